Context: an optimization exercise on an open-source flow, tuned for small area. The choices shown serve that exercise and are no tape-out recipe.
Where RTL was checked, it was by simulation tests only, not by an equivalence proof against the original.
The runs stand in the order in which they began. Some may have run side by side, so a run need not build on the results above it, and the first need not be the original design.
Not every run is shown, and edits may drop behaviour that the tests do not exercise.
The RTL of runs 8, 20 and 21 was laid out without a check of its function.
Power is estimated from default activity; no workload was simulated. The clock port is modelled as an ideal driver; clocking choices that lean on that would not hold on a real chip.

==> flow/design.v <==
`default_nettype none
package msix_pkg;
    localparam int HDR_W  = 64;
    localparam int DATA_W = 64;
    localparam int BEAT_W = HDR_W + DATA_W;
    typedef enum logic [7:0] {
        KIND_MRD  = 8'h00,
        KIND_MWR  = 8'h40,
        KIND_CPL  = 8'h4a,
        KIND_INTR = 8'h30
    } kind_t;
    localparam logic [3:0] CPL_OK          = 4'h0;
    localparam logic [3:0] CPL_UNSUPPORTED = 4'h1;
    typedef struct packed {
        kind_t       kind;
        logic [3:0]  bar;
        logic [3:0]  length;
        logic [7:0]  tag;
        logic [39:0] addr;
    } req_hdr_t;
    typedef struct packed {
        kind_t       kind;
        logic [15:0] vector;
        logic [39:0] rsvd;
    } intr_hdr_t;
    typedef union packed {
        req_hdr_t  req;
        intr_hdr_t intr;
    } hdr_word_u;
endpackage
`default_nettype wire
`timescale 1ns/1ps
`default_nettype none
module msix_shim_top #(
    parameter int TABLE_SIZE    = 8,
    parameter int TABLE_OFFSET  = 32'h2000,
    parameter int MSIX_BAR      = 0,
    parameter int BAR_LOG2_SIZE = 14
) (
    input  logic                        clk,
    input  logic                        rst_n,
    input  logic                        rx_in_valid,
    output logic                        rx_in_ready,
    input  logic [msix_pkg::BEAT_W-1:0] rx_in_data,
    input  logic                        rx_in_last,
    output logic                        rx_out_valid,
    input  logic                        rx_out_ready,
    output logic [msix_pkg::BEAT_W-1:0] rx_out_data,
    output logic                        rx_out_last,
    input  logic                        tx_in_valid,
    output logic                        tx_in_ready,
    input  logic [msix_pkg::BEAT_W-1:0] tx_in_data,
    input  logic                        tx_in_last,
    output logic                        tx_out_valid,
    input  logic                        tx_out_ready,
    output logic [msix_pkg::BEAT_W-1:0] tx_out_data,
    output logic                        tx_out_last
);
    logic [1023:0] ring;
    logic [4:0]    phase;
    logic          clearing;
    logic          rx_sop;
    logic          tx_sop;
    logic          half;        
    logic [31:0] st31, st30, st1, st0;
    assign st31 = ring[1023:992];
    assign st30 = ring[991:960];
    assign st1  = ring[63:32];
    assign st0  = ring[31:0];
    logic [7:0] rx_kind;
    logic [3:0] rx_len;
    logic [4:0] rx_w;
    logic       is_tbl, is_wr, len2, form_ok, ph_w, ph_pair;
    logic       wr_now, wr_acc, cpl_go;
    assign rx_kind = rx_in_data[63:56];
    assign rx_len  = rx_in_data[51:48];
    assign rx_w    = rx_in_data[6:2];
    assign is_tbl  = rx_sop && (rx_kind[7] == 1'b0) && (rx_kind[5:0] == 6'd0) &&
                     (rx_in_data[55:52] == 4'd0) &&
                     (rx_in_data[13:7] == 7'b1000000);
    assign is_wr   = rx_kind[6];
    assign len2    = (rx_len == 4'd2);
    assign form_ok = (rx_len == 4'd1) || (len2 && !rx_in_data[2]);
    assign ph_w    = (phase == rx_w);
    assign ph_pair = (phase[4:1] == rx_w[4:1]);
    assign wr_now = rx_in_valid && is_tbl && is_wr && form_ok && !clearing &&
                    (len2 ? (ph_pair && (!phase[0] || half)) : ph_w);
    assign wr_acc = len2 ? phase[0] : 1'b1;
    assign cpl_go = rx_in_valid && is_tbl && !is_wr && !clearing && ph_w && tx_sop;
    assign rx_out_valid = rx_in_valid && !is_tbl;
    assign rx_out_data  = rx_in_data;
    assign rx_out_last  = rx_in_last;
    assign rx_in_ready = !is_tbl ? rx_out_ready :
                         is_wr   ? (!form_ok || (wr_now && wr_acc)) :
                                   (cpl_go && tx_out_ready);
    logic       is_intr, vec_big, intr_slot, intr_go;
    assign is_intr   = tx_sop && (tx_in_data[63:56] == 8'h30);
    assign vec_big   = |tx_in_data[55:43];
    assign intr_slot = !clearing && !wr_now && (phase == {tx_in_data[42:40], 2'b10});
    assign intr_go   = intr_slot && !vec_big && !st30[0] && !cpl_go;
    assign tx_in_ready = is_intr ? (vec_big || (intr_slot && (st30[0] || (!cpl_go && tx_out_ready))))
                                 : (!cpl_go && tx_out_ready);
    assign tx_out_valid = cpl_go || (tx_in_valid && (is_intr ? intr_go : !cpl_go));
    always_comb begin
        if (cpl_go) begin
            tx_out_data = {(form_ok && len2) ? st30 : 32'h0,
                           form_ok ? st31 : 32'h0,
                           8'h4a, 3'b000, !form_ok, rx_in_data[51:0]};
            tx_out_last = 1'b1;
        end else if (is_intr) begin
            tx_out_data = {32'h0, st31, 8'h40, 4'h0, 4'd1, 8'h00, st0[7:0], st1};
            tx_out_last = 1'b1;
        end else begin
            tx_out_data = tx_in_data;
            tx_out_last = tx_in_last;
        end
    end
    always_ff @(posedge clk) begin
        if (!rst_n) begin
            phase    <= 5'd0;
            clearing <= 1'b1;
            rx_sop   <= 1'b1;
            tx_sop   <= 1'b1;
            half     <= 1'b0;
        end else begin
            half  <= wr_now && len2 && !phase[0];
            phase <= phase + 5'd1;
            if (phase == 5'd31) clearing <= 1'b0;
            if (rx_in_valid && rx_in_ready) rx_sop <= rx_in_last;
            if (tx_in_valid && tx_in_ready) tx_sop <= tx_in_last;
        end
    end
    logic [31:0] ring_in;
    always_comb begin
        if (wr_now)
            ring_in = (len2 && phase[0]) ? rx_in_data[127:96] : rx_in_data[95:64];
        else if (clearing)
            ring_in = 32'h0;
        else
            ring_in = st31;
    end
    always_ff @(posedge clk) begin
        ring <= {ring[991:0], ring_in};
    end
endmodule
`default_nettype wire
==> flow/run.sh <==
#!/bin/bash
# synth_recipe.tcl (not shown) runs the flow's synth.tcl, then flattens the netlist and writes it again
# the make line also repeats each setting of config.mk as NAME=value (left out here)
make -C /OpenROAD-flow-scripts/flow DESIGN_CONFIG=/design/flow/config.mk WORK_HOME=/design/flow/orfs CLKGATE_MAP_FILE= SYNTH_SCRIPT=/design/flow/synth_recipe.tcl finish
==> flow/config.mk <==
export PLATFORM = sky130hd
export DESIGN_NAME = msix_shim_top
export DESIGN_NICKNAME = msix_shim_top
export VERILOG_FILES = /design/flow/design.v
export SDC_FILE = /design/flow/constraint.sdc
export NUM_CORES = 4
export LEC_CHECK = 0
export CAP_MARGIN = 20
export CORE_MARGIN = 2
export CORE_UTILIZATION = 40
export SLEW_MARGIN = 20
==> flow/constraint.sdc <==
create_clock -name core_clock -period 4.5 [get_ports {clk}]
set_input_delay 0.9000 -clock core_clock [delete_from_list [all_inputs] [get_ports {clk}]]
set_output_delay 0.9000 -clock core_clock [all_outputs]
set_load 0.01 [all_outputs]
==> results of run 1 <==
report_power, final:
group	switching (uW)	internal, uW	leakage, uW
sequential	5.18	9150	0.00832
clock	3250	4680	0.00155
combinational	249	435	0.00420
synthesized netlist by cell type (2+ instances only):
cell type and instances:
sky130_fd_sc_hd__a22o_1 64, sky130_fd_sc_hd__dfxtp_1 1033, sky130_fd_sc_hd__xor2_1 3, sky130_fd_sc_hd__buf_2 4, sky130_fd_sc_hd__nor4_1 3, sky130_fd_sc_hd__buf_1 5
sky130_fd_sc_hd__nor4_2 2, sky130_fd_sc_hd__and3_1 8, sky130_fd_sc_hd__nor3b_1 2, sky130_fd_sc_hd__xnor2_1 7, sky130_fd_sc_hd__nand2b_1 5, sky130_fd_sc_hd__nor2_1 44
sky130_fd_sc_hd__inv_1 2, sky130_fd_sc_hd__buf_4 132, sky130_fd_sc_hd__mux2i_1 74, sky130_fd_sc_hd__a21oi_1 36, sky130_fd_sc_hd__buf_6 5, sky130_fd_sc_hd__nor3_1 3
sky130_fd_sc_hd__nand2_1 33, sky130_fd_sc_hd__and2_1 5, sky130_fd_sc_hd__nand4_1 5, sky130_fd_sc_hd__nand3_1 48, sky130_fd_sc_hd__nor2b_1 10, sky130_fd_sc_hd__nor4b_2 3
sky130_fd_sc_hd__clkbuf_1 29, sky130_fd_sc_hd__ha_1 3, sky130_fd_sc_hd__o21ai_1 7, sky130_fd_sc_hd__o21ai_0 28
metal layers:
metal	wire length [um]	up-vias	global-route usage	part of all wire
met5	9	-	0	0.00018
met4	1670	2	0.0722	0.033
met3	2970	108	0.0399	0.058
met2	22900	442	0.250	0.45
met1	23800	5814	0.211	0.46
li1	-	6233	-	-
cells by family after synthesis:
group / Yosys count
flip-flops: 1033
AO/OA/AOI/OAI: 145
buffers and inverters: 178
AND/OR/NAND/NOR: 180
multiplexers: 75
XOR/XNOR: 10
adder cells (fa/ha/maj): 3
how the worst max path moves through the flow:
stage | start | to
2_1_floorplan | rx_in_data[56] | tx_out_data[100]
3_3_place_gp | rx_in_data[60] | tx_out_data[103]
3_5_place_dp | rx_in_data[60] | tx_out_data[112]
4_1_cts | rx_in_data[48] | tx_out_valid
5_1_grt | rx_in_data[58] | tx_out_data[64]
6_report | rx_in_data[8] | tx_out_data[91]
flip-flops by register name, summed over array words and instances (netlist names):
register / flops
rx_sop: 1
tx_sop: 1
ring: 1024
half: 1
clearing: 1
phase: 5
cell type report:
class / instances / area share
Sequential cell: 1033 / 0.618
Timing Repair Buffer: 586 / 0.170
Multi-Input combinational cell: 413 / 0.0871
Clock buffer: 133 / 0.0812
Tap cell: 790 / 0.0295
Clock inverter: 30 / 0.0137
Inverter: 3 / 0.000337
Antenna cell: 3 / 0.000224
critical path, stage by stage:
cell and delay [ns]:
sky130_fd_sc_hd__clkdlybuf4s50_1 0.48, sky130_fd_sc_hd__nor4_4 0.25, sky130_fd_sc_hd__nand4_1 0.13, sky130_fd_sc_hd__buf_4 0.17, sky130_fd_sc_hd__or4_4 0.48, sky130_fd_sc_hd__buf_6 0.15
sky130_fd_sc_hd__mux2i_4 0.18, sky130_fd_sc_hd__buf_4 0.14, sky130_fd_sc_hd__buf_6 0.12, sky130_fd_sc_hd__buf_16 0.15, sky130_fd_sc_hd__a22o_1 0.18, sky130_fd_sc_hd__buf_2 0.13
metrics by stage:
stage	setup slack, ns	hold slack [ns]
CTS	0.0188	0.303
global placement	-0.509	0.310
global route	-0.00698	0.305
finish	0.129	0.303
detailed placement	-0.565	0.312
floorplan	0.913	0.310
what timing repair did:
| item | in CTS | in global routing |
|---|---|---|
| endpoints found under the hold margin | 0 | 0 |
| setup endpoints to repair | 125 | 35 |
| gates cloned | 2 | 0 |
| setup buffers | 7 | 3 |
| resized for setup | 233 | 17 |
| pin swaps | 4 | 3 |
==> reports/qor.yml, run 1 <==
grt:
  grt_first_pass_wirelength_um: 76500
  grt_overflow: 0
  grt_use_total: 0.160
  via_count_of_the_first_global_routing_pass: 13200
  grt_start_max_net_pins: 38
  antenna_found_initial: 6
placed_design:
  post_dp_cell_area_um2: 30300
  place.port_buffers: 525
  place.detailed.hpwl_um: 34800
  dpl.cell_count: 2813
  gp_congestion: 0.874
critical_path:
  crit-reg2reg-launch: "phase[2]"
  critPathLaunchType: "primary input"
  critical_path_required_ns: 3.60
  timing.critical_path.to_type: "output port"
  ff2ff_setup_slack_ns: 2.00
  crit_path_dat_ns: 3.47
  worst-path-max-fanout: 9
  r2r_cells: 8
  setup.worst_path.class: "primary input to output port"
  r2r-end: "ring[17]"
clocking:
  clock-root-buffer: "sky130_fd_sc_hd__clkbuf_16"
  cts-root-to-sink-buffers: 3
  cts_htree_levels: 3
  cts_tree: "built"
  numCtsBuffers: 91
  cts_num_sinks: 1033
  hold_buffers: 0
  clk-insertion-delay-late_ns: 0.63
  cts.reportedPaths.clkPinSlew_ns: 0.06
power_and_ir_drop:
  power.ir.vdd_worst_uv: 274
  power_leakage_uw: 0.0141
  power_density_nw_per_um2: 531
  total_power_uw: 17800
synth:
  share_of_the_synthesized_area_in_the_top_cell_type: 0.837
  postSynthNetCount: 1891
  postSynthRegisterBits: 1033
  post_synth_mux_area_share: 0.0305
  synth_cells: 1624
  synth_top_cells_by_area: "sky130_fd_sc_hd__dfxtp_1, sky130_fd_sc_hd__buf_4, sky130_fd_sc_hd__mux2i_1"
  synth_seq_area_share: 0.837
  compound_cell_area_share_of_the_yosys_netlist: 0.0407
  ys.flop_type: "sky130_fd_sc_hd__dfxtp_1"
  synth.lib_cells_used.distinct: 49
  yosysWarnings: 1
  combinational_family_with_the_most_area_after_synthesis: "buffers and inverters"
  synth_simple_gate_area_share: 0.0377
  post_synth_edffs: 0
  synth_fa_ha_area_frac: 0.00152
  synth-async-reset-ratio: 0
  synth_area_leader_cell: "sky130_fd_sc_hd__dfxtp_1"
  avgSynthCellArea_um2: 15.2
  synth.cell_area_um2: 24700
  xor_xnor_share_of_the_synthesized_area: 0.00355
timing:
  max_slew_violation_count: 0
  worst-slew-pin-transition_ns: 0.896
  clock-skew-final_ns: 0.0233
  finalSetupViolCount: 0
  achievable-frequency_ghz: 0.229
  finalHoldViolations: 0
  final_min_period_over_clock_period: 0.971
  tns_ns: 0
  slew_limit_headroom: 0.401
  post-route-min-period_ns: 4.37
final_layout:
  areaGrowthSynthToFinish_pct: 35.4
  regArea_um2: 20700
  multi_input_area_um2: 2920
  finalInstanceArea_um2: 33500
  post_route_cells_drive_above_1_share: 0.119
  fin_util: 0.545
  final_nets: 2395
  final_common_cell: "sky130_fd_sc_hd__dfxtp_1"
  layout.filler_cells: 4981
  mostFrequentLayoutCells: "sky130_fd_sc_hd__dfxtp_1, sky130_fd_sc_hd__clkdlybuf4s50_1, sky130_fd_sc_hd__clkbuf_16, sky130_fd_sc_hd__dlygate4sd2_1, sky130_fd_sc_hd__mux2i_1"
  final_cells: 2991
min_path:
  min_to: "ring[266]"
  hold-path-cell-count: 0
  hp-class: "register to register"
  min_from: "ring[234]"
floorplan:
  die_extent_in_x_um: 253
  starting_utilization_of_the_core_area: 0.402
  ports_placed_on_the_boundary: 526
  num_rows: 91
  core_um2: 61400
  dieArea_um2: 63800
  die_h_um: 253
detailed_routing:
  avgRoutedWirePerCell_um: 17.2
  post_drt_via_cell_ratio: 4.21
  drt_pre_antenna_iters: 4
  route.final.wire_length_um: 51400
  initialDrtViolationCount: 475
  drt_drc_violations_left: 0
  route.vias.total: 12600
  number_of_antenna_violating_nets_in_the_routed_design: 0
run:
  max-cap-violations: 0
status:
  result_of_the_run: "no timing/DRC/antenna violations"
==> inputs of run 2 (changes only) <==
--- a/flow/config.mk
+++ b/flow/config.mk
@@ -8,4 +8,5 @@
 export CAP_MARGIN = 20
 export CORE_MARGIN = 2
 export CORE_UTILIZATION = 40
+export CTS_BUF_LIST = sky130_fd_sc_hd__clkbuf_4 sky130_fd_sc_hd__clkbuf_8
 export SLEW_MARGIN = 20
==> run 2 against run 1 <==
Still clean on timing, DRC and antenna. Flip-flop and latch count is the same. Sequential share of layout area shrank 0.11 points. Cell count grew 3.4%. Wire length grew 0.97%. Core utilization grew 0.098 points. Largest cell class unchanged. Highest routed layer unchanged.
==> reports/qor.yml, run 2 <==
floorplan:
  die_extent_in_x_um: 253  # unchanged
  starting_utilization_of_the_core_area: 0.402  # unchanged
  dieArea_um2: 63800  # unchanged
  ports_placed_on_the_boundary: 526  # unchanged
  core_um2: 61400  # unchanged
  num_rows: 91  # unchanged
  die_h_um: 253  # unchanged
clocking:
  numCtsBuffers: 150  # +65%
  clock-root-buffer: "sky130_fd_sc_hd__clkbuf_8"
  cts.reportedPaths.clkPinSlew_ns: 0.06  # about the same
  cts_tree: "built"
  cts_htree_levels: 4  # +1
  clk-insertion-delay-late_ns: 0.77  # +0.14 ns
  cts_num_sinks: 1033  # unchanged
  hold_buffers: 0  # unchanged
  cts-root-to-sink-buffers: 3  # unchanged
placed_design:
  place.port_buffers: 525  # unchanged
  place_worst_setup_slack_ns: -0.565  # unchanged
  gp_congestion: 0.874  # unchanged
  place.detailed.hpwl_um: 34800  # unchanged
power_and_ir_drop:
  power_leakage_uw: 0.0143  # +1.4%
  switching_share: 0.205  # +0.00774
  power_report.internal_total_uw: 13900  # -2.5%
  p_seq_frac: 0.523  # +0.008
  comb_power_share: 0.039  # about the same
  power_density_nw_per_um2: 522  # -1.7%
  power_dissipated_by_switching_net_loads_uw: 3580  # +2.3%
  clockPowerShare: 0.438  # -0.008
  total_power_uw: 17500  # -1.5%
  power.ir.vdd_worst_uv: 201  # -27%
timing:
  finalHoldViolations: 0  # unchanged
  achievable-frequency_ghz: 0.230  # +0.32%
  post-route-min-period_ns: 4.36  # -0.0138 ns
  finalSetupViolCount: 0  # unchanged
  slew_limit_headroom: 0.405  # +0.00441
  tns_ns: 0  # unchanged
  unrepaired_setup_endpoints_after_global_routing: "no"
  final_min_period_over_clock_period: 0.968  # -0.00307
  setup_ws_ns: 0.143  # +0.0138 ns
  worst-slew-pin-transition_ns: 0.889  # -0.00659 ns
  clock-skew-final_ns: 0.0362  # +0.0129 ns
  max_slew_violation_count: 0  # unchanged
final_layout:
  final_nets: 2454  # +2.5%
  top_regs: "ring: 1024 flops, phase: 5 flops"
  largest_reg_flops: 1024  # unchanged
  registers.top_by_ff_count: "ring"
  final_common_cell: "sky130_fd_sc_hd__dfxtp_1"
  areaGrowthSynthToFinish_pct: 35.7
  layout.filler_cells: 4959  # -0.44%
  post_route_cells_drive_above_1_share: 0.165  # +0.0465
  mostFrequentLayoutCells: "sky130_fd_sc_hd__dfxtp_1, sky130_fd_sc_hd__clkdlybuf4s50_1, sky130_fd_sc_hd__clkbuf_8, sky130_fd_sc_hd__dlygate4sd2_1, sky130_fd_sc_hd__mux2i_1"
detailed_routing:
  post_drt_via_cell_ratio: 4.17  # -0.97%
  avgRoutedWirePerCell_um: 16.8  # -2.4%
  route.final.wire_length_um: 51900  # +0.97%
  drt_pre_antenna_iters: 4  # unchanged
  drt_drc_violations_left: 0  # unchanged
  initialDrtViolationCount: 424  # -11%
  number_of_antenna_violating_nets_in_the_routed_design: 0  # unchanged
  route.vias.total: 12900  # +2.4%
critical_path:
  r2r_cells: 8  # unchanged
  setup.worst_path.end: "tx_out_data[91]"
  crit-reg2reg-launch: "phase[2]"
  critPathLaunchType: "primary input"
  ff2ff_setup_slack_ns: 1.98  # -0.02 ns
  timing.critical_path.to_type: "output port"
  setup.worst_path.class: "primary input to output port"
  critical_path_origin: "rx_in_data[13]"
  worst-path-max-fanout: 9  # unchanged
  crit_path_dat_ns: 3.46  # about the same
  r2r-end: "ring[17]"
  critical_path_required_ns: 3.60  # about the same
grt:
  grt_first_pass_wirelength_um: 77800  # +1.7%
  grt_start_max_net_pins: 38  # unchanged
  via_count_of_the_first_global_routing_pass: 13600  # +3.3%
  grt_overflow: 0  # unchanged
  antenna_found_initial: 7  # +1
  grt_use_total: 0.164  # +0.00350
status:
  result_of_the_run: "no timing/DRC/antenna violations"
synth:
  postSynthRegisterBits: 1033  # unchanged
  synth_seq_area_share: 0.837  # unchanged
  yosysMostFrequentCell: "sky130_fd_sc_hd__dfxtp_1"
  postSynthNetCount: 1891  # unchanged
  netlist_top_cells_count: "sky130_fd_sc_hd__dfxtp_1, sky130_fd_sc_hd__buf_4, sky130_fd_sc_hd__mux2i_1, sky130_fd_sc_hd__a22o_1, sky130_fd_sc_hd__nand3_1"
  synth_cells: 1624  # unchanged
  synth_area_leader_cell: "sky130_fd_sc_hd__dfxtp_1"
  synth-async-reset-ratio: 0  # unchanged
  share_of_the_synthesized_area_in_the_top_cell_type: 0.837  # unchanged
  synth.lib_cells_used.distinct: 49  # unchanged
  avgSynthCellArea_um2: 15.2  # unchanged
  synth.cell_area_um2: 24700  # unchanged
  synth_top_cells_by_area: "sky130_fd_sc_hd__dfxtp_1, sky130_fd_sc_hd__buf_4, sky130_fd_sc_hd__mux2i_1"
  yosysWarnings: 1  # unchanged
  post_synth_edffs: 0  # unchanged
  ys.flop_type: "sky130_fd_sc_hd__dfxtp_1"
min_path:
  hp-class: "register to register"
run:
  max-cap-violations: 0  # unchanged
[run 2: cell count changes in the layout (fill, tap and decap cells not counted), moves of 5 or more]
cell,change
sky130_fd_sc_hd__bufinv_16,-6
sky130_fd_sc_hd__clkbuf_1,-16
sky130_fd_sc_hd__clkbuf_16,-93
sky130_fd_sc_hd__clkbuf_4,+44
sky130_fd_sc_hd__clkbuf_8,+166
sky130_fd_sc_hd__clkinv_2,+6
sky130_fd_sc_hd__inv_8,+5
[run 2: layout make-up]
class	count	area [um^2]	share of cell area
clock inverters	30	302	0.00900
inverters	3	11.3	0.000336
diodes	4	10.0	0.000299
flip-flops and latches	1033	20700	0.617
well taps	790	988	0.0295
multi-input cells	413	2910	0.0868
repair buffers	586	5670	0.169
clock buffers	234	2950	0.0879
[run 2: power groups by stage]
stage | sequential [uW] | clock [uW] | combinational (uW)
6_report | 9150 | 7650 | 682
5_1_grt | 9150 | 8340 | 723
4_1_cts | 9150 | 7920 | 687
3_5_place_dp | 9350 | 0 | 727
3_3_place_gp | 9350 | 0 | 728
2_1_floorplan | 9350 | 0 | 255
[run 2: kinds of logic (layout without fill, tap and decap cells)]
kind of cell / Yosys count / after routing / synth area share
AOI/OAI and AO/OA: 145 / 145 / 0.0407
and+or+nand+nor: 180 / 180 / 0.0377
muxes: 75 / 75 / 0.0305
xor gates and xnor gates: 10 / 10 / 0.00355
DFF: 1033 / 1033 / 0.837
other: 0 / 4 / 0
adders and majority gates: 3 / 3 / 0.00152
buffers and inverters: 178 / 853 / 0.0488
[run 2: worst min-delay path by stage]
stage | from | endpoint | cells past startpoint
after global placement | ring[721] | ring[753] | 0
after detailed placement | ring[390] | ring[422] | 0
after floorplan | ring[68] | ring[100] | 0
after CTS | ring[679] | ring[711] | 0
after global routing | ring[737] | ring[769] | 0
final | ring[596] | ring[628] | 0
[run 2: through the flow]
step                      cell area, um^2  utilization  hold WS, ns  instances
final                               33500        0.546        0.301       3093
after global routing                33500        0.546        0.308       3090
after CTS                           33400        0.545        0.296       3086
after detailed placement            30300        0.493        0.312       2813
after global placement              30300        0.493        0.310       2813
after floorplan                     24700            -        0.310       1624
[run 2: worst max-delay path, cell delays in order]
cell	delay, ns
sky130_fd_sc_hd__clkdlybuf4s15_1	0.19
sky130_fd_sc_hd__nor4b_4	0.27
sky130_fd_sc_hd__buf_4	0.18
sky130_fd_sc_hd__nand4_1	0.09
sky130_fd_sc_hd__buf_4	0.17
sky130_fd_sc_hd__or4_4	0.59
sky130_fd_sc_hd__buf_6	0.15
sky130_fd_sc_hd__mux2i_4	0.18
sky130_fd_sc_hd__buf_4	0.15
sky130_fd_sc_hd__buf_6	0.12
sky130_fd_sc_hd__buf_16	0.15
sky130_fd_sc_hd__a22o_1	0.18
sky130_fd_sc_hd__buf_2	0.13
[run 2: timing repair]
action,CTS,global route
endpoints found under the setup margin,125,36
endpoints found under the hold margin,0,0
pin swaps,3,6
gates resized for setup,233,24
cloned,2,0
setup buffers,7,3
[run 2: layer usage]
metal | vias to the layer above | global-route usage | share of wire
met5 | - | 0 | 0.00017
met4 | 2 | 0.0627 | 0.020
met3 | 90 | 0.0536 | 0.059
met2 | 448 | 0.258 | 0.46
met1 | 5979 | 0.210 | 0.46
li1 | 6383 | - | -
==> inputs of run 3 (changes only) <==
--- a/flow/config.mk
+++ b/flow/config.mk
@@ -8,5 +8,6 @@
 export CAP_MARGIN = 20
 export CORE_MARGIN = 2
 export CORE_UTILIZATION = 40
-export CTS_BUF_LIST = sky130_fd_sc_hd__clkbuf_4 sky130_fd_sc_hd__clkbuf_8
+export CTS_CLUSTER_DIAMETER = 100
+export CTS_CLUSTER_SIZE = 30
 export SLEW_MARGIN = 20
==> run 3 against run 2 <==
Still clean on timing, DRC and antenna. Critical path depth unchanged. Setup slack worse by 0.017 ns. Clock power down 46%. Cell area is 6.5% lower. Wire length down 4.4%. Sequential share of layout area increased by 4.3 points. Cell count is 7.1% lower. Clock skew decreased by 0.013 ns. Flip-flop and latch count unchanged. Core utilization down 3.5 points. Largest power group unchanged.
==> reports/qor.yml, run 3 <==
timing:
  final_min_period_over_clock_period: 0.972  # +0.00371
  clock-skew-final_ns: 0.0235  # -0.0127 ns
  hold_ws_ns: 0.322  # +0.0211 ns
  worst-slew-pin-transition_ns: 0.889  # +0.000499 ns
  setup_ws_ns: 0.126  # -0.0167 ns
  achievable-frequency_ghz: 0.229  # -0.38%
  tns_ns: 0  # unchanged
  slew_limit_headroom: 0.405  # about the same
  finalHoldViolations: 0  # unchanged
  max_slew_violation_count: 0  # unchanged
  post-route-min-period_ns: 4.37  # +0.0167 ns
  finalSetupViolCount: 0  # unchanged
critical_path:
  critPathLaunchType: "primary input"
  worstPathCellList: "clkdlybuf4s15_1 > nor4b_4 > buf_4 > nand4_1 > buf_4 > or4_4 > buf_6 > mux2i_4 > buf_4 > buf_6 > buf_16 > a22o_1 > buf_2"
  r2r_cells: 8  # unchanged
  setup.worst_path.class: "primary input to output port"
  worst_path_largest_cell_delay_ns: 0.48  # -0.11 ns
  cp_num_buf_inv: 8  # unchanged
  worst-path-max-fanout: 9  # unchanged
  crit_family: "buffers and inverters"
  critical_path_required_ns: 3.60  # about the same
  crit_path_dat_ns: 3.47  # about the same
  crit-reg2reg-launch: "phase[2]"
  cp_slowest_cell: "sky130_fd_sc_hd__or4_4"
  r2r-end: "ring[17]"
  timing.critical_path.to_type: "output port"
  crit_path_frequent_cell: "sky130_fd_sc_hd__buf_4"
  ff2ff_setup_slack_ns: 2.00  # +0.02 ns
grt:
  antenna_found_initial: 7  # unchanged
  grt_overflow: 0  # unchanged
  grt_first_pass_wirelength_um: 73600  # -5.4%
  grt_start_max_net_pins: 38  # unchanged
  via_count_of_the_first_global_routing_pass: 12600  # -7.4%
  grt_use_total: 0.153  # -0.0106
synth:
  post_synth_edffs: 0  # unchanged
  synth.cell_area_um2: 24700  # unchanged
  synth_seq_area_share: 0.837  # unchanged
  synth.lib_cells_used.distinct: 49  # unchanged
  netlist_top_cells_count: "sky130_fd_sc_hd__dfxtp_1, sky130_fd_sc_hd__buf_4, sky130_fd_sc_hd__mux2i_1, sky130_fd_sc_hd__a22o_1, sky130_fd_sc_hd__nand3_1"
  ys.flop_type: "sky130_fd_sc_hd__dfxtp_1"
  share_of_the_synthesized_area_in_the_top_cell_type: 0.837  # unchanged
  synth-async-reset-ratio: 0  # unchanged
  synth_top_cells_by_area: "sky130_fd_sc_hd__dfxtp_1, sky130_fd_sc_hd__buf_4, sky130_fd_sc_hd__mux2i_1"
  postSynthRegisterBits: 1033  # unchanged
  postSynthNetCount: 1891  # unchanged
  synth_cells: 1624  # unchanged
  avgSynthCellArea_um2: 15.2  # unchanged
  synth_area_leader_cell: "sky130_fd_sc_hd__dfxtp_1"
  yosysMostFrequentCell: "sky130_fd_sc_hd__dfxtp_1"
  yosysWarnings: 1  # unchanged
detailed_routing:
  drt_drc_violations_left: 0  # unchanged
  route.final.wire_length_um: 49600  # -4.4%
  drt_pre_antenna_iters: 4  # unchanged
  avgRoutedWirePerCell_um: 17.3  # +3.0%
  detailroute.wirelength.met2_um: 22300  # -5.6%
  number_of_antenna_violating_nets_in_the_routed_design: 0  # unchanged
  met1_length_um: 23200  # -3.6%
  post_drt_via_cell_ratio: 4.25  # +1.8%
  wl_met3_um: 2590  # -16%
  route.vias.total: 12200  # -5.5%
  top_signal_layer_used: "met5"
  initialDrtViolationCount: 456  # +7.5%
final_layout:
  registers.top_by_ff_count: "ring"
  top_regs: "ring: 1024 flops, phase: 5 flops"
  final_common_cell: "sky130_fd_sc_hd__dfxtp_1"
  largest_reg_flops: 1024  # unchanged
  multi_input_area_um2: 2920  # +0.26%
  post_route_cells_drive_above_1_share: 0.0760  # -0.0893
  regArea_um2: 20700  # unchanged
  mostFrequentLayoutCells: "sky130_fd_sc_hd__dfxtp_1, sky130_fd_sc_hd__clkdlybuf4s50_1, sky130_fd_sc_hd__dlygate4sd2_1, sky130_fd_sc_hd__mux2i_1, sky130_fd_sc_hd__a22o_1"
  final_nets: 2344  # -4.5%
  fin_util: 0.511  # -0.0354
  areaGrowthSynthToFinish_pct: 26.9
  layout.filler_cells: 5133  # +3.5%
min_path:
  min_from: "ring[338]"
  hold-path-cell-count: 0  # unchanged
  min_to: "ring[370]"
  hp-class: "register to register"
clocking:
  cts.reportedPaths.clkPinSlew_ns: 0.10  # +0.04 ns
  cts_tree: "built"
  clock-root-buffer: "sky130_fd_sc_hd__clkbuf_16"
  cts_num_sinks: 1033  # unchanged
  numCtsBuffers: 40  # -73%
  cts_htree_levels: 2  # -2
  clk-insertion-delay-late_ns: 0.59  # -0.18 ns
  cts-root-to-sink-buffers: 3  # unchanged
status:
  result_of_the_run: "no timing/DRC/antenna violations"
floorplan:
  ports_placed_on_the_boundary: 526  # unchanged
  die_extent_in_x_um: 253  # unchanged
  die_h_um: 253  # unchanged
  dieArea_um2: 63800  # unchanged
  num_rows: 91  # unchanged
  starting_utilization_of_the_core_area: 0.402  # unchanged
  core_um2: 61400  # unchanged
power_and_ir_drop:
  power_density_nw_per_um2: 446  # -15%
  power.ir.vdd_worst_uv: 233  # +16%
  power_leakage_uw: 0.0130  # -8.6%
run:
  max-cap-violations: 0  # unchanged
placed_design:
  gp_congestion: 0.874  # unchanged
  place.port_buffers: 525  # unchanged
  place.detailed.hpwl_um: 34800  # unchanged
  place_worst_setup_slack_ns: -0.565  # unchanged
-- run 3: worst max-delay path by stage --
stage	start	endpoint	slack, ns	depth (start not counted)
after global placement	rx_in_data[60]	tx_out_data[103]	-0.51	10
final	rx_in_data[55]	tx_out_data[95]	0.13	13
after CTS	rx_in_data[48]	tx_out_valid	0.02	8
after floorplan	rx_in_data[56]	tx_out_data[100]	0.91	8
after global routing	rx_in_data[58]	tx_out_data[64]	-0.008	12
after detailed placement	rx_in_data[60]	tx_out_data[112]	-0.57	10
-- run 3: metrics by stage --
| step | instance area [um^2] | total power, uW | instances |
|---|---|---|---|
| after floorplan | 24700 | 9610 | 1624 |
| after CTS | 31200 | 14200 | 2866 |
| after global routing | 31300 | 14500 | 2870 |
| after global placement | 30300 | 10100 | 2813 |
| after detailed placement | 30300 | 10100 | 2813 |
| final | 31300 | 14000 | 2872 |
-- run 3: cell families (layout without fill, tap and decap cells) --
family / after synthesis / after routing / synth area share
buffers and inverters: 178 / 633 / 0.0488
DFF: 1033 / 1033 / 0.837
xor gates and xnor gates: 10 / 10 / 0.00355
AOI/OAI and AO/OA: 145 / 145 / 0.0407
and+or+nand+nor: 180 / 180 / 0.0377
other: 0 / 3 / 0
adders and majority gates: 3 / 3 / 0.00152
muxes: 75 / 75 / 0.0305
-- run 3: cell type report --
cell class,instances,share of cell area
flip-flops and latches,1033,0.660
inverters,3,0.000359
multi-input cells,413,0.0930
clock buffers,40,0.0319
well taps,790,0.0315
repair buffers,586,0.181
clock inverters,4,0.00208
diodes,3,0.000240
-- run 3: power by group --
part	total (uW)	switching, uW	internal, uW	leakage (uW)
sequential	9140	5.10	9140	0.00832
clock	4150	2510	1650	0.000524
combinational	684	249	435	0.00420
total	14000	2760	11200	0.0130
-- run 3: metal layers --
layer,global-route usage,vias to the layer above
li1,-,6063
met1,0.206,5664
met2,0.246,382
met3,0.0341,83
met4,0.0505,4
met5,0,-
-- run 3: worst register-to-register path: cells and delay by family (launching register included) --
| kind | cells | cell delay [ns] |
|---|---|---|
| compound gates | 2 | 0.81 |
| buf+inv | 3 | 0.57 |
| flops | 1 | 0.46 |
| simple gates | 2 | 0.46 |
| xor+xnor | 1 | 0.15 |
-- run 3: repair_timing --
item / 4_1_cts / 5_1_grt
setup buffers: 7 / 3
resized for setup: 233 / 17
endpoints found under the setup margin: 125 / 36
gates cloned: 2 / 0
pin swaps: 4 / 3
hold buffers: 0 / 0
==> inputs of run 4 (changes only) <==
==> flow/flow/run.sh (new file) <==
#!/bin/bash
set -euo pipefail
source flow/knobs.sh
CTS_ARGS_V="-sink_clustering_enable -repair_clock_nets -dont_use_dummy_load"
[[ -n "${CTS_SIZE:-}" ]] && CTS_ARGS_V+=" -sink_clustering_size ${CTS_SIZE}"
[[ -n "${CTS_DIAM:-}" ]] && CTS_ARGS_V+=" -sink_clustering_max_diameter ${CTS_DIAM}"

bash standard.sh \
  BUFFER_PORTS_ARGS="-buffer_cell sky130_fd_sc_hd__buf_1" \
  CTS_ARGS="${CTS_ARGS_V}" \
  finish > make_finish.log 2>&1
==> flow/flow/knobs.sh (new file) <==
CTS_SIZE=30; CTS_DIAM=100
==> flow/standard.sh (new file) <==
#!/bin/bash
# synth_recipe.tcl (not shown) runs the flow's synth.tcl, then flattens the netlist and writes it again
# the make line also repeats each setting of config.mk as NAME=value (left out here)
make -C /OpenROAD-flow-scripts/flow DESIGN_CONFIG=/design/flow/config.mk WORK_HOME=/design/flow/orfs CLKGATE_MAP_FILE= SYNTH_SCRIPT=/design/flow/synth_recipe.tcl "${@:-finish}"
--- a/flow/config.mk
+++ b/flow/config.mk
@@ -8,6 +8,4 @@
 export CAP_MARGIN = 20
 export CORE_MARGIN = 2
 export CORE_UTILIZATION = 40
-export CTS_CLUSTER_DIAMETER = 100
-export CTS_CLUSTER_SIZE = 30
 export SLEW_MARGIN = 20
removed: flow/run.sh
==> run 4 against run 3 <==
Synthesized cell count unchanged. Core utilization down 5.8 points. Flip-flop and latch count did not move. First-iteration DRC count increased by 14%. Total power shrank 2.7%. Die area is the same. Maximum frequency up 2.7%. Sequential share of layout area grew 8.5 points. Sequential power barely moved.
==> reports/qor.yml, run 4 <==
synth:
  synth_simple_gate_area_share: 0.0377  # unchanged
  combinational_family_with_the_most_area_after_synthesis: "buffers and inverters"
  synth_top_cells_by_area: "sky130_fd_sc_hd__dfxtp_1, sky130_fd_sc_hd__buf_4, sky130_fd_sc_hd__mux2i_1"
  compound_cell_area_share_of_the_yosys_netlist: 0.0407  # unchanged
  synth_cells: 1624  # unchanged
  synth-async-reset-ratio: 0  # unchanged
  postSynthRegisterBits: 1033  # unchanged
  ys.flop_type: "sky130_fd_sc_hd__dfxtp_1"
  post_synth_mux_area_share: 0.0305  # unchanged
  post_synth_edffs: 0  # unchanged
  yosysWarnings: 1  # unchanged
  postSynthNetCount: 1891  # unchanged
  synth_area_leader_cell: "sky130_fd_sc_hd__dfxtp_1"
  synth_seq_area_share: 0.837  # unchanged
  avgSynthCellArea_um2: 15.2  # unchanged
  netlist_top_cells_count: "sky130_fd_sc_hd__dfxtp_1, sky130_fd_sc_hd__buf_4, sky130_fd_sc_hd__mux2i_1, sky130_fd_sc_hd__a22o_1, sky130_fd_sc_hd__nand3_1"
  synth.lib_cells_used.distinct: 49  # unchanged
  share_of_the_synthesized_area_in_the_top_cell_type: 0.837  # unchanged
  synth_fa_ha_area_frac: 0.00152  # unchanged
  yosysMostFrequentCell: "sky130_fd_sc_hd__dfxtp_1"
  xor_xnor_share_of_the_synthesized_area: 0.00355  # unchanged
  synth.cell_area_um2: 24700  # unchanged
final_layout:
  post_route_cells_drive_above_1_share: 0.0426  # -0.0334
  final_common_cell: "sky130_fd_sc_hd__dfxtp_1"
  mostFrequentLayoutCells: "sky130_fd_sc_hd__dfxtp_1, sky130_fd_sc_hd__buf_1, sky130_fd_sc_hd__mux2i_1, sky130_fd_sc_hd__a22o_1, sky130_fd_sc_hd__nand3_1"
  registers.top_by_ff_count: "ring"
  areaGrowthSynthToFinish_pct: 12.5
  largest_reg_flops: 1024  # unchanged
  top_regs: "ring: 1024 flops, phase: 5 flops"
  antenna-diode-count: 0  # -3
  final_nets: 2310  # -1.5%
grt:
  via_count_of_the_first_global_routing_pass: 11800  # -6.7%
  antenna_found_initial: 1  # -6
  global_route.usage.met3: 0.0273  # -0.00680
  grtUsageMet2: 0.221  # -0.0248
  grt_first_pass_wirelength_um: 68100  # -7.4%
  grt_start_max_net_pins: 87  # +130%
  grt_use_total: 0.141  # -0.0122
  gr-max-usage-layer: "met2"
  global_route_track_usage_on_met1: 0.194  # -0.0127
  grt_overflow: 0  # unchanged
timing:
  clock-skew-final_ns: 0.0496  # +0.0261 ns
  hold_ws_ns: 0.305  # -0.0177 ns
  worst-slew-pin-transition_ns: 0.669  # -0.221 ns
  unrepaired_setup_endpoints_after_global_routing: "no"
  final_min_period_over_clock_period: 0.946  # -0.0258
  slew_limit_headroom: 0.553  # +0.148
  max_slew_violation_count: 0  # unchanged
  finalHoldViolations: 0  # unchanged
  finalSetupViolCount: 0  # unchanged
  tns_ns: 0  # unchanged
  achievable-frequency_ghz: 0.235  # +2.7%
  post-route-min-period_ns: 4.26  # -0.116 ns
clocking:
  cts_num_sinks: 1033  # unchanged
  post-cts-setup-buffers: 0  # -7
  numCtsBuffers: 40  # unchanged
  cts_tree: "built"
  clk-insertion-delay-late_ns: 0.59  # about the same
  cts_htree_levels: 2  # unchanged
  cts-root-to-sink-buffers: 3  # unchanged
  hold_buffers: 0  # unchanged
  cts.repair.resized: 0  # -100%
  clock-root-buffer: "sky130_fd_sc_hd__clkbuf_16"
  cts.reportedPaths.clkPinSlew_ns: 0.10  # about the same
critical_path:
  cp_slowest_cell: "sky130_fd_sc_hd__or4_4"
  worst_path_largest_cell_delay_ns: 0.69  # +0.21 ns
  worstPathCellList: "buf_1 > nor4b_2 > buf_4 > nand4_1 > or4_4 > mux2i_4 > buf_4 > a22o_1 > buf_1"
  worst-path-max-fanout: 14  # +5
  timing.critical_path.to_type: "output port"
  setup.worst_path.class: "primary input to output port"
  crit_path_dat_ns: 3.36  # -0.11 ns
  critical_path_required_ns: 3.60  # about the same
  critPathLaunchType: "primary input"
detailed_routing:
  avgRoutedWirePerCell_um: 16.4  # -5.1%
  route.vias.total: 12100  # -0.57%
  route.final.wire_length_um: 46400  # -6.5%
  drt_pre_antenna_iters: 4  # unchanged
  initialDrtViolationCount: 519  # +14%
  number_of_antenna_violating_nets_in_the_routed_design: 0  # unchanged
  drt_drc_violations_left: 0  # unchanged
  post_drt_via_cell_ratio: 4.28  # +0.87%
power_and_ir_drop:
  power_density_nw_per_um2: 490  # +9.8%
  power.ir.vdd_worst_uv: 295  # +26%
  total_power_uw: 13600  # -2.7%
  power_leakage_uw: 0.0111  # -15%
run:
  max-cap-violations: 0  # unchanged
floorplan:
  core_um2: 61400  # unchanged
  die_extent_in_x_um: 253  # unchanged
  dieArea_um2: 63800  # unchanged
  ports_placed_on_the_boundary: 526  # unchanged
  die_h_um: 253  # unchanged
  starting_utilization_of_the_core_area: 0.402  # unchanged
  num_rows: 91  # unchanged
placed_design:
  place.detailed.hpwl_um: 32500  # -6.5%
  place.port_buffers: 525  # unchanged
  gp_congestion: 0.912  # +4.3%
min_path:
  hp-class: "register to register"
status:
  result_of_the_run: "no timing/DRC/antenna violations"
==> run 4: final cells by class <==
class	instances	area, um^2
timing repair buffer	552	2250
multi-input combinational	413	2850
sequential	1033	20700
fill	5435	33600
inverter	3	11.3
clock buffer	40	1000
tap	790	988
==> run 4: kinds of logic (layout without fill, tap and decap cells) <==
family / count (synthesis) / in the layout
muxes: 75 / 75
adders and majority gates: 3 / 3
xor gates and xnor gates: 10 / 10
AOI/OAI and AO/OA: 145 / 145
buffers and inverters: 178 / 595
and+or+nand+nor: 180 / 180
DFF: 1033 / 1033
==> run 4: routing by layer <==
metal	vias to the layer above	wire length (um)
met5	-	13
met4	2	1380
met3	78	2590
met2	415	20400
met1	5669	22000
li1	5963	-
==> run 4: final timing paths <==
check,start,to,slack (ns),cells past startpoint
min reg2reg,ring[679],ring[711],0.30,0
max,rx_in_data[60],tx_out_data[72],0.24,9
max reg2reg,rx_sop,tx_sop,1.94,7
min,ring[679],ring[711],0.30,0
==> run 4: critical path: cells and delay by family <==
| kind | cells | cell delay (ns) |
|---|---|---|
| multiplexers | 1 | 0.32 |
| AO/OA/AOI/OAI | 1 | 0.16 |
| AND/OR/NAND/NOR | 3 | 1.24 |
| buffers and inverters | 4 | 0.73 |
==> run 4: power breakdown <==
| group | leakage (uW) | internal (uW) | total [uW] | switching, uW |
|---|---|---|---|---|
| registers | 0.00832 | 9140 | 9140 | 5.32 |
| clock network | 0.000493 | 1610 | 4050 | 2440 |
| logic | 0.00232 | 168 | 409 | 242 |
==> run 4: metrics by stage <==
step | cells | util | cell area [um^2] | setup slack, ns
after global routing | 2831 | 0.453 | 27800 | 0.153
after floorplan | 1624 | - | 24700 | 0.913
after global placement | 2791 | 0.436 | 26800 | 0.244
after CTS | 2831 | 0.453 | 27800 | 0.222
after detailed placement | 2791 | 0.436 | 26800 | 0.229
final | 2831 | 0.453 | 27800 | 0.242
==> inputs of run 5 (changes only) <==
--- a/flow/config.mk
+++ b/flow/config.mk
@@ -7,5 +7,6 @@
 export LEC_CHECK = 0
 export CAP_MARGIN = 20
 export CORE_MARGIN = 2
-export CORE_UTILIZATION = 40
+export CORE_UTILIZATION = 60
+export PLACE_DENSITY = 0.7
 export SLEW_MARGIN = 20
==> run 5 against run 4 <==
Still clean. Count of clock-buffer cells in the layout unchanged. Global-route usage increased by 5.1 points. Via count decreased by 0.53%. Critical path depth decreased by 2. Non-clock buffer count decreased by 13. Maximum frequency increased by 2.7%. Setup slack improved by 0.11 ns. Register-to-register slack got worse by 0.39 ns. Combinational power decreased by 3%. Critical endpoint is now tx_out_data[115]. Highest routed layer unchanged.
==> reports/qor.yml, run 5 <==
timing:
  achievable-frequency_ghz: 0.241  # +2.7%
  finalHoldViolations: 0  # unchanged
  clock-skew-final_ns: 0.0349  # -0.0147 ns
  worst-slew-pin-transition_ns: 0.895  # +0.227 ns
  unrepaired_setup_endpoints_after_global_routing: "no"
  post-route-min-period_ns: 4.15  # -0.112 ns
  tns_ns: 0  # unchanged
  final_min_period_over_clock_period: 0.921  # -0.0250
  slew_limit_headroom: 0.403  # -0.150
  max_slew_violation_count: 0  # unchanged
  finalSetupViolCount: 0  # unchanged
power_and_ir_drop:
  power_leakage_uw: 0.0110  # -0.86%
  power_density_nw_per_um2: 497  # +1.4%
  power.ir.vdd_worst_uv: 263  # -11%
final_layout:
  top_regs: "ring: 1024 flops, phase: 5 flops"
  post_route_cells_drive_above_1_share: 0.0345  # -0.00811
  layout.filler_cells: 2992  # -45%
  final_nets: 2297  # -0.56%
  areaGrowthSynthToFinish_pct: 10.5
  largest_reg_flops: 1024  # unchanged
  final_common_cell: "sky130_fd_sc_hd__dfxtp_1"
  mostFrequentLayoutCells: "sky130_fd_sc_hd__dfxtp_1, sky130_fd_sc_hd__buf_1, sky130_fd_sc_hd__mux2i_1, sky130_fd_sc_hd__a22o_1, sky130_fd_sc_hd__nand3_1"
  finalInstanceArea_um2: 27300  # -1.8%
  registers.top_by_ff_count: "ring"
  multi_input_area_um2: 2840  # -0.26%
  regArea_um2: 20700  # unchanged
critical_path:
  worstPathCellList: "buf_1 > nor4b_2 > nand4_1 > or4_4 > and2_4 > a22o_1 > buf_1"
  cp_slowest_cell: "sky130_fd_sc_hd__or4_4"
  setup.worst_path.end: "tx_out_data[115]"
  crit_cells: 7  # -2
  worst-path-max-fanout: 66  # +52
  critical_path_origin: "rx_in_data[63]"
  worst_path_largest_cell_delay_ns: 0.69  # about the same
  timing.critical_path.to_type: "output port"
  critPathLaunchType: "primary input"
  r2r_cells: 6  # -1
  crit-reg2reg-launch: "phase[2]"
  crit_family: "simple AND/OR/NAND/NOR gates"
  setup.worst_path.class: "primary input to output port"
  r2r-end: "ring[19]"
  cp_num_buf_inv: 2  # -2
  crit_path_frequent_cell: "sky130_fd_sc_hd__buf_1"
  critical_path_required_ns: 3.60  # about the same
  ff2ff_setup_slack_ns: 1.55  # -0.39 ns
  crit_path_dat_ns: 3.25  # -0.11 ns
clocking:
  hold_buffers: 0  # unchanged
  cts.repair.resized: 0  # unchanged
  cts.reportedPaths.clkPinSlew_ns: 0.10  # about the same
  clock-root-buffer: "sky130_fd_sc_hd__clkbuf_16"
  cts-root-to-sink-buffers: 3  # unchanged
  cts_htree_levels: 2  # unchanged
  cts_tree: "built"
  numCtsBuffers: 40  # unchanged
  cts_num_sinks: 1033  # unchanged
  post-cts-setup-buffers: 0  # unchanged
  clk-insertion-delay-late_ns: 0.56  # -0.03 ns
synth:
  synth.lib_cells_used.distinct: 49  # unchanged
  post_synth_edffs: 0  # unchanged
  postSynthRegisterBits: 1033  # unchanged
  netlist_top_cells_count: "sky130_fd_sc_hd__dfxtp_1, sky130_fd_sc_hd__buf_4, sky130_fd_sc_hd__mux2i_1, sky130_fd_sc_hd__a22o_1, sky130_fd_sc_hd__nand3_1"
  yosysWarnings: 1  # unchanged
  share_of_the_synthesized_area_in_the_top_cell_type: 0.837  # unchanged
  avgSynthCellArea_um2: 15.2  # unchanged
  synth_area_leader_cell: "sky130_fd_sc_hd__dfxtp_1"
  postSynthNetCount: 1891  # unchanged
  synth_top_cells_by_area: "sky130_fd_sc_hd__dfxtp_1, sky130_fd_sc_hd__buf_4, sky130_fd_sc_hd__mux2i_1"
  synth-async-reset-ratio: 0  # unchanged
  yosysMostFrequentCell: "sky130_fd_sc_hd__dfxtp_1"
  synth_cells: 1624  # unchanged
  synth_seq_area_share: 0.837  # unchanged
  ys.flop_type: "sky130_fd_sc_hd__dfxtp_1"
  synth.cell_area_um2: 24700  # unchanged
placed_design:
  post_dp_cell_area_um2: 26300  # -1.8%
  place.port_buffers: 525  # unchanged
  place.detailed.hpwl_um: 29900  # -8.0%
  gp_congestion: 0.897  # -1.6%
min_path:
  hp-class: "register to register"
grt:
  grt_overflow: 0  # unchanged
  via_count_of_the_first_global_routing_pass: 11000  # -7.0%
  grt_use_total: 0.192  # +0.0510
  antenna_found_initial: 1  # unchanged
  grt_start_max_net_pins: 91  # +4.6%
  grt_first_pass_wirelength_um: 61700  # -9.5%
detailed_routing:
  drt_pre_antenna_iters: 4  # unchanged
  route.final.wire_length_um: 43300  # -6.7%
  initialDrtViolationCount: 608  # +17%
  route.vias.total: 12100  # -0.53%
  post_drt_via_cell_ratio: 4.71  # +10%
  number_of_antenna_violating_nets_in_the_routed_design: 0  # unchanged
  avgRoutedWirePerCell_um: 16.9  # +3.1%
  drt_drc_violations_left: 0  # unchanged
floorplan:
  ports_placed_on_the_boundary: 526  # unchanged
  starting_utilization_of_the_core_area: 0.606  # +0.204
  num_rows: 74  # -19%
  core_um2: 40700  # -34%
  die_extent_in_x_um: 207  # -18%
  dieArea_um2: 42800  # -33%
  die_h_um: 207  # -18%
run:
  max-cap-violations: 0  # unchanged
status:
  result_of_the_run: "no timing/DRC/antenna violations"
run 5: cell counts after synthesis:
No cell type changed its count.
run 5: worst min path at each step:
| stage | slack, ns | end | cells past startpoint | from |
|---|---|---|---|---|
| floorplan | 0.31 | ring[100] | 0 | ring[68] |
| global placement | 0.31 | ring[645] | 0 | ring[613] |
| detailed placement | 0.31 | ring[351] | 0 | ring[319] |
| CTS | 0.29 | ring[161] | 0 | ring[129] |
| global route | 0.28 | ring[161] | 0 | ring[129] |
| finish | 0.29 | ring[161] | 0 | ring[129] |
run 5: cells by family after synthesis:
| group | count (synthesis) | synth area share |
|---|---|---|
| compound gates | 145 | 0.0407 |
| simple gates | 180 | 0.0377 |
| xor+xnor | 10 | 0.00355 |
| mux | 75 | 0.0305 |
| flops | 1033 | 0.837 |
| fa+ha+maj | 3 | 0.00152 |
| buf+inv | 178 | 0.0488 |
run 5: where the power goes:
part,switching (uW),leakage (uW),internal [uW],total [uW]
clock network,2410,0.000493,1610,4020
logic,232,0.00222,163,395
registers,5.19,0.00832,9140,9140
run 5: layout make-up:
type | instances | share of cell area
antenna | 1 | 0.0000917
clock buffer | 40 | 0.0367
multi-input combinational | 413 | 0.104
tap | 532 | 0.0244
sequential | 1033 | 0.758
inverter | 3 | 0.000413
timing repair buffer | 539 | 0.0765
run 5: stage by stage:
step / total power [uW] / util / std cells / hold WS, ns / worst slack (ns)
after floorplan: 9610 / - / 1624 / 0.310 / 0.913
after global placement: 9750 / 0.645 / 2520 / 0.310 / 0.382
after detailed placement: 9750 / 0.645 / 2520 / 0.312 / 0.347
after CTS: 13700 / 0.670 / 2560 / 0.290 / 0.341
after global routing: 14000 / 0.670 / 2560 / 0.285 / 0.244
final: 13600 / 0.670 / 2561 / 0.288 / 0.355
run 5: metal layers:
metal | vias to the layer above | routed length [um] | part of all wire | GRT usage
li1 | 5941 | - | - | -
met1 | 5711 | 21000 | 0.49 | 0.282
met2 | 346 | 19400 | 0.45 | 0.300
met3 | 63 | 1810 | 0.042 | 0.0276
met4 | 2 | 979 | 0.023 | 0.0550
met5 | - | 12 | 0.00028 | 0
==> inputs of run 6 (changes only) <==
--- a/flow/flow/run.sh
+++ b/flow/flow/run.sh
@@ -4,6 +4,7 @@
 CTS_ARGS_V="-sink_clustering_enable -repair_clock_nets -dont_use_dummy_load"
 [[ -n "${CTS_SIZE:-}" ]] && CTS_ARGS_V+=" -sink_clustering_size ${CTS_SIZE}"
 [[ -n "${CTS_DIAM:-}" ]] && CTS_ARGS_V+=" -sink_clustering_max_diameter ${CTS_DIAM}"
+[[ -n "${CTS_BUFS:-}" ]] && CTS_ARGS_V+=" -buf_list {${CTS_BUFS}}"
 
 bash standard.sh \
   BUFFER_PORTS_ARGS="-buffer_cell sky130_fd_sc_hd__buf_1" \
==> flow/flow/knobs.sh (replaced) <==
CTS_SIZE=20; CTS_DIAM=60; CTS_BUFS="sky130_fd_sc_hd__clkbuf_4 sky130_fd_sc_hd__clkbuf_8"
--- a/flow/config.mk
+++ b/flow/config.mk
@@ -7,6 +7,5 @@
 export LEC_CHECK = 0
 export CAP_MARGIN = 20
 export CORE_MARGIN = 2
-export CORE_UTILIZATION = 60
-export PLACE_DENSITY = 0.7
+export CORE_UTILIZATION = 40
 export SLEW_MARGIN = 20
==> run 6 against run 5 <==
Critical endpoint is now tx_out_data[72]. Clock skew increased by 0.079 ns. Clock power decreased by 5.5%. Cell area increased by 1.5%. Largest cell class unchanged.
==> reports/qor.yml, run 6 <==
status:
  result_of_the_run: "no timing/DRC/antenna violations"
placed_design:
  place.detailed.hpwl_um: 32500  # +8.7%
  dpl.cell_count: 2791  # +11%
  post_dp_cell_area_um2: 26800  # +1.9%
  place.port_buffers: 525  # unchanged
  gp_congestion: 0.912  # +1.7%
  place_worst_setup_slack_ns: 0.229  # -0.118 ns
grt:
  antenna_found_initial: 3  # +2
  grt_use_total: 0.144  # -0.0478
  grt_start_max_net_pins: 87  # -4.4%
  via_count_of_the_first_global_routing_pass: 12000  # +9.9%
  grt_first_pass_wirelength_um: 69300  # +12%
  grt_overflow: 0  # unchanged
timing:
  worst-slew-pin-transition_ns: 0.632  # -0.263 ns
  finalHoldViolations: 0  # unchanged
  clock-skew-final_ns: 0.114  # +0.0787 ns
  finalSetupViolCount: 0  # unchanged
  unrepaired_setup_endpoints_after_global_routing: "no"
  achievable-frequency_ghz: 0.232  # -3.7%
  max_slew_violation_count: 0  # unchanged
  slew_limit_headroom: 0.577  # +0.174
  final_min_period_over_clock_period: 0.956  # +0.0351
  setup_ws_ns: 0.197  # -0.158 ns
  tns_ns: 0  # unchanged
  post-route-min-period_ns: 4.30  # +0.158 ns
final_layout:
  final_common_cell: "sky130_fd_sc_hd__dfxtp_1"
  final_nets: 2336  # +1.7%
  post_route_cells_drive_above_1_share: 0.0547  # +0.0202
  areaGrowthSynthToFinish_pct: 12.1
  finalInstanceArea_um2: 27700  # +1.5%
  top_regs: "ring: 1024 flops, phase: 5 flops"
  largest_reg_flops: 1024  # unchanged
  mostFrequentLayoutCells: "sky130_fd_sc_hd__dfxtp_1, sky130_fd_sc_hd__buf_1, sky130_fd_sc_hd__mux2i_1, sky130_fd_sc_hd__clkbuf_8, sky130_fd_sc_hd__a22o_1"
  final_cells: 2861  # +12%
  registers.top_by_ff_count: "ring"
min_path:
  hp-class: "register to register"
  hold-path-cell-count: 0  # unchanged
power_and_ir_drop:
  power_dissipated_by_switching_net_loads_uw: 2720  # +2.8%
  power_density_nw_per_um2: 482  # -2.9%
  clockPowerShare: 0.285  # -0.011
  power_report.internal_total_uw: 10600  # -2.5%
  power.ir.vdd_worst_uv: 297  # +13%
  switching_share: 0.204  # +0.00853
  power_leakage_uw: 0.0111  # +0.70%
  total_power_uw: 13400  # -1.5%
  comb_power_share: 0.031  # +0.002
  p_seq_frac: 0.685  # +0.011
detailed_routing:
  number_of_antenna_violating_nets_in_the_routed_design: 0  # unchanged
  route.vias.total: 12300  # +2.0%
  drt_drc_violations_left: 0  # unchanged
  initialDrtViolationCount: 487  # -20%
  post_drt_via_cell_ratio: 4.30  # -8.7%
  avgRoutedWirePerCell_um: 16.4  # -3.2%
  drt_pre_antenna_iters: 5  # +1
  route.final.wire_length_um: 46800  # +8.2%
synth:
  synth_area_leader_cell: "sky130_fd_sc_hd__dfxtp_1"
  synth-async-reset-ratio: 0  # unchanged
  synth_seq_area_share: 0.837  # unchanged
  ys.flop_type: "sky130_fd_sc_hd__dfxtp_1"
  synth_top_cells_by_area: "sky130_fd_sc_hd__dfxtp_1, sky130_fd_sc_hd__buf_4, sky130_fd_sc_hd__mux2i_1"
  postSynthRegisterBits: 1033  # unchanged
  avgSynthCellArea_um2: 15.2  # unchanged
  synth.lib_cells_used.distinct: 49  # unchanged
  netlist_top_cells_count: "sky130_fd_sc_hd__dfxtp_1, sky130_fd_sc_hd__buf_4, sky130_fd_sc_hd__mux2i_1, sky130_fd_sc_hd__a22o_1, sky130_fd_sc_hd__nand3_1"
  synth.cell_area_um2: 24700  # unchanged
  postSynthNetCount: 1891  # unchanged
  share_of_the_synthesized_area_in_the_top_cell_type: 0.837  # unchanged
  synth_cells: 1624  # unchanged
  post_synth_edffs: 0  # unchanged
  yosysWarnings: 1  # unchanged
  yosysMostFrequentCell: "sky130_fd_sc_hd__dfxtp_1"
clocking:
  hold_buffers: 0  # unchanged
  post-cts-setup-buffers: 0  # unchanged
  numCtsBuffers: 66  # +65%
  cts_htree_levels: 3  # +1
  cts_num_sinks: 1033  # unchanged
  cts.reportedPaths.clkPinSlew_ns: 0.11  # about the same
  cts_tree: "built"
  cts.repair.resized: 0  # unchanged
  cts-root-to-sink-buffers: 3  # unchanged
  clk-insertion-delay-late_ns: 0.66  # +0.10 ns
  clock-root-buffer: "sky130_fd_sc_hd__clkbuf_8"
critical_path:
  r2r_cells: 7  # +1
  critPathLaunchType: "primary input"
  worst-path-max-fanout: 14  # -79%
  critical_path_required_ns: 3.60  # about the same
  setup.worst_path.class: "primary input to output port"
  timing.critical_path.to_type: "output port"
  crit_path_dat_ns: 3.40  # +0.15 ns
floorplan:
  dieArea_um2: 63800  # +49%
  die_extent_in_x_um: 253  # +22%
  die_h_um: 253  # +22%
  starting_utilization_of_the_core_area: 0.402  # -0.204
  core_um2: 61400  # +51%
  num_rows: 91  # +23%
  ports_placed_on_the_boundary: 526  # unchanged
run:
  max-cap-violations: 0  # unchanged
## run 6: cell counts after synthesis
No cell type changed its count.
## run 6: routing by layer
layer | wire [um] | part of all wire | GRT usage | vias up
met5 | 13 | 0.00028 | 0 | -
met4 | 1420 | 0.030 | 0.0575 | 2
met3 | 3010 | 0.064 | 0.0371 | 105
met2 | 20500 | 0.44 | 0.223 | 445
met1 | 21900 | 0.47 | 0.194 | 5738
li1 | - | - | - | 6013
## run 6: per-stage QoR
step / util / hold slack (ns)
6_report: 0.451 / 0.228
2_1_floorplan: - / 0.310
5_1_grt: 0.451 / 0.214
3_3_place_gp: 0.436 / 0.310
4_1_cts: 0.451 / 0.217
3_5_place_dp: 0.436 / 0.312
## run 6: worst paths after layout
path | start | to | slack, ns
max | rx_in_data[60] | tx_out_data[72] | 0.20
min | ring[129] | ring[161] | 0.23
max reg2reg | rx_sop | tx_sop | 1.94
min reg2reg | ring[129] | ring[161] | 0.23
## run 6: cell type report
| cell class | instances | area, um^2 |
|---|---|---|
| fillers | 5464 | 33700 |
| flip-flops and latches | 1033 | 20700 |
| multi-input cells | 413 | 2850 |
| repair buffers | 552 | 2250 |
| well taps | 790 | 988 |
| clock buffers | 66 | 908 |
| inverters | 3 | 11.3 |
| diodes | 4 | 10.0 |
## run 6: critical path, cell delays in order
cell and delay (ns):
sky130_fd_sc_hd__buf_1 0.09, sky130_fd_sc_hd__nor4b_2 0.32, sky130_fd_sc_hd__buf_4 0.18, sky130_fd_sc_hd__nand4_1 0.23
sky130_fd_sc_hd__or4_4 0.69, sky130_fd_sc_hd__mux2i_4 0.36, sky130_fd_sc_hd__buf_4 0.31, sky130_fd_sc_hd__a22o_1 0.16
sky130_fd_sc_hd__buf_1 0.16
## run 6: cell families after synthesis
| logic type | count (synthesis) | share of synthesized area |
|---|---|---|
| flops | 1033 | 0.837 |
| mux | 75 | 0.0305 |
| buf+inv | 178 | 0.0488 |
| xor+xnor | 10 | 0.00355 |
| compound gates | 145 | 0.0407 |
| simple gates | 180 | 0.0377 |
| fa+ha+maj | 3 | 0.00152 |
## run 6: power groups by stage
| stage | sequential (uW) | combinational (uW) | clock [uW] |
|---|---|---|---|
| floorplan | 9350 | 255 | 0 |
| global placement | 9350 | 410 | 0 |
| detailed placement | 9360 | 410 | 0 |
| CTS | 9150 | 412 | 4000 |
| global route | 9150 | 442 | 4340 |
| finish | 9150 | 410 | 3800 |
==> inputs of run 7 (changes only) <==
==> flow/flow/knobs.sh (replaced) <==
CTS_SIZE=30; CTS_DIAM=100
--- a/flow/config.mk
+++ b/flow/config.mk
@@ -5,7 +5,9 @@
 export SDC_FILE = /design/flow/constraint.sdc
 export NUM_CORES = 4
 export LEC_CHECK = 0
+export ABC_AREA = 1
 export CAP_MARGIN = 20
 export CORE_MARGIN = 2
-export CORE_UTILIZATION = 40
+export CORE_UTILIZATION = 60
+export PLACE_DENSITY = 0.7
 export SLEW_MARGIN = 20
==> run 7 against run 6 <==
Die area decreased by 31%. Flip-flop and latch count unchanged. Largest power group unchanged. Count of clock-buffer cells in the layout shrank 26.
==> reports/qor.yml, run 7 <==
detailed_routing:
  wl_met3_um: 3160  # +4.7%
  met1_length_um: 22900  # +4.7%
  route.final.wire_length_um: 52900  # +13%
  avgRoutedWirePerCell_um: 18.6  # +14%
  drt_pre_antenna_iters: 5  # unchanged
  top_signal_layer_used: "met5"
  detailroute.wirelength.met2_um: 25200  # +23%
  drt_drc_violations_left: 0  # unchanged
  number_of_antenna_violating_nets_in_the_routed_design: 0  # unchanged
  route.vias.total: 13600  # +11%
  initialDrtViolationCount: 887  # +82%
  post_drt_via_cell_ratio: 4.79  # +11%
run:
  max-cap-violations: 0  # unchanged
final_layout:
  mostFrequentLayoutCells: "sky130_fd_sc_hd__dfxtp_1, sky130_fd_sc_hd__buf_1, sky130_fd_sc_hd__nand2_1, sky130_fd_sc_hd__inv_1, sky130_fd_sc_hd__nor2_1"
  areaGrowthSynthToFinish_pct: 10.3
  largest_reg_flops: 1024  # unchanged
  top_regs: "ring: 1024 flops, phase: 5 flops"
  final_common_cell: "sky130_fd_sc_hd__dfxtp_1"
  post_route_cells_drive_above_1_share: 0.0440  # -0.0107
  final_nets: 2566  # +9.8%
  registers.top_by_ff_count: "ring"
  final_cells: 2837  # -0.84%
clocking:
  cts_tree: "built"
  hold_buffers: 0  # unchanged
  cts_num_sinks: 1033  # unchanged
  cts-root-to-sink-buffers: 3  # unchanged
  cts_htree_levels: 2  # -1
  clock-root-buffer: "sky130_fd_sc_hd__clkbuf_16"
  clk-insertion-delay-late_ns: 0.58  # -0.08 ns
  cts.repair.resized: 0  # unchanged
  cts.reportedPaths.clkPinSlew_ns: 0.11  # about the same
  post-cts-setup-buffers: 0  # unchanged
  numCtsBuffers: 40  # -39%
floorplan:
  ports_placed_on_the_boundary: 526  # unchanged
  die_h_um: 210  # -17%
  num_rows: 75  # -18%
  starting_utilization_of_the_core_area: 0.606  # +0.204
  die_extent_in_x_um: 210  # -17%
  dieArea_um2: 43900  # -31%
  core_um2: 41900  # -32%
synth:
  ys.flop_type: "sky130_fd_sc_hd__dfxtp_1"
  yosysMostFrequentCell: "sky130_fd_sc_hd__dfxtp_1"
  netlist_top_cells_count: "sky130_fd_sc_hd__dfxtp_1, sky130_fd_sc_hd__nand2_1, sky130_fd_sc_hd__buf_4, sky130_fd_sc_hd__inv_1, sky130_fd_sc_hd__nor2_1"
  synth_top_cells_by_area: "sky130_fd_sc_hd__dfxtp_1, sky130_fd_sc_hd__buf_4, sky130_fd_sc_hd__nand2_1"
  synth-async-reset-ratio: 0  # unchanged
  yosysWarnings: 1  # unchanged
  postSynthNetCount: 2164  # +14%
  share_of_the_synthesized_area_in_the_top_cell_type: 0.815  # -0.0222
  synth.cell_area_um2: 25400  # +2.7%
  synth.lib_cells_used.distinct: 35  # -29%
  synth_seq_area_share: 0.815  # -0.0222
  postSynthRegisterBits: 1033  # unchanged
  post_synth_edffs: 0  # unchanged
  avgSynthCellArea_um2: 13.4  # -12%
  synth_area_leader_cell: "sky130_fd_sc_hd__dfxtp_1"
  synth_cells: 1897  # +17%
timing:
  finalSetupViolCount: 0  # unchanged
  tns_ns: 0  # unchanged
  finalHoldViolations: 0  # unchanged
  slew_limit_headroom: 0.500  # -0.0773
  post-route-min-period_ns: 4.27  # -0.0323 ns
  clock-skew-final_ns: 0.0654  # -0.0483 ns
  unrepaired_setup_endpoints_after_global_routing: "no"
  achievable-frequency_ghz: 0.234  # +0.76%
  max_slew_violation_count: 0  # unchanged
  worst-slew-pin-transition_ns: 0.750  # +0.118 ns
  final_min_period_over_clock_period: 0.949  # -0.00717
placed_design:
  dpl.cell_count: 2796  # +0.18%
  gp_congestion: 0.942  # +3.3%
  place.detailed.hpwl_um: 35800  # +10%
  place.port_buffers: 525  # unchanged
critical_path:
  worst-path-max-fanout: 36  # +22
  critical_path_origin: "rx_in_data[2]"
  crit-reg2reg-launch: "phase[0]"
  setup.worst_path.class: "primary input to output port"
  critical_path_required_ns: 3.60  # about the same
  critPathLaunchType: "primary input"
  timing.critical_path.to_type: "output port"
  crit_path_dat_ns: 3.37  # -0.03 ns
grt:
  grt_overflow: 0  # unchanged
  grt_start_max_net_pins: 106  # +22%
  antenna_found_initial: 2  # -1
  via_count_of_the_first_global_routing_pass: 13700  # +14%
  grt_first_pass_wirelength_um: 77600  # +12%
  grt_use_total: 0.238  # +0.0931
power_and_ir_drop:
  power_leakage_uw: 0.0113  # +1.9%
  power_density_nw_per_um2: 488  # +1.2%
  total_power_uw: 13600  # +2.2%
  power.ir.vdd_worst_uv: 340  # +14%
min_path:
  min_from: "ring[544]"
  hp-class: "register to register"
status:
  result_of_the_run: "no timing/DRC/antenna violations"
-- run 7: critical path, cell delays in order --
cell and delay, ns:
sky130_fd_sc_hd__buf_1 0.22, sky130_fd_sc_hd__inv_1 0.14, sky130_fd_sc_hd__nand2_1 0.09, sky130_fd_sc_hd__nand2_1 0.08
sky130_fd_sc_hd__nand2_1 0.12, sky130_fd_sc_hd__nor3_4 0.07, sky130_fd_sc_hd__nand2_4 0.10, sky130_fd_sc_hd__inv_4 0.06
sky130_fd_sc_hd__nor2_8 0.54, sky130_fd_sc_hd__inv_1 0.48, sky130_fd_sc_hd__o21ai_0 0.35, sky130_fd_sc_hd__buf_1 0.20
-- run 7: kinds of logic (layout without fill, tap and decap cells) --
family                   after synthesis  after routing  share of synthesized area
AO/OA/AOI/OAI                        190            190                     0.0506
XOR/XNOR                               1              1                   0.000345
adder cells (fa/ha/maj)                3              3                    0.00148
buffers and inverters                291            691                     0.0642
flip-flops                          1033           1033                      0.815
multiplexers                          32             32                     0.0126
other                                  0              1                          0
AND/OR/NAND/NOR                      347            347                     0.0557
-- run 7: final cells by class --
cell class	instances	area [um^2]
flip-flops and latches	1033	20700
diodes	1	2.50
fillers	3019	13900
multi-input cells	573	3080
well taps	539	674
clock buffers	40	1000
inverters	111	419
repair buffers	540	2120
-- run 7: path summary, 6_finish.rpt --
check | end | slack (ns) | cells past startpoint
setup / recovery | tx_out_data[40] | 0.23 | 12
hold reg to reg | ring[576] | 0.29 | 0
setup reg to reg | ring[2] | 1.83 | 8
hold / removal | ring[576] | 0.29 | 0
-- run 7: through the flow --
| step | hold slack, ns | utilization | worst slack (ns) | area (um^2) |
|---|---|---|---|---|
| floorplan | 0.310 | - | 1.39 | 25400 |
| global placement | 0.310 | 0.644 | 0.374 | 27000 |
| detailed placement | 0.312 | 0.644 | 0.243 | 27000 |
| CTS | 0.289 | 0.668 | 0.238 | 28000 |
| global route | 0.297 | 0.668 | 0.0756 | 28000 |
| finish | 0.286 | 0.668 | 0.229 | 28000 |
-- run 7: metal layers --
| layer | global-route usage | vias up |
|---|---|---|
| met5 | 0 | - |
| met4 | 0.0787 | 4 |
| met3 | 0.0470 | 126 |
| met2 | 0.401 | 489 |
| met1 | 0.309 | 6365 |
| li1 | - | 6612 |
-- run 7: power breakdown --
group	leakage, uW	switching (uW)	internal (uW)
Sequential	0.00832	5.72	9140
Combinational	0.00251	280	161
Clock	0.000493	2450	1610
Total	0.0113	2730	10900
==> inputs of run 8 (changes only) <==
--- a/flow/design.v
+++ b/flow/design.v
@@ -101,19 +101,22 @@
     assign tx_in_ready = is_intr ? (vec_big || (intr_slot && (st30[0] || (!cpl_go && tx_out_ready))))
                                  : (!cpl_go && tx_out_ready);
     assign tx_out_valid = cpl_go || (tx_in_valid && (is_intr ? intr_go : !cpl_go));
+    logic sel_p, sel_c, sel_i, sel_c_lo, sel_c_hi;
+    assign sel_c    = cpl_go;
+    assign sel_i    = !cpl_go && is_intr;
+    assign sel_p    = !cpl_go && !is_intr;
+    assign sel_c_lo = cpl_go && form_ok;
+    assign sel_c_hi = cpl_go && form_ok && len2;
     always_comb begin
-        if (cpl_go) begin
-            tx_out_data = {(form_ok && len2) ? st30 : 32'h0,
-                           form_ok ? st31 : 32'h0,
-                           8'h4a, 3'b000, !form_ok, rx_in_data[51:0]};
-            tx_out_last = 1'b1;
-        end else if (is_intr) begin
-            tx_out_data = {32'h0, st31, 8'h40, 4'h0, 4'd1, 8'h00, st0[7:0], st1};
-            tx_out_last = 1'b1;
-        end else begin
-            tx_out_data = tx_in_data;
-            tx_out_last = tx_in_last;
-        end
+        tx_out_data[127:96] = ({32{sel_p}} & tx_in_data[127:96]) | ({32{sel_c_hi}} & st30);
+        tx_out_data[95:64]  = ({32{sel_p}} & tx_in_data[95:64]) | ({32{sel_c_lo || sel_i}} & st31);
+        tx_out_data[63:56]  = ({8{sel_p}} & tx_in_data[63:56]) | (sel_c ? 8'h4a : 8'h00) | (sel_i ? 8'h40 : 8'h00);
+        tx_out_data[55:52]  = ({4{sel_p}} & tx_in_data[55:52]) | {3'b000, sel_c && !form_ok};
+        tx_out_data[51:48]  = ({4{sel_p}} & tx_in_data[51:48]) | ({4{sel_c}} & rx_in_data[51:48]) | {3'b000, sel_i};
+        tx_out_data[47:40]  = ({8{sel_p}} & tx_in_data[47:40]) | ({8{sel_c}} & rx_in_data[47:40]);
+        tx_out_data[39:32]  = ({8{sel_p}} & tx_in_data[39:32]) | ({8{sel_c}} & rx_in_data[39:32]) | ({8{sel_i}} & st0[7:0]);
+        tx_out_data[31:0]   = ({32{sel_p}} & tx_in_data[31:0]) | ({32{sel_c}} & rx_in_data[31:0]) | ({32{sel_i}} & st1);
+        tx_out_last         = tx_in_last || !sel_p;
     end
     always_ff @(posedge clk) begin
         if (!rst_n) begin
@@ -131,14 +134,12 @@
         end
     end
     logic [31:0] ring_in;
-    always_comb begin
-        if (wr_now)
-            ring_in = (len2 && phase[0]) ? rx_in_data[127:96] : rx_in_data[95:64];
-        else if (clearing)
-            ring_in = 32'h0;
-        else
-            ring_in = st31;
-    end
+    logic        in_lo, in_hi, in_keep;
+    assign in_hi   = wr_now && len2 && phase[0];
+    assign in_lo   = wr_now && !(len2 && phase[0]);
+    assign in_keep = !wr_now && !clearing;
+    assign ring_in = ({32{in_lo}} & rx_in_data[95:64]) | ({32{in_hi}} & rx_in_data[127:96]) |
+                     ({32{in_keep}} & st31);
     always_ff @(posedge clk) begin
         ring <= {ring[991:0], ring_in};
     end
--- a/flow/config.mk
+++ b/flow/config.mk
@@ -5,7 +5,6 @@
 export SDC_FILE = /design/flow/constraint.sdc
 export NUM_CORES = 4
 export LEC_CHECK = 0
-export ABC_AREA = 1
 export CAP_MARGIN = 20
 export CORE_MARGIN = 2
 export CORE_UTILIZATION = 60
==> run 8 against run 7 <==
Count of clock-buffer cells in the layout up 1. Sequential share of layout area up 1.4 points. Wire length rose by 13%. Core utilization increased by 0.58 points. Non-clock buffer count grew 6. Highest routed layer unchanged. Global-route usage is 3.3 points higher. Register-to-register slack lost 0.15 ns. Critical endpoint is now tx_out_data[116].
==> reports/qor.yml, run 8 <==
status:
  result_of_the_run: "no timing/DRC/antenna violations"
power_and_ir_drop:
  power_leakage_uw: 0.0108  # -4.3%
  clockPowerShare: 0.302  # +0.004
  power_density_nw_per_um2: 500  # +2.5%
  power.ir.vdd_worst_uv: 338  # -0.46%
  power_report.internal_total_uw: 11000  # +0.38%
  switching_share: 0.202  # +0.00197
  power_dissipated_by_switching_net_loads_uw: 2780  # +1.6%
  total_power_uw: 13700  # +0.63%
  comb_power_share: 0.031  # about the same
  p_seq_frac: 0.666  # -0.004
floorplan:
  num_rows: 74  # -1.3%
  ports_placed_on_the_boundary: 526  # unchanged
  dieArea_um2: 42900  # -2.4%
  core_um2: 40700  # -2.7%
  die_h_um: 207  # -1.2%
  starting_utilization_of_the_core_area: 0.608  # +0.00143
  die_extent_in_x_um: 207  # -1.2%
synth:
  synth_top_cells_by_area: "sky130_fd_sc_hd__dfxtp_1, sky130_fd_sc_hd__buf_4, sky130_fd_sc_hd__mux2i_1"
  synth.cell_area_um2: 24800  # -2.4%
  post_synth_edffs: 0  # unchanged
  yosysMostFrequentCell: "sky130_fd_sc_hd__dfxtp_1"
  synth-async-reset-ratio: 0  # unchanged
  postSynthRegisterBits: 1033  # unchanged
  avgSynthCellArea_um2: 15.1  # +13%
  netlist_top_cells_count: "sky130_fd_sc_hd__dfxtp_1, sky130_fd_sc_hd__buf_4, sky130_fd_sc_hd__mux2i_1, sky130_fd_sc_hd__a22o_1, sky130_fd_sc_hd__nand3_1"
  synth_cells: 1641  # -13%
  yosysWarnings: 1  # unchanged
  postSynthNetCount: 1908  # -12%
  synth_area_leader_cell: "sky130_fd_sc_hd__dfxtp_1"
  share_of_the_synthesized_area_in_the_top_cell_type: 0.835  # +0.0203
  synth_seq_area_share: 0.835  # +0.0203
  synth.lib_cells_used.distinct: 47  # +34%
  ys.flop_type: "sky130_fd_sc_hd__dfxtp_1"
clocking:
  clk-insertion-delay-late_ns: 0.58  # about the same
  cts.reportedPaths.clkPinSlew_ns: 0.10  # about the same
  clock-root-buffer: "sky130_fd_sc_hd__clkbuf_16"
  post-cts-setup-buffers: 0  # unchanged
  cts_num_sinks: 1033  # unchanged
  cts_tree: "built"
  hold_buffers: 0  # unchanged
  cts_htree_levels: 2  # unchanged
  cts-root-to-sink-buffers: 3  # unchanged
  numCtsBuffers: 41  # +2.5%
detailed_routing:
  avgRoutedWirePerCell_um: 23.0  # +23%
  drt_drc_violations_left: 0  # unchanged
  number_of_antenna_violating_nets_in_the_routed_design: 0  # unchanged
  route.final.wire_length_um: 59500  # +13%
  route.vias.total: 12900  # -5.1%
  initialDrtViolationCount: 932  # +5.1%
  drt_pre_antenna_iters: 5  # unchanged
  post_drt_via_cell_ratio: 4.98  # +4.0%
run:
  max-cap-violations: 0  # unchanged
grt:
  grt_start_max_net_pins: 67  # -37%
  antenna_found_initial: 5  # +3
  via_count_of_the_first_global_routing_pass: 13300  # -2.7%
  grt_first_pass_wirelength_um: 84900  # +9.4%
  grt_use_total: 0.270  # +0.0329
  grt_overflow: 0  # unchanged
min_path:
  min_from: "ring[1]"
  hp-class: "register to register"
  hold-path-cell-count: 0  # unchanged
  min_to: "ring[33]"
timing:
  achievable-frequency_ghz: 0.230  # -1.7%
  unrepaired_setup_endpoints_after_global_routing: "no"
  finalSetupViolCount: 0  # unchanged
  slew_limit_headroom: 0.414  # -0.0855
  clock-skew-final_ns: 0.109  # +0.0439 ns
  setup_ws_ns: 0.156  # -0.0736 ns
  worst-slew-pin-transition_ns: 0.876  # +0.126 ns
  max_slew_violation_count: 0  # unchanged
  finalHoldViolations: 0  # unchanged
  final_min_period_over_clock_period: 0.965  # +0.0164
  tns_ns: 0  # unchanged
  post-route-min-period_ns: 4.34  # +0.0736 ns
final_layout:
  multi_input_area_um2: 2910  # -5.4%
  mostFrequentLayoutCells: "sky130_fd_sc_hd__dfxtp_1, sky130_fd_sc_hd__buf_1, sky130_fd_sc_hd__mux2i_1, sky130_fd_sc_hd__a22o_1, sky130_fd_sc_hd__nand3_1"
  post_route_cells_drive_above_1_share: 0.0385  # -0.00551
  registers.top_by_ff_count: "ring"
  layout.filler_cells: 2678  # -11%
  top_regs: "ring: 1024 flops, phase: 5 flops"
  final_common_cell: "sky130_fd_sc_hd__dfxtp_1"
  regArea_um2: 20700  # unchanged
  largest_reg_flops: 1024  # unchanged
  final_nets: 2323  # -9.5%
  areaGrowthSynthToFinish_pct: 10.9
critical_path:
  critPathLaunchType: "primary input"
  r2r_cells: 6  # -2
  worst-path-max-fanout: 22  # -39%
  r2r-end: "ring[23]"
  ff2ff_setup_slack_ns: 1.68  # -0.15 ns
  critical_path_required_ns: 3.60  # about the same
  timing.critical_path.to_type: "output port"
  crit-reg2reg-launch: "phase[1]"
  crit_path_dat_ns: 3.44  # +0.07 ns
  setup.worst_path.class: "primary input to output port"
placed_design:
  place.detailed.hpwl_um: 40600  # +13%
  place_worst_setup_slack_ns: 0.0457  # -0.197 ns
  gp_congestion: 1.05  # +12%
  place.port_buffers: 525  # unchanged
==> run 8: layer usage <==
metal | track usage | routed length, um | part of all wire | vias up
li1 | - | - | - | 6007
met1 | 0.337 | 24300 | 0.41 | 6252
met2 | 0.478 | 30300 | 0.51 | 530
met3 | 0.0502 | 3090 | 0.052 | 113
met4 | 0.0847 | 1760 | 0.030 | 2
met5 | 0 | 15 | 0.00025 | -
==> run 8: worst max-delay path by stage <==
stage / startpoint / end / slack, ns / cells after the start
after floorplan: rx_in_data[60] / tx_out_data[65] / 1.29 / 6
after global placement: rx_in_data[4] / tx_out_data[117] / 0.18 / 8
after detailed placement: rx_in_data[4] / tx_out_data[90] / 0.05 / 8
after CTS: tx_in_data[62] / tx_out_data[15] / 0.02 / 9
after global routing: rx_in_data[4] / tx_out_data[116] / 0.06 / 9
final: rx_in_valid / tx_out_data[116] / 0.16 / 9
==> run 8: critical path, stage by stage <==
cell and delay, ns:
sky130_fd_sc_hd__buf_1 0.27, sky130_fd_sc_hd__nand2b_1 0.15, sky130_fd_sc_hd__nor4b_2 0.46, sky130_fd_sc_hd__and3_4 0.36, sky130_fd_sc_hd__buf_4 0.32, sky130_fd_sc_hd__and3_2 0.25, sky130_fd_sc_hd__buf_6 0.25, sky130_fd_sc_hd__a22o_1 0.23
sky130_fd_sc_hd__buf_1 0.21
==> run 8: cells by family after synthesis <==
| logic type | count (synthesis) | share of synthesized area |
|---|---|---|
| adders and majority gates | 3 | 0.00152 |
| xor gates and xnor gates | 10 | 0.00354 |
| buffers and inverters | 180 | 0.0499 |
| and+or+nand+nor | 194 | 0.0405 |
| DFF | 1033 | 0.835 |
| AOI/OAI and AO/OA | 153 | 0.0415 |
| muxes | 68 | 0.0277 |
==> run 8: final cells by class <==
class | instances | area share
Clock buffer | 41 | 0.0374
Sequential cell | 1033 | 0.753
Inverter | 5 | 0.000683
Tap cell | 532 | 0.0242
Antenna cell | 4 | 0.000364
Timing Repair Buffer | 546 | 0.0785
Multi-Input combinational cell | 429 | 0.106
==> run 8: what timing repair did <==
item,4_1_cts,5_1_grt
cloned,1,0
setup endpoints to repair,5,21
pin swaps,1,0
gates resized for setup,2,2
==> run 8: power groups by stage <==
| stage | clock, uW | sequential [uW] | combinational [uW] |
|---|---|---|---|
| after floorplan | 0 | 9350 | 255 |
| after global placement | 0 | 9360 | 417 |
| after detailed placement | 0 | 9360 | 423 |
| after CTS | 4220 | 9150 | 430 |
| after global routing | 4500 | 9150 | 458 |
| final | 4150 | 9150 | 432 |
==> run 8: through the flow <==
stage / instance area [um^2] / instances / hold slack, ns / util
2_1_floorplan: 24800 / 1641 / 0.310 / -
3_3_place_gp: 26400 / 2544 / 0.310 / 0.648
3_5_place_dp: 26400 / 2544 / 0.312 / 0.648
4_1_cts: 27400 / 2586 / 0.273 / 0.673
5_1_grt: 27500 / 2589 / 0.281 / 0.674
6_report: 27500 / 2590 / 0.276 / 0.674
==> inputs of run 9 (changes only) <==
--- a/flow/design.v
+++ b/flow/design.v
@@ -101,21 +101,31 @@
     assign tx_in_ready = is_intr ? (vec_big || (intr_slot && (st30[0] || (!cpl_go && tx_out_ready))))
                                  : (!cpl_go && tx_out_ready);
     assign tx_out_valid = cpl_go || (tx_in_valid && (is_intr ? intr_go : !cpl_go));
+    logic [31:0] ring_in;
+    logic        in_lo, in_hi, in_keep;
+    assign in_hi   = wr_now && len2 && phase[0];
+    assign in_lo   = wr_now && !(len2 && phase[0]);
+    assign in_keep = !wr_now && !clearing;
     logic sel_p, sel_c, sel_i, sel_c_lo, sel_c_hi;
     assign sel_c    = cpl_go;
     assign sel_i    = !cpl_go && is_intr;
     assign sel_p    = !cpl_go && !is_intr;
     assign sel_c_lo = cpl_go && form_ok;
     assign sel_c_hi = cpl_go && form_ok && len2;
+    for (genvar i = 0; i < 32; i++) begin : g_o
+        msix_ao2 u_hi (.a(tx_in_data[96+i]), .sa(sel_p), .b(st30[i]), .sb(sel_c_hi), .y(tx_out_data[96+i]));
+        msix_ao2 u_lo (.a(tx_in_data[64+i]), .sa(sel_p), .b(st31[i]), .sb(sel_c_lo || sel_i), .y(tx_out_data[64+i]));
+        msix_ao3 u_ad (.a(tx_in_data[i]), .sa(sel_p), .b(rx_in_data[i]), .sb(sel_c), .c(st1[i]), .sc(sel_i), .y(tx_out_data[i]));
+        msix_ao3 u_in (.a(rx_in_data[64+i]), .sa(in_lo), .b(rx_in_data[96+i]), .sb(in_hi), .c(st31[i]), .sc(in_keep), .y(ring_in[i]));
+    end
+    for (genvar i = 0; i < 8; i++) begin : g_a
+        msix_ao3 u_ah (.a(tx_in_data[32+i]), .sa(sel_p), .b(rx_in_data[32+i]), .sb(sel_c), .c(st0[i]), .sc(sel_i), .y(tx_out_data[32+i]));
+        msix_ao2 u_tg (.a(tx_in_data[40+i]), .sa(sel_p), .b(rx_in_data[40+i]), .sb(sel_c), .y(tx_out_data[40+i]));
+    end
     always_comb begin
-        tx_out_data[127:96] = ({32{sel_p}} & tx_in_data[127:96]) | ({32{sel_c_hi}} & st30);
-        tx_out_data[95:64]  = ({32{sel_p}} & tx_in_data[95:64]) | ({32{sel_c_lo || sel_i}} & st31);
         tx_out_data[63:56]  = ({8{sel_p}} & tx_in_data[63:56]) | (sel_c ? 8'h4a : 8'h00) | (sel_i ? 8'h40 : 8'h00);
         tx_out_data[55:52]  = ({4{sel_p}} & tx_in_data[55:52]) | {3'b000, sel_c && !form_ok};
         tx_out_data[51:48]  = ({4{sel_p}} & tx_in_data[51:48]) | ({4{sel_c}} & rx_in_data[51:48]) | {3'b000, sel_i};
-        tx_out_data[47:40]  = ({8{sel_p}} & tx_in_data[47:40]) | ({8{sel_c}} & rx_in_data[47:40]);
-        tx_out_data[39:32]  = ({8{sel_p}} & tx_in_data[39:32]) | ({8{sel_c}} & rx_in_data[39:32]) | ({8{sel_i}} & st0[7:0]);
-        tx_out_data[31:0]   = ({32{sel_p}} & tx_in_data[31:0]) | ({32{sel_c}} & rx_in_data[31:0]) | ({32{sel_i}} & st1);
         tx_out_last         = tx_in_last || !sel_p;
     end
     always_ff @(posedge clk) begin
@@ -133,15 +143,20 @@
             if (tx_in_valid && tx_in_ready) tx_sop <= tx_in_last;
         end
     end
-    logic [31:0] ring_in;
-    logic        in_lo, in_hi, in_keep;
-    assign in_hi   = wr_now && len2 && phase[0];
-    assign in_lo   = wr_now && !(len2 && phase[0]);
-    assign in_keep = !wr_now && !clearing;
-    assign ring_in = ({32{in_lo}} & rx_in_data[95:64]) | ({32{in_hi}} & rx_in_data[127:96]) |
-                     ({32{in_keep}} & st31);
     always_ff @(posedge clk) begin
         ring <= {ring[991:0], ring_in};
     end
 endmodule
 `default_nettype wire
+module msix_ao2 (
+    input  logic a, sa, b, sb,
+    output logic y
+);
+    assign y = (a && sa) || (b && sb);
+endmodule
+module msix_ao3 (
+    input  logic a, sa, b, sb, c, sc,
+    output logic y
+);
+    assign y = (a && sa) || (b && sb) || (c && sc);
+endmodule
--- a/flow/config.mk
+++ b/flow/config.mk
@@ -10,3 +10,4 @@
 export CORE_UTILIZATION = 60
 export PLACE_DENSITY = 0.7
 export SLEW_MARGIN = 20
+export SYNTH_HIERARCHICAL = 1
==> run 9 against run 8 <==
Sequential power about the same. Cell area down 1.5%. Global-route usage decreased by 5.9 points. Critical path depth increased by 1. Core utilization is 0.64 points higher. Area after synthesis shrank 2.6%. First-iteration DRC count increased by 23%. Flip-flop and latch count stayed put. Count of clock-buffer cells in the layout down 1. Clock power decreased by 3%.
==> reports/qor.yml, run 9 <==
final_layout:
  post_route_cells_drive_above_1_share: 0.0428  # +0.00431
  top_regs: "ring: 1024 flops, phase: 5 flops"
  finalInstanceArea_um2: 27000  # -1.5%
  areaGrowthSynthToFinish_pct: 12.2
  registers.top_by_ff_count: "ring"
  final_nets: 2233  # -3.9%
  final_common_cell: "sky130_fd_sc_hd__dfxtp_1"
  largest_reg_flops: 1024  # unchanged
  mostFrequentLayoutCells: "sky130_fd_sc_hd__dfxtp_1, sky130_fd_sc_hd__buf_1, sky130_fd_sc_hd__inv_1, sky130_fd_sc_hd__a222oi_1, sky130_fd_sc_hd__a22o_1"
  layout.filler_cells: 2810  # +4.9%
synth:
  postSynthNetCount: 1773  # -7.1%
  postSynthRegisterBits: 1033  # unchanged
  ys.flop_type: "sky130_fd_sc_hd__dfxtp_1"
  yosysMostFrequentCell: "sky130_fd_sc_hd__dfxtp_1"
  avgSynthCellArea_um2: 16.0  # +6.1%
  synth_top_cells_by_area: "sky130_fd_sc_hd__dfxtp_1, sky130_fd_sc_hd__buf_4, sky130_fd_sc_hd__a222oi_1"
  synth.lib_cells_used.distinct: 44  # -6.4%
  yosysWarnings: 7  # +6
  synth-async-reset-ratio: 0  # unchanged
  synth_cells: 1506  # -8.2%
  share_of_the_synthesized_area_in_the_top_cell_type: 0.858  # +0.0224
  synth_seq_area_share: 0.858  # +0.0224
  synth_area_leader_cell: "sky130_fd_sc_hd__dfxtp_1"
  netlist_top_cells_count: "sky130_fd_sc_hd__dfxtp_1, sky130_fd_sc_hd__buf_4, sky130_fd_sc_hd__inv_1, sky130_fd_sc_hd__a222oi_1, sky130_fd_sc_hd__a22o_1"
  synth.cell_area_um2: 24100  # -2.6%
  post_synth_edffs: 0  # unchanged
min_path:
  min_to: "ring[640]"
  hold-path-cell-count: 0  # unchanged
  hp-class: "register to register"
  min_from: "ring[608]"
critical_path:
  r2r-end: "ring[18]"
  cp_num_buf_inv: 4  # unchanged
  crit_path_frequent_cell: "sky130_fd_sc_hd__buf_1"
  crit_path_dat_ns: 3.45  # about the same
  cp_slowest_cell: "sky130_fd_sc_hd__or4b_2"
  worst_path_largest_cell_delay_ns: 0.74  # +0.28 ns
  worstPathCellList: "buf_1 > or4b_2 > nor2_1 > and3_4 > nand2_1 > and2_4 > buf_12 > a222oi_1 > inv_1 > buf_1"
  crit_family: "simple AND/OR/NAND/NOR gates"
  worst-path-max-fanout: 48  # +120%
  r2r_cells: 7  # +1
  ff2ff_setup_slack_ns: 1.65  # -0.03 ns
  timing.critical_path.to_type: "output port"
  crit-reg2reg-launch: "phase[1]"
  setup.worst_path.class: "primary input to output port"
  critPathLaunchType: "primary input"
  critical_path_required_ns: 3.60  # about the same
timing:
  achievable-frequency_ghz: 0.230  # -0.14%
  unrepaired_setup_endpoints_after_global_routing: "no"
  max_slew_violation_count: 0  # unchanged
  post-route-min-period_ns: 4.35  # +0.00620 ns
  tns_ns: 0  # unchanged
  slew_limit_headroom: 0.554  # +0.139
  finalSetupViolCount: 0  # unchanged
  finalHoldViolations: 0  # unchanged
  final_min_period_over_clock_period: 0.967  # +0.00138
  clock-skew-final_ns: 0.0512  # -0.0581 ns
  worst-slew-pin-transition_ns: 0.669  # -0.207 ns
detailed_routing:
  post_drt_via_cell_ratio: 4.91  # -1.4%
  avgRoutedWirePerCell_um: 18.3  # -20%
  initialDrtViolationCount: 1146  # +23%
  number_of_antenna_violating_nets_in_the_routed_design: 0  # unchanged
  route.final.wire_length_um: 45700  # -23%
  drt_pre_antenna_iters: 9  # +4
  route.vias.total: 12200  # -5.2%
  drt_drc_violations_left: 0  # unchanged
power_and_ir_drop:
  power_density_nw_per_um2: 502  # +0.44%
  switching_share: 0.196  # -0.00603
  power_report.internal_total_uw: 10900  # -0.35%
  power.ir.vdd_worst_uv: 413  # +22%
  power_dissipated_by_switching_net_loads_uw: 2670  # -4.0%
  clockPowerShare: 0.297  # -0.005
  power_leakage_uw: 0.0108  # +0.13%
  comb_power_share: 0.030  # about the same
  p_seq_frac: 0.673  # +0.007
placed_design:
  post_dp_cell_area_um2: 26000  # -1.4%
  place.detailed.hpwl_um: 30700  # -24%
  place.port_buffers: 525  # unchanged
  gp_congestion: 0.956  # -9.2%
clocking:
  cts-root-to-sink-buffers: 3  # unchanged
  clk-insertion-delay-late_ns: 0.56  # -0.02 ns
  clock-root-buffer: "sky130_fd_sc_hd__clkbuf_16"
  post-cts-setup-buffers: 0  # unchanged
  cts_tree: "built"
  cts_htree_levels: 2  # unchanged
  numCtsBuffers: 40  # -2.4%
  cts.reportedPaths.clkPinSlew_ns: 0.10  # about the same
  cts_num_sinks: 1033  # unchanged
floorplan:
  ports_placed_on_the_boundary: 526  # unchanged
  starting_utilization_of_the_core_area: 0.607  # -0.000876
  die_extent_in_x_um: 204  # -1.3%
  num_rows: 73  # -1.4%
  dieArea_um2: 41800  # -2.6%
  die_h_um: 204  # -1.3%
  core_um2: 39700  # -2.5%
grt:
  via_count_of_the_first_global_routing_pass: 11200  # -16%
  grt_start_max_net_pins: 49  # -27%
  grt_first_pass_wirelength_um: 65900  # -22%
  antenna_found_initial: 2  # -3
  grt_use_total: 0.211  # -0.0591
  grt_overflow: 0  # unchanged
run:
  max-cap-violations: 0  # unchanged
status:
  result_of_the_run: "no timing/DRC/antenna violations"
==> run 9: cell count changes in the layout (fill, tap and decap cells not counted), moves of 35 or more <==
| cell | change |
|---|---|
| sky130_fd_sc_hd__a21oi_1 | -38 |
| sky130_fd_sc_hd__nand3_1 | -42 |
| sky130_fd_sc_hd__nand2_1 | -35 |
| sky130_fd_sc_hd__inv_1 | +75 |
| sky130_fd_sc_hd__mux2i_1 | -66 |
| sky130_fd_sc_hd__a222oi_1 | +72 |
==> run 9: kinds of logic after synthesis <==
group,share of synthesized area
multiplexers,0.000415
adder cells (fa/ha/maj),0.00156
buffers and inverters,0.0536
AO/OA/AOI/OAI,0.0613
flip-flops,0.858
XOR/XNOR,0.00363
AND/OR/NAND/NOR,0.0217
==> run 9: area by class of cell <==
| type | count | area, um^2 | area share |
|---|---|---|---|
| Antenna cell | 1 | 2.50 | 0.0000925 |
| Timing Repair Buffer | 551 | 2220 | 0.0821 |
| Clock buffer | 40 | 1000 | 0.0370 |
| Inverter | 80 | 304 | 0.0112 |
| Tap cell | 525 | 657 | 0.0243 |
| Multi-Input combinational cell | 260 | 2180 | 0.0805 |
| Sequential cell | 1033 | 20700 | 0.765 |
==> run 9: Yosys stat by module, one instance, submodules excluded <==
module | cells | times used
msix_ao3 | 2 | 72
msix_ao2 | 1 | 72
msix_shim_top | 1290 | 1
==> run 9: per-layer routing <==
metal / global-route usage / vias up / share of wire
li1: - / 5793 / -
met1: 0.315 / 5851 / 0.47
met2: 0.322 / 510 / 0.44
met3: 0.0319 / 82 / 0.064
met4: 0.0613 / 0 / 0.024
met5: 0 / - / 0
==> run 9: metrics by stage <==
stage / hold WS (ns) / total power, uW / util / std cells / setup slack, ns
5_1_grt: 0.312 / 14000 / 0.681 / 2490 / 0.0560
6_report: 0.298 / 13600 / 0.681 / 2490 / 0.149
3_3_place_gp: 0.310 / 9750 / 0.655 / 2449 / 0.277
4_1_cts: 0.299 / 13700 / 0.680 / 2489 / 0.154
2_1_floorplan: 0.310 / 9600 / - / 1506 / 0.0982
3_5_place_dp: 0.312 / 9750 / 0.655 / 2449 / 0.170
==> run 9: power by group through the flow <==
stage                     registers, uW  clock network [uW]  logic, uW
final                              9150                4030        402
after global routing               9150                4460        432
after CTS                          9150                4150        398
after detailed placement           9360                   0        395
after global placement             9360                   0        394
after floorplan                    9350                   0        248
==> run 9: worst max path at each step <==
stage	from	endpoint	slack, ns	cells past startpoint
3_3_place_gp	rx_in_data[56]	tx_out_data[19]	0.28	11
4_1_cts	rx_in_data[60]	tx_out_data[22]	0.15	11
6_report	rx_in_data[60]	tx_out_data[22]	0.15	10
5_1_grt	rx_in_data[56]	tx_out_data[5]	0.06	10
2_1_floorplan	rx_in_data[56]	tx_out_data[64]	0.1	8
3_5_place_dp	rx_in_data[56]	tx_out_data[22]	0.17	11
==> run 9: repair_timing <==
action	CTS	global route
gates resized for setup	0	2
hold endpoints to repair	0	0
setup endpoints to repair	0	5
hold buffers	0	0
==> run 9: worst register-to-register path: cells and delay by family, from the launching register on <==
kind                   cells  cell delay, ns
XOR/XNOR                   1            0.15
flip-flops                 1            0.37
AND/OR/NAND/NOR            4            1.43
buffers and inverters      1            0.10
AO/OA/AOI/OAI              1            0.69
==> inputs of run 10 (changes only) <==
==> flow/flow/knobs.sh (replaced) <==
CTS_SIZE=12; CTS_DIAM=50; CTS_BUFS="sky130_fd_sc_hd__clkbuf_4"
==> run 10 against run 9 <==
Core utilization is 0.61 points lower. Flip-flop and latch count stayed put. Synthesized cell count stayed put. Register-to-register slack better by 0.09 ns. Largest power group unchanged. Highest routed layer is now met5.
==> reports/qor.yml, run 10 <==
critical_path:
  setup.worst_path.class: "primary input to output port"
  setup.worst_path.end: "tx_out_data[31]"
  critical_path_required_ns: 3.60  # about the same
  r2r-end: "ring[18]"
  critical_path_origin: "rx_in_data[60]"
  ff2ff_setup_slack_ns: 1.74  # +0.09 ns
  crit_path_dat_ns: 3.48  # +0.03 ns
  crit-reg2reg-launch: "phase[1]"
  timing.critical_path.to_type: "output port"
  worst-path-max-fanout: 48  # unchanged
  r2r_cells: 7  # unchanged
  critPathLaunchType: "primary input"
placed_design:
  gp_congestion: 0.956  # unchanged
  place_worst_setup_slack_ns: 0.170  # unchanged
  place.port_buffers: 525  # unchanged
  post_dp_cell_area_um2: 26000  # unchanged
  place.detailed.hpwl_um: 30700  # unchanged
  dpl.cell_count: 2449  # unchanged
timing:
  hold_ws_ns: 0.243  # -0.0543 ns
  achievable-frequency_ghz: 0.228  # -0.77%
  max_slew_violation_count: 0  # unchanged
  slew_limit_headroom: 0.540  # -0.0141
  finalSetupViolCount: 0  # unchanged
  finalHoldViolations: 0  # unchanged
  worst-slew-pin-transition_ns: 0.690  # +0.0211 ns
  final_min_period_over_clock_period: 0.974  # +0.00753
  post-route-min-period_ns: 4.38  # +0.0339 ns
  clock-skew-final_ns: 0.0711  # +0.0199 ns
  unrepaired_setup_endpoints_after_global_routing: "no"
  tns_ns: 0  # unchanged
  setup_ws_ns: 0.116  # -0.0339 ns
synth:
  synth_cells: 1506  # unchanged
  synth-async-reset-ratio: 0  # unchanged
  compound_cell_area_share_of_the_yosys_netlist: 0.0613  # unchanged
  yosysMostFrequentCell: "sky130_fd_sc_hd__dfxtp_1"
  synth_seq_area_share: 0.858  # unchanged
  synth.cell_area_um2: 24100  # unchanged
  combinational_family_with_the_most_area_after_synthesis: "compound AO/OA/AOI/OAI gates"
  postSynthNetCount: 1773  # unchanged
  postSynthRegisterBits: 1033  # unchanged
  yosysWarnings: 7  # unchanged
  synth_area_leader_cell: "sky130_fd_sc_hd__dfxtp_1"
  post_synth_edffs: 0  # unchanged
  synth_simple_gate_area_share: 0.0217  # unchanged
  netlist_top_cells_count: "sky130_fd_sc_hd__dfxtp_1, sky130_fd_sc_hd__buf_4, sky130_fd_sc_hd__inv_1, sky130_fd_sc_hd__a222oi_1, sky130_fd_sc_hd__a22o_1"
  synth.lib_cells_used.distinct: 44  # unchanged
  ys.flop_type: "sky130_fd_sc_hd__dfxtp_1"
  synth_fa_ha_area_frac: 0.00156  # unchanged
  avgSynthCellArea_um2: 16.0  # unchanged
  xor_xnor_share_of_the_synthesized_area: 0.00363  # unchanged
  post_synth_mux_area_share: 0.000415  # unchanged
  synth_top_cells_by_area: "sky130_fd_sc_hd__dfxtp_1, sky130_fd_sc_hd__buf_4, sky130_fd_sc_hd__a222oi_1"
  share_of_the_synthesized_area_in_the_top_cell_type: 0.858  # unchanged
grt:
  via_count_of_the_first_global_routing_pass: 11600  # +3.9%
  grt_first_pass_wirelength_um: 66400  # +0.75%
  grt_use_total: 0.214  # +0.00249
  grt_start_max_net_pins: 49  # unchanged
  antenna_found_initial: 4  # +2
  grt_overflow: 0  # unchanged
clocking:
  clock-root-buffer: "sky130_fd_sc_hd__clkbuf_4"
  hold_buffers: 0  # unchanged
  cts.reportedPaths.clkPinSlew_ns: 0.12  # +0.02 ns
  clk-insertion-delay-late_ns: 0.80  # +0.24 ns
  cts_htree_levels: 3  # +1
  numCtsBuffers: 98  # +150%
  cts.repair.resized: 1  # +1
  post-cts-setup-buffers: 0  # unchanged
  cts-root-to-sink-buffers: 3  # unchanged
  cts_tree: "built"
  cts_num_sinks: 1033  # unchanged
final_layout:
  final_common_cell: "sky130_fd_sc_hd__dfxtp_1"
  mostFrequentLayoutCells: "sky130_fd_sc_hd__dfxtp_1, sky130_fd_sc_hd__buf_1, sky130_fd_sc_hd__clkbuf_4, sky130_fd_sc_hd__inv_1"
  registers.top_by_ff_count: "ring"
  post_route_cells_drive_above_1_share: 0.0712  # +0.0284
  largest_reg_flops: 1024  # unchanged
  layout.filler_cells: 2879  # +2.5%
  final_nets: 2291  # +2.6%
  finalInstanceArea_um2: 26800  # -0.89%
  areaGrowthSynthToFinish_pct: 11.2
  top_regs: "ring: 1024 flops, phase: 5 flops"
  final_cells: 2553  # +2.5%
detailed_routing:
  route.final.wire_length_um: 45300  # -0.79%
  number_of_antenna_violating_nets_in_the_routed_design: 0  # unchanged
  drt_drc_violations_left: 0  # unchanged
  avgRoutedWirePerCell_um: 17.7  # -3.2%
  post_drt_via_cell_ratio: 4.91  # about the same
  route.vias.total: 12500  # +2.5%
  drt_pre_antenna_iters: 10  # +1
  initialDrtViolationCount: 1139  # -0.61%
floorplan:
  core_um2: 39700  # unchanged
  starting_utilization_of_the_core_area: 0.607  # unchanged
  num_rows: 73  # unchanged
  ports_placed_on_the_boundary: 526  # unchanged
  dieArea_um2: 41800  # unchanged
  die_extent_in_x_um: 204  # unchanged
  die_h_um: 204  # unchanged
run:
  max-cap-violations: 0  # unchanged
min_path:
  hp-class: "register to register"
power_and_ir_drop:
  power_density_nw_per_um2: 484  # -3.6%
  power_leakage_uw: 0.0108  # -0.38%
  power.ir.vdd_worst_uv: 365  # -12%
status:
  result_of_the_run: "no timing/DRC/antenna violations"
==> run 10: cell counts after synthesis <==
Identical to the previous run, type by type.
==> run 10: final cells by class <==
| type | count | area (um^2) | share of cell area |
|---|---|---|---|
| Inverter | 80 | 304 | 0.0113 |
| Antenna cell | 6 | 15.0 | 0.000560 |
| Sequential cell | 1033 | 20700 | 0.772 |
| Clock buffer | 98 | 736 | 0.0274 |
| Multi-Input combinational cell | 260 | 2190 | 0.0817 |
| Tap cell | 525 | 657 | 0.0245 |
| Timing Repair Buffer | 551 | 2220 | 0.0828 |
==> run 10: Yosys stat by module (local to each module, per instance) <==
| module | flops+latches | copies in the design |
|---|---|---|
| msix_shim_top | 1033 | 1 |
| msix_ao3 | 0 | 72 |
| msix_ao2 | 0 | 72 |
==> run 10: where the power goes <==
| group | total (uW) | internal, uW | leakage, uW | switching [uW] |
|---|---|---|---|---|
| clock network | 3420 | 1010 | 0.000451 | 2420 |
| registers | 9150 | 9140 | 0.00832 | 6.07 |
| logic | 402 | 165 | 0.00204 | 237 |
| total | 13000 | 10300 | 0.0108 | 2660 |
==> run 10: logic make-up after synthesis <==
group	count (synthesis)
xor+xnor	10
simple gates	83
buf+inv	213
fa+ha+maj	3
flops	1033
compound gates	163
mux	1
==> run 10: layer usage <==
metal,up-vias,track usage,part of all wire
met5,-,0,0.00029
met4,2,0.0769,0.024
met3,81,0.0467,0.068
met2,548,0.318,0.44
met1,5975,0.311,0.46
li1,5935,-,-
==> run 10: through the flow <==
step                      power, uW   util
after detailed placement       9750  0.655
after global routing          13500  0.675
final                         13000  0.675
after CTS                     13100  0.674
after floorplan                9600      -
after global placement         9750  0.655
==> run 10: worst min-delay path by stage <==
| stage | startpoint | end | cells past startpoint |
|---|---|---|---|
| after floorplan | ring[68] | ring[100] | 0 |
| after detailed placement | ring[114] | ring[146] | 0 |
| after global placement | ring[8] | ring[40] | 0 |
| after global routing | ring[356] | ring[388] | 0 |
| final | ring[356] | ring[388] | 0 |
| after CTS | rx_in_data[119] | ring[23] | 3 |
==> run 10: worst max-delay path: stages <==
cell and delay, ns:
sky130_fd_sc_hd__buf_1 0.09, sky130_fd_sc_hd__or4b_2 0.75, sky130_fd_sc_hd__nor2_1 0.15, sky130_fd_sc_hd__and3_4 0.23, sky130_fd_sc_hd__nand2_1 0.15, sky130_fd_sc_hd__and2_4 0.28
sky130_fd_sc_hd__buf_12 0.20, sky130_fd_sc_hd__a222oi_1 0.45, sky130_fd_sc_hd__inv_1 0.08, sky130_fd_sc_hd__buf_1 0.14
==> inputs of run 11 (changes only) <==
==> flow/flow/knobs.sh (replaced) <==
CTS_SIZE=20; CTS_DIAM=60; CTS_BUFS="sky130_fd_sc_hd__clkbuf_8"
==> run 11 against run 10 <==
Still clean on timing, DRC and antenna. Combinational power about the same. Cell count decreased by 1.7%. Non-clock buffer count did not move. Register-to-register slack worse by 0.11 ns. Sequential power hardly changed. Worst hold slack better by 0.035 ns. Setup slack better by 0.020 ns. Area after synthesis unchanged. Critical path type unchanged. Largest cell class unchanged. Largest power group unchanged.
==> reports/qor.yml, run 11 <==
detailed_routing:
  initialDrtViolationCount: 1124  # -1.3%
  number_of_antenna_violating_nets_in_the_routed_design: 0  # unchanged
  post_drt_via_cell_ratio: 4.87  # -0.82%
  route.vias.total: 12200  # -2.5%
  route.final.wire_length_um: 45100  # -0.49%
  drt_pre_antenna_iters: 7  # -3
  avgRoutedWirePerCell_um: 18.0  # +1.3%
  drt_drc_violations_left: 0  # unchanged
critical_path:
  cp_num_buf_inv: 4  # unchanged
  setup.worst_path.end: "tx_out_data[31]"
  worst-path-max-fanout: 48  # unchanged
  worst_path_largest_cell_delay_ns: 0.74  # about the same
  r2r-end: "ring[29]"
  crit-reg2reg-launch: "phase[1]"
  worstPathCellList: "buf_1 > or4b_2 > nor2_1 > and3_4 > nand2_1 > and2_4 > buf_12 > a222oi_1 > inv_1 > buf_1"
  crit_path_frequent_cell: "sky130_fd_sc_hd__buf_1"
  setup.worst_path.class: "primary input to output port"
  critical_path_required_ns: 3.60  # about the same
  crit_family: "simple AND/OR/NAND/NOR gates"
  timing.critical_path.to_type: "output port"
  critPathLaunchType: "primary input"
  cp_slowest_cell: "sky130_fd_sc_hd__or4b_2"
  ff2ff_setup_slack_ns: 1.63  # -0.11 ns
  critical_path_origin: "rx_in_data[60]"
  crit_cells: 10  # unchanged
  r2r_cells: 7  # unchanged
  crit_path_dat_ns: 3.46  # -0.02 ns
synth:
  combinational_family_with_the_most_area_after_synthesis: "compound AO/OA/AOI/OAI gates"
  xor_xnor_share_of_the_synthesized_area: 0.00363  # unchanged
  synth_top_cells_by_area: "sky130_fd_sc_hd__dfxtp_1, sky130_fd_sc_hd__buf_4, sky130_fd_sc_hd__a222oi_1"
  synth_simple_gate_area_share: 0.0217  # unchanged
  post_synth_mux_area_share: 0.000415  # unchanged
  post_synth_edffs: 0  # unchanged
  synth_fa_ha_area_frac: 0.00156  # unchanged
  synth.lib_cells_used.distinct: 44  # unchanged
  synth.cell_area_um2: 24100  # unchanged
  postSynthRegisterBits: 1033  # unchanged
  share_of_the_synthesized_area_in_the_top_cell_type: 0.858  # unchanged
  yosysWarnings: 7  # unchanged
  postSynthNetCount: 1773  # unchanged
  compound_cell_area_share_of_the_yosys_netlist: 0.0613  # unchanged
  netlist_top_cells_count: "sky130_fd_sc_hd__dfxtp_1, sky130_fd_sc_hd__buf_4, sky130_fd_sc_hd__inv_1, sky130_fd_sc_hd__a222oi_1, sky130_fd_sc_hd__a22o_1"
  synth_area_leader_cell: "sky130_fd_sc_hd__dfxtp_1"
  synth-async-reset-ratio: 0  # unchanged
  synth_cells: 1506  # unchanged
  yosysMostFrequentCell: "sky130_fd_sc_hd__dfxtp_1"
  ys.flop_type: "sky130_fd_sc_hd__dfxtp_1"
  avgSynthCellArea_um2: 16.0  # unchanged
  synth_seq_area_share: 0.858  # unchanged
final_layout:
  final_cells: 2509  # -1.7%
  post_route_cells_drive_above_1_share: 0.0519  # -0.0193
  areaGrowthSynthToFinish_pct: 11.4
  layout.filler_cells: 2849  # -1.0%
  mostFrequentLayoutCells: "sky130_fd_sc_hd__dfxtp_1, sky130_fd_sc_hd__buf_1, sky130_fd_sc_hd__inv_1, sky130_fd_sc_hd__a222oi_1, sky130_fd_sc_hd__a22o_1"
  top_regs: "ring: 1024 flops, phase: 5 flops"
  registers.top_by_ff_count: "ring"
  largest_reg_flops: 1024  # unchanged
  final_common_cell: "sky130_fd_sc_hd__dfxtp_1"
  final_nets: 2252  # -1.7%
clocking:
  hold_buffers: 0  # unchanged
  numCtsBuffers: 59  # -40%
  cts_num_sinks: 1033  # unchanged
  cts.reportedPaths.clkPinSlew_ns: 0.10  # -0.02 ns
  cts-root-to-sink-buffers: 3  # unchanged
  cts_tree: "built"
  clock-root-buffer: "sky130_fd_sc_hd__clkbuf_8"
  cts_htree_levels: 2  # -1
  post-cts-setup-buffers: 0  # unchanged
  clk-insertion-delay-late_ns: 0.67  # -0.13 ns
placed_design:
  place.detailed.hpwl_um: 30700  # unchanged
  dpl.cell_count: 2449  # unchanged
  place.port_buffers: 525  # unchanged
  gp_congestion: 0.956  # unchanged
floorplan:
  starting_utilization_of_the_core_area: 0.607  # unchanged
  die_extent_in_x_um: 204  # unchanged
  dieArea_um2: 41800  # unchanged
  core_um2: 39700  # unchanged
  die_h_um: 204  # unchanged
  num_rows: 73  # unchanged
  ports_placed_on_the_boundary: 526  # unchanged
grt:
  grt_start_max_net_pins: 49  # unchanged
  grt_overflow: 0  # unchanged
  via_count_of_the_first_global_routing_pass: 11200  # -3.7%
  grt_use_total: 0.210  # -0.00386
  grt_first_pass_wirelength_um: 65300  # -1.6%
  antenna_found_initial: 2  # -2
timing:
  worst-slew-pin-transition_ns: 0.682  # -0.00860 ns
  final_min_period_over_clock_period: 0.970  # -0.00438
  finalSetupViolCount: 0  # unchanged
  clock-skew-final_ns: 0.0703  # -0.000831 ns
  post-route-min-period_ns: 4.36  # -0.0197 ns
  max_slew_violation_count: 0  # unchanged
  finalHoldViolations: 0  # unchanged
  tns_ns: 0  # unchanged
  achievable-frequency_ghz: 0.229  # +0.45%
  slew_limit_headroom: 0.546  # +0.00573
  unrepaired_setup_endpoints_after_global_routing: "no"
min_path:
  hp-class: "register to register"
power_and_ir_drop:
  power_density_nw_per_um2: 488  # +0.87%
  power.ir.vdd_worst_uv: 323  # -11%
  power_leakage_uw: 0.0108  # -0.26%
run:
  max-cap-violations: 0  # unchanged
status:
  result_of_the_run: "no timing/DRC/antenna violations"
[run 11: cell counts after synthesis]
No cell type changed its count.
[run 11: how the worst min path moves through the flow]
stage | start | endpoint | cells past startpoint
after floorplan | ring[68] | ring[100] | 0
after global placement | ring[8] | ring[40] | 0
after detailed placement | ring[114] | ring[146] | 0
after CTS | ring[772] | ring[804] | 0
after global routing | ring[772] | ring[804] | 0
final | ring[772] | ring[804] | 0
[run 11: cell families after synthesis]
kind of cell | Yosys count
mux | 1
fa+ha+maj | 3
simple gates | 83
xor+xnor | 10
compound gates | 163
buf+inv | 213
flops | 1033
[run 11: per-module statistics from Yosys (local to each module, per instance)]
module         times used  cell area [um^2]
msix_ao2               72              8.76
msix_ao3               72              13.8
msix_shim_top           1             22500
[run 11: cell type report]
cell class | instances | area (um^2) | share of cell area
sequential | 1033 | 20700 | 0.770
timing repair buffer | 551 | 2220 | 0.0827
multi-input combinational | 260 | 2180 | 0.0811
clock buffer | 59 | 812 | 0.0302
tap | 525 | 657 | 0.0245
inverter | 80 | 304 | 0.0113
antenna | 1 | 2.50 | 0.0000932
[run 11: per-layer routing]
metal,global-route usage,part of all wire,vias up
met5,0,0.00029,-
met1,0.312,0.47,5817
met4,0.0717,0.024,2
li1,-,-,5809
met2,0.313,0.44,526
met3,0.0362,0.069,70
[run 11: worst reg2reg max path: cells and delay by family, from the launching register on]
| family | cells | cell delay (ns) |
|---|---|---|
| buf+inv | 1 | 0.09 |
| compound gates | 1 | 0.71 |
| xor+xnor | 1 | 0.15 |
| simple gates | 4 | 1.44 |
| flops | 1 | 0.37 |
[run 11: power by group]
| group | total [uW] | leakage, uW | internal [uW] | switching [uW] |
|---|---|---|---|---|
| registers | 9150 | 0.00832 | 9140 | 6.12 |
| logic | 402 | 0.00204 | 165 | 237 |
| clock network | 3560 | 0.000424 | 1180 | 2380 |
[run 11: repair_timing]
item | CTS | global route
endpoints found under the hold margin | 0 | 0
gates resized for setup | 0 | 2
endpoints found under the setup margin | 0 | 40
[run 11: stage by stage]
| step | hold WS [ns] | power, uW | instance area, um^2 | util | setup WS (ns) |
|---|---|---|---|---|---|
| 2_1_floorplan | 0.310 | 9600 | 24100 | - | 0.0982 |
| 3_3_place_gp | 0.310 | 9750 | 26000 | 0.655 | 0.277 |
| 3_5_place_dp | 0.312 | 9750 | 26000 | 0.655 | 0.170 |
| 4_1_cts | 0.282 | 13200 | 26800 | 0.676 | 0.138 |
| 5_1_grt | 0.275 | 13600 | 26900 | 0.676 | 0.0639 |
| 6_report | 0.278 | 13100 | 26900 | 0.676 | 0.135 |
==> inputs of run 12 (changes only) <==
==> flow/flow/knobs.sh (replaced) <==
CTS_SIZE=10; CTS_DIAM=50; CTS_BUFS="sky130_fd_sc_hd__clkbuf_4"
==> run 12 against run 11 <==
Still clean. Setup slack gained 0.024 ns. Cell count increased by 2.2%. Sequential power about the same. Synthesized cell count is the same. Sequential share of layout area fell by 0.15 points. Global-route usage increased by 0.40 points. Non-clock buffer count stayed put. Core utilization is 0.13 points higher. Die area stayed put. Area after synthesis stayed put. Critical path type unchanged. Critical endpoint is now tx_out_data[22]. Highest routed layer unchanged.
==> reports/qor.yml, run 12 <==
clocking:
  clock-root-buffer: "sky130_fd_sc_hd__clkbuf_4"
  cts_htree_levels: 3  # +1
  cts_num_sinks: 1033  # unchanged
  cts_tree: "built"
  numCtsBuffers: 114  # +93%
  cts-root-to-sink-buffers: 3  # unchanged
  clk-insertion-delay-late_ns: 0.77  # +0.10 ns
  cts.reportedPaths.clkPinSlew_ns: 0.09  # about the same
synth:
  postSynthRegisterBits: 1033  # unchanged
  synth.lib_cells_used.distinct: 44  # unchanged
  avgSynthCellArea_um2: 16.0  # unchanged
  ys.flop_type: "sky130_fd_sc_hd__dfxtp_1"
  post_synth_edffs: 0  # unchanged
  synth_cells: 1506  # unchanged
  yosysMostFrequentCell: "sky130_fd_sc_hd__dfxtp_1"
  synth.cell_area_um2: 24100  # unchanged
  synth_top_cells_by_area: "sky130_fd_sc_hd__dfxtp_1, sky130_fd_sc_hd__buf_4, sky130_fd_sc_hd__a222oi_1"
  postSynthNetCount: 1773  # unchanged
  share_of_the_synthesized_area_in_the_top_cell_type: 0.858  # unchanged
  synth_seq_area_share: 0.858  # unchanged
  synth-async-reset-ratio: 0  # unchanged
  yosysWarnings: 7  # unchanged
  synth_area_leader_cell: "sky130_fd_sc_hd__dfxtp_1"
  netlist_top_cells_count: "sky130_fd_sc_hd__dfxtp_1, sky130_fd_sc_hd__buf_4, sky130_fd_sc_hd__inv_1, sky130_fd_sc_hd__a222oi_1, sky130_fd_sc_hd__a22o_1"
min_path:
  hp-class: "register to register"
floorplan:
  num_rows: 73  # unchanged
  die_extent_in_x_um: 204  # unchanged
  core_um2: 39700  # unchanged
  die_h_um: 204  # unchanged
  ports_placed_on_the_boundary: 526  # unchanged
  starting_utilization_of_the_core_area: 0.607  # unchanged
  dieArea_um2: 41800  # unchanged
critical_path:
  worst_path_largest_cell_delay_ns: 0.74  # about the same
  timing.critical_path.to_type: "output port"
  crit_path_dat_ns: 3.44  # -0.02 ns
  cp_slowest_cell: "sky130_fd_sc_hd__or4b_2"
  worstPathCellList: "buf_1 > or4b_2 > nor2_1 > and3_4 > nand2_1 > and2_4 > buf_12 > a222oi_1 > inv_1 > buf_1"
  crit_family: "simple AND/OR/NAND/NOR gates"
  crit_path_frequent_cell: "sky130_fd_sc_hd__buf_1"
  cp_num_buf_inv: 4  # unchanged
  critical_path_required_ns: 3.60  # about the same
  worst-path-max-fanout: 48  # unchanged
  setup.worst_path.class: "primary input to output port"
  critPathLaunchType: "primary input"
final_layout:
  registers.top_by_ff_count: "ring"
  areaGrowthSynthToFinish_pct: 11.6
  top_regs: "ring: 1024 flops, phase: 5 flops"
  post_route_cells_drive_above_1_share: 0.0780  # +0.0261
  largest_reg_flops: 1024  # unchanged
  mostFrequentLayoutCells: "sky130_fd_sc_hd__dfxtp_1, sky130_fd_sc_hd__buf_1, sky130_fd_sc_hd__clkbuf_4, sky130_fd_sc_hd__inv_1"
  finalInstanceArea_um2: 26900  # +0.20%
  final_common_cell: "sky130_fd_sc_hd__dfxtp_1"
  final_nets: 2307  # +2.4%
timing:
  worst-slew-pin-transition_ns: 0.669  # -0.0128 ns
  tns_ns: 0  # unchanged
  unrepaired_setup_endpoints_after_global_routing: "no"
  finalHoldViolations: 0  # unchanged
  finalSetupViolCount: 0  # unchanged
  max_slew_violation_count: 0  # unchanged
  slew_limit_headroom: 0.554  # +0.00856
  post-route-min-period_ns: 4.34  # -0.0243 ns
  setup_ws_ns: 0.160  # +0.0243 ns
  clock-skew-final_ns: 0.0644  # -0.00584 ns
  hold_ws_ns: 0.278  # -0.000918 ns
  achievable-frequency_ghz: 0.230  # +0.56%
  final_min_period_over_clock_period: 0.965  # -0.00541
detailed_routing:
  drt_pre_antenna_iters: 11  # +4
  initialDrtViolationCount: 1074  # -4.4%
  number_of_antenna_violating_nets_in_the_routed_design: 0  # unchanged
  drt_drc_violations_left: 0  # unchanged
  post_drt_via_cell_ratio: 4.91  # +0.82%
  route.final.wire_length_um: 45300  # +0.55%
  route.vias.total: 12600  # +3.1%
  avgRoutedWirePerCell_um: 17.7  # -1.6%
placed_design:
  post_dp_cell_area_um2: 26000  # unchanged
  place_worst_setup_slack_ns: 0.170  # unchanged
  place.port_buffers: 525  # unchanged
  place.detailed.hpwl_um: 30700  # unchanged
  gp_congestion: 0.956  # unchanged
grt:
  grt_start_max_net_pins: 49  # unchanged
  antenna_found_initial: 3  # +1
  via_count_of_the_first_global_routing_pass: 11700  # +5.3%
  grt_first_pass_wirelength_um: 66600  # +2.0%
  grt_overflow: 0  # unchanged
  grt_use_total: 0.214  # +0.00399
status:
  result_of_the_run: "no timing/DRC/antenna violations"
power_and_ir_drop:
  power_leakage_uw: 0.0109  # +0.93%
  clockPowerShare: 0.273  # about the same
  comb_power_share: 0.031  # about the same
  power_density_nw_per_um2: 488  # about the same
  power_dissipated_by_switching_net_loads_uw: 2670  # +1.6%
  power.ir.vdd_worst_uv: 294  # -8.9%
  switching_share: 0.203  # +0.00290
  p_seq_frac: 0.696  # -0.002
  power_report.internal_total_uw: 10500  # -0.17%
run:
  max-cap-violations: 0  # unchanged
run 12: cell types whose count changed in the layout (fill, tap and decap cells not counted), sizes merged:
cell,delta
clkbuf,+55
diode,+1
run 12: worst paths after layout:
check | startpoint | endpoint | slack, ns | depth (start not counted)
worst max-delay path | rx_in_data[60] | tx_out_data[22] | 0.16 | 10
worst max register to register | phase[1] | ring[18] | 1.60 | 7
worst min-delay path | ring[16] | ring[48] | 0.28 | 0
worst min register to register | ring[16] | ring[48] | 0.28 | 0
run 12: area by class of cell:
type                    count  area (um^2)
inverters                  80          304
flip-flops and latches   1033        20700
diodes                      2         5.00
fillers                  2885        12800
clock buffers             114          856
repair buffers            551         2220
well taps                 525          657
multi-input cells         260         2180
run 12: worst register-to-register path, delay by kind of cell, from the launching register on:
family / cells / cell delay, ns
DFF: 1 / 0.37
and+or+nand+nor: 4 / 1.45
xor gates and xnor gates: 1 / 0.15
AOI/OAI and AO/OA: 1 / 0.70
buffers and inverters: 1 / 0.10
run 12: kinds of logic (layout without fill, tap and decap cells):
logic type                 after synthesis  count (layout)  share of synthesized area
buffers and inverters                  213             745                     0.0536
AOI/OAI and AO/OA                      163             163                     0.0613
other                                    0               2                          0
DFF                                   1033            1033                      0.858
adders and majority gates                3               3                    0.00156
muxes                                    1               1                   0.000415
xor gates and xnor gates                10              10                    0.00363
and+or+nand+nor                         83              83                     0.0217
run 12: layer usage:
metal | wire length, um | track usage | vias up | share of wire
li1 | - | - | 5971 | -
met1 | 21100 | 0.308 | 5996 | 0.46
met2 | 20300 | 0.320 | 551 | 0.45
met3 | 2870 | 0.0432 | 79 | 0.063
met4 | 1090 | 0.0851 | 2 | 0.024
met5 | 13 | 0 | - | 0.00029
run 12: per-module statistics from Yosys (local to each module, per instance):
module | copies in the design | cell area, um^2 | cells
msix_shim_top | 1 | 22500 | 1290
msix_ao3 | 72 | 13.8 | 2
msix_ao2 | 72 | 8.76 | 1
run 12: what timing repair did:
item / CTS / global route
endpoints found under the setup margin: 3 / 40
hold buffers: 0 / 0
setup buffers: 0 / 0
endpoints found under the hold margin: 0 / 0
resized for setup: 1 / 2
run 12: metrics by stage:
step / std cells / total power [uW] / util
after global routing: 2565 / 13700 / 0.677
after global placement: 2449 / 9750 / 0.655
final: 2565 / 13100 / 0.677
after floorplan: 1506 / 9600 / -
after detailed placement: 2449 / 9750 / 0.655
after CTS: 2563 / 13300 / 0.677
run 12: power by group through the flow:
stage | logic [uW] | clock network [uW] | registers, uW
4_1_cts | 398 | 3780 | 9140
3_3_place_gp | 394 | 0 | 9360
2_1_floorplan | 248 | 0 | 9350
5_1_grt | 432 | 4130 | 9150
6_report | 402 | 3590 | 9140
3_5_place_dp | 395 | 0 | 9360
==> inputs of run 13 (changes only) <==
==> flow/flow/knobs.sh (replaced) <==
CTS_SIZE=14; CTS_DIAM=50; CTS_BUFS="sky130_fd_sc_hd__clkbuf_4 sky130_fd_sc_hd__clkbuf_8"
==> run 13 against run 12 <==
Still clean on timing, DRC and antenna. Non-clock buffer count stayed put. Core utilization grew 0.84 points. Global-route usage about the same. Synthesized cell count unchanged. Total power grew 4.9%. First-iteration DRC count grew 6.3%. Cell area increased by 1.2%. Combinational power about the same. Register-to-register slack better by 0.02 ns.
==> reports/qor.yml, run 13 <==
detailed_routing:
  initialDrtViolationCount: 1142  # +6.3%
  avgRoutedWirePerCell_um: 18.0  # +1.8%
  route.vias.total: 12400  # -1.4%
  drt_drc_violations_left: 0  # unchanged
  route.final.wire_length_um: 45600  # +0.67%
  drt_pre_antenna_iters: 9  # -2
  number_of_antenna_violating_nets_in_the_routed_design: 0  # unchanged
  post_drt_via_cell_ratio: 4.90  # -0.32%
timing:
  clock-skew-final_ns: 0.0599  # -0.00451 ns
  unrepaired_setup_endpoints_after_global_routing: "no"
  finalHoldViolations: 0  # unchanged
  max_slew_violation_count: 0  # unchanged
  worst-slew-pin-transition_ns: 0.678  # +0.00869 ns
  finalSetupViolCount: 0  # unchanged
  slew_limit_headroom: 0.548  # -0.00579
  post-route-min-period_ns: 4.36  # +0.0211 ns
  final_min_period_over_clock_period: 0.969  # +0.00470
  achievable-frequency_ghz: 0.229  # -0.48%
  tns_ns: 0  # unchanged
placed_design:
  gp_congestion: 0.956  # unchanged
  place.detailed.hpwl_um: 30700  # unchanged
  place.port_buffers: 525  # unchanged
final_layout:
  final_nets: 2280  # -1.2%
  fin_util: 0.686  # +0.00838
  mostFrequentLayoutCells: "sky130_fd_sc_hd__dfxtp_1, sky130_fd_sc_hd__buf_1, sky130_fd_sc_hd__clkbuf_8, sky130_fd_sc_hd__inv_1"
  final_common_cell: "sky130_fd_sc_hd__dfxtp_1"
  layout.filler_cells: 2799  # -3.0%
  areaGrowthSynthToFinish_pct: 13.0
  top_regs: "ring: 1024 flops, phase: 5 flops"
  registers.top_by_ff_count: "ring"
  post_route_cells_drive_above_1_share: 0.0651  # -0.0129
  largest_reg_flops: 1024  # unchanged
synth:
  netlist_top_cells_count: "sky130_fd_sc_hd__dfxtp_1, sky130_fd_sc_hd__buf_4, sky130_fd_sc_hd__inv_1, sky130_fd_sc_hd__a222oi_1, sky130_fd_sc_hd__a22o_1"
  post_synth_edffs: 0  # unchanged
  yosysMostFrequentCell: "sky130_fd_sc_hd__dfxtp_1"
  avgSynthCellArea_um2: 16.0  # unchanged
  ys.flop_type: "sky130_fd_sc_hd__dfxtp_1"
  synth_top_cells_by_area: "sky130_fd_sc_hd__dfxtp_1, sky130_fd_sc_hd__buf_4, sky130_fd_sc_hd__a222oi_1"
  synth_seq_area_share: 0.858  # unchanged
  synth.cell_area_um2: 24100  # unchanged
  synth_area_leader_cell: "sky130_fd_sc_hd__dfxtp_1"
  yosysWarnings: 7  # unchanged
  synth_cells: 1506  # unchanged
  synth.lib_cells_used.distinct: 44  # unchanged
  postSynthNetCount: 1773  # unchanged
  synth-async-reset-ratio: 0  # unchanged
  share_of_the_synthesized_area_in_the_top_cell_type: 0.858  # unchanged
  postSynthRegisterBits: 1033  # unchanged
clocking:
  cts.repair.resized: 0  # -1
  cts-root-to-sink-buffers: 3  # unchanged
  cts_num_sinks: 1033  # unchanged
  numCtsBuffers: 87  # -24%
  clk-insertion-delay-late_ns: 0.63  # -0.14 ns
  cts_tree: "built"
  cts.reportedPaths.clkPinSlew_ns: 0.09  # about the same
  hold_buffers: 0  # unchanged
  cts_htree_levels: 3  # unchanged
  post-cts-setup-buffers: 0  # unchanged
  clock-root-buffer: "sky130_fd_sc_hd__clkbuf_8"
critical_path:
  cp_slowest_cell: "sky130_fd_sc_hd__or4b_2"
  worst_path_largest_cell_delay_ns: 0.74  # about the same
  timing.critical_path.to_type: "output port"
  r2r_cells: 7  # unchanged
  worst-path-max-fanout: 48  # unchanged
  critPathLaunchType: "primary input"
  cp_num_buf_inv: 4  # unchanged
  crit-reg2reg-launch: "phase[1]"
  critical_path_required_ns: 3.60  # about the same
  worstPathCellList: "buf_1 > or4b_2 > nor2_1 > and3_4 > nand2_1 > and2_4 > buf_12 > a222oi_1 > inv_1 > buf_1"
  crit_path_frequent_cell: "sky130_fd_sc_hd__buf_1"
  ff2ff_setup_slack_ns: 1.62  # +0.02 ns
  setup.worst_path.class: "primary input to output port"
  r2r-end: "ring[18]"
  crit_family: "simple AND/OR/NAND/NOR gates"
  crit_path_dat_ns: 3.46  # +0.02 ns
run:
  max-cap-violations: 0  # unchanged
min_path:
  min_to: "ring[43]"
  hold-path-cell-count: 0  # unchanged
  min_from: "ring[11]"
  hp-class: "register to register"
floorplan:
  num_rows: 73  # unchanged
  starting_utilization_of_the_core_area: 0.607  # unchanged
  die_extent_in_x_um: 204  # unchanged
  ports_placed_on_the_boundary: 526  # unchanged
  die_h_um: 204  # unchanged
  dieArea_um2: 41800  # unchanged
  core_um2: 39700  # unchanged
grt:
  grt_overflow: 0  # unchanged
  via_count_of_the_first_global_routing_pass: 11500  # -1.9%
  grt_first_pass_wirelength_um: 66500  # -0.16%
  grt_use_total: 0.214  # about the same
  antenna_found_initial: 2  # -1
  grt_start_max_net_pins: 49  # unchanged
power_and_ir_drop:
  power_density_nw_per_um2: 506  # +3.6%
  power_leakage_uw: 0.0110  # +0.93%
  power.ir.vdd_worst_uv: 333  # +13%
status:
  result_of_the_run: "no timing/DRC/antenna violations"
==> run 13: cell counts after synthesis <==
Identical to the previous run, type by type.
==> run 13: worst max-delay path by stage <==
| stage | start | end | cells past startpoint |
|---|---|---|---|
| finish | rx_in_data[60] | tx_out_data[31] | 10 |
| global route | rx_in_data[56] | tx_out_data[19] | 10 |
| CTS | rx_in_data[60] | tx_out_data[22] | 11 |
| detailed placement | rx_in_data[56] | tx_out_data[22] | 11 |
| global placement | rx_in_data[56] | tx_out_data[19] | 11 |
| floorplan | rx_in_data[56] | tx_out_data[64] | 8 |
==> run 13: kinds of logic (layout without fill, tap and decap cells) <==
group | after synthesis | count (layout) | synth area share
adders and majority gates | 3 | 3 | 0.00156
other | 0 | 1 | 0
xor gates and xnor gates | 10 | 10 | 0.00363
DFF | 1033 | 1033 | 0.858
AOI/OAI and AO/OA | 163 | 163 | 0.0613
and+or+nand+nor | 83 | 83 | 0.0217
buffers and inverters | 213 | 718 | 0.0536
muxes | 1 | 1 | 0.000415
==> run 13: worst reg2reg max path: stages, from the launching register on <==
cell and delay, ns:
sky130_fd_sc_hd__dfxtp_1 0.36, sky130_fd_sc_hd__xor2_1 0.15, sky130_fd_sc_hd__nor3_1 0.44, sky130_fd_sc_hd__nand3_1 0.19
sky130_fd_sc_hd__nand4b_4 0.31, sky130_fd_sc_hd__and2_2 0.49, sky130_fd_sc_hd__a222oi_1 0.70, sky130_fd_sc_hd__inv_1 0.10
==> run 13: layout make-up <==
type / count / area [um^2] / share of cell area
multi-input cells: 260 / 2180 / 0.0800
clock buffers: 87 / 1200 / 0.0440
inverters: 80 / 304 / 0.0112
flip-flops and latches: 1033 / 20700 / 0.759
diodes: 1 / 2.50 / 0.0000919
repair buffers: 551 / 2220 / 0.0815
well taps: 525 / 657 / 0.0241
==> run 13: per-layer routing <==
layer / part of all wire / vias up / track usage
met2: 0.44 / 542 / 0.322
met4: 0.024 / 2 / 0.0753
met3: 0.066 / 88 / 0.0416
met5: 0.00028 / - / 0
li1: - / 5870 / -
met1: 0.47 / 5920 / 0.311
==> run 13: per-stage QoR <==
| step | cells | cell area [um^2] | power, uW | hold slack (ns) | setup slack (ns) |
|---|---|---|---|---|---|
| final | 2537 | 27200 | 13800 | 0.276 | 0.138 |
| after global routing | 2537 | 27200 | 14300 | 0.286 | 0.0605 |
| after CTS | 2536 | 27200 | 13900 | 0.274 | 0.161 |
| after detailed placement | 2449 | 26000 | 9750 | 0.312 | 0.170 |
| after global placement | 2449 | 26000 | 9750 | 0.310 | 0.277 |
| after floorplan | 1506 | 24100 | 9600 | 0.310 | 0.0982 |
==> run 13: report_power, final <==
| part | switching, uW | total [uW] | internal (uW) |
|---|---|---|---|
| combinational | 237 | 402 | 165 |
| clock | 2510 | 4240 | 1730 |
| sequential | 6.08 | 9140 | 9130 |
==> run 13: per-module statistics from Yosys, one instance, submodules excluded <==
| module | cells inside | flops+latches | area [um^2] |
|---|---|---|---|
| msix_shim_top | 1290 | 1033 | 22500 |
| msix_ao3 | 2 | 0 | 13.8 |
| msix_ao2 | 1 | 0 | 8.76 |
==> inputs of run 14 (changes only) <==
==> flow/flow/knobs.sh (replaced) <==
CTS_SIZE=20; CTS_DIAM=60; CTS_BUFS="sky130_fd_sc_hd__clkbuf_8"
--- a/flow/config.mk
+++ b/flow/config.mk
@@ -5,9 +5,9 @@
 export SDC_FILE = /design/flow/constraint.sdc
 export NUM_CORES = 4
 export LEC_CHECK = 0
-export CAP_MARGIN = 20
+export CAP_MARGIN = 5
 export CORE_MARGIN = 2
 export CORE_UTILIZATION = 60
 export PLACE_DENSITY = 0.7
-export SLEW_MARGIN = 20
+export SLEW_MARGIN = 5
 export SYNTH_HIERARCHICAL = 1
==> run 14 against run 13 <==
Cell count is 1.1% lower. Largest power group unchanged. Core utilization fell by 0.97 points. Combinational power about the same. Setup slack worse by 0.0032 ns. Wire length fell by 1.2%. Still clean on timing, DRC and antenna. Highest routed layer unchanged. Non-clock buffer count did not move.
==> reports/qor.yml, run 14 <==
grt:
  via_count_of_the_first_global_routing_pass: 11200  # -3.2%
  grt_first_pass_wirelength_um: 65300  # -1.8%
  grt_start_max_net_pins: 49  # unchanged
  grt_overflow: 0  # unchanged
  grt_use_total: 0.210  # -0.00389
  antenna_found_initial: 2  # unchanged
synth:
  synth.cell_area_um2: 24100  # unchanged
  synth_fa_ha_area_frac: 0.00156  # unchanged
  synth_area_leader_cell: "sky130_fd_sc_hd__dfxtp_1"
  compound_cell_area_share_of_the_yosys_netlist: 0.0613  # unchanged
  postSynthNetCount: 1773  # unchanged
  synth_simple_gate_area_share: 0.0217  # unchanged
  post_synth_mux_area_share: 0.000415  # unchanged
  xor_xnor_share_of_the_synthesized_area: 0.00363  # unchanged
  synth-async-reset-ratio: 0  # unchanged
  synth.lib_cells_used.distinct: 44  # unchanged
  synth_cells: 1506  # unchanged
  synth_top_cells_by_area: "sky130_fd_sc_hd__dfxtp_1, sky130_fd_sc_hd__buf_4, sky130_fd_sc_hd__a222oi_1"
  post_synth_edffs: 0  # unchanged
  postSynthRegisterBits: 1033  # unchanged
  yosysWarnings: 7  # unchanged
  netlist_top_cells_count: "sky130_fd_sc_hd__dfxtp_1, sky130_fd_sc_hd__buf_4, sky130_fd_sc_hd__inv_1, sky130_fd_sc_hd__a222oi_1, sky130_fd_sc_hd__a22o_1"
  avgSynthCellArea_um2: 16.0  # unchanged
  combinational_family_with_the_most_area_after_synthesis: "compound AO/OA/AOI/OAI gates"
  yosysMostFrequentCell: "sky130_fd_sc_hd__dfxtp_1"
  synth_seq_area_share: 0.858  # unchanged
  share_of_the_synthesized_area_in_the_top_cell_type: 0.858  # unchanged
  ys.flop_type: "sky130_fd_sc_hd__dfxtp_1"
critical_path:
  critical_path_origin: "rx_in_data[60]"
  r2r-end: "ring[29]"
  critPathLaunchType: "primary input"
  r2r_cells: 7  # unchanged
  critical_path_required_ns: 3.60  # about the same
  timing.critical_path.to_type: "output port"
  worst-path-max-fanout: 48  # unchanged
  setup.worst_path.class: "primary input to output port"
  crit-reg2reg-launch: "phase[1]"
  ff2ff_setup_slack_ns: 1.63  # about the same
  crit_path_dat_ns: 3.46  # about the same
floorplan:
  dieArea_um2: 41800  # unchanged
  core_um2: 39700  # unchanged
  die_extent_in_x_um: 204  # unchanged
  num_rows: 73  # unchanged
  die_h_um: 204  # unchanged
  starting_utilization_of_the_core_area: 0.607  # unchanged
  ports_placed_on_the_boundary: 526  # unchanged
placed_design:
  place_worst_setup_slack_ns: 0.170  # unchanged
  gp_congestion: 0.956  # unchanged
  place.port_buffers: 525  # unchanged
  dpl.cell_count: 2449  # unchanged
  place.detailed.hpwl_um: 30700  # unchanged
  post_dp_cell_area_um2: 26000  # unchanged
status:
  result_of_the_run: "no timing/DRC/antenna violations"
timing:
  finalSetupViolCount: 0  # unchanged
  clock-skew-final_ns: 0.0703  # +0.0103 ns
  worst-slew-pin-transition_ns: 0.682  # +0.00415 ns
  post-route-min-period_ns: 4.36  # +0.00321 ns
  unrepaired_setup_endpoints_after_global_routing: "no"
  setup_ws_ns: 0.135  # -0.00321 ns
  max_slew_violation_count: 0  # unchanged
  finalHoldViolations: 0  # unchanged
  final_min_period_over_clock_period: 0.970  # about the same
  slew_limit_headroom: 0.546  # -0.00277
  achievable-frequency_ghz: 0.229  # about the same
  tns_ns: 0  # unchanged
final_layout:
  final_common_cell: "sky130_fd_sc_hd__dfxtp_1"
  final_cells: 2509  # -1.1%
  finalInstanceArea_um2: 26900  # -1.4%
  areaGrowthSynthToFinish_pct: 11.4
  final_nets: 2252  # -1.2%
  largest_reg_flops: 1024  # unchanged
  registers.top_by_ff_count: "ring"
  fin_util: 0.676  # -0.00970
  mostFrequentLayoutCells: "sky130_fd_sc_hd__dfxtp_1, sky130_fd_sc_hd__buf_1, sky130_fd_sc_hd__inv_1, sky130_fd_sc_hd__a222oi_1, sky130_fd_sc_hd__a22o_1"
  top_regs: "ring: 1024 flops, phase: 5 flops"
  post_route_cells_drive_above_1_share: 0.0519  # -0.0132
detailed_routing:
  avgRoutedWirePerCell_um: 18.0  # -0.11%
  number_of_antenna_violating_nets_in_the_routed_design: 0  # unchanged
  drt_drc_violations_left: 0  # unchanged
  route.final.wire_length_um: 45100  # -1.2%
  route.vias.total: 12200  # -1.6%
  post_drt_via_cell_ratio: 4.87  # -0.50%
  initialDrtViolationCount: 1124  # -1.6%
  drt_pre_antenna_iters: 7  # -2
min_path:
  hp-class: "register to register"
  hold-path-cell-count: 0  # unchanged
  min_to: "ring[804]"
  min_from: "ring[772]"
clocking:
  clk-insertion-delay-late_ns: 0.67  # +0.04 ns
  cts.reportedPaths.clkPinSlew_ns: 0.10  # about the same
  cts_tree: "built"
  cts.repair.resized: 0  # unchanged
  clock-root-buffer: "sky130_fd_sc_hd__clkbuf_8"
  post-cts-setup-buffers: 0  # unchanged
  cts_htree_levels: 2  # -1
  cts-root-to-sink-buffers: 3  # unchanged
  numCtsBuffers: 59  # -32%
  hold_buffers: 0  # unchanged
  cts_num_sinks: 1033  # unchanged
power_and_ir_drop:
  power_leakage_uw: 0.0108  # -1.8%
  power_density_nw_per_um2: 488  # -3.5%
  power.ir.vdd_worst_uv: 323  # -3.0%
run:
  max-cap-violations: 0  # unchanged
==> run 14: cell counts after synthesis <==
Identical to the previous run, type by type.
==> run 14: layer usage <==
metal | global-route usage | share of wire | up-vias
met5 | 0 | 0.00029 | -
met4 | 0.0717 | 0.024 | 2
met3 | 0.0362 | 0.069 | 70
met2 | 0.313 | 0.44 | 526
met1 | 0.312 | 0.47 | 5817
li1 | - | - | 5809
==> run 14: cell type report <==
class,count,area (um^2)
Timing Repair Buffer,551,2220
Tap cell,525,657
Sequential cell,1033,20700
Multi-Input combinational cell,260,2180
Antenna cell,1,2.50
Inverter,80,304
Fill cell,2849,12900
Clock buffer,59,812
==> run 14: power by group <==
group / internal [uW] / switching (uW)
Combinational: 165 / 237
Clock: 1180 / 2380
Sequential: 9140 / 6.12
==> run 14: logic make-up (layout without fill, tap and decap cells) <==
family / after synthesis / count (layout)
flip-flops: 1033 / 1033
buffers and inverters: 213 / 690
AO/OA/AOI/OAI: 163 / 163
AND/OR/NAND/NOR: 83 / 83
XOR/XNOR: 10 / 10
adder cells (fa/ha/maj): 3 / 3
multiplexers: 1 / 1
other: 0 / 1
==> run 14: Yosys stat by module, one instance, submodules excluded <==
module         area (um^2)  flops+latches  cells
msix_shim_top        22500           1033   1290
msix_ao3              13.8              0      2
msix_ao2              8.76              0      1
==> run 14: worst max path at each step <==
stage | to | slack (ns)
3_5_place_dp | tx_out_data[22] | 0.17
5_1_grt | tx_out_data[19] | 0.06
4_1_cts | tx_out_data[22] | 0.14
6_report | tx_out_data[31] | 0.14
3_3_place_gp | tx_out_data[19] | 0.28
2_1_floorplan | tx_out_data[64] | 0.1
==> run 14: through the flow <==
stage,hold WS [ns],total power (uW)
CTS,0.282,13200
floorplan,0.310,9600
detailed placement,0.312,9750
global placement,0.310,9750
finish,0.278,13100
global route,0.275,13600
==> run 14: critical path, stage by stage <==
cell and delay [ns]:
sky130_fd_sc_hd__buf_1 0.09, sky130_fd_sc_hd__or4b_2 0.74, sky130_fd_sc_hd__nor2_1 0.14, sky130_fd_sc_hd__and3_4 0.23
sky130_fd_sc_hd__nand2_1 0.15, sky130_fd_sc_hd__and2_4 0.28, sky130_fd_sc_hd__buf_12 0.20, sky130_fd_sc_hd__a222oi_1 0.43
sky130_fd_sc_hd__inv_1 0.08, sky130_fd_sc_hd__buf_1 0.14
==> inputs of run 15 (changes only) <==
==> flow/flow/knobs.sh (replaced) <==
CTS_SIZE=36; CTS_DIAM=45; CTS_BUFS="sky130_fd_sc_hd__clkbuf_16"
--- a/flow/config.mk
+++ b/flow/config.mk
@@ -5,9 +5,9 @@
 export SDC_FILE = /design/flow/constraint.sdc
 export NUM_CORES = 4
 export LEC_CHECK = 0
-export CAP_MARGIN = 5
+export CAP_MARGIN = 20
 export CORE_MARGIN = 2
 export CORE_UTILIZATION = 60
 export PLACE_DENSITY = 0.7
-export SLEW_MARGIN = 5
+export SLEW_MARGIN = 20
 export SYNTH_HIERARCHICAL = 1
==> run 15 against run 14 <==
Combinational power is essentially flat. Non-clock buffer count stayed put. First-iteration DRC count increased by 2.1%. Sequential share of layout area fell by 1.5 points. Via count rose by 0.39%. Area after synthesis is the same. Cell area grew 2.0%. Register-to-register slack better by 0.03 ns. Sequential power barely moved. Clock skew is 0.00083 ns higher. Critical path type unchanged. Largest power group unchanged.
==> reports/qor.yml, run 15 <==
timing:
  max_slew_violation_count: 0  # unchanged
  final_min_period_over_clock_period: 0.966  # -0.00355
  unrepaired_setup_endpoints_after_global_routing: "no"
  post-route-min-period_ns: 4.35  # -0.0160 ns
  achievable-frequency_ghz: 0.230  # +0.37%
  slew_limit_headroom: 0.528  # -0.0171
  finalSetupViolCount: 0  # unchanged
  finalHoldViolations: 0  # unchanged
  worst-slew-pin-transition_ns: 0.707  # +0.0257 ns
  hold_ws_ns: 0.268  # -0.0104 ns
  clock-skew-final_ns: 0.0711  # +0.000830 ns
  tns_ns: 0  # unchanged
clocking:
  numCtsBuffers: 54  # -8.5%
  cts_tree: "built"
  clk-insertion-delay-late_ns: 0.61  # -0.06 ns
  cts_htree_levels: 2  # unchanged
  cts.reportedPaths.clkPinSlew_ns: 0.12  # +0.02 ns
  post-cts-setup-buffers: 0  # unchanged
  cts_num_sinks: 1033  # unchanged
  cts-root-to-sink-buffers: 3  # unchanged
  clock-root-buffer: "sky130_fd_sc_hd__clkbuf_16"
floorplan:
  num_rows: 73  # unchanged
  die_h_um: 204  # unchanged
  dieArea_um2: 41800  # unchanged
  ports_placed_on_the_boundary: 526  # unchanged
  starting_utilization_of_the_core_area: 0.607  # unchanged
  die_extent_in_x_um: 204  # unchanged
  core_um2: 39700  # unchanged
synth:
  share_of_the_synthesized_area_in_the_top_cell_type: 0.858  # unchanged
  combinational_family_with_the_most_area_after_synthesis: "compound AO/OA/AOI/OAI gates"
  synth_top_cells_by_area: "sky130_fd_sc_hd__dfxtp_1, sky130_fd_sc_hd__buf_4, sky130_fd_sc_hd__a222oi_1"
  synth_seq_area_share: 0.858  # unchanged
  ys.flop_type: "sky130_fd_sc_hd__dfxtp_1"
  synth_cells: 1506  # unchanged
  avgSynthCellArea_um2: 16.0  # unchanged
  postSynthRegisterBits: 1033  # unchanged
  synth_area_leader_cell: "sky130_fd_sc_hd__dfxtp_1"
  xor_xnor_share_of_the_synthesized_area: 0.00363  # unchanged
  postSynthNetCount: 1773  # unchanged
  synth.cell_area_um2: 24100  # unchanged
  yosysMostFrequentCell: "sky130_fd_sc_hd__dfxtp_1"
  post_synth_edffs: 0  # unchanged
  yosysWarnings: 7  # unchanged
  post_synth_mux_area_share: 0.000415  # unchanged
  synth_fa_ha_area_frac: 0.00156  # unchanged
  compound_cell_area_share_of_the_yosys_netlist: 0.0613  # unchanged
  netlist_top_cells_count: "sky130_fd_sc_hd__dfxtp_1, sky130_fd_sc_hd__buf_4, sky130_fd_sc_hd__inv_1, sky130_fd_sc_hd__a222oi_1, sky130_fd_sc_hd__a22o_1"
  synth.lib_cells_used.distinct: 44  # unchanged
  synth_simple_gate_area_share: 0.0217  # unchanged
  synth-async-reset-ratio: 0  # unchanged
detailed_routing:
  route.final.wire_length_um: 46200  # +2.5%
  drt_drc_violations_left: 0  # unchanged
  drt_pre_antenna_iters: 9  # +2
  avgRoutedWirePerCell_um: 18.5  # +2.7%
  number_of_antenna_violating_nets_in_the_routed_design: 0  # unchanged
  post_drt_via_cell_ratio: 4.90  # +0.59%
  route.vias.total: 12300  # +0.39%
  initialDrtViolationCount: 1148  # +2.1%
critical_path:
  setup.worst_path.class: "primary input to output port"
  worstPathCellList: "buf_1 > or4b_2 > nor2_1 > and3_4 > nand2_1 > and2_4 > buf_12 > a222oi_1 > inv_1 > buf_1"
  timing.critical_path.to_type: "output port"
  worst-path-max-fanout: 48  # unchanged
  worst_path_largest_cell_delay_ns: 0.74  # about the same
  r2r-end: "ring[29]"
  crit_path_dat_ns: 3.45  # about the same
  crit_family: "simple AND/OR/NAND/NOR gates"
  critical_path_required_ns: 3.60  # about the same
  ff2ff_setup_slack_ns: 1.66  # +0.03 ns
  cp_slowest_cell: "sky130_fd_sc_hd__or4b_2"
  cp_num_buf_inv: 4  # unchanged
  critPathLaunchType: "primary input"
  crit_path_frequent_cell: "sky130_fd_sc_hd__buf_1"
  critical_path_origin: "rx_in_data[60]"
  crit-reg2reg-launch: "phase[1]"
  r2r_cells: 7  # unchanged
final_layout:
  top_regs: "ring: 1024 flops, phase: 5 flops"
  fin_util: 0.689  # +0.0136
  post_route_cells_drive_above_1_share: 0.0495  # -0.00240
  mostFrequentLayoutCells: "sky130_fd_sc_hd__dfxtp_1, sky130_fd_sc_hd__buf_1, sky130_fd_sc_hd__inv_1, sky130_fd_sc_hd__a222oi_1, sky130_fd_sc_hd__a22o_1"
  areaGrowthSynthToFinish_pct: 13.6
  final_common_cell: "sky130_fd_sc_hd__dfxtp_1"
  final_nets: 2247  # -0.22%
  registers.top_by_ff_count: "ring"
  largest_reg_flops: 1024  # unchanged
  final_cells: 2504  # -0.20%
min_path:
  min_to: "ring[142]"
  hold-path-cell-count: 0  # unchanged
  hp-class: "register to register"
  min_from: "ring[110]"
placed_design:
  gp_congestion: 0.956  # unchanged
  dpl.cell_count: 2449  # unchanged
  place.port_buffers: 525  # unchanged
  place.detailed.hpwl_um: 30700  # unchanged
status:
  result_of_the_run: "no timing/DRC/antenna violations"
grt:
  grt_first_pass_wirelength_um: 66600  # +2.0%
  grt_start_max_net_pins: 49  # unchanged
  grt_use_total: 0.215  # +0.00520
  grt_overflow: 0  # unchanged
  via_count_of_the_first_global_routing_pass: 11300  # +1.4%
  antenna_found_initial: 2  # unchanged
run:
  max-cap-violations: 0  # unchanged
power_and_ir_drop:
  power_density_nw_per_um2: 519  # +6.2%
  power_leakage_uw: 0.0110  # +2.2%
  power.ir.vdd_worst_uv: 426  # +32%
  total_power_uw: 14200  # +8.4%
-- run 15: cells by family after synthesis --
logic type	after synthesis
adders and majority gates	3
buffers and inverters	213
muxes	1
and+or+nand+nor	83
AOI/OAI and AO/OA	163
xor gates and xnor gates	10
DFF	1033
-- run 15: report_power, final --
part / switching [uW] / internal (uW)
clock network: 2530 / 2130
logic: 238 / 165
registers: 5.99 / 9140
total: 2770 / 11400
-- run 15: per-module statistics from Yosys (local to each module, per instance) --
module         area [um^2]  copies in the design  cells  flip-flops and latches
msix_shim_top        22500                     1   1290                    1033
msix_ao2              8.76                    72      1                       0
msix_ao3              13.8                    72      2                       0
-- run 15: how the worst max path moves through the flow --
stage,slack (ns),end,cells after the start
3_5_place_dp,0.17,tx_out_data[22],11
3_3_place_gp,0.28,tx_out_data[19],11
2_1_floorplan,0.1,tx_out_data[64],8
6_report,0.15,tx_out_data[22],10
5_1_grt,0.06,tx_out_data[2],11
4_1_cts,0.16,tx_out_data[2],11
-- run 15: repair_timing --
item / 4_1_cts / 5_1_grt
gates resized for setup: 0 / 2
hold buffers: 0 / 0
endpoints found under the setup margin: 0 / 3
-- run 15: stage by stage --
stage,setup WS (ns),instance area [um^2]
after global routing,0.0585,27400
after floorplan,0.0982,24100
final,0.151,27400
after global placement,0.277,26000
after detailed placement,0.170,26000
after CTS,0.156,27400
-- run 15: final cells by class --
type | count | area (um^2)
clock buffers | 54 | 1350
inverters | 80 | 304
fillers | 2764 | 12300
well taps | 525 | 657
flip-flops and latches | 1033 | 20700
repair buffers | 551 | 2220
diodes | 1 | 2.50
multi-input cells | 260 | 2180
-- run 15: per-layer routing --
layer	wire length, um	GRT usage
met3	2900	0.0360
met1	21500	0.314
met4	990	0.0694
met2	20800	0.330
met5	13	0
-- run 15: worst reg2reg max path: cells and delay by family, from the launching register on --
kind	cells	cell delay [ns]
and+or+nand+nor	4	1.43
AOI/OAI and AO/OA	1	0.73
DFF	1	0.35
xor gates and xnor gates	1	0.15
buffers and inverters	1	0.09
==> inputs of run 16 (changes only) <==
--- a/flow/design.v
+++ b/flow/design.v
@@ -122,12 +122,15 @@
         msix_ao3 u_ah (.a(tx_in_data[32+i]), .sa(sel_p), .b(rx_in_data[32+i]), .sb(sel_c), .c(st0[i]), .sc(sel_i), .y(tx_out_data[32+i]));
         msix_ao2 u_tg (.a(tx_in_data[40+i]), .sa(sel_p), .b(rx_in_data[40+i]), .sb(sel_c), .y(tx_out_data[40+i]));
     end
-    always_comb begin
-        tx_out_data[63:56]  = ({8{sel_p}} & tx_in_data[63:56]) | (sel_c ? 8'h4a : 8'h00) | (sel_i ? 8'h40 : 8'h00);
-        tx_out_data[55:52]  = ({4{sel_p}} & tx_in_data[55:52]) | {3'b000, sel_c && !form_ok};
-        tx_out_data[51:48]  = ({4{sel_p}} & tx_in_data[51:48]) | ({4{sel_c}} & rx_in_data[51:48]) | {3'b000, sel_i};
-        tx_out_last         = tx_in_last || !sel_p;
+    for (genvar i = 0; i < 4; i++) begin : g_l
+        if (i == 0)
+            msix_ao3 u_ln (.a(tx_in_data[48+i]), .sa(sel_p), .b(rx_in_data[48+i]), .sb(sel_c), .c(1'b1), .sc(sel_i), .y(tx_out_data[48+i]));
+        else
+            msix_ao2 u_ln (.a(tx_in_data[48+i]), .sa(sel_p), .b(rx_in_data[48+i]), .sb(sel_c), .y(tx_out_data[48+i]));
     end
+    assign tx_out_data[63:56] = ({8{sel_p}} & tx_in_data[63:56]) | (sel_c ? 8'h4a : 8'h00) | (sel_i ? 8'h40 : 8'h00);
+    assign tx_out_data[55:52] = ({4{sel_p}} & tx_in_data[55:52]) | {3'b000, sel_c && !form_ok};
+    assign tx_out_last        = tx_in_last || !sel_p;
     always_ff @(posedge clk) begin
         if (!rst_n) begin
             phase    <= 5'd0;
==> flow/flow/knobs.sh (replaced) <==
CTS_SIZE=20; CTS_DIAM=60; CTS_BUFS="sky130_fd_sc_hd__clkbuf_8"
--- a/flow/config.mk
+++ b/flow/config.mk
@@ -8,6 +8,7 @@
 export CAP_MARGIN = 20
 export CORE_MARGIN = 2
 export CORE_UTILIZATION = 60
+export GPL_TIMING_DRIVEN = 0
 export PLACE_DENSITY = 0.7
 export SLEW_MARGIN = 20
 export SYNTH_HIERARCHICAL = 1
==> run 16 against run 15 <==
First-iteration DRC count shrank 4.0%. Non-clock buffer count is 125 higher. Wire length decreased by 1.6%. Total power is 7.4% lower. Count of clock-buffer cells in the layout is 4 higher. Flip-flop and latch count did not move. Via count grew 2.8%. Critical path depth grew 1. Die area decreased by 0.40%. Area after synthesis fell by 0.40%. Still clean. Clock power is 24% lower.
==> reports/qor.yml, run 16 <==
status:
  result_of_the_run: "no timing/DRC/antenna violations"
detailed_routing:
  avgRoutedWirePerCell_um: 17.3  # -6.0%
  post_drt_via_cell_ratio: 4.81  # -1.8%
  route.final.wire_length_um: 45500  # -1.6%
  number_of_antenna_violating_nets_in_the_routed_design: 0  # unchanged
  drt_drc_violations_left: 0  # unchanged
  initialDrtViolationCount: 1102  # -4.0%
  route.vias.total: 12600  # +2.8%
  drt_pre_antenna_iters: 9  # unchanged
floorplan:
  num_rows: 73  # unchanged
  starting_utilization_of_the_core_area: 0.606  # -0.00106
  ports_placed_on_the_boundary: 526  # unchanged
  dieArea_um2: 41600  # -0.40%
  core_um2: 39600  # -0.23%
  die_h_um: 204  # -0.20%
  die_extent_in_x_um: 204  # -0.20%
placed_design:
  place_worst_setup_slack_ns: -1.82  # -1.99 ns
  place.port_buffers: 525  # unchanged
  gp_congestion: 0.894  # -6.5%
  place.detailed.hpwl_um: 31200  # +1.5%
synth:
  synth-async-reset-ratio: 0  # unchanged
  postSynthRegisterBits: 1033  # unchanged
  synth_cells: 1491  # -1.0%
  post_synth_edffs: 0  # unchanged
  netlist_top_cells_count: "sky130_fd_sc_hd__dfxtp_1, sky130_fd_sc_hd__buf_4, sky130_fd_sc_hd__inv_1, sky130_fd_sc_hd__a22o_1, sky130_fd_sc_hd__a222oi_1"
  postSynthNetCount: 1758  # -0.85%
  synth_top_cells_by_area: "sky130_fd_sc_hd__dfxtp_1, sky130_fd_sc_hd__buf_4, sky130_fd_sc_hd__a222oi_1"
  avgSynthCellArea_um2: 16.1  # +0.60%
  synth.lib_cells_used.distinct: 38  # -14%
  yosysMostFrequentCell: "sky130_fd_sc_hd__dfxtp_1"
  share_of_the_synthesized_area_in_the_top_cell_type: 0.861  # +0.00349
  synth_area_leader_cell: "sky130_fd_sc_hd__dfxtp_1"
  synth_seq_area_share: 0.861  # +0.00349
  synth.cell_area_um2: 24000  # -0.40%
  ys.flop_type: "sky130_fd_sc_hd__dfxtp_1"
  yosysWarnings: 7  # unchanged
timing:
  final_min_period_over_clock_period: 0.989  # +0.0227
  worst-slew-pin-transition_ns: 1.01  # +0.301 ns
  tns_ns: 0  # unchanged
  clock-skew-final_ns: 0.0640  # -0.00705 ns
  unrepaired_setup_endpoints_after_global_routing: "no"
  max_slew_violation_count: 0  # unchanged
  slew_limit_headroom: 0.328  # -0.201
  finalSetupViolCount: 0  # unchanged
  hold_ws_ns: 0.258  # -0.00978 ns
  achievable-frequency_ghz: 0.225  # -2.3%
  post-route-min-period_ns: 4.45  # +0.102 ns
  finalHoldViolations: 0  # unchanged
  setup_ws_ns: 0.0491  # -0.102 ns
clocking:
  clock-root-buffer: "sky130_fd_sc_hd__clkbuf_8"
  cts_tree: "built"
  clk-insertion-delay-late_ns: 0.63  # +0.02 ns
  cts.reportedPaths.clkPinSlew_ns: 0.11  # about the same
  cts_htree_levels: 2  # unchanged
  numCtsBuffers: 58  # +7.4%
  cts-root-to-sink-buffers: 3  # unchanged
  cts_num_sinks: 1033  # unchanged
final_layout:
  top_regs: "ring: 1024 flops, phase: 5 flops"
  areaGrowthSynthToFinish_pct: 16.1
  largest_reg_flops: 1024  # unchanged
  final_nets: 2365  # +5.3%
  final_common_cell: "sky130_fd_sc_hd__dfxtp_1"
  mostFrequentLayoutCells: "sky130_fd_sc_hd__dfxtp_1, sky130_fd_sc_hd__buf_1, sky130_fd_sc_hd__buf_4, sky130_fd_sc_hd__inv_1, sky130_fd_sc_hd__a22o_1"
  post_route_cells_drive_above_1_share: 0.112  # +0.0621
  registers.top_by_ff_count: "ring"
critical_path:
  critical_path_required_ns: 3.60  # about the same
  crit-reg2reg-launch: "rx_sop"
  worstPathCellList: "clkbuf_4 > nor4b_4 > nand4_1 > nor4_4 > buf_6 > nand2_8 > and2_4 > buf_16 > a222oi_1 > inv_1 > buf_1"
  setup.worst_path.class: "primary input to output port"
  worst_path_largest_cell_delay_ns: 0.53  # -0.21 ns
  crit_path_dat_ns: 3.55  # +0.10 ns
  critical_path_origin: "rx_in_data[13]"
  worst-path-max-fanout: 69  # +44%
  timing.critical_path.to_type: "output port"
  cp_slowest_cell: "sky130_fd_sc_hd__a222oi_1"
  critPathLaunchType: "primary input"
power_and_ir_drop:
  power_density_nw_per_um2: 472  # -9.0%
  power_leakage_uw: 0.0113  # +2.9%
  power.ir.vdd_worst_uv: 347  # -19%
min_path:
  hp-class: "register to register"
  min_from: "ring[408]"
grt:
  via_count_of_the_first_global_routing_pass: 11700  # +3.9%
  antenna_found_initial: 0  # -2
  grt_start_max_net_pins: 70  # +43%
  grt_overflow: 0  # unchanged
  grt_first_pass_wirelength_um: 66200  # -0.66%
  grt_use_total: 0.209  # -0.00590
run:
  max-cap-violations: 0  # unchanged
## run 16: per-module statistics from Yosys, one instance, submodules excluded
module | cells | area, um^2 | times used | flip-flops and latches
msix_ao2 | 1 | 8.76 | 75 | 0
msix_ao3 | 2 | 13.8 | 73 | 0
msix_shim_top | 1270 | 22400 | 1 | 1033
## run 16: worst paths after layout
kind	end	depth (start not counted)	slack [ns]
worst min-delay path	ring[440]	0	0.26
worst max register to register	ring[11]	9	1.22
worst min register to register	ring[440]	0	0.26
worst max-delay path	tx_out_data[16]	11	0.05
## run 16: cell type report
type | count | area (um^2)
inverters | 81 | 308
repair buffers | 544 | 2270
fillers | 2732 | 11800
plain buffers | 132 | 997
multi-input cells | 247 | 2160
diodes | 1 | 2.50
clock buffers | 58 | 798
repair inverters | 1 | 5.00
well taps | 525 | 657
flip-flops and latches | 1033 | 20700
## run 16: cell families after synthesis
| family | count (synthesis) | share of synthesized area |
|---|---|---|
| flops | 1033 | 0.861 |
| buf+inv | 213 | 0.0538 |
| compound gates | 164 | 0.0624 |
| simple gates | 66 | 0.0168 |
| xor+xnor | 10 | 0.00365 |
| fa+ha+maj | 3 | 0.00156 |
| other cells | 1 | 0.000156 |
| mux | 1 | 0.000417 |
## run 16: what timing repair did
action                                  4_1_cts  5_1_grt
pin swaps                                     6        4
setup buffers                                10        0
endpoints found under the setup margin      131       36
hold buffers                                  0        0
gates resized for setup                      17        2
gates cloned                                  3        0
## run 16: critical path: cells and delay by family
family / cells / cell delay, ns
buf+inv: 5 / 0.72
compound gates: 1 / 0.53
simple gates: 5 / 1.27
## run 16: per-layer routing
layer  vias to the layer above  wire, um  part of all wire  global-route usage
met2                       459     20200              0.44               0.315
li1                       6023         -                 -                   -
met5                         -        46            0.0010                   0
met3                        61      3160             0.070              0.0470
met1                      6070     21400              0.47               0.310
met4                         2       664             0.015              0.0523
## run 16: report_power, final
group	switching, uW	internal [uW]
clock	2360	1160
sequential	4.80	9140
combinational	251	234
## run 16: stage by stage
stage	power (uW)	utilization	area, um^2	std cells
6_report	13200	0.703	27900	2622
5_1_grt	13600	0.703	27900	2621
4_1_cts	13300	0.703	27900	2621
3_5_place_dp	9830	0.678	26900	2550
3_3_place_gp	9820	0.672	26700	2541
2_1_floorplan	9600	-	24000	1491
==> inputs of run 17 (changes only) <==
--- a/flow/config.mk
+++ b/flow/config.mk
@@ -8,7 +8,6 @@
 export CAP_MARGIN = 20
 export CORE_MARGIN = 2
 export CORE_UTILIZATION = 60
-export GPL_TIMING_DRIVEN = 0
 export PLACE_DENSITY = 0.7
 export SLEW_MARGIN = 20
 export SYNTH_HIERARCHICAL = 1
==> run 17 against run 16 <==
Still clean. First-iteration DRC count rose by 23%. Sequential power barely moved. Cell area is 3.9% lower. Worst hold slack improved by 0.023 ns. Maximum frequency increased by 5.0%. Via count down 3.4%.
==> reports/qor.yml, run 17 <==
status:
  result_of_the_run: "no timing/DRC/antenna violations"
clocking:
  hold_buffers: 0  # unchanged
  cts.repair.resized: 0  # -17
  cts_htree_levels: 2  # unchanged
  numCtsBuffers: 58  # unchanged
  clock-root-buffer: "sky130_fd_sc_hd__clkbuf_8"
  post-cts-setup-buffers: 0  # -10
  clk-insertion-delay-late_ns: 0.66  # +0.03 ns
  cts-root-to-sink-buffers: 3  # unchanged
  cts_num_sinks: 1033  # unchanged
  cts_tree: "built"
  cts.reportedPaths.clkPinSlew_ns: 0.11  # about the same
synth:
  synth_cells: 1491  # unchanged
  yosysMostFrequentCell: "sky130_fd_sc_hd__dfxtp_1"
  synth_seq_area_share: 0.861  # unchanged
  synth_top_cells_by_area: "sky130_fd_sc_hd__dfxtp_1, sky130_fd_sc_hd__buf_4, sky130_fd_sc_hd__a222oi_1"
  share_of_the_synthesized_area_in_the_top_cell_type: 0.861  # unchanged
  netlist_top_cells_count: "sky130_fd_sc_hd__dfxtp_1, sky130_fd_sc_hd__buf_4, sky130_fd_sc_hd__inv_1, sky130_fd_sc_hd__a22o_1, sky130_fd_sc_hd__a222oi_1"
  avgSynthCellArea_um2: 16.1  # unchanged
  postSynthRegisterBits: 1033  # unchanged
  ys.flop_type: "sky130_fd_sc_hd__dfxtp_1"
  synth_area_leader_cell: "sky130_fd_sc_hd__dfxtp_1"
  synth.lib_cells_used.distinct: 38  # unchanged
  yosysWarnings: 7  # unchanged
  post_synth_edffs: 0  # unchanged
  postSynthNetCount: 1758  # unchanged
  synth-async-reset-ratio: 0  # unchanged
  synth.cell_area_um2: 24000  # unchanged
final_layout:
  antenna-diode-count: 0  # -1
  post_route_cells_drive_above_1_share: 0.0519  # -0.0598
  final_common_cell: "sky130_fd_sc_hd__dfxtp_1"
  top_regs: "ring: 1024 flops, phase: 5 flops"
  areaGrowthSynthToFinish_pct: 11.6
  final_cells: 2492  # -5.0%
  mostFrequentLayoutCells: "sky130_fd_sc_hd__dfxtp_1, sky130_fd_sc_hd__buf_1, sky130_fd_sc_hd__inv_1, sky130_fd_sc_hd__a22o_1, sky130_fd_sc_hd__a222oi_1"
  final_nets: 2236  # -5.5%
  registers.top_by_ff_count: "ring"
  largest_reg_flops: 1024  # unchanged
  finalInstanceArea_um2: 26800  # -3.9%
detailed_routing:
  drt_pre_antenna_iters: 10  # +1
  route.final.wire_length_um: 44500  # -2.3%
  number_of_antenna_violating_nets_in_the_routed_design: 0  # unchanged
  route.vias.total: 12200  # -3.4%
  post_drt_via_cell_ratio: 4.89  # +1.6%
  initialDrtViolationCount: 1354  # +23%
  avgRoutedWirePerCell_um: 17.8  # +2.8%
  drt_drc_violations_left: 0  # unchanged
placed_design:
  place.port_buffers: 525  # unchanged
  dpl.cell_count: 2434  # -4.5%
  gp_congestion: 0.958  # +7.2%
  place.detailed.hpwl_um: 30100  # -3.5%
  post_dp_cell_area_um2: 26000  # -3.3%
critical_path:
  worst-path-max-fanout: 23  # -67%
  crit_path_dat_ns: 3.34  # -0.21 ns
  critPathLaunchType: "primary input"
  timing.critical_path.to_type: "output port"
  critical_path_required_ns: 3.60  # about the same
  setup.worst_path.class: "primary input to output port"
grt:
  grt_start_max_net_pins: 63  # -10%
  grt_use_total: 0.205  # -0.00469
  grt_first_pass_wirelength_um: 63700  # -3.7%
  grt_overflow: 0  # unchanged
  antenna_found_initial: 2  # +2
  via_count_of_the_first_global_routing_pass: 11300  # -3.6%
floorplan:
  die_h_um: 204  # unchanged
  dieArea_um2: 41600  # unchanged
  num_rows: 73  # unchanged
  die_extent_in_x_um: 204  # unchanged
  core_um2: 39600  # unchanged
  starting_utilization_of_the_core_area: 0.606  # unchanged
  ports_placed_on_the_boundary: 526  # unchanged
timing:
  worst-slew-pin-transition_ns: 1.02  # +0.00769 ns
  slew_limit_headroom: 0.323  # -0.00513
  max_slew_violation_count: 0  # unchanged
  finalSetupViolCount: 0  # unchanged
  post-route-min-period_ns: 4.24  # -0.210 ns
  unrepaired_setup_endpoints_after_global_routing: "no"
  achievable-frequency_ghz: 0.236  # +5.0%
  tns_ns: 0  # unchanged
  finalHoldViolations: 0  # unchanged
  clock-skew-final_ns: 0.0501  # -0.0139 ns
  final_min_period_over_clock_period: 0.942  # -0.0467
run:
  max-cap-violations: 0  # unchanged
power_and_ir_drop:
  power.ir.vdd_worst_uv: 430  # +24%
  power_leakage_uw: 0.0107  # -5.7%
  power_density_nw_per_um2: 488  # +3.5%
min_path:
  hp-class: "register to register"
[run 17: per-layer routing]
metal / wire (um) / GRT usage / vias to the layer above
met5: 13 / 0 / -
met4: 920 / 0.0644 / 2
met3: 4090 / 0.0649 / 81
met2: 19100 / 0.294 / 555
met1: 20400 / 0.297 / 5797
li1: - / - / 5749
[run 17: kinds of logic after synthesis]
family	share of synthesized area
buffers and inverters	0.0538
other	0.000156
and+or+nand+nor	0.0168
DFF	0.861
muxes	0.000417
xor gates and xnor gates	0.00365
AOI/OAI and AO/OA	0.0624
adders and majority gates	0.00156
[run 17: layout make-up]
cell class                 count  area, um^2
sequential                  1033       20700
fill                        2872       12800
tap                          525         657
clock buffer                  58         798
multi-input combinational    245        2100
inverter                      81         308
timing repair buffer         550        2260
[run 17: stage by stage]
step,setup WS [ns],util,total power (uW),hold WS [ns]
after floorplan,0.109,-,9600,0.310
after global placement,0.212,0.656,9750,0.310
after detailed placement,0.179,0.656,9750,0.312
after CTS,0.0331,0.676,13200,0.279
after global routing,0.0132,0.676,13600,0.286
final,0.259,0.676,13100,0.281
[run 17: path summary, 6_finish.rpt]
| kind | from | end | slack, ns | cells after the start |
|---|---|---|---|---|
| worst min register to register | ring[609] | ring[641] | 0.28 | 0 |
| worst max-delay path | rx_in_data[57] | tx_out_data[16] | 0.26 | 12 |
| worst min-delay path | ring[609] | ring[641] | 0.28 | 0 |
| worst max register to register | rx_sop | ring[25] | 1.32 | 10 |
[run 17: worst max-delay path: stages]
cell and delay [ns]:
sky130_fd_sc_hd__buf_1 0.12, sky130_fd_sc_hd__nor4b_2 0.27, sky130_fd_sc_hd__buf_4 0.19, sky130_fd_sc_hd__nand4_1 0.20, sky130_fd_sc_hd__nor4_4 0.36, sky130_fd_sc_hd__nand2_2 0.14
sky130_fd_sc_hd__clkinvlp_4 0.16, sky130_fd_sc_hd__nor2_4 0.11, sky130_fd_sc_hd__buf_12 0.19, sky130_fd_sc_hd__a222oi_1 0.48, sky130_fd_sc_hd__inv_1 0.08, sky130_fd_sc_hd__buf_1 0.14
[run 17: per-module statistics from Yosys (local to each module, per instance)]
module,area (um^2),cells
msix_shim_top,22400,1270
msix_ao2,8.76,1
msix_ao3,13.8,2
[run 17: where the power goes]
group	internal, uW	switching (uW)
combinational	166	237
sequential	9140	6.17
clock	1160	2370
total	10500	2620
==> inputs of run 18 (changes only) <==
--- a/flow/config.mk
+++ b/flow/config.mk
@@ -7,7 +7,7 @@
 export LEC_CHECK = 0
 export CAP_MARGIN = 20
 export CORE_MARGIN = 2
-export CORE_UTILIZATION = 60
-export PLACE_DENSITY = 0.7
+export CORE_UTILIZATION = 50
+export PLACE_DENSITY = 0.6
 export SLEW_MARGIN = 20
 export SYNTH_HIERARCHICAL = 1
==> run 18 against run 17 <==
Register-to-register slack better by 0.19 ns. Area after synthesis unchanged. Synthesized cell count unchanged. Critical endpoint is now tx_out_data[89]. Largest power group unchanged.
==> reports/qor.yml, run 18 <==
grt:
  grt_overflow: 0  # unchanged
  antenna_found_initial: 6  # +4
  grt_start_max_net_pins: 61  # -3.2%
  grt_first_pass_wirelength_um: 68600  # +7.6%
  grt_use_total: 0.185  # -0.0200
  via_count_of_the_first_global_routing_pass: 11500  # +1.3%
power_and_ir_drop:
  power_density_nw_per_um2: 489  # about the same
  power_leakage_uw: 0.0107  # about the same
  power.ir.vdd_worst_uv: 361  # -16%
synth:
  postSynthNetCount: 1758  # unchanged
  yosysMostFrequentCell: "sky130_fd_sc_hd__dfxtp_1"
  synth.lib_cells_used.distinct: 38  # unchanged
  yosysWarnings: 7  # unchanged
  synth-async-reset-ratio: 0  # unchanged
  synth_seq_area_share: 0.861  # unchanged
  netlist_top_cells_count: "sky130_fd_sc_hd__dfxtp_1, sky130_fd_sc_hd__buf_4, sky130_fd_sc_hd__inv_1, sky130_fd_sc_hd__a22o_1, sky130_fd_sc_hd__a222oi_1"
  share_of_the_synthesized_area_in_the_top_cell_type: 0.861  # unchanged
  synth_top_cells_by_area: "sky130_fd_sc_hd__dfxtp_1, sky130_fd_sc_hd__buf_4, sky130_fd_sc_hd__a222oi_1"
  post_synth_edffs: 0  # unchanged
  synth_cells: 1491  # unchanged
  postSynthRegisterBits: 1033  # unchanged
  synth.cell_area_um2: 24000  # unchanged
  avgSynthCellArea_um2: 16.1  # unchanged
  synth_area_leader_cell: "sky130_fd_sc_hd__dfxtp_1"
  ys.flop_type: "sky130_fd_sc_hd__dfxtp_1"
final_layout:
  final_cells: 2585  # +3.7%
  registers.top_by_ff_count: "ring"
  mostFrequentLayoutCells: "sky130_fd_sc_hd__dfxtp_1, sky130_fd_sc_hd__buf_1, sky130_fd_sc_hd__inv_1, sky130_fd_sc_hd__a22o_1, sky130_fd_sc_hd__a222oi_1"
  layout.filler_cells: 3866  # +35%
  multi_input_area_um2: 2100  # +0.30%
  post_route_cells_drive_above_1_share: 0.0519  # unchanged
  finalInstanceArea_um2: 26900  # +0.30%
  areaGrowthSynthToFinish_pct: 11.9
  top_regs: "ring: 1024 flops, phase: 5 flops"
  regArea_um2: 20700  # about the same
  largest_reg_flops: 1024  # unchanged
  final_common_cell: "sky130_fd_sc_hd__dfxtp_1"
  final_nets: 2236  # unchanged
timing:
  finalSetupViolCount: 0  # unchanged
  worst-slew-pin-transition_ns: 1.08  # +0.0658 ns
  finalHoldViolations: 0  # unchanged
  achievable-frequency_ghz: 0.230  # -2.4%
  post-route-min-period_ns: 4.34  # +0.104 ns
  max_slew_violation_count: 0  # unchanged
  final_min_period_over_clock_period: 0.965  # +0.0230
  slew_limit_headroom: 0.279  # -0.0439
  setup_ws_ns: 0.155  # -0.104 ns
  tns_ns: 0  # unchanged
  clock-skew-final_ns: 0.0540  # +0.00387 ns
  unrepaired_setup_endpoints_after_global_routing: "no"
detailed_routing:
  route.final.wire_length_um: 47700  # +7.2%
  initialDrtViolationCount: 938  # -31%
  avgRoutedWirePerCell_um: 18.4  # +3.4%
  route.vias.total: 12100  # -0.42%
  number_of_antenna_violating_nets_in_the_routed_design: 0  # unchanged
  post_drt_via_cell_ratio: 4.69  # -4.0%
  drt_drc_violations_left: 0  # unchanged
  drt_pre_antenna_iters: 9  # -1
floorplan:
  starting_utilization_of_the_core_area: 0.505  # -0.101
  ports_placed_on_the_boundary: 526  # unchanged
  die_h_um: 223  # +9.4%
  dieArea_um2: 49800  # +20%
  core_um2: 47500  # +20%
  num_rows: 80  # +9.6%
  die_extent_in_x_um: 223  # +9.4%
critical_path:
  crit_path_dat_ns: 3.44  # +0.10 ns
  critPathLaunchType: "primary input"
  cp_slowest_cell: "sky130_fd_sc_hd__nor2_4"
  crit-reg2reg-launch: "rx_sop"
  critical_path_origin: "rx_in_data[13]"
  worst-path-max-fanout: 23  # unchanged
  critical_path_required_ns: 3.60  # about the same
  timing.critical_path.to_type: "output port"
  worst_path_largest_cell_delay_ns: 0.73  # +0.25 ns
  worstPathCellList: "buf_1 > nor4b_2 > nand4_1 > nor4_4 > buf_4 > nand2_2 > clkinvlp_4 > nor2_4 > a21o_2 > buf_4 > a22o_1 > buf_1"
  setup.worst_path.class: "primary input to output port"
min_path:
  hp-class: "register to register"
  min_from: "ring[118]"
clocking:
  clock-root-buffer: "sky130_fd_sc_hd__clkbuf_8"
  hold_buffers: 0  # unchanged
  cts.reportedPaths.clkPinSlew_ns: 0.11  # about the same
  cts_num_sinks: 1033  # unchanged
  numCtsBuffers: 59  # +1.7%
  cts_tree: "built"
  clk-insertion-delay-late_ns: 0.68  # +0.02 ns
  cts_htree_levels: 2  # unchanged
  cts-root-to-sink-buffers: 3  # unchanged
placed_design:
  place.detailed.hpwl_um: 32500  # +8.1%
  place.port_buffers: 525  # unchanged
  dpl.cell_count: 2522  # +3.6%
  post_dp_cell_area_um2: 26000  # +0.18%
  place_worst_setup_slack_ns: 0.145  # -0.0348 ns
  gp_congestion: 0.936  # -2.3%
run:
  max-cap-violations: 0  # unchanged
status:
  result_of_the_run: "no timing/DRC/antenna violations"
==> run 18: final cells by class <==
type	instances	share of cell area
antenna	3	0.000279
clock buffer	59	0.0302
inverter	81	0.0115
multi-input combinational	245	0.0782
sequential	1033	0.769
tap	615	0.0286
timing repair buffer	549	0.0819
==> run 18: what timing repair did <==
item	CTS	global route
endpoints found under the setup margin	0	6
setup buffers	0	1
gates resized for setup	0	4
==> run 18: worst paths after layout <==
check / to / slack, ns / cells after the start
setup / recovery: tx_out_data[89] / 0.16 / 12
hold / removal: ring[150] / 0.28 / 0
setup reg to reg: ring[20] / 1.51 / 9
hold reg to reg: ring[150] / 0.28 / 0
==> run 18: power breakdown <==
group	internal [uW]	switching (uW)
Combinational	167	244
Clock	1180	2400
Sequential	9140	4.86
Total	10500	2650
==> run 18: worst max-delay path, delay by kind of cell <==
| kind | cells | cell delay, ns |
|---|---|---|
| buffers and inverters | 5 | 0.93 |
| AO/OA/AOI/OAI | 2 | 0.39 |
| AND/OR/NAND/NOR | 5 | 1.20 |
==> run 18: metal layers <==
| layer | routed length, um | vias up | global-route usage |
|---|---|---|---|
| met1 | 22700 | 5820 | 0.270 |
| li1 | - | 5757 | - |
| met5 | 0 | - | 0 |
| met3 | 3100 | 81 | 0.0390 |
| met4 | 1100 | 0 | 0.0569 |
| met2 | 20800 | 475 | 0.276 |
==> run 18: stage by stage <==
step	utilization	hold slack [ns]	total power (uW)
global placement	0.548	0.310	9760
finish	0.565	0.279	13100
global route	0.565	0.258	13600
CTS	0.565	0.269	13300
detailed placement	0.548	0.312	9760
floorplan	-	0.310	9600
==> run 18: kinds of logic after synthesis <==
logic type               count (synthesis)  share of synthesized area
flip-flops                            1033                      0.861
multiplexers                             1                   0.000417
adder cells (fa/ha/maj)                  3                    0.00156
other                                    1                   0.000156
XOR/XNOR                                10                    0.00365
AND/OR/NAND/NOR                         66                     0.0168
buffers and inverters                  213                     0.0538
AO/OA/AOI/OAI                          164                     0.0624
==> run 18: modules after synthesis (local to each module, per instance) <==
module         copies in the design  area, um^2  cells inside
msix_shim_top                     1       22400          1270
msix_ao2                         75        8.76             1
msix_ao3                         73        13.8             2
==> inputs of run 19 (changes only) <==
--- a/flow/config.mk
+++ b/flow/config.mk
@@ -7,7 +7,7 @@
 export LEC_CHECK = 0
 export CAP_MARGIN = 20
 export CORE_MARGIN = 2
-export CORE_UTILIZATION = 50
-export PLACE_DENSITY = 0.6
+export CORE_UTILIZATION = 65
+export PLACE_DENSITY = 0.75
 export SLEW_MARGIN = 20
 export SYNTH_HIERARCHICAL = 1
==> run 19 against run 18 <==
Still clean. Setup slack better by 0.031 ns. First-iteration DRC count rose by 18%. Clock skew shrank 0.0096 ns. Sequential share of layout area up 0.38 points. Wire length shrank 3.3%. Cell area fell by 0.49%. Total power is 0.46% lower. Count of clock-buffer cells in the layout is 2 lower. Global-route usage increased by 4.9 points. Non-clock buffer count rose by 9. Critical endpoint is now tx_out_data[39].
==> reports/qor.yml, run 19 <==
power_and_ir_drop:
  switching_share: 0.201  # -0.000850
  comb_power_share: 0.031  # about the same
  power_leakage_uw: 0.0107  # +0.24%
  p_seq_frac: 0.700  # +0.004
  power_dissipated_by_switching_net_loads_uw: 2620  # -0.88%
  power_report.internal_total_uw: 10400  # -0.35%
  power.ir.vdd_worst_uv: 335  # -7.0%
  power_density_nw_per_um2: 489  # about the same
  clockPowerShare: 0.269  # -0.003
timing:
  finalHoldViolations: 0  # unchanged
  unrepaired_setup_endpoints_after_global_routing: "no"
  worst-slew-pin-transition_ns: 0.789  # -0.293 ns
  max_slew_violation_count: 0  # unchanged
  tns_ns: 0  # unchanged
  finalSetupViolCount: 0  # unchanged
  clock-skew-final_ns: 0.0444  # -0.00959 ns
  achievable-frequency_ghz: 0.232  # +0.72%
  setup_ws_ns: 0.186  # +0.0311 ns
  final_min_period_over_clock_period: 0.959  # -0.00691
  slew_limit_headroom: 0.474  # +0.195
  post-route-min-period_ns: 4.31  # -0.0311 ns
grt:
  via_count_of_the_first_global_routing_pass: 11800  # +2.8%
  grt_start_max_net_pins: 44  # -28%
  antenna_found_initial: 4  # -2
  grt_use_total: 0.234  # +0.0491
  grt_overflow: 0  # unchanged
  grt_first_pass_wirelength_um: 67700  # -1.2%
critical_path:
  setup.worst_path.end: "tx_out_data[39]"
  worstPathCellList: "buf_1 > xnor2_1 > nand3_1 > nor3_1 > nand2_1 > and2_4 > buf_12 > a222oi_1 > inv_1 > buf_1"
  crit_path_dat_ns: 3.41  # -0.03 ns
  worst-path-max-fanout: 36  # +57%
  crit_path_frequent_cell: "sky130_fd_sc_hd__buf_1"
  critical_path_required_ns: 3.60  # about the same
  r2r_cells: 9  # unchanged
  timing.critical_path.to_type: "output port"
  crit_cells: 10  # -2
  crit-reg2reg-launch: "phase[4]"
  r2r-end: "ring[26]"
  critPathLaunchType: "primary input"
  ff2ff_setup_slack_ns: 1.37  # -0.14 ns
  cp_slowest_cell: "sky130_fd_sc_hd__a222oi_1"
  worst_path_largest_cell_delay_ns: 0.54  # -0.19 ns
  crit_family: "simple AND/OR/NAND/NOR gates"
  cp_num_buf_inv: 4  # -1
  setup.worst_path.class: "primary input to output port"
  critical_path_origin: "rx_in_data[6]"
detailed_routing:
  route.final.wire_length_um: 46100  # -3.3%
  avgRoutedWirePerCell_um: 18.9  # +2.3%
  post_drt_via_cell_ratio: 5.06  # +7.7%
  initialDrtViolationCount: 1105  # +18%
  drt_drc_violations_left: 0  # unchanged
  route.vias.total: 12400  # +1.8%
  number_of_antenna_violating_nets_in_the_routed_design: 0  # unchanged
  drt_pre_antenna_iters: 8  # -1
synth:
  synth_seq_area_share: 0.861  # unchanged
  share_of_the_synthesized_area_in_the_top_cell_type: 0.861  # unchanged
  yosysWarnings: 7  # unchanged
  postSynthNetCount: 1758  # unchanged
  synth_area_leader_cell: "sky130_fd_sc_hd__dfxtp_1"
  postSynthRegisterBits: 1033  # unchanged
  yosysMostFrequentCell: "sky130_fd_sc_hd__dfxtp_1"
  synth.cell_area_um2: 24000  # unchanged
  netlist_top_cells_count: "sky130_fd_sc_hd__dfxtp_1, sky130_fd_sc_hd__buf_4, sky130_fd_sc_hd__inv_1, sky130_fd_sc_hd__a22o_1, sky130_fd_sc_hd__a222oi_1"
  synth_top_cells_by_area: "sky130_fd_sc_hd__dfxtp_1, sky130_fd_sc_hd__buf_4, sky130_fd_sc_hd__a222oi_1"
  avgSynthCellArea_um2: 16.1  # unchanged
  synth.lib_cells_used.distinct: 38  # unchanged
  post_synth_edffs: 0  # unchanged
  ys.flop_type: "sky130_fd_sc_hd__dfxtp_1"
  synth-async-reset-ratio: 0  # unchanged
  synth_cells: 1491  # unchanged
floorplan:
  die_extent_in_x_um: 196  # -12%
  core_um2: 36500  # -23%
  starting_utilization_of_the_core_area: 0.657  # +0.152
  ports_placed_on_the_boundary: 526  # unchanged
  die_h_um: 196  # -12%
  dieArea_um2: 38500  # -23%
  num_rows: 70  # -13%
clocking:
  cts_htree_levels: 2  # unchanged
  cts_num_sinks: 1033  # unchanged
  clk-insertion-delay-late_ns: 0.63  # -0.05 ns
  cts_tree: "built"
  cts.reportedPaths.clkPinSlew_ns: 0.11  # about the same
  cts-root-to-sink-buffers: 3  # unchanged
  post-cts-setup-buffers: 0  # unchanged
  hold_buffers: 0  # unchanged
  numCtsBuffers: 57  # -3.4%
  clock-root-buffer: "sky130_fd_sc_hd__clkbuf_8"
  cts.repair.resized: 0  # unchanged
final_layout:
  top_regs: "ring: 1024 flops, phase: 5 flops"
  finalInstanceArea_um2: 26700  # -0.49%
  final_nets: 2243  # +0.31%
  areaGrowthSynthToFinish_pct: 11.4
  final_common_cell: "sky130_fd_sc_hd__dfxtp_1"
  fin_util: 0.732  # +0.167
  largest_reg_flops: 1024  # unchanged
  registers.top_by_ff_count: "ring"
  post_route_cells_drive_above_1_share: 0.0542  # +0.00235
  mostFrequentLayoutCells: "sky130_fd_sc_hd__dfxtp_1, sky130_fd_sc_hd__buf_1, sky130_fd_sc_hd__inv_1, sky130_fd_sc_hd__a22o_1, sky130_fd_sc_hd__a222oi_1"
placed_design:
  place_worst_setup_slack_ns: 0.150  # +0.00534 ns
  post_dp_cell_area_um2: 25900  # -0.32%
  place.detailed.hpwl_um: 31400  # -3.6%
  place.port_buffers: 525  # unchanged
  gp_congestion: 0.990  # +5.7%
status:
  result_of_the_run: "no timing/DRC/antenna violations"
min_path:
  hold-path-cell-count: 0  # unchanged
  hp-class: "register to register"
run:
  max-cap-violations: 0  # unchanged
==> run 19: power groups by stage <==
stage | logic (uW) | registers [uW] | clock network, uW
2_1_floorplan | 249 | 9350 | 0
3_5_place_dp | 397 | 9360 | 0
6_report | 408 | 9150 | 3520
3_3_place_gp | 392 | 9360 | 0
4_1_cts | 400 | 9150 | 3640
5_1_grt | 432 | 9150 | 3960
==> run 19: how the worst min path moves through the flow <==
stage | from | slack [ns] | endpoint
final | ring[161] | 0.31 | ring[193]
after CTS | ring[161] | 0.31 | ring[193]
after detailed placement | ring[217] | 0.31 | ring[249]
after global routing | ring[647] | 0.30 | ring[679]
after floorplan | ring[68] | 0.31 | ring[100]
after global placement | ring[707] | 0.31 | ring[739]
==> run 19: modules after synthesis (local to each module, per instance) <==
module         flip-flops and latches  copies in the design  cells inside
msix_ao3                            0                    73             2
msix_shim_top                    1033                     1          1270
msix_ao2                            0                    75             1
==> run 19: cell type report <==
class,count,area (um^2)
sequential,1033,20700
fill,2384,9770
timing repair buffer,558,2290
multi-input combinational,245,2090
clock buffer,57,785
tap,468,586
inverter,81,308
antenna,1,2.50
==> run 19: logic make-up after synthesis <==
kind of cell | after synthesis | share of synthesized area
AOI/OAI and AO/OA | 164 | 0.0624
DFF | 1033 | 0.861
xor gates and xnor gates | 10 | 0.00365
adders and majority gates | 3 | 0.00156
other | 1 | 0.000156
and+or+nand+nor | 66 | 0.0168
muxes | 1 | 0.000417
buffers and inverters | 213 | 0.0538
==> run 19: per-stage QoR <==
step / power, uW / hold WS, ns / instances
3_5_place_dp: 9750 / 0.312 / 2385
2_1_floorplan: 9600 / 0.310 / 1491
6_report: 13100 / 0.306 / 2443
4_1_cts: 13200 / 0.306 / 2442
5_1_grt: 13500 / 0.301 / 2442
3_3_place_gp: 9750 / 0.310 / 2385
==> run 19: worst reg2reg max path: stages, from the launching register on <==
cell,delay [ns]
sky130_fd_sc_hd__dfxtp_1,0.36
sky130_fd_sc_hd__xnor2_1,0.33
sky130_fd_sc_hd__nand3_1,0.25
sky130_fd_sc_hd__nor3_1,0.36
sky130_fd_sc_hd__nand4_2,0.24
sky130_fd_sc_hd__buf_4,0.22
sky130_fd_sc_hd__and2_2,0.46
sky130_fd_sc_hd__buf_4,0.33
sky130_fd_sc_hd__a222oi_1,0.40
sky130_fd_sc_hd__inv_1,0.07
==> run 19: layer usage <==
metal | vias to the layer above | part of all wire | GRT usage
li1 | 5769 | - | -
met5 | - | 0.00091 | 0
met2 | 563 | 0.42 | 0.339
met1 | 5911 | 0.47 | 0.353
met3 | 102 | 0.079 | 0.0552
met4 | 6 | 0.024 | 0.0662
==> inputs of run 20 (changes only) <==
--- a/flow/design.v
+++ b/flow/design.v
@@ -86,7 +86,7 @@
     assign wr_now = rx_in_valid && is_tbl && is_wr && form_ok && !clearing &&
                     (len2 ? (ph_pair && (!phase[0] || half)) : ph_w);
     assign wr_acc = len2 ? phase[0] : 1'b1;
-    assign cpl_go = rx_in_valid && is_tbl && !is_wr && !clearing && ph_w && tx_sop;
+    assign cpl_go = rx_in_valid && is_tbl && !is_wr && !clearing && ph_w && tx_sop && !tx_in_valid;
     assign rx_out_valid = rx_in_valid && !is_tbl;
     assign rx_out_data  = rx_in_data;
     assign rx_out_last  = rx_in_last;
@@ -97,21 +97,21 @@
     assign is_intr   = tx_sop && (tx_in_data[63:56] == 8'h30);
     assign vec_big   = |tx_in_data[55:43];
     assign intr_slot = !clearing && !wr_now && (phase == {tx_in_data[42:40], 2'b10});
-    assign intr_go   = intr_slot && !vec_big && !st30[0] && !cpl_go;
-    assign tx_in_ready = is_intr ? (vec_big || (intr_slot && (st30[0] || (!cpl_go && tx_out_ready))))
-                                 : (!cpl_go && tx_out_ready);
-    assign tx_out_valid = cpl_go || (tx_in_valid && (is_intr ? intr_go : !cpl_go));
+    assign intr_go   = intr_slot && !vec_big && !st30[0];
+    assign tx_in_ready = is_intr ? (vec_big || (intr_slot && (st30[0] || tx_out_ready)))
+                                 : tx_out_ready;
+    assign tx_out_valid = cpl_go || (tx_in_valid && (!is_intr || intr_go));
     logic [31:0] ring_in;
     logic        in_lo, in_hi, in_keep;
     assign in_hi   = wr_now && len2 && phase[0];
     assign in_lo   = wr_now && !(len2 && phase[0]);
     assign in_keep = !wr_now && !clearing;
     logic sel_p, sel_c, sel_i, sel_c_lo, sel_c_hi;
-    assign sel_c    = cpl_go;
-    assign sel_i    = !cpl_go && is_intr;
-    assign sel_p    = !cpl_go && !is_intr;
-    assign sel_c_lo = cpl_go && form_ok;
-    assign sel_c_hi = cpl_go && form_ok && len2;
+    assign sel_c    = !tx_in_valid;
+    assign sel_i    = tx_in_valid && is_intr;
+    assign sel_p    = tx_in_valid && !is_intr;
+    assign sel_c_lo = !tx_in_valid && form_ok;
+    assign sel_c_hi = !tx_in_valid && form_ok && len2;
     for (genvar i = 0; i < 32; i++) begin : g_o
         msix_ao2 u_hi (.a(tx_in_data[96+i]), .sa(sel_p), .b(st30[i]), .sb(sel_c_hi), .y(tx_out_data[96+i]));
         msix_ao2 u_lo (.a(tx_in_data[64+i]), .sa(sel_p), .b(st31[i]), .sb(sel_c_lo || sel_i), .y(tx_out_data[64+i]));
--- a/flow/config.mk
+++ b/flow/config.mk
@@ -7,7 +7,7 @@
 export LEC_CHECK = 0
 export CAP_MARGIN = 20
 export CORE_MARGIN = 2
-export CORE_UTILIZATION = 65
-export PLACE_DENSITY = 0.75
+export CORE_UTILIZATION = 60
+export PLACE_DENSITY = 0.7
 export SLEW_MARGIN = 20
 export SYNTH_HIERARCHICAL = 1
==> run 20 against run 19 <==
Sequential share of layout area rose by 0.14 points. Maximum frequency up 8.9%. Core utilization fell by 5.9 points. Largest cell class unchanged. Critical endpoint is now tx_out_data[85].
==> reports/qor.yml, run 20 <==
synth:
  synth-async-reset-ratio: 0  # unchanged
  synth_cells: 1496  # +0.34%
  ys.flop_type: "sky130_fd_sc_hd__dfxtp_1"
  netlist_top_cells_count: "sky130_fd_sc_hd__dfxtp_1, sky130_fd_sc_hd__buf_4, sky130_fd_sc_hd__inv_1, sky130_fd_sc_hd__a22o_1, sky130_fd_sc_hd__a222oi_1"
  synth_top_cells_by_area: "sky130_fd_sc_hd__dfxtp_1, sky130_fd_sc_hd__buf_4, sky130_fd_sc_hd__a222oi_1"
  synth.cell_area_um2: 24000  # about the same
  synth_area_leader_cell: "sky130_fd_sc_hd__dfxtp_1"
  postSynthRegisterBits: 1033  # unchanged
  yosysMostFrequentCell: "sky130_fd_sc_hd__dfxtp_1"
  yosysWarnings: 7  # unchanged
  synth.lib_cells_used.distinct: 42  # +11%
  synth_seq_area_share: 0.860  # about the same
  post_synth_edffs: 0  # unchanged
  postSynthNetCount: 1763  # +0.28%
  avgSynthCellArea_um2: 16.1  # -0.25%
  share_of_the_synthesized_area_in_the_top_cell_type: 0.860  # about the same
placed_design:
  place_worst_setup_slack_ns: 0.497  # +0.347 ns
  dpl.cell_count: 2429  # +1.8%
  place.detailed.hpwl_um: 36000  # +15%
  place.port_buffers: 525  # unchanged
  gp_congestion: 0.964  # -2.6%
floorplan:
  die_h_um: 204  # +4.0%
  starting_utilization_of_the_core_area: 0.606  # -0.0512
  num_rows: 73  # +4.3%
  die_extent_in_x_um: 204  # +4.0%
  core_um2: 39600  # +8.5%
  ports_placed_on_the_boundary: 526  # unchanged
  dieArea_um2: 41700  # +8.3%
critical_path:
  crit-reg2reg-launch: "rx_sop"
  critical_path_required_ns: 3.60  # about the same
  r2r_cells: 8  # -1
  critPathLaunchType: "primary input"
  r2r-end: "ring[27]"
  worst-path-max-fanout: 32  # -11%
  ff2ff_setup_slack_ns: 1.38  # about the same
  crit_path_dat_ns: 3.06  # -0.35 ns
  setup.worst_path.class: "primary input to output port"
  timing.critical_path.to_type: "output port"
clocking:
  cts_tree: "built"
  numCtsBuffers: 60  # +5.3%
  cts.reportedPaths.clkPinSlew_ns: 0.11  # about the same
  hold_buffers: 0  # unchanged
  cts_htree_levels: 2  # unchanged
  cts_num_sinks: 1033  # unchanged
  clk-insertion-delay-late_ns: 0.67  # +0.04 ns
  clock-root-buffer: "sky130_fd_sc_hd__clkbuf_8"
  post-cts-setup-buffers: 0  # unchanged
  cts-root-to-sink-buffers: 3  # unchanged
  cts.repair.resized: 0  # unchanged
grt:
  grt_start_max_net_pins: 55  # +25%
  grt_use_total: 0.245  # +0.0108
  antenna_found_initial: 3  # -1
  via_count_of_the_first_global_routing_pass: 12100  # +2.9%
  grt_first_pass_wirelength_um: 74500  # +10%
  grt_overflow: 0  # unchanged
timing:
  clock-skew-final_ns: 0.0940  # +0.0495 ns
  unrepaired_setup_endpoints_after_global_routing: "no"
  achievable-frequency_ghz: 0.253  # +8.9%
  worst-slew-pin-transition_ns: 1.10  # +0.307 ns
  finalSetupViolCount: 0  # unchanged
  finalHoldViolations: 0  # unchanged
  tns_ns: 0  # unchanged
  slew_limit_headroom: 0.269  # -0.204
  max_slew_violation_count: 0  # unchanged
  final_min_period_over_clock_period: 0.880  # -0.0785
  post-route-min-period_ns: 3.96  # -0.353 ns
  setup_ws_ns: 0.540  # +0.353 ns
run:
  max-cap-violations: 0  # unchanged
final_layout:
  final_cells: 2489  # +1.9%
  registers.top_by_ff_count: "ring"
  final_nets: 2233  # -0.45%
  final_common_cell: "sky130_fd_sc_hd__dfxtp_1"
  top_regs: "ring: 1024 flops, phase: 5 flops"
  largest_reg_flops: 1024  # unchanged
  mostFrequentLayoutCells: "sky130_fd_sc_hd__dfxtp_1, sky130_fd_sc_hd__buf_1, sky130_fd_sc_hd__inv_1, sky130_fd_sc_hd__a22o_1, sky130_fd_sc_hd__a222oi_1"
  antenna-diode-count: 0  # -1
  areaGrowthSynthToFinish_pct: 11.1
  post_route_cells_drive_above_1_share: 0.0443  # -0.00991
detailed_routing:
  avgRoutedWirePerCell_um: 20.9  # +11%
  route.final.wire_length_um: 52000  # +13%
  drt_pre_antenna_iters: 10  # +2
  post_drt_via_cell_ratio: 4.97  # -1.8%
  number_of_antenna_violating_nets_in_the_routed_design: 0  # unchanged
  route.vias.total: 12400  # +0.097%
  initialDrtViolationCount: 1144  # +3.5%
  drt_drc_violations_left: 0  # unchanged
power_and_ir_drop:
  power_density_nw_per_um2: 497  # +1.6%
  power_leakage_uw: 0.0107  # -0.20%
  power.ir.vdd_worst_uv: 417  # +24%
min_path:
  hp-class: "register to register"
  min_to: "ring[76]"
  min_from: "ring[44]"
  hold-path-cell-count: 0  # unchanged
status:
  result_of_the_run: "no timing/DRC/antenna violations"
run 20: how the worst max path moves through the flow:
stage                         from  slack [ns]  cells after the start               to
floorplan              tx_in_valid        0.06                      4  tx_out_data[64]
global placement    rx_in_data[13]        0.58                      8      tx_in_ready
detailed placement  rx_in_data[13]        0.50                      9         ring[16]
CTS                 rx_in_data[13]        0.57                      8      tx_in_ready
global route        rx_in_data[13]        0.42                      8      tx_in_ready
finish              rx_in_data[49]        0.54                      7  tx_out_data[85]
run 20: kinds of logic after synthesis:
| kind of cell | count (synthesis) | share of synthesized area |
|---|---|---|
| flops | 1033 | 0.860 |
| buf+inv | 211 | 0.0532 |
| compound gates | 166 | 0.0629 |
| simple gates | 69 | 0.0167 |
| xor+xnor | 10 | 0.00364 |
| fa+ha+maj | 3 | 0.00156 |
| mux | 3 | 0.00146 |
| other cells | 1 | 0.000156 |
run 20: cell type report:
type / instances / area (um^2)
sequential: 1033 / 20700
fill: 2646 / 12900
timing repair buffer: 541 / 2140
multi-input combinational: 252 / 2100
clock buffer: 60 / 826
tap: 525 / 657
inverter: 78 / 293
run 20: critical path, cell delays in order:
cell and delay [ns]:
sky130_fd_sc_hd__buf_1 0.17, sky130_fd_sc_hd__nor3b_1 0.27, sky130_fd_sc_hd__o21ai_0 0.16, sky130_fd_sc_hd__nor2_1 0.19
sky130_fd_sc_hd__or2_2 0.87, sky130_fd_sc_hd__a22o_1 0.27, sky130_fd_sc_hd__buf_1 0.18
run 20: metrics by stage:
step | power [uW] | util | cell area, um^2 | hold slack [ns]
2_1_floorplan | 9630 | - | 24000 | 0.310
3_3_place_gp | 9820 | 0.653 | 25900 | 0.310
3_5_place_dp | 9830 | 0.653 | 25900 | 0.312
4_1_cts | 13400 | 0.674 | 26700 | 0.306
5_1_grt | 13700 | 0.674 | 26700 | 0.313
6_report | 13300 | 0.674 | 26700 | 0.296
run 20: per-module statistics from Yosys (local to each module, per instance):
module	flip-flops and latches	area, um^2
msix_ao3	0	13.8
msix_ao2	0	8.76
msix_shim_top	1033	22400
run 20: metal layers:
metal	share of wire	track usage	wire (um)
met5	0.00038	0	20
met4	0.030	0.0820	1540
met3	0.055	0.0437	2870
met2	0.49	0.413	25400
met1	0.43	0.320	22200
run 20: report_power, final:
group	internal [uW]	switching (uW)	leakage, uW	total (uW)
registers	9140	5.42	0.00832	9150
logic	178	301	0.00195	479
clock network	1200	2440	0.000431	3630
total	10500	2740	0.0107	13300
==> inputs of run 21 (changes only) <==
--- a/flow/design.v
+++ b/flow/design.v
@@ -62,6 +62,8 @@
     logic          rx_sop;
     logic          tx_sop;
     logic          half;        
+    logic [4:0]    phase_inc;
+    assign phase_inc = phase + 5'd1;
     logic [31:0] st31, st30, st1, st0;
     assign st31 = ring[1023:992];
     assign st30 = ring[991:960];
@@ -86,7 +88,10 @@
     assign wr_now = rx_in_valid && is_tbl && is_wr && form_ok && !clearing &&
                     (len2 ? (ph_pair && (!phase[0] || half)) : ph_w);
     assign wr_acc = len2 ? phase[0] : 1'b1;
-    assign cpl_go = rx_in_valid && is_tbl && !is_wr && !clearing && ph_w && tx_sop && !tx_in_valid;
+    logic cpl_due, cpl_due_d;
+    assign cpl_due_d = rx_in_valid && is_tbl && !is_wr && (phase_inc == rx_w) &&
+                       !(clearing && phase != 5'd31);
+    assign cpl_go    = cpl_due && tx_sop;
     assign rx_out_valid = rx_in_valid && !is_tbl;
     assign rx_out_data  = rx_in_data;
     assign rx_out_last  = rx_in_last;
@@ -97,21 +102,21 @@
     assign is_intr   = tx_sop && (tx_in_data[63:56] == 8'h30);
     assign vec_big   = |tx_in_data[55:43];
     assign intr_slot = !clearing && !wr_now && (phase == {tx_in_data[42:40], 2'b10});
-    assign intr_go   = intr_slot && !vec_big && !st30[0];
-    assign tx_in_ready = is_intr ? (vec_big || (intr_slot && (st30[0] || tx_out_ready)))
-                                 : tx_out_ready;
-    assign tx_out_valid = cpl_go || (tx_in_valid && (!is_intr || intr_go));
+    assign intr_go   = intr_slot && !vec_big && !st30[0] && !cpl_go;
+    assign tx_in_ready = is_intr ? (vec_big || (intr_slot && (st30[0] || (!cpl_go && tx_out_ready))))
+                                 : (!cpl_go && tx_out_ready);
+    assign tx_out_valid = cpl_go || (tx_in_valid && (is_intr ? intr_go : !cpl_go));
     logic [31:0] ring_in;
     logic        in_lo, in_hi, in_keep;
     assign in_hi   = wr_now && len2 && phase[0];
     assign in_lo   = wr_now && !(len2 && phase[0]);
     assign in_keep = !wr_now && !clearing;
     logic sel_p, sel_c, sel_i, sel_c_lo, sel_c_hi;
-    assign sel_c    = !tx_in_valid;
-    assign sel_i    = tx_in_valid && is_intr;
-    assign sel_p    = tx_in_valid && !is_intr;
-    assign sel_c_lo = !tx_in_valid && form_ok;
-    assign sel_c_hi = !tx_in_valid && form_ok && len2;
+    assign sel_c    = cpl_go;
+    assign sel_i    = !cpl_go && is_intr;
+    assign sel_p    = !cpl_go && !is_intr;
+    assign sel_c_lo = cpl_go && form_ok;
+    assign sel_c_hi = cpl_go && form_ok && len2;
     for (genvar i = 0; i < 32; i++) begin : g_o
         msix_ao2 u_hi (.a(tx_in_data[96+i]), .sa(sel_p), .b(st30[i]), .sb(sel_c_hi), .y(tx_out_data[96+i]));
         msix_ao2 u_lo (.a(tx_in_data[64+i]), .sa(sel_p), .b(st31[i]), .sb(sel_c_lo || sel_i), .y(tx_out_data[64+i]));
@@ -138,9 +143,11 @@
             rx_sop   <= 1'b1;
             tx_sop   <= 1'b1;
             half     <= 1'b0;
+            cpl_due  <= 1'b0;
         end else begin
+            cpl_due <= cpl_due_d;
             half  <= wr_now && len2 && !phase[0];
-            phase <= phase + 5'd1;
+            phase <= phase_inc;
             if (phase == 5'd31) clearing <= 1'b0;
             if (rx_in_valid && rx_in_ready) rx_sop <= rx_in_last;
             if (tx_in_valid && tx_in_ready) tx_sop <= tx_in_last;
==> run 21 against run 20 <==
Still clean. Count of clock-buffer cells in the layout down 1. Total power down 0.71%. Sequential share of layout area down 0.40 points. Cell area up 0.61%. Non-clock buffer count up 6. Clock power about the same. Die area up 0.49%. Critical path depth unchanged. Global-route usage down 2.0 points. Setup slack worse by 0.23 ns. Cell count up 0.76%. Critical path type is now register to output port.
==> reports/qor.yml, run 21 <==
status:
  result_of_the_run: "no timing/DRC/antenna violations"
critical_path:
  timing.critical_path.to_type: "output port"
  ff2ff_setup_slack_ns: 1.30  # -0.08 ns
  setup.worst_path.class: "register to output port"
  worst-path-max-fanout: 4  # -88%
  worst_path_largest_cell_delay_ns: 0.58  # -0.29 ns
  r2r-end: "ring[19]"
  worstPathCellList: "or4b_1 > or2_1 > or4_4 > nor2_2 > nor2_4 > a221o_1 > buf_1"
  r2r_cells: 8  # unchanged
  critical_path_required_ns: 3.60  # about the same
  critPathLaunchType: "register"
  crit-reg2reg-launch: "rx_sop"
  crit_path_dat_ns: 3.29  # +0.23 ns
  cp_slowest_cell: "sky130_fd_sc_hd__or4b_1"
final_layout:
  antenna-diode-count: 0  # unchanged
  registers.top_by_ff_count: "ring"
  finalInstanceArea_um2: 26900  # +0.61%
  top_regs: "ring: 1024 flops, phase: 5 flops"
  final_nets: 2252  # +0.85%
  post_route_cells_drive_above_1_share: 0.0494  # +0.00512
  final_common_cell: "sky130_fd_sc_hd__dfxtp_1"
  areaGrowthSynthToFinish_pct: 11.2
  mostFrequentLayoutCells: "sky130_fd_sc_hd__dfxtp_1, sky130_fd_sc_hd__buf_1, sky130_fd_sc_hd__inv_1, sky130_fd_sc_hd__a22o_1, sky130_fd_sc_hd__a222oi_1"
  largest_reg_flops: 1024  # unchanged
floorplan:
  dieArea_um2: 41900  # +0.49%
  die_extent_in_x_um: 205  # +0.24%
  num_rows: 73  # unchanged
  ports_placed_on_the_boundary: 526  # unchanged
  core_um2: 39700  # +0.23%
  die_h_um: 205  # +0.24%
  starting_utilization_of_the_core_area: 0.608  # +0.00163
clocking:
  cts_num_sinks: 1034  # +0.097%
  cts_tree: "built"
  clock-root-buffer: "sky130_fd_sc_hd__clkbuf_8"
  cts.reportedPaths.clkPinSlew_ns: 0.11  # about the same
  cts.repair.resized: 0  # unchanged
  clk-insertion-delay-late_ns: 0.68  # about the same
  hold_buffers: 0  # unchanged
  post-cts-setup-buffers: 0  # unchanged
  cts-root-to-sink-buffers: 3  # unchanged
  cts_htree_levels: 2  # unchanged
  numCtsBuffers: 59  # -1.7%
power_and_ir_drop:
  switching_share: 0.203  # -0.00412
  power_dissipated_by_switching_net_loads_uw: 2670  # -2.7%
  clockPowerShare: 0.273  # about the same
  total_power_uw: 13200  # -0.71%
  power.ir.vdd_worst_uv: 479  # +15%
  power_report.internal_total_uw: 10500  # -0.20%
  comb_power_share: 0.031  # -0.005
  power_density_nw_per_um2: 490  # -1.3%
  p_seq_frac: 0.695  # +0.005
  power_leakage_uw: 0.0107  # about the same
synth:
  postSynthNetCount: 1777  # +0.79%
  post_synth_edffs: 0  # unchanged
  synth_cells: 1510  # +0.94%
  avgSynthCellArea_um2: 16.0  # -0.43%
  ys.flop_type: "sky130_fd_sc_hd__dfxtp_1"
  synth_seq_area_share: 0.857  # -0.00345
  synth.cell_area_um2: 24200  # +0.50%
  yosysMostFrequentCell: "sky130_fd_sc_hd__dfxtp_1"
  share_of_the_synthesized_area_in_the_top_cell_type: 0.857  # -0.00345
  synth.lib_cells_used.distinct: 51  # +21%
  synth_area_leader_cell: "sky130_fd_sc_hd__dfxtp_1"
  postSynthRegisterBits: 1034  # +0.097%
  netlist_top_cells_count: "sky130_fd_sc_hd__dfxtp_1, sky130_fd_sc_hd__buf_4, sky130_fd_sc_hd__inv_1, sky130_fd_sc_hd__a22o_1, sky130_fd_sc_hd__a222oi_1"
  synth-async-reset-ratio: 0  # unchanged
  yosysWarnings: 7  # unchanged
  synth_top_cells_by_area: "sky130_fd_sc_hd__dfxtp_1, sky130_fd_sc_hd__buf_4, sky130_fd_sc_hd__a222oi_1"
timing:
  slew_limit_headroom: 0.210  # -0.0598
  achievable-frequency_ghz: 0.238  # -5.6%
  unrepaired_setup_endpoints_after_global_routing: "no"
  setup_ws_ns: 0.305  # -0.235 ns
  clock-skew-final_ns: 0.0832  # -0.0107 ns
  tns_ns: 0  # unchanged
  worst-slew-pin-transition_ns: 1.18  # +0.0853 ns
  finalSetupViolCount: 0  # unchanged
  final_min_period_over_clock_period: 0.932  # +0.0521
  post-route-min-period_ns: 4.19  # +0.235 ns
  max_slew_violation_count: 0  # unchanged
  finalHoldViolations: 0  # unchanged
detailed_routing:
  number_of_antenna_violating_nets_in_the_routed_design: 0  # unchanged
  post_drt_via_cell_ratio: 4.94  # -0.47%
  drt_drc_violations_left: 0  # unchanged
  route.vias.total: 12400  # +0.29%
  initialDrtViolationCount: 1223  # +6.9%
  route.final.wire_length_um: 48600  # -6.5%
  avgRoutedWirePerCell_um: 19.4  # -7.2%
  drt_pre_antenna_iters: 9  # -1
min_path:
  hold-path-cell-count: 0  # unchanged
  hp-class: "register to register"
  min_to: "ring[914]"
  min_from: "ring[882]"
placed_design:
  place_worst_setup_slack_ns: 0.344  # -0.153 ns
  gp_congestion: 0.948  # -1.7%
  place.detailed.hpwl_um: 33300  # -7.5%
  post_dp_cell_area_um2: 26100  # +0.69%
  place.port_buffers: 525  # unchanged
grt:
  grtUsageMet2: 0.346  # -0.0669
  grt_start_max_net_pins: 77  # +40%
  grt_use_total: 0.224  # -0.0203
  global_route_track_usage_on_met1: 0.320  # +0.000445
  global_route.usage.met3: 0.0490  # +0.00531
  grt_overflow: 0  # unchanged
  via_count_of_the_first_global_routing_pass: 11500  # -4.7%
  grt_first_pass_wirelength_um: 68800  # -7.6%
  antenna_found_initial: 3  # unchanged
  gr-max-usage-layer: "met2"
run:
  max-cap-violations: 0  # unchanged
run 21: worst max-delay path by stage:
| stage | startpoint | endpoint | slack (ns) |
|---|---|---|---|
| finish | rx_sop | tx_out_valid | 0.31 |
| global route | rx_sop | tx_out_valid | 0.16 |
| CTS | rx_sop | tx_out_valid | 0.23 |
| detailed placement | rx_in_data[63] | tx_out_valid | 0.34 |
| global placement | rx_in_data[63] | tx_out_valid | 0.37 |
| floorplan | tx_in_data[58] | tx_out_data[0] | 0.47 |
run 21: power by group through the flow:
stage                     Combinational [uW]  Sequential (uW)  Clock [uW]
after global placement                   405             9360           0
after global routing                     440             9160        4030
after detailed placement                 407             9370           0
after CTS                                409             9160        3710
after floorplan                          253             9360           0
final                                    414             9160        3600
run 21: through the flow:
step / util / hold slack, ns / instances
after global routing: 0.676 / 0.268 / 2508
after floorplan: - / 0.310 / 1510
after detailed placement: 0.656 / 0.312 / 2449
after CTS: 0.676 / 0.274 / 2508
final: 0.676 / 0.279 / 2508
after global placement: 0.656 / 0.310 / 2449
run 21: cell type report:
class                           instances  area [um^2]
Clock buffer                           59          812
Tap cell                              525          657
Multi-Input combinational cell        263         2220
Sequential cell                      1034        20700
Inverter                               80          300
Fill cell                            2714        12900
Timing Repair Buffer                  547         2170
run 21: worst max-delay path, delay by kind of cell (launching register included):
family / cells / cell delay [ns]
and+or+nand+nor: 5 / 1.68
buffers and inverters: 1 / 0.17
AOI/OAI and AO/OA: 1 / 0.34
DFF: 1 / 0.41
run 21: layer usage:
layer,share of wire,routed length [um],vias to the layer above
li1,-,-,5825
met3,0.072,3480,85
met4,0.022,1080,2
met5,0.00027,13,-
met1,0.45,21700,5914
met2,0.46,22400,573
run 21: cells by family (layout without fill, tap and decap cells):
group / Yosys count / in the layout / share of synthesized area
xor+xnor: 14 / 14 / 0.00508
fa+ha+maj: 3 / 3 / 0.00155
mux: 1 / 1 / 0.000414
flops: 1034 / 1034 / 0.857
buf+inv: 213 / 686 / 0.0531
other cells: 1 / 1 / 0.000155
compound gates: 170 / 170 / 0.0647
simple gates: 74 / 74 / 0.0179
run 21: per-module statistics from Yosys, one instance, submodules excluded:
| module | cells inside | flip-flops and latches | copies in the design |
|---|---|---|---|
| msix_ao2 | 1 | 0 | 75 |
| msix_ao3 | 2 | 0 | 73 |
| msix_shim_top | 1289 | 1034 | 1 |

## port drivers added, routing unchanged
No port has a modelled driver above. Below, the same layouts with a new extraction and two added sets of constraints. Step 1 assumes that a clkbuf_16 drives the clock port and a buf_2 every other input. Step 2, shift: input delay + t, output delay - t, t = (earliest + latest rising clock arrival at the registers) / 2. This alone moves slack from input paths to output paths. a / b / c = ideal ports / drivers / drivers and shift; a / b = the first two.
| run | t (ns) | setup slack, ns | worst setup path after step 2 | worst slew at a driven data input, ns | cell pins on the clock port's net |
|---|---|---|---|---|---|
| run 1 | 0.679 | 0.129 / 0.106 / 0.106 | input to output | 0.15 | 1 |
| run 2 | 0.806 | 0.143 / 0.117 / 0.117 | input to output | 0.14 | 1 |
| run 3 | 0.641 | 0.126 / 0.105 / 0.105 | input to output | 0.14 | 1 |
| run 4 | 0.624 | 0.242 / 0.220 / 0.220 | input to output | 0.08 | 1 |
| run 5 | 0.595 | 0.355 / 0.334 / 0.334 | input to output | 0.08 | 1 |
| run 6 | 0.663 | 0.197 / 0.175 / 0.175 | input to output | 0.08 | 1 |
| run 7 | 0.605 | 0.229 / 0.197 / 0.197 | input to output | 0.08 | 1 |
| run 8 | 0.598 | 0.156 / 0.131 / 0.131 | input to output | 0.12 | 1 |
| run 9 | 0.598 | 0.149 / 0.100 / 0.100 | input to output | 0.09 | 1 |
| run 10 | 0.823 | 0.116 / 0.076 / 0.076 | input to output | 0.09 | 1 |
| run 11 | 0.690 | 0.135 / 0.098 / 0.098 | input to output | 0.09 | 1 |
| run 12 | 0.804 | 0.160 / 0.117 / 0.117 | input to output | 0.09 | 1 |
| run 13 | 0.645 | 0.138 / 0.093 / 0.093 | input to output | 0.09 | 1 |
| run 14 | 0.690 | 0.135 / 0.098 / 0.098 | input to output | 0.09 | 1 |
| run 15 | 0.637 | 0.151 / 0.110 / 0.110 | input to output | 0.09 | 1 |
| run 16 | 0.654 | 0.049 / -0.007 / -0.007 | input to output | 0.12 | 1 |
| run 17 | 0.682 | 0.259 / 0.238 / 0.238 | input to output | 0.11 | 1 |
| run 18 | 0.692 | 0.155 / 0.125 / 0.125 | input to output | 0.12 | 1 |
| run 19 | 0.665 | 0.186 / 0.160 / 0.160 | input to output | 0.11 | 1 |
| run 20 | 0.679 | 0.540 / 0.467 / 0.467 | input to output | 0.11 | 1 |
| run 21 | 0.679 | 0.305 / 0.253 / 0.328 | input to output | 0.10 | 1 |
Met with ideal ports but missed after step 2: setup timing in run 16. For run 20, which loses most, drivers alone change the setup slack by -0.073 ns; drivers and shift together by -0.073 ns.
